From an optimization exercise on the open Yosys and OpenROAD flow, aimed at a short achievable clock period and few clock cycles per item; shortcuts taken in it are not production practice. RTL that was checked went through simulation tests only; none was proved equivalent to the original. Runs are listed by start time; runs that overlapped did not see each other's results, and the first one shown may already differ from the original design. Not every run is shown, and edits may drop behaviour that the tests do not exercise. Function not checked in runs 21 and 22: the RTL went through the layout flow alone. The clock cells of runs 13 to 15, 18 to 20 and 22 to 30 come from the design's own scripts or RTL, not from TritonCTS. The flow treats the clock pin as an ideal source. Dropping or thinning the clock tree relies on that and would not hold on a real chip. No activity file was given, so power comes from the tool's default toggle rates.

--- flow/config.mk ---
export PLATFORM = sky130hd
export DESIGN_NAME = hub75_output
export DESIGN_NICKNAME = hub75_output
export VERILOG_FILES = /design/flow/design.v
export SDC_FILE = /design/flow/constraint.sdc
export NUM_CORES = 4
export LEC_CHECK = 0
export CAP_MARGIN = 20
export CORE_MARGIN = 2
export CORE_UTILIZATION = 40
export SLEW_MARGIN = 20
--- flow/constraint.sdc ---
create_clock -name core_clock -period 5.0 [get_ports {clk_in}]
set_input_delay 1.0000 -clock core_clock [delete_from_list [all_inputs] [get_ports {clk_in}]]
set_output_delay 1.0000 -clock core_clock [all_outputs]
set_load 0.01 [all_outputs]
--- flow/design.v ---
package pov_pkg;
   typedef struct packed {
      logic [3-1:0] blue;
      logic [3-1:0] green;
      logic [3-1:0] red;
   } pixel_t;
   typedef struct packed {
      logic [64*3*3-1:0] lower;
      logic [64*3*3-1:0] upper;
   } column_pair_t;
   typedef struct packed {
      logic blue;
      logic green;
      logic red;
   } rgb_bits_t;
   typedef logic [($clog2(3))-1:0] plane_t;       
   typedef logic [($clog2(64))-1:0]   pixel_idx_t;   
endpackage
`timescale 1ns/1ps
module column_buffer (
   input  logic                     clk_in,
   input  logic                     rst_in,
   input  logic                     load,
   input  logic                     frame_done,
   input  pov_pkg::column_pair_t    column_data,
   input  logic [($clog2(32))-1:0]   address_data,
   output pov_pkg::column_pair_t    column_pair,
   output logic [($clog2(32))-1:0]   hub75_address
);
   logic busy;   
   always_ff @(posedge clk_in) begin
      if (load) begin
         column_pair <= column_data;
      end
   end
   always_ff @(posedge clk_in) begin
      if (rst_in) begin
         hub75_address <= '0;
      end else if (load) begin
         hub75_address <= address_data;   
      end
   end
   always_ff @(posedge clk_in) begin
      if (rst_in) begin
         busy <= 1'b0;
      end else if (load) begin
         busy <= 1'b1;
      end else if (frame_done) begin
         busy <= 1'b0;
      end
   end
endmodule
`timescale 1ns/1ps
module bcm_plane_select (
   input  pov_pkg::column_pair_t  column_pair,
   input  pov_pkg::pixel_idx_t    pixel_idx,
   input  pov_pkg::plane_t        plane,
   output pov_pkg::rgb_bits_t     rgb0,
   output pov_pkg::rgb_bits_t     rgb1
);
   logic [8:0] px_upper;   
   logic [8:0] px_lower;
   assign px_upper = column_pair.upper[pixel_idx * 9 +: 9];
   assign px_lower = column_pair.lower[pixel_idx * 9 +: 9];
   always_comb begin
      rgb0 = '0;
      rgb1 = '0;
      if (plane < 3) begin
         rgb0 = {px_upper[6 + plane], px_upper[3 + plane], px_upper[plane]};   
         rgb1 = {px_lower[6 + plane], px_lower[3 + plane], px_lower[plane]};   
      end
   end
endmodule
`timescale 1ns/1ps
module bcm_period_timer (
   input  logic             clk_in,
   input  logic             rst_in,
   input  logic             period_start,
   input  pov_pkg::plane_t  plane,
   output logic             period_last
);
   localparam int COUNT_W = ($clog2((10 << (3 - 1)) + 1));
   typedef logic [COUNT_W-1:0] count_t;
   count_t count;     
   logic   running;
   assign running     = (count != '0);
   assign period_last = (count == count_t'(1));   
   always_ff @(posedge clk_in) begin
      if (rst_in) begin
         count <= '0;
      end else if (period_start) begin
         count <= count_t'(10 << plane);
      end else if (running) begin
         count <= count - 1'b1;
      end
   end
endmodule
`timescale 1ns/1ps
module hub75_scan_ctrl (
   input  logic                 clk_in,
   input  logic                 rst_in,
   input  logic                 tvalid,
   output logic                 tready,
   output logic                 tlast,
   output logic                 load,
   output pov_pkg::pixel_idx_t  pixel_idx,
   output pov_pkg::plane_t      plane,
   output logic                 period_start,
   input  logic                 period_last,
   output logic                 led_clk,
   output logic                 led_latch,
   output logic                 led_blank
);
   typedef enum logic [1:0] {
      ST_IDLE,
      ST_SHIFT,
      ST_LATCH,
      ST_DISPLAY
   } state_t;
   localparam pov_pkg::pixel_idx_t LAST_PIXEL = pov_pkg::pixel_idx_t'(64 - 1);
   localparam pov_pkg::plane_t     LAST_PLANE = pov_pkg::plane_t'(3 - 1);
   state_t state;
   state_t state_next;
   logic   last_pixel;
   logic   last_plane;
   logic   plane_done;
   assign last_pixel = (pixel_idx == LAST_PIXEL);
   assign last_plane = (plane == LAST_PLANE);
   assign plane_done = (state == ST_DISPLAY) && period_last;
   assign tready       = (state == ST_IDLE);
   assign load         = tready && tvalid;
   assign tlast        = plane_done && last_plane;
   assign period_start = (state == ST_LATCH);   
   always_comb begin
      state_next = state;
      case (state)
         ST_IDLE: begin
            if (load) begin
               state_next = ST_SHIFT;
            end
         end
         ST_SHIFT: begin
            if (last_pixel) begin
               state_next = ST_LATCH;
            end
         end
         ST_LATCH: begin
            state_next = ST_DISPLAY;
         end
         ST_DISPLAY: begin
            if (period_last) begin
               state_next = last_plane ? ST_IDLE : ST_SHIFT;
            end
         end
         default: state_next = ST_IDLE;
      endcase
   end
   always_ff @(posedge clk_in) begin
      if (rst_in) begin
         state     <= ST_IDLE;
         pixel_idx <= '0;
         plane     <= '0;
         led_latch <= 1'b0;
         led_blank <= 1'b1;
      end else begin
         state     <= state_next;
         led_latch <= (state_next == ST_LATCH);
         led_blank <= (state_next != ST_DISPLAY);   
         if (state == ST_SHIFT) begin
            pixel_idx <= last_pixel ? '0 : pixel_idx + 1'b1;
         end
         if (plane_done) begin
            plane <= last_plane ? '0 : plane + 1'b1;   
         end
      end
   end
   always_ff @(posedge clk_in) begin
      if (rst_in) begin
         led_clk <= 1'b0;
      end else begin
         led_clk <= (state_next == ST_SHIFT);
      end
   end
endmodule
`timescale 1ns/1ps
module hub75_output (
   input  logic                     clk_in,
   input  logic                     rst_in,
   input  pov_pkg::column_pair_t    column_data,
   input  logic [($clog2(32))-1:0]   address_data,
   input  logic                     tvalid,
   output logic                     tready,
   output logic                     tlast,
   output pov_pkg::rgb_bits_t       rgb0,
   output pov_pkg::rgb_bits_t       rgb1,
   output logic                     led_clk,
   output logic                     led_latch,
   output logic                     led_blank,
   output logic [($clog2(32))-1:0]   hub75_address
);
   logic                   load;
   logic                   period_start;
   logic                   period_last;
   pov_pkg::pixel_idx_t    pixel_idx;
   pov_pkg::plane_t        plane;
   pov_pkg::column_pair_t  column_pair;   
   hub75_scan_ctrl u_ctrl (
      .clk_in       (clk_in),
      .rst_in       (rst_in),
      .tvalid       (tvalid),
      .tready       (tready),
      .tlast        (tlast),
      .load         (load),
      .pixel_idx    (pixel_idx),
      .plane        (plane),
      .period_start (period_start),
      .period_last  (period_last),
      .led_clk      (led_clk),
      .led_latch    (led_latch),
      .led_blank    (led_blank)
   );
   column_buffer u_buffer (
      .clk_in        (clk_in),
      .rst_in        (rst_in),
      .load          (load),
      .frame_done    (tlast),   
      .column_data   (column_data),
      .address_data  (address_data),
      .column_pair   (column_pair),
      .hub75_address (hub75_address)
   );
   bcm_plane_select u_select (
      .column_pair (column_pair),
      .pixel_idx   (pixel_idx),
      .plane       (plane),
      .rgb0        (rgb0),
      .rgb1        (rgb1)
   );
   bcm_period_timer u_timer (
      .clk_in       (clk_in),
      .rst_in       (rst_in),
      .period_start (period_start),
      .plane        (plane),
      .period_last  (period_last)
   );
endmodule
--- flow/run.sh ---
#!/bin/bash
# synth_recipe.tcl (not shown) runs the flow's synth.tcl, then flattens the netlist and writes it again
# the make line also repeats each setting of config.mk as NAME=value (left out here)
make -C /OpenROAD-flow-scripts/flow DESIGN_CONFIG=/design/flow/config.mk WORK_HOME=/design/flow/orfs CLKGATE_MAP_FILE= SYNTH_SCRIPT=/design/flow/synth_recipe.tcl finish
==> notes.md, run 1 <==
Reg power frac = 50.2%
Crit end category = output pin
CP cell instances = buf_16, buf_16, mux4_2, a22o_1, a221oi_4, buf_4, o22ai_1, o21ai_2, nand3_2, clkdlybuf4s50_1
Clock tree buffer depth = 3
Global route total overflow = 0
Hold Fails Final Rpt = 0
Slew headroom = 42.2%
Synthesis Warnings = 4
Endpoints failing setup = 0
Power share of the combinational group = 9.6%
DR WL/cell = 35.6 um
Pins Over Slew Limit = 0
Startpoint types = flop
DR vias = 26600
Initial DRC Count = 2623
GRT Util Overall = 29.8%
Sw Pwr = 5.08 mW
Worst vdd ir = 0.305 mV
Synth Register Bits = 1176
H-tree depth = 4
Cells after Synth = 1909
Pin count of the biggest net entering global routing = 124
Hold Crit Class = reg -> reg
Most frequent cells in the layout = clkdlybuf4s50_1, edfxtp_1, mux4_2, clkbuf_16, buf_4
Clk network pwr share = 40.2%
CP bufs+invs = 4
DRC = 0
Pre-Repair DR Iteration Count = 7
Post-route ant nets = 0
Pleak = 20.9 nW
Most used DFF post-synth = edfxtp_1
Core area = 112000 um^2
Multiplexer share of the synthesized area = 16.3%
Post-layout util = 57.0%
Reg2reg setup slack = 2.51 ns
DP Wirelength = 136 mm
CP arrival = 3.91 ns
Mapped cell area = 45000 um^2
Simple-Gate Fraction of Synth Area = 1.09%
Port Buf Inserts = 1175
Final instance area = 63800 um^2
Final #Nets = 4391
CTS tree = done
Design Power = 23.5 mW
Area Growth Syn to Fin = 41.8%
Power per cell area = 369 nW/um^2
Die W = 339 um
Final min period = 4.91 ns
Sw frac = 21.6%
Outcome = finished clean
Starting Density = 40.2%
Num Clock Sinks = 1176
CP Class = reg -> out
DR vias/cell = 5.46
Die Y = 339 um
Syn avg cell area = 23.6 um^2
Clock root buffer = clkbuf_16
Int Power = 18.5 mW
Hold WS = 0.497 ns
Critical-path top delay cell = clkdlybuf4s50_1
Maxcap violations = 0
Crit-path leading delay family = buffers and inverters
First-pass GRT wire length = 233 mm
Worst hold start = u_buffer.hub75_address[3]$_SDFFE_PP0P_
Hold Path Depth = 2
Total wire length = 173 mm
Worst hold endpoint = u_buffer.hub75_address[3]$_SDFFE_PP0P_
Syn_nets = 3073
Compound-Gate Fraction of Synth Area = 2.65%
Worst R2R End = u_ctrl.led_clk$_SDFF_PP0_
EDFF count, synth = 1152
Clk pin slew, worst setup/hold paths = 0.05 ns
Largest family of logic cells by synthesized area = multiplexers
Post-synthesis adder-cell area fraction = 0.111%
Period utilization = 98.2%
Xor/xnor cell area share of the yosys netlist = 0.136%
Worst skew pair latency = 0.74 ns
FFs w/ async S/R, synth = 0%
Total die area = 115000 um^2
Share of layout cells above drive strength 1 = 18.7%
Reg2Reg Depth = 8
CP max FO = 11
Reg2Reg Launch Point = u_ctrl.pixel_idx[4]$_SDFFE_PP0P_
Critical Path Max Stage Delay = 0.52 ns
Dpl cell area = 59100 um^2
Critical Path Source = u_ctrl.pixel_idx[0]$_SDFFE_PP0P_
Cell Rows = 123
Antenna violations before repair = 91
Distinct cells, synth = 57
CTS buffer count = 131
Sequential area share after synthesis = 77.9%
Routability cong. = 0.932
Commonest non-fill, non-tap cell in the layout = clkdlybuf4s50_1
Top cell by count, worst path = buf_16
Hold buffers post-CTS = 0
Clock skew = 0.0148 ns
FMAX = 204 MHz
Ports = 1176
Slew @ Worst Pin = 0.866 ns
Vias in the first global route = 28200
Crit path required time = 4.00 ns
## metal layers
metal | vias to the layer above | routed length, um | global-route usage, %
met2 | 1439 | 92400 | 53.1
met3 | 305 | 14100 | 8.05
met1 | 13900 | 61100 | 34.3
met5 | - | 295 | 0
li1 | 11000 | - | -
met4 | 46 | 5530 | 10.7
## tightest hold or removal path: stages (launching register included)
cell and delay, ns:
dfxtp_1 0.32, mux2i_1 0.07, nor2_1 0.07
## through the flow
stage	setup TNS [ns]	setup slack, ns	cells
2_1_floorplan	0	0.297	1909
3_3_place_gp	0	0.292	4586
3_5_place_dp	0	0.279	4586
4_1_cts	0	0.00261	4825
5_1_grt	-0.000370	-0.000370	4860
6_report	0	0.0894	4871
## logic make-up (layout without fill, tap and decap cells)
family,after synthesis,count (layout)
adders and majority gates,4,4
DFF,1176,1176
muxes,351,351
buffers and inverters,107,1523
AOI/OAI and AO/OA,162,162
other,0,46
and+or+nand+nor,102,102
xor gates and xnor gates,7,7
## how the worst max path moves through the flow
stage                                end  cells after the start  slack, ns
2_1_floorplan  u_ctrl.led_clk$_SDFF_PP0_                      5       0.30
3_3_place_gp                     rgb0[0]                      8       0.29
3_5_place_dp                     rgb0[0]                      8       0.28
4_1_cts                          rgb1[0]                     11      0.003
5_1_grt                          rgb1[2]                     10    -0.0004
6_report                         rgb1[2]                     10       0.09
## sequential cells by signal, summed over array words and instances (netlist names)
name                    count
u_buffer.column_pair     1152
u_buffer.hub75_address      5
u_ctrl.led_blank            1
u_ctrl.led_clk              1
u_ctrl.led_latch            1
u_ctrl.pixel_idx            6
u_ctrl.plane                2
u_ctrl.state                2
u_timer.count               6
## power by group through the flow
| stage | logic (mW) | registers (mW) | clock network [mW] |
|---|---|---|---|
| 5_1_grt | 2.38 | 11.9 | 10.0 |
| 2_1_floorplan | 0.843 | 12.0 | 0 |
| 3_3_place_gp | 2.19 | 12.0 | 0 |
| 4_1_cts | 2.28 | 11.8 | 9.60 |
| 6_report | 2.27 | 11.8 | 9.46 |
| 3_5_place_dp | 2.23 | 12.0 | 0 |
## layout make-up
cell class	count	area (um^2)
Antenna cell	46	115
Timing Repair Buffer	1286	13200
Inverter	6	22.5
Tap cell	1500	1880
Clock buffer	167	3570
Sequential cell	1176	35100
Fill cell	8511	48200
Clock inverter	64	603
Multi-Input combinational cell	626	9320
## cells in the mapped netlist, types with 11 or more instances
library cell  instances  area [um^2]
nor2_1               30          113
buf_6                17          191
mux2i_1              39          390
buf_4                27          203
clkbuf_1             16         60.1
a22oi_1              39          293
o221ai_1             15          131
mux4_1               11          289
a21oi_1              29          145
buf_2                29          145
a22o_1               15          131
mux4_2              291         6550
a221oi_1             16          140
dfxtp_1              24          480
nand2_1              21         78.8
edfxtp_1           1152        34600
## timing repair
action | in CTS | in global routing
setup buffers | 2 | 0
gates resized for setup | 35 | 3
pin swaps | 2 | 0
endpoints found under the setup margin | 6 | 2
endpoints found under the hold margin | 0 | 0
cloned | 6 | 0
Testbench counts, summed over its fixed seeds: cycles 85,120, items 320.
==> run 2, diff against run 1 <==
==> flow/design.v (replaced) <==
package pov_pkg;
   typedef struct packed {
      logic [3-1:0] blue;
      logic [3-1:0] green;
      logic [3-1:0] red;
   } pixel_t;
   typedef struct packed {
      logic [64*3*3-1:0] lower;
      logic [64*3*3-1:0] upper;
   } column_pair_t;
   typedef struct packed {
      logic blue;
      logic green;
      logic red;
   } rgb_bits_t;
   typedef logic [($clog2(3))-1:0] plane_t;       
   typedef logic [($clog2(64))-1:0]   pixel_idx_t;   
endpackage
`timescale 1ns/1ps
module column_buffer (
   input  logic                     clk_in,
   input  logic                     load,
   input  pov_pkg::column_pair_t    column_data,
   output pov_pkg::rgb_bits_t       rgb0,
   output pov_pkg::rgb_bits_t       rgb1
);
   localparam int NPIX  = 64;
   localparam int SLOT  = NPIX + 1;
   localparam int DEPTH = 3 * SLOT;
   logic [DEPTH-1:0] line_q    [6];    
   logic [DEPTH-1:0] line_load [6];
   bcm_plane_select u_order (
      .column_pair (column_data),
      .line_0      (line_load[0]),
      .line_1      (line_load[1]),
      .line_2      (line_load[2]),
      .line_3      (line_load[3]),
      .line_4      (line_load[4]),
      .line_5      (line_load[5])
   );
   always_ff @(posedge clk_in) begin
      for (int l = 0; l < 6; l++) begin
         if (load) begin
            line_q[l] <= line_load[l];
         end else begin
            line_q[l] <= {1'b0, line_q[l][DEPTH-1:1]};
         end
      end
   end
   assign rgb0 = {line_q[2][0], line_q[1][0], line_q[0][0]};
   assign rgb1 = {line_q[5][0], line_q[4][0], line_q[3][0]};
endmodule
`timescale 1ns/1ps
module bcm_plane_select (
   input  pov_pkg::column_pair_t  column_pair,
   output logic [3*(64+1)-1:0] line_0,
   output logic [3*(64+1)-1:0] line_1,
   output logic [3*(64+1)-1:0] line_2,
   output logic [3*(64+1)-1:0] line_3,
   output logic [3*(64+1)-1:0] line_4,
   output logic [3*(64+1)-1:0] line_5
);
   localparam int NPIX = 64;
   localparam int SLOT = NPIX + 1;
   localparam int NB   = 3;
   always_comb begin
      line_0 = '0;
      line_1 = '0;
      line_2 = '0;
      line_3 = '0;
      line_4 = '0;
      line_5 = '0;
      for (int s = 0; s < NB; s++) begin
         for (int k = 0; k < NPIX; k++) begin
            line_0[s*SLOT + k] = column_pair.upper[k*9 + 0*NB + (NB-1-s)];
            line_1[s*SLOT + k] = column_pair.upper[k*9 + 1*NB + (NB-1-s)];
            line_2[s*SLOT + k] = column_pair.upper[k*9 + 2*NB + (NB-1-s)];
            line_3[s*SLOT + k] = column_pair.lower[k*9 + 0*NB + (NB-1-s)];
            line_4[s*SLOT + k] = column_pair.lower[k*9 + 1*NB + (NB-1-s)];
            line_5[s*SLOT + k] = column_pair.lower[k*9 + 2*NB + (NB-1-s)];
         end
      end
   end
endmodule
`timescale 1ns/1ps
module bcm_period_timer (
   input  logic             clk_in,
   input  logic             rst_in,
   input  logic             period_start,    
   input  pov_pkg::plane_t  plane,           
   input  logic             last_plane,      
   output logic             led_blank,
   output logic             tlast
);
   localparam int COUNT_W = ($clog2((10 << (3 - 1)) + 1));
   typedef logic [COUNT_W-1:0] count_t;
   count_t count;       
   count_t count_next;
   logic   closing;     
   always_comb begin
      if (period_start) begin
         count_next = count_t'(10 << plane);
      end else if (count != '0) begin
         count_next = count - 1'b1;
      end else begin
         count_next = '0;
      end
   end
   always_ff @(posedge clk_in) begin
      if (rst_in) begin
         count     <= '0;
         closing   <= 1'b0;
         led_blank <= 1'b1;
         tlast     <= 1'b0;
      end else begin
         count     <= count_next;
         if (period_start) begin
            closing <= last_plane;
         end
         led_blank <= (count_next == '0);
         tlast     <= (count_next == count_t'(1)) && (period_start ? last_plane : closing);
      end
   end
endmodule
`timescale 1ns/1ps
module hub75_scan_ctrl (
   input  logic                 clk_in,
   input  logic                 rst_in,
   input  logic                 tvalid,
   output logic                 tready,
   output logic                 latch_now,     
   output pov_pkg::plane_t      latch_plane,
   output logic                 latch_last,
   output logic                 led_clk,
   output logic                 led_latch
);
   localparam int NPIX  = 64;
   localparam int SLOT  = NPIX + 1;
   localparam int NB    = 3;
   logic                     run;     
   logic [($clog2(64)):0]      pos;     
   logic [1:0]               slot;    
   logic                     transfer;
   logic                     slot_end;
   logic                     col_end;
   assign transfer = tvalid && tready;
   assign slot_end = run && (pos == NPIX);             
   assign col_end  = slot_end && (slot == 2'(NB - 1));
   assign latch_now   = slot_end;
   assign latch_plane = pov_pkg::plane_t'(NB - 1) - pov_pkg::plane_t'(slot);
   assign latch_last  = (slot == 2'(NB - 1));
   always_ff @(posedge clk_in) begin
      if (rst_in) begin
         run       <= 1'b0;
         pos       <= '0;
         slot      <= '0;
         tready    <= 1'b1;
         led_clk   <= 1'b0;
         led_latch <= 1'b0;
      end else begin
         if (!run || col_end) begin
            run    <= transfer;
            pos    <= '0;
            slot   <= '0;
            tready <= !transfer;
            led_clk   <= transfer;
            led_latch <= 1'b0;
         end else begin
            if (slot_end) begin
               pos  <= '0;
               slot <= slot + 1'b1;
            end else begin
               pos  <= pos + 1'b1;
            end
            tready    <= (pos == NPIX - 1) && (slot == 2'(NB - 1));
            led_clk   <= (pos != NPIX - 1);
            led_latch <= (pos == NPIX - 1);
         end
      end
   end
endmodule
`timescale 1ns/1ps
module hub75_output (
   input  logic                     clk_in,
   input  logic                     rst_in,
   input  pov_pkg::column_pair_t    column_data,
   input  logic [($clog2(32))-1:0]   address_data,
   input  logic                     tvalid,
   output logic                     tready,
   output logic                     tlast,
   output pov_pkg::rgb_bits_t       rgb0,
   output pov_pkg::rgb_bits_t       rgb1,
   output logic                     led_clk,
   output logic                     led_latch,
   output logic                     led_blank,
   output logic [($clog2(32))-1:0]   hub75_address
);
   logic                   latch_now;
   pov_pkg::plane_t        latch_plane;
   logic                   latch_last;
   logic [($clog2(32))-1:0] address_q;    
   hub75_scan_ctrl u_ctrl (
      .clk_in      (clk_in),
      .rst_in      (rst_in),
      .tvalid      (tvalid),
      .tready      (tready),
      .latch_now   (latch_now),
      .latch_plane (latch_plane),
      .latch_last  (latch_last),
      .led_clk     (led_clk),
      .led_latch   (led_latch)
   );
   column_buffer u_buffer (
      .clk_in      (clk_in),
      .load        (tready),
      .column_data (column_data),
      .rgb0        (rgb0),
      .rgb1        (rgb1)
   );
   bcm_period_timer u_timer (
      .clk_in       (clk_in),
      .rst_in       (rst_in),
      .period_start (latch_now),
      .plane        (latch_plane),
      .last_plane   (latch_last),
      .led_blank    (led_blank),
      .tlast        (tlast)
   );
   always_ff @(posedge clk_in) begin
      if (tready) begin
         address_q <= address_data;
      end
   end
   always_ff @(posedge clk_in) begin
      if (rst_in) begin
         hub75_address <= '0;
      end else if (latch_now && (latch_plane == pov_pkg::plane_t'(3 - 1))) begin
         hub75_address <= address_q;
      end
   end
endmodule
==> run 2 against run 1 <==
Effect of this change:
- the run now fails in I/O pin placement
- synthesized cell count increased by 37%
- area after synthesis down 15%
==> notes.md, run 2 <==
Synth Register Bits = 1196
Area contributors post-synth = dfxtp_1, mux2_2, buf_2
Die Y = 314 um
FFs w/ async S/R, synth = 0%
Die W = 314 um
Synthesis Warnings = 8
Syn_nets = 3773
Exit stage = I/O pin placement
Outcome = did not finish
EDFF count, synth = 5
Distinct cells, synth = 41
Mapped cell area = 38400 um^2
Most used DFF post-synth = dfxtp_1
Cell taking the most area after synthesis = dfxtp_1
Starting Density = 40.4%
Synth top area share = 62.1%
Cell Rows = 113
Most instantiated cells after synthesis = dfxtp_1, mux2_2, buf_2
Syn avg cell area = 14.7 um^2
Top-count cell post-synth = dfxtp_1
Sequential area share after synthesis = 62.5%
Stop Error = [ERROR PPL-0024] Number of IO pins (1176) exceeds maximum number of available positions (1132). Increase the die perimeter from 1255.10um to 1599.36um.
Cells after Synth = 2606
run 2: logic make-up after synthesis:
kind of cell	Yosys count	share of synthesized area (%)
adder cells (fa/ha/maj)	7	0.228
XOR/XNOR	9	0.205
AND/OR/NAND/NOR	76	1.10
multiplexers	1146	33.6
buffers and inverters	149	1.94
flip-flops	1196	62.5
AO/OA/AOI/OAI	23	0.398
Testbench counts for the RTL of run 2, summed over its fixed seeds: cycles 62,488, items 320.
==> run 3, diff against run 2 <==
--- a/flow/config.mk
+++ b/flow/config.mk
@@ -6,6 +6,6 @@
 export NUM_CORES = 4
 export LEC_CHECK = 0
 export CAP_MARGIN = 20
-export CORE_MARGIN = 2
-export CORE_UTILIZATION = 40
+export CORE_AREA = 2 2 408 408
+export DIE_AREA = 0 0 410 410
 export SLEW_MARGIN = 20
==> run 3 against run 2 <==
Effect of this change:
- now clean on timing, DRC and antenna
- area after synthesis did not move
- synthesized cell count stayed put
==> notes.md, run 3 <==
Outcome = finished clean
Mapped cell area = 38400 um^2
Critical Path Max Stage Delay = 0.84 ns
DRC = 0
Synth Register Bits = 1196
Crit path required time = 4.00 ns
Critical-path top delay cell = dfxtp_4
Power per cell area = 413 nW/um^2
H-tree depth = 4
Endpoints failing setup = 0
Slew headroom = 33.9%
Post_cts resized = 0
Hold Crit Class = reg -> reg
Cells after Synth = 2606
Top-count cell post-synth = dfxtp_1
Synthesis Warnings = 8
Max reg flops = 1164
Total die area = 168000 um^2
Period utilization = 66.6%
Post-CTS setup buffer count = 0
Most used DFF post-synth = dfxtp_1
CTS buffer count = 133
FMAX = 300 MHz
Clk pin slew, worst setup/hold paths = 0.06 ns
CP cell instances = clkdlybuf4s50_1
DP Wirelength = 91.6 mm
Vias in the first global route = 24900
Largest Register = u_buffer.line_q
Area Growth Syn to Fin = 48.3%
Largest regs = u_buffer.line_q (1164), u_ctrl.pos (7), u_timer.count (6)
Hold Fails Final Rpt = 0
Slew @ Worst Pin = 0.991 ns
Distinct cells, synth = 41
DR WL/cell = 19.4 um
Cell taking the most area after synthesis = dfxtp_1
Routability cong. = 0.825
Die Y = 410 um
Clock skew = 0.0314 ns
Syn_nets = 3773
Commonest non-fill, non-tap cell in the layout = dfxtp_1
Sequential area share after synthesis = 62.5%
Setup TNS = 0 ns
Cell Rows = 149
Most instantiated cells after synthesis = dfxtp_1, mux2_2, buf_2
Design Power = 23.5 mW
Total wire length = 119 mm
Crit end category = output pin
Pins Over Slew Limit = 0
Initial DRC Count = 945
Pleak = 22.0 nW
Core area = 164000 um^2
Post-route ant nets = 0
CP bufs+invs = 1
CP arrival = 2.33 ns
Maxcap violations = 0
Num Clock Sinks = 1196
Area contributors post-synth = dfxtp_1, mux2_2, buf_2
Final #Nets = 4963
Clock root buffer = clkbuf_16
Die W = 410 um
WP depth = 1
Port Buf Inserts = 1175
Pre-Repair DR Iteration Count = 4
GRT Util Overall = 13.6%
Synth top area share = 62.1%
Ports = 1176
Final min period = 3.33 ns
EDFF count, synth = 5
Clock tree buffer depth = 3
FFs w/ async S/R, synth = 0%
Worst vdd ir = 0.343 mV
Syn avg cell area = 14.7 um^2
DR vias/cell = 3.87
CP Class = reg -> out
CTS tree = done
Hold Path Depth = 1
First-pass GRT wire length = 166 mm
Starting Density = 23.4%
Worst skew pair latency = 0.79 ns
Share of layout cells above drive strength 1 = 35.4%
Crit-path leading delay family = flip-flops
Reg2Reg Depth = 3
Most frequent cells in the layout = dfxtp_1, clkdlybuf4s50_1, mux2_2, clkbuf_16, clkbuf_1
Hold buffers post-CTS = 0
RSZ-0062 raised after global routing = no
Antenna violations before repair = 59
Pin count of the biggest net entering global routing = 178
CP max FO = 41
Global route total overflow = 0
DR vias = 23700
Startpoint types = flop
run 3: cell families after synthesis:
logic type                 after synthesis  share of synthesized area (%)
DFF                                   1196                           62.5
adders and majority gates                7                          0.228
buffers and inverters                  149                           1.94
and+or+nand+nor                         76                           1.10
xor gates and xnor gates                 9                          0.205
AOI/OAI and AO/OA                       23                          0.398
muxes                                 1146                           33.6
run 3: worst paths after layout:
check                             startpoint                              end  slack (ns)
max                 u_ctrl.tready$_SDFF_PP1_                           tready        1.67
min          u_buffer.line_q[3][183]$_DFF_P_  u_buffer.line_q[3][182]$_DFF_P_        0.43
max reg2reg         u_ctrl.tready$_SDFF_PP1_   u_buffer.line_q[0][22]$_DFF_P_        2.44
min reg2reg  u_buffer.line_q[3][183]$_DFF_P_  u_buffer.line_q[3][182]$_DFF_P_        0.43
run 3: layer usage:
layer | wire length, um | GRT usage (%) | vias to the layer above
li1 | - | - | 11500
met1 | 44700 | 14.8 | 11200
met2 | 60000 | 23.7 | 798
met3 | 11200 | 5.38 | 187
met4 | 2940 | 5.52 | 24
met5 | 155 | 0 | -
run 3: final cells by class:
class                           count  area, um^2
Clock buffer                      198        3940
Multi-Input combinational cell   1261       13600
Fill cell                       16100      107000
Inverter                            8        30.0
Tap cell                         2189        2740
Sequential cell                  1196       24000
Timing Repair Buffer             1196       12000
Clock inverter                     40         497
Antenna cell                       34        85.1
run 3: power breakdown:
group          total, mW  switching [mW]  internal, mW
logic               2.67           0.800          1.87
registers           11.0           0.393          10.6
clock network       9.82            4.07          5.76
run 3: per-stage QoR:
stage | utilization, % | worst slack (ns) | cells | hold slack, ns | area, um^2
finish | 34.7 | 1.67 | 6122 | 0.432 | 56900
global route | 34.6 | 1.50 | 6112 | 0.447 | 56900
CTS | 34.6 | 1.48 | 6088 | 0.431 | 56800
detailed placement | 31.9 | 2.35 | 5850 | 0.424 | 52400
global placement | 31.9 | 2.37 | 5850 | 0.419 | 52400
floorplan | - | 3.23 | 2606 | 0.414 | 38400
==> run 4, diff against run 3 <==
--- a/flow/design.v
+++ b/flow/design.v
@@ -128,6 +128,7 @@
    input  logic                 rst_in,
    input  logic                 tvalid,
    output logic                 tready,
+   output logic                 shift_q,       
    output logic                 latch_now,     
    output pov_pkg::plane_t      latch_plane,
    output logic                 latch_last,
@@ -140,10 +141,12 @@
    logic                     run;     
    logic [($clog2(64)):0]      pos;     
    logic [1:0]               slot;    
+   logic                     ready;
    logic                     transfer;
    logic                     slot_end;
    logic                     col_end;
-   assign transfer = tvalid && tready;
+   assign ready    = !run || col_end;
+   assign transfer = tvalid && ready;
    assign slot_end = run && (pos == NPIX);             
    assign col_end  = slot_end && (slot == 2'(NB - 1));
    assign latch_now   = slot_end;
@@ -155,6 +158,7 @@
          pos       <= '0;
          slot      <= '0;
          tready    <= 1'b1;
+         shift_q   <= 1'b0;
          led_clk   <= 1'b0;
          led_latch <= 1'b0;
       end else begin
@@ -163,6 +167,7 @@
             pos    <= '0;
             slot   <= '0;
             tready <= !transfer;
+            shift_q <= transfer;
             led_clk   <= transfer;
             led_latch <= 1'b0;
          end else begin
@@ -173,6 +178,7 @@
                pos  <= pos + 1'b1;
             end
             tready    <= (pos == NPIX - 1) && (slot == 2'(NB - 1));
+            shift_q   <= !((pos == NPIX - 1) && (slot == 2'(NB - 1)));
             led_clk   <= (pos != NPIX - 1);
             led_latch <= (pos == NPIX - 1);
          end
@@ -195,6 +201,7 @@
    output logic                     led_blank,
    output logic [($clog2(32))-1:0]   hub75_address
 );
+   logic                   shift_q;
    logic                   latch_now;
    pov_pkg::plane_t        latch_plane;
    logic                   latch_last;
@@ -204,6 +211,7 @@
       .rst_in      (rst_in),
       .tvalid      (tvalid),
       .tready      (tready),
+      .shift_q     (shift_q),
       .latch_now   (latch_now),
       .latch_plane (latch_plane),
       .latch_last  (latch_last),
@@ -212,7 +220,7 @@
    );
    column_buffer u_buffer (
       .clk_in      (clk_in),
-      .load        (tready),
+      .load        (!shift_q),
       .column_data (column_data),
       .rgb0        (rgb0),
       .rgb1        (rgb1)
@@ -227,7 +235,7 @@
       .tlast        (tlast)
    );
    always_ff @(posedge clk_in) begin
-      if (tready) begin
+      if (!shift_q) begin
          address_q <= address_data;
       end
    end
--- a/flow/config.mk
+++ b/flow/config.mk
@@ -8,4 +8,5 @@
 export CAP_MARGIN = 20
 export CORE_AREA = 2 2 408 408
 export DIE_AREA = 0 0 410 410
+export SETUP_SLACK_MARGIN = 3.0
 export SLEW_MARGIN = 20
==> run 4 against run 3 <==
Effect of this change:
- still clean on timing, DRC and antenna
- critical path depth is the same
- non-clock buffer count up 19
- die area unchanged
- clock power increased by 1%
- cell count hardly changed
- via count increased by 0.47%
- first-iteration DRC count is 3.7% higher
- wire length increased by 3.4%
- critical path type unchanged
- total power shrank 0.30%
- fmax up 49%
- worst setup slack better by 1.1 ns
- combinational power down 3%
==> notes.md, run 4 <==
Outcome = finished clean
Hold WS = 0.428 ns
Routability cong. = 0.859
Startpoint types = flop
Syn_nets = 3776
Power per cell area = 409 nW/um^2
CP arrival = 1.23 ns
Most instantiated cells after synthesis = dfxtp_1, mux2_2, buf_2
Cells after Synth = 2609
Most frequent cells in the layout = dfxtp_1, clkdlybuf4s50_1, mux2_2, clkbuf_16, clkbuf_8
Pins Over Slew Limit = 0
Worst vdd ir = 0.339 mV
RSZ-0062 raised after global routing = yes
Antenna violations before repair = 37
CTS buffer count = 134
Die W = 410 um
Num Clock Sinks = 1197
Largest regs = u_buffer.line_q (1164), u_ctrl.pos (7), u_timer.count (6)
Top-count cell post-synth = dfxtp_1
Design Power = 23.4 mW
Area Growth Syn to Fin = 48.9%
Synth Register Bits = 1197
DR WL/cell = 20.1 um
Max reg flops = 1164
H-tree depth = 4
Clock root buffer = clkbuf_16
Clk pin slew, worst setup/hold paths = 0.06 ns
Post-layout util = 34.8%
CP Class = reg -> out
Crit-path leading delay family = flip-flops
Worst hold endpoint = u_buffer.line_q[4][64]$_SDFF_PN0_
Worst skew pair latency = 0.77 ns
Hold Crit Class = reg -> reg
Worst hold start = u_buffer.line_q[4][65]$_DFF_P_
Pin count of the biggest net entering global routing = 106
Cell taking the most area after synthesis = dfxtp_1
Slew headroom = 50.1%
Endpoints failing setup = 0
Synthesis Warnings = 8
Global route total overflow = 0
Critical-path top delay cell = dfxtp_2
DR vias/cell = 3.88
Total wire length = 123 mm
FMAX = 448 MHz
Distinct cells, synth = 40
Maxcap violations = 0
Reg2Reg Depth = 6
Commonest non-fill, non-tap cell in the layout = dfxtp_1
Die Y = 410 um
FFs w/ async S/R, synth = 0%
CTS tree = done
Post-route ant nets = 0
Hold Path Depth = 1
Hold buffers post-CTS = 0
Core area = 164000 um^2
Vias in the first global route = 25000
Mapped cell area = 38400 um^2
CP max FO = 1
Worst R2R End = u_timer.led_blank$_SDFF_PP1_
Largest Register = u_buffer.line_q
Hold Fails Final Rpt = 0
DR vias = 23800
Multi-input logic area = 13700 um^2
Setup TNS = 0 ns
Port Buf Inserts = 1175
EDFF count, synth = 5
Most used DFF post-synth = dfxtp_1
Crit path required time = 4.00 ns
Period utilization = 44.6%
Sequential area share after synthesis = 62.5%
Slew @ Worst Pin = 0.748 ns
Clock tree buffer depth = 3
Register Area = 24000 um^2
Final min period = 2.23 ns
Share of layout cells above drive strength 1 = 36.5%
Fill cells = 16100
Reg2Reg Launch Point = u_timer.count[0]$_SDFF_PP0_
Ports = 1176
Pleak = 21.8 nW
Total die area = 168000 um^2
CP cell instances = buf_6
Initial DRC Count = 980
Crit end category = output pin
Reg2reg setup slack = 3.10 ns
DRC = 0
CP bufs+invs = 1
DP Wirelength = 95.1 mm
Cell Rows = 149
Critical Path Max Stage Delay = 0.35 ns
Clock skew = 0.0233 ns
First-pass GRT wire length = 171 mm
Syn avg cell area = 14.7 um^2
Starting Density = 23.4%
Area contributors post-synth = dfxtp_1, mux2_2, buf_2
Pre-Repair DR Iteration Count = 4
Final #Nets = 4986
GRT Util Overall = 14.1%
Synth top area share = 62.1%
run 4: cell types whose count changed after synthesis, sizes merged, moves of 2 or more:
cell / delta
nand2: +2
nor2b: -6
nor2: -3
and2: +5
or3: +2
run 4: power by group:
group	internal, mW	switching (mW)	leakage [nW]
logic	1.81	0.772	9.49
registers	10.6	0.348	10.1
clock network	5.99	3.94	2.23
run 4: cell families after synthesis:
family / share of synthesized area [%]
AND/OR/NAND/NOR: 1.08
buffers and inverters: 1.95
multiplexers: 33.6
AO/OA/AOI/OAI: 0.443
adder cells (fa/ha/maj): 0.228
flip-flops: 62.5
XOR/XNOR: 0.182
run 4: how the worst max path moves through the flow:
stage,slack [ns],startpoint,to,cells past startpoint
detailed placement,2.41,rst_in,u_ctrl.pos[2]$_SDFF_PP0_,4
floorplan,3.20,rst_in,u_ctrl.pos[2]$_SDFF_PP0_,4
global route,2.69,u_ctrl.tready$_SDFF_PP1_,tready,1
CTS,2.68,u_ctrl.tready$_SDFF_PP1_,tready,1
finish,2.77,u_ctrl.tready$_SDFF_PP1_,tready,1
global placement,2.40,rst_in,u_ctrl.pos[4]$_SDFF_PP0_,4
run 4: per-layer routing:
layer	global-route usage [%]	vias up	wire length (um)
li1	-	11500	-
met1	16.0	11400	49200
met2	25.0	683	63000
met3	4.74	153	8470
met4	4.15	18	2230
met5	0	-	101
run 4: metrics by stage:
stage	instances	area, um^2	worst slack [ns]
global placement	5864	52500	2.40
detailed placement	5864	52500	2.41
floorplan	2609	38400	3.20
finish	6127	57200	2.77
CTS	6109	57100	2.68
global route	6120	57200	2.69
run 4: what timing repair did:
action	4_1_cts	5_1_grt
setup buffers	7	1
resized for setup	102	1
endpoints found under the setup margin	1004	18
run 4: area by class of cell:
type,instances,area share (%)
antenna,17,0.0744
clock buffer,204,7.19
clock inverter,34,0.685
inverter,9,0.0591
multi-input combinational,1262,23.9
sequential,1197,42.0
tap,2189,4.79
timing repair buffer,1215,21.3
Testbench counts for the RTL of run 4, summed over its fixed seeds: cycles 62,488, items 320.
==> run 5, diff against run 4 <==
--- a/flow/config.mk
+++ b/flow/config.mk
@@ -7,6 +7,8 @@
 export LEC_CHECK = 0
 export CAP_MARGIN = 20
 export CORE_AREA = 2 2 408 408
+export CTS_CLUSTER_DIAMETER = 80
+export CTS_CLUSTER_SIZE = 30
 export DIE_AREA = 0 0 410 410
 export SETUP_SLACK_MARGIN = 3.0
 export SLEW_MARGIN = 20
==> run 5 against run 4 <==
Effect of this change:
- non-clock buffer count up 1
- area after synthesis unchanged
- final area down 3.0%
- count of clock-buffer cells in the layout down 129
- worst setup slack better by 0.048 ns
- die area unchanged
- register-to-register slack about the same
- total power down 13%
- critical path depth unchanged
- still clean
- clock power down about 30%
- utilization down 1.1 points
- synthesized cell count unchanged
==> notes.md, run 5 <==
Worst skew pair latency = 0.70 ns
Cell Rows = 149
Crit path required time = 4.00 ns
Dpl cell area = 52500 um^2
Area contributors post-synth = dfxtp_1, mux2_2, buf_2
Hold buffers post-CTS = 0
DR WL/cell = 20.2 um
Commonest non-fill, non-tap cell in the layout = dfxtp_1
Clock tree buffer depth = 3
Final instance area = 55500 um^2
Pin count of the biggest net entering global routing = 106
Core area = 164000 um^2
Syn_nets = 3776
CTS tree = done
Syn avg cell area = 14.7 um^2
DR vias = 23300
Slew headroom = 50.7%
Die Y = 410 um
Clk pin slew, worst setup/hold paths = 0.11 ns
Most instantiated cells after synthesis = dfxtp_1, mux2_2, buf_2
Power per cell area = 369 nW/um^2
Clock skew = 0.0670 ns
Pleak = 20.9 nW
Cells after Synth = 2609
Critical-path top delay cell = dfxtp_2
Starting Density = 23.4%
Synth top area share = 62.1%
Outcome = finished clean
Max reg flops = 1164
Initial DRC Count = 1066
CP max FO = 1
Design Power = 20.5 mW
Ports = 1176
DR vias/cell = 3.86
Most used DFF post-synth = dfxtp_1
Slew @ Worst Pin = 0.740 ns
FMAX = 458 MHz
DRC = 0
CP bufs+invs = 1
Top-count cell post-synth = dfxtp_1
Vias in the first global route = 24400
Antenna violations before repair = 60
DP Wirelength = 95.1 mm
FFs w/ async S/R, synth = 0%
Distinct cells, synth = 40
Crit-path leading delay family = flip-flops
Synth Register Bits = 1197
Startpoint types = flop
Setup TNS = 0 ns
Pre-Repair DR Iteration Count = 4
EDFF count, synth = 5
Synthesis Warnings = 8
Total die area = 168000 um^2
Critical Path Max Stage Delay = 0.36 ns
GRT Util Overall = 13.8%
Period utilization = 43.6%
Maxcap violations = 0
Most frequent cells in the layout = dfxtp_1, clkdlybuf4s50_1, mux2_2, clkbuf_16, buf_4
Sequential area share after synthesis = 62.5%
Port Buf Inserts = 1175
Die W = 410 um
Clock root buffer = clkbuf_16
Routability cong. = 0.859
RSZ-0062 raised after global routing = yes
Post-route ant nets = 0
CP Class = reg -> out
CTS buffer count = 71
Pins Over Slew Limit = 0
Worst vdd ir = 0.283 mV
Endpoints failing setup = 0
CP arrival = 1.18 ns
Global route total overflow = 0
Final min period = 2.18 ns
CP cell instances = buf_6
Largest regs = u_buffer.line_q (1164), u_ctrl.pos (7), u_timer.count (6)
Share of layout cells above drive strength 1 = 35.5%
Total wire length = 122 mm
Area Growth Syn to Fin = 44.4%
Largest Register = u_buffer.line_q
Hold Crit Class = reg -> reg
Cell taking the most area after synthesis = dfxtp_1
Hold Fails Final Rpt = 0
H-tree depth = 3
First-pass GRT wire length = 168 mm
Num Clock Sinks = 1197
Final #Nets = 4924
Crit end category = output pin
Mapped cell area = 38400 um^2
## run 5: cell types whose count changed in the layout (fill, tap and decap cells not counted), sizes merged
| cell | previous run | this run |
|---|---|---|
| clkbuf | 204 | 75 |
| inv | 14 | 32 |
| diode | 17 | 34 |
| bufinv | 6 | 2 |
| clkinv | 23 | 26 |
| clkinvlp | 0 | 2 |
| buf | 56 | 57 |
## run 5: layer usage
metal / share of wire, % / wire, um / GRT usage (%)
met2: 51 / 61700 / 24.1
met5: 0.13 / 156 / 1.01
met3: 8.0 / 9700 / 4.71
met1: 39 / 47300 / 15.5
met4: 2.4 / 2870 / 5.17
## run 5: area by class of cell
type                       instances  area [um^2]
fill                           16200       109000
sequential                      1197        24000
multi-input combinational       1262        13700
timing repair buffer            1216        12200
tap                             2189         2740
clock buffer                      75         1820
clock inverter                    53          880
antenna                           34         85.1
inverter                           9         33.8
## run 5: path summary, 6_finish.rpt
path	from	depth (start not counted)	slack (ns)	to
setup / recovery	u_ctrl.tready$_SDFF_PP1_	1	2.82	tready
hold / removal	u_buffer.line_q[2][154]$_DFF_P_	1	0.42	u_buffer.line_q[2][153]$_DFF_P_
setup reg to reg	u_ctrl.pos[0]$_SDFF_PP0_	7	3.09	u_timer.tlast$_SDFF_PP0_
hold reg to reg	u_buffer.line_q[2][154]$_DFF_P_	1	0.42	u_buffer.line_q[2][153]$_DFF_P_
## run 5: kinds of logic after synthesis
logic type	count (synthesis)	synth area share [%]
fa+ha+maj	7	0.228
compound gates	26	0.443
simple gates	75	1.08
flops	1197	62.5
mux	1146	33.6
xor+xnor	8	0.182
buf+inv	150	1.95
## run 5: metrics by stage
step / utilization (%) / worst slack (ns) / hold WS (ns) / cells
2_1_floorplan: - / 3.20 / 0.412 / 2609
3_3_place_gp: 32.0 / 2.40 / 0.416 / 5864
3_5_place_dp: 32.0 / 2.41 / 0.417 / 5864
4_1_cts: 33.7 / 2.72 / 0.424 / 6000
5_1_grt: 33.8 / 2.73 / 0.436 / 6032
6_report: 33.8 / 2.82 / 0.420 / 6035
## run 5: where the power goes
part | switching (mW) | internal (mW)
Sequential | 0.347 | 10.5
Combinational | 0.774 | 1.81
Clock | 3.91 | 3.09
Total | 5.03 | 15.4
## run 5: timing repair
item / 4_1_cts / 5_1_grt
setup buffers: 8 / 1
endpoints found under the setup margin: 1017 / 18
resized for setup: 103 / 3
gates cloned: 0 / 0
==> run 6, diff against run 5 <==
--- a/flow/config.mk
+++ b/flow/config.mk
@@ -7,8 +7,8 @@
 export LEC_CHECK = 0
 export CAP_MARGIN = 20
 export CORE_AREA = 2 2 408 408
-export CTS_CLUSTER_DIAMETER = 80
-export CTS_CLUSTER_SIZE = 30
+export CTS_CLUSTER_DIAMETER = 60
+export CTS_CLUSTER_SIZE = 20
 export DIE_AREA = 0 0 410 410
 export SETUP_SLACK_MARGIN = 3.0
 export SLEW_MARGIN = 20
==> run 6 against run 5 <==
Effect of this change:
- worst hold slack got worse by 0.0077 ns
- non-clock buffer count unchanged
- flip-flop and latch count unchanged
- clock power increased by 15%
- largest cell class unchanged
- highest routed layer unchanged
==> notes.md, run 6 <==
Outcome = finished clean
Power share of the combinational group = 12.0%
CP max FO = 1
EDFF count, synth = 5
Syn_nets = 3776
Top-count cell post-synth = dfxtp_1
Total wire length = 122 mm
Routability cong. = 0.859
Global route total overflow = 0
Met2 usage in global routing = 24.4%
Clock skew = 0.0471 ns
Vias in the first global route = 24700
Pins Over Slew Limit = 0
Most used DFF post-synth = dfxtp_1
Slew headroom = 50.6%
Syn avg cell area = 14.7 um^2
Area contributors post-synth = dfxtp_1, mux2_2, buf_2
Most frequent cells in the layout = dfxtp_1, clkdlybuf4s50_1, mux2_2, clkbuf_16, buf_4
H-tree depth = 3
Sw Pwr = 5.07 mW
Max reg flops = 1164
Power per cell area = 384 nW/um^2
Cell Rows = 149
Endpoints failing setup = 0
Reg power frac = 50.6%
Crit end category = output pin
GRT busiest layer = met2
Global Route met3 Usage = 4.80%
Critical-path top delay cell = dfxtp_2
CP Class = reg -> out
Worst skew pair latency = 0.73 ns
Initial DRC Count = 1053
DR WL/cell = 20.1 um
Worst vdd ir = 0.366 mV
CP bufs+invs = 1
Crit-path leading delay family = flip-flops
Antenna violations before repair = 60
Synth Register Bits = 1197
FFs w/ async S/R, synth = 0%
Sequential area share after synthesis = 62.5%
Largest regs = u_buffer.line_q (1164), u_ctrl.pos (7), u_timer.count (6)
CTS tree = done
DR vias/cell = 3.87
Total die area = 168000 um^2
Clock root buffer = clkbuf_16
Most instantiated cells after synthesis = dfxtp_1, mux2_2, buf_2
Period utilization = 44.0%
Cell taking the most area after synthesis = dfxtp_1
Hold Fails Final Rpt = 0
Core area = 164000 um^2
Die W = 410 um
Mapped cell area = 38400 um^2
Pleak = 21.2 nW
Final worst slack = 2.80 ns
Setup TNS = 0 ns
Commonest non-fill, non-tap cell in the layout = dfxtp_1
Startpoint types = flop
Starting Density = 23.4%
Final #Nets = 4947
GRT Util Overall = 13.9%
DR vias = 23500
First-pass GRT wire length = 169 mm
Pin count of the biggest net entering global routing = 106
Largest Register = u_buffer.line_q
Area Growth Syn to Fin = 45.9%
Final min period = 2.20 ns
Critical Path Max Stage Delay = 0.36 ns
DP Wirelength = 95.1 mm
Port Buf Inserts = 1175
Die Y = 410 um
RSZ-0062 raised after global routing = yes
CP cell instances = buf_6
Synthesis Warnings = 8
Sw frac = 23.5%
FMAX = 454 MHz
CTS buffer count = 94
Pre-Repair DR Iteration Count = 6
Share of layout cells above drive strength 1 = 36.0%
DRC = 0
Synth top area share = 62.1%
Clk pin slew, worst setup/hold paths = 0.08 ns
Cells after Synth = 2609
Met1 track demand over resource = 15.3%
Place WS = 2.41 ns
Post-route ant nets = 0
Clk network pwr share = 37.4%
Crit path required time = 4.00 ns
Slew @ Worst Pin = 0.741 ns
Num Clock Sinks = 1197
Maxcap violations = 0
Int Power = 16.5 mW
Clock tree buffer depth = 3
Ports = 1176
CP arrival = 1.20 ns
Distinct cells, synth = 40
Hold Crit Class = reg -> reg
## run 6: cells by family (layout without fill, tap and decap cells)
| logic type | after synthesis | count (layout) | share of synthesized area [%] |
|---|---|---|---|
| buffers and inverters | 150 | 1400 | 1.95 |
| adder cells (fa/ha/maj) | 7 | 7 | 0.228 |
| AND/OR/NAND/NOR | 75 | 75 | 1.08 |
| multiplexers | 1146 | 1146 | 33.6 |
| XOR/XNOR | 8 | 8 | 0.182 |
| flip-flops | 1197 | 1197 | 62.5 |
| other | 0 | 33 | 0 |
| AO/OA/AOI/OAI | 26 | 26 | 0.443 |
## run 6: final cells by class
class / count / area, um^2
Inverter: 9 / 33.8
Sequential cell: 1197 / 24000
Clock inverter: 69 / 888
Timing Repair Buffer: 1216 / 12200
Antenna cell: 33 / 82.6
Multi-Input combinational cell: 1262 / 13700
Tap cell: 2189 / 2740
Clock buffer: 106 / 2430
Fill cell: 16200 / 108000
## run 6: power by group through the flow
stage	clock [mW]	combinational [mW]	sequential, mW
final	8.06	2.58	10.9
after CTS	8.36	2.60	10.9
after floorplan	0	1.40	10.9
after global routing	8.68	2.78	11.0
after global placement	0	2.50	11.1
after detailed placement	0	2.54	11.1
## run 6: per-layer routing
layer | up-vias | routed length (um) | part of all wire (%)
met4 | 30 | 2980 | 2.4
met1 | 11200 | 47300 | 39
li1 | 11500 | - | -
met2 | 683 | 62200 | 51
met5 | - | 185 | 0.15
met3 | 178 | 9560 | 7.8
## run 6: final timing paths
path | slack, ns | depth (start not counted) | end | from
min reg2reg | 0.41 | 1 | u_buffer.line_q[3][179]$_DFF_P_ | u_buffer.line_q[3][180]$_DFF_P_
min | 0.41 | 1 | u_buffer.line_q[3][179]$_DFF_P_ | u_buffer.line_q[3][180]$_DFF_P_
max | 2.80 | 1 | tready | u_ctrl.tready$_SDFF_PP1_
max reg2reg | 3.10 | 6 | u_timer.led_blank$_SDFF_PP1_ | u_timer.count[0]$_SDFF_PP0_
## run 6: repair_timing
| item | 4_1_cts | 5_1_grt |
|---|---|---|
| setup endpoints to repair | 1016 | 18 |
| hold buffers | 0 | 0 |
| resized for setup | 102 | 3 |
| gates cloned | 0 | 0 |
| setup buffers | 8 | 1 |
## run 6: metrics by stage
step | cell area, um^2 | util (%) | hold WS (ns) | total power [mW] | cells
finish | 56100 | 34.1 | 0.413 | 21.5 | 6081
global route | 56100 | 34.1 | 0.425 | 22.4 | 6080
CTS | 56000 | 34.1 | 0.417 | 21.9 | 6047
detailed placement | 52500 | 32.0 | 0.417 | 13.7 | 5864
global placement | 52500 | 32.0 | 0.416 | 13.6 | 5864
floorplan | 38400 | - | 0.412 | 12.3 | 2609
==> run 7, diff against run 6 <==
--- a/flow/config.mk
+++ b/flow/config.mk
@@ -7,8 +7,7 @@
 export LEC_CHECK = 0
 export CAP_MARGIN = 20
 export CORE_AREA = 2 2 408 408
-export CTS_CLUSTER_DIAMETER = 60
-export CTS_CLUSTER_SIZE = 20
 export DIE_AREA = 0 0 410 410
+export PLACE_DENSITY = 0.9
 export SETUP_SLACK_MARGIN = 3.0
 export SLEW_MARGIN = 20
==> run 7 against run 6 <==
Effect of this change:
- still clean
- cell count increased by 0.35%
- worst hold slack improved by 0.0072 ns
- die area unchanged
- highest routed layer unchanged
==> notes.md, run 7 <==
Clk pin slew, worst setup/hold paths = 0.07 ns
DR WL/cell = 20.2 um
Period utilization = 44.3%
Startpoint types = flop
Hold Crit Class = reg -> reg
FFs w/ async S/R, synth = 0%
Final #Nets = 4970
Syn avg cell area = 14.7 um^2
Syn_nets = 3776
Global route total overflow = 0
Synth Register Bits = 1197
Slew @ Worst Pin = 0.853 ns
Clock root buffer = clkbuf_16
Critical-path top delay cell = dfxtp_4
Worst skew pair latency = 0.71 ns
Final min period = 2.22 ns
Power per cell area = 397 nW/um^2
GRT Util Overall = 14.0%
Most frequent cells in the layout = dfxtp_1, clkdlybuf4s50_1, mux2_2, clkbuf_16, buf_4
Outcome = finished clean
Core area = 164000 um^2
Num Clock Sinks = 1197
DR vias/cell = 4.01
Die Y = 410 um
Port Buf Inserts = 1175
Largest regs = u_buffer.line_q (1164), u_ctrl.pos (7), u_timer.count (6)
Die W = 410 um
Sequential area share after synthesis = 62.5%
Distinct cells, synth = 40
Slew headroom = 43.1%
Fill cells = 15500
CTS tree = done
Most instantiated cells after synthesis = dfxtp_1, mux2_2, buf_2
Commonest non-fill, non-tap cell in the layout = dfxtp_1
CP arrival = 1.22 ns
Cell Count, Final, Fillers Out = 6102
Worst vdd ir = 0.363 mV
Hold Fails Final Rpt = 0
Ports = 1176
Max reg flops = 1164
Total die area = 168000 um^2
Cell taking the most area after synthesis = dfxtp_1
DRC = 0
Cells after Synth = 2609
Area Growth Syn to Fin = 47.4%
Vias in the first global route = 26800
Crit-path leading delay family = flip-flops
Clock tree buffer depth = 3
Endpoints failing setup = 0
RSZ-0062 raised after global routing = yes
Cell Rows = 149
Design Power = 22.5 mW
EDFF count, synth = 5
Most used DFF post-synth = dfxtp_1
H-tree depth = 3
Top-count cell post-synth = dfxtp_1
Area contributors post-synth = dfxtp_1, mux2_2, buf_2
FMAX = 451 MHz
First-pass GRT wire length = 172 mm
Post-route ant nets = 0
Crit end category = output pin
Initial DRC Count = 1169
Crit path required time = 4.00 ns
DP Wirelength = 93.1 mm
CP bufs+invs = 1
Maxcap violations = 0
Critical Path Max Stage Delay = 0.38 ns
Dpl cells = 5864
Starting Density = 23.4%
Total wire length = 123 mm
Pin count of the biggest net entering global routing = 160
Pre-Repair DR Iteration Count = 5
Pleak = 21.5 nW
Largest Register = u_buffer.line_q
CP cell instances = buf_6
Routability cong. = 0.938
CP Class = reg -> out
CP max FO = 1
Setup TNS = 0 ns
Clock skew = 0.0245 ns
CTS buffer count = 116
Mapped cell area = 38400 um^2
Synthesis Warnings = 8
Share of layout cells above drive strength 1 = 36.3%
DR vias = 24400
Pins Over Slew Limit = 0
Antenna violations before repair = 39
Synth top area share = 62.1%
run 7: cell types whose count changed in the layout (fill, tap and decap cells not counted), moves of 4 or more:
cell	previous run	this run
clkbuf_16	95	119
dfxtp_4	1	5
clkinvlp_4	11	3
clkbuf_8	1	23
diode_2	33	17
inv_16	4	0
inv_8	11	2
clkinv_2	9	20
clkbuf_1	10	26
clkinv_8	8	1
clkinv_4	7	2
run 7: path summary, 6_finish.rpt:
kind | start | to | slack, ns | cells after the start
worst max-delay path | u_buffer.line_q[0][0]$_DFF_P_ | rgb0[0] | 2.78 | 1
worst min register to register | u_buffer.line_q[0][65]$_DFF_P_ | u_buffer.line_q[0][64]$_SDFF_PN0_ | 0.42 | 1
worst min-delay path | u_buffer.line_q[0][65]$_DFF_P_ | u_buffer.line_q[0][64]$_SDFF_PN0_ | 0.42 | 1
worst max register to register | u_timer.count[0]$_SDFF_PP0_ | u_timer.led_blank$_SDFF_PP1_ | 3.06 | 6
run 7: repair_timing:
| item | 4_1_cts | 5_1_grt |
|---|---|---|
| setup buffers | 8 | 2 |
| hold buffers | 0 | 0 |
| endpoints found under the setup margin | 953 | 19 |
| hold endpoints to repair | 0 | 0 |
| gates resized for setup | 111 | 6 |
run 7: logic make-up after synthesis:
logic type	share of synthesized area [%]
buffers and inverters	1.95
and+or+nand+nor	1.08
AOI/OAI and AO/OA	0.443
DFF	62.5
xor gates and xnor gates	0.182
muxes	33.6
adders and majority gates	0.228
run 7: through the flow:
| stage | utilization, % | cell area [um^2] | hold WS, ns | setup WS, ns |
|---|---|---|---|---|
| 2_1_floorplan | - | 38400 | 0.412 | 3.20 |
| 3_3_place_gp | 32.0 | 52500 | 0.415 | 2.45 |
| 3_5_place_dp | 32.0 | 52500 | 0.420 | 2.41 |
| 4_1_cts | 34.4 | 56500 | 0.430 | 2.68 |
| 5_1_grt | 34.5 | 56600 | 0.439 | 2.69 |
| 6_report | 34.5 | 56600 | 0.420 | 2.78 |
run 7: metal layers:
| metal | up-vias | GRT usage [%] | part of all wire, % | wire length [um] |
|---|---|---|---|---|
| met2 | 911 | 24.7 | 50 | 62200 |
| met3 | 240 | 4.43 | 7.5 | 9290 |
| met5 | - | 0 | 0.10 | 126 |
| met4 | 18 | 5.72 | 3.7 | 4510 |
| li1 | 11500 | - | - | - |
| met1 | 11800 | 15.4 | 38 | 47200 |
run 7: cell type report:
| type | instances | area [um^2] | share of cell area (%) |
|---|---|---|---|
| inverters | 9 | 33.8 | 0.0597 |
| multi-input cells | 1262 | 13700 | 24.1 |
| repair buffers | 1217 | 12200 | 21.6 |
| well taps | 2189 | 2740 | 4.84 |
| diodes | 17 | 42.5 | 0.0751 |
| flip-flops and latches | 1197 | 24000 | 42.5 |
| clock buffers | 168 | 3390 | 5.99 |
| clock inverters | 43 | 457 | 0.807 |
run 7: power breakdown:
group	total [mW]	switching [mW]	internal, mW
Clock	8.85	3.78	5.07
Combinational	2.64	0.825	1.82
Sequential	11.0	0.431	10.6
Total	22.5	5.04	17.4
run 7: worst register-to-register path: stages (launching register included):
cell and delay (ns):
dfxtp_1 0.40, inv_1 0.11, ha_1 0.34, and4b_1 0.18, a311o_1 0.29, a22o_2 0.26, a31o_2 0.24
==> run 8, diff against run 7 <==
--- a/flow/config.mk
+++ b/flow/config.mk
@@ -6,8 +6,10 @@
 export NUM_CORES = 4
 export LEC_CHECK = 0
 export CAP_MARGIN = 20
-export CORE_AREA = 2 2 408 408
-export DIE_AREA = 0 0 410 410
+export CORE_AREA = 2 2 398 398
+export CTS_CLUSTER_DIAMETER = 80
+export CTS_CLUSTER_SIZE = 30
+export DIE_AREA = 0 0 400 400
 export PLACE_DENSITY = 0.9
 export SETUP_SLACK_MARGIN = 3.0
 export SLEW_MARGIN = 20
==> run 8 against run 7 <==
Effect of this change:
- sequential power about the same
- wire length decreased by 5.9%
- non-clock buffer count increased by 1
- synthesized cell count unchanged
- total power decreased by 13%
- worst hold slack improved by 0.021 ns
- fmax increased by 1.5%
- largest cell class unchanged
==> notes.md, run 8 <==
Synthesis Warnings = 8
Reg2Reg Launch Point = u_ctrl.shift_q$_SDFF_PP0_
Worst vdd ir = 0.300 mV
Hold Fails Final Rpt = 0
Worst hold endpoint = u_buffer.line_q[0][172]$_DFF_P_
Initial DRC Count = 1210
Syn_nets = 3776
CP Class = reg -> out
Clock skew = 0.0281 ns
Dpl cells = 5735
CP max FO = 2
CP arrival = 1.18 ns
Commonest non-fill, non-tap cell in the layout = dfxtp_1
Clk network pwr share = 30.8%
Sw frac = 24.0%
CP cell instances = buf_6
Synth Register Bits = 1197
Critical-path top delay cell = dfxtp_4
Starting Density = 24.6%
Cell Rows = 145
Fill cells = 14600
DRC = 0
Reg power frac = 55.7%
Largest Register = u_buffer.line_q
DR WL/cell = 19.8 um
Clock tree buffer depth = 3
Die Y = 400 um
Crit end category = output pin
Cells after Synth = 2609
Vias in the first global route = 25100
H-tree depth = 2
Pre-Repair DR Iteration Count = 5
Global route total overflow = 0
Worst hold start = u_buffer.line_q[0][173]$_DFF_P_
Clock root buffer = clkbuf_16
Cell Count, Final, Fillers Out = 5878
DP Wirelength = 89.4 mm
FFs w/ async S/R, synth = 0%
Final #Nets = 4914
Port Buf Inserts = 1175
Final min period = 2.18 ns
Sw Pwr = 4.71 mW
Register Area = 24000 um^2
Sequential area share after synthesis = 62.5%
Core area = 156000 um^2
Worst skew pair latency = 0.69 ns
Die W = 400 um
Setup TNS = 0 ns
CP bufs+invs = 1
EDFF count, synth = 5
Most instantiated cells after synthesis = dfxtp_1, mux2_2, buf_2
Critical Path Max Stage Delay = 0.38 ns
FMAX = 458 MHz
Total die area = 160000 um^2
Reg2reg setup slack = 3.02 ns
Synth top area share = 62.1%
Slew @ Worst Pin = 1.04 ns
Area contributors post-synth = dfxtp_1, mux2_2, buf_2
Slew headroom = 30.4%
Multi-input logic area = 13700 um^2
Antenna violations before repair = 34
Reg2Reg Depth = 4
First-pass GRT wire length = 157 mm
Total wire length = 116 mm
CTS buffer count = 59
Distinct cells, synth = 40
Num Clock Sinks = 1197
CTS tree = done
Routability cong. = 0.893
Mapped cell area = 38400 um^2
Int Power = 14.9 mW
Most used DFF post-synth = dfxtp_1
Hold Crit Class = reg -> reg
Pleak = 20.7 nW
GRT Util Overall = 13.2%
Crit-path leading delay family = flip-flops
Clk pin slew, worst setup/hold paths = 0.11 ns
Cell taking the most area after synthesis = dfxtp_1
Power per cell area = 358 nW/um^2
Power share of the combinational group = 13.5%
Pin count of the biggest net entering global routing = 208
Period utilization = 43.7%
Area Growth Syn to Fin = 42.6%
Endpoints failing setup = 0
Top-count cell post-synth = dfxtp_1
Startpoint types = flop
RSZ-0062 raised after global routing = yes
Post-route ant nets = 0
WP depth = 1
Maxcap violations = 0
Most frequent cells in the layout = dfxtp_1, clkdlybuf4s50_1, mux2_2, clkbuf_16, buf_4
Largest regs = u_buffer.line_q (1164), u_ctrl.pos (7), u_timer.count (6)
DR vias = 23800
Max reg flops = 1164
Syn avg cell area = 14.7 um^2
Ports = 1176
DR vias/cell = 4.05
Hold Path Depth = 1
Crit path required time = 4.00 ns
Outcome = finished clean
Pins Over Slew Limit = 0
Worst R2R End = u_buffer.line_q[5][156]$_DFF_P_
Share of layout cells above drive strength 1 = 35.2%
[run 8: layer usage]
metal / GRT usage [%] / part of all wire (%) / up-vias / wire length (um)
met5: 0 / 0.060 / - / 70
met4: 6.81 / 5.0 / 12 / 5790
met3: 4.23 / 8.2 / 251 / 9470
met2: 22.9 / 49 / 839 / 57300
met1: 14.5 / 37 / 11400 / 43500
li1: - / - / 11300 / -
[run 8: how the worst max path moves through the flow]
stage	slack, ns	to	startpoint
2_1_floorplan	3.20	u_ctrl.pos[2]$_SDFF_PP0_	rst_in
3_3_place_gp	2.44	u_ctrl.pos[2]$_SDFF_PP0_	rst_in
3_5_place_dp	2.42	u_ctrl.pos[5]$_SDFF_PP0_	rst_in
4_1_cts	2.74	hub75_address[2]	hub75_address[2]$_SDFFE_PP0P_
5_1_grt	2.75	hub75_address[2]	hub75_address[2]$_SDFFE_PP0P_
6_report	2.82	hub75_address[2]	hub75_address[2]$_SDFFE_PP0P_
[run 8: kinds of logic after synthesis]
family | count (synthesis) | synth area share [%]
adders and majority gates | 7 | 0.228
AOI/OAI and AO/OA | 26 | 0.443
xor gates and xnor gates | 8 | 0.182
and+or+nand+nor | 75 | 1.08
DFF | 1197 | 62.5
buffers and inverters | 150 | 1.95
muxes | 1146 | 33.6
[run 8: repair_timing]
item	4_1_cts	5_1_grt
pin swaps	0	1
endpoints found under the setup margin	616	164
gates cloned	1	1
setup buffers	6	1
gates resized for setup	106	9
hold buffers	0	0
[run 8: stage by stage]
| stage | hold slack (ns) | instance area (um^2) | utilization, % | power, mW | setup slack (ns) |
|---|---|---|---|---|---|
| after floorplan | 0.412 | 38400 | - | 12.3 | 3.20 |
| after global placement | 0.414 | 52400 | 33.6 | 13.6 | 2.44 |
| after detailed placement | 0.418 | 52400 | 33.6 | 13.7 | 2.42 |
| after CTS | 0.443 | 54600 | 35.0 | 19.7 | 2.74 |
| after global routing | 0.456 | 54800 | 35.1 | 20.3 | 2.75 |
| final | 0.441 | 54800 | 35.1 | 19.6 | 2.82 |
[run 8: cell type report]
class                           count  share of cell area, %
Inverter                            9                 0.0617
Clock buffer                       65                   2.81
Clock inverter                     44                   1.10
Antenna cell                       25                  0.114
Multi-Input combinational cell   1262                   25.0
Sequential cell                  1197                   43.9
Tap cell                         2058                   4.70
Timing Repair Buffer             1218                   22.4
[run 8: power groups by stage]
| stage | clock network, mW | logic, mW | registers (mW) |
|---|---|---|---|
| CTS | 6.16 | 2.64 | 10.9 |
| floorplan | 0 | 1.40 | 10.9 |
| global placement | 0 | 2.48 | 11.1 |
| detailed placement | 0 | 2.57 | 11.1 |
| global route | 6.48 | 2.83 | 11.0 |
| finish | 6.04 | 2.65 | 10.9 |
==> run 9, diff against run 8 <==
--- a/flow/config.mk
+++ b/flow/config.mk
@@ -7,9 +7,9 @@
 export LEC_CHECK = 0
 export CAP_MARGIN = 20
 export CORE_AREA = 2 2 398 398
-export CTS_CLUSTER_DIAMETER = 80
-export CTS_CLUSTER_SIZE = 30
+export CTS_CLUSTER_DIAMETER = 60
+export CTS_CLUSTER_SIZE = 25
 export DIE_AREA = 0 0 400 400
-export PLACE_DENSITY = 0.9
+export PLACE_DENSITY = 0.8
 export SETUP_SLACK_MARGIN = 3.0
 export SLEW_MARGIN = 20
==> run 9 against run 8 <==
Effect of this change:
- global-route usage rose by 0.27 points
- synthesized cell count did not move
- clock power rose by about 20%
- sequential power barely moved
- wire length rose by 0.27%
- sequential share of layout area fell by 0.55 points
- via count fell by 1.2%
- fmax rose by 1.4%
- highest routed layer unchanged
- worst setup slack improved by 0.031 ns
==> notes.md, run 9 <==
EDFF count, synth = 5
Die W = 400 um
Starting Density = 24.6%
Worst hold start = u_buffer.line_q[5][65]$_DFF_P_
Clock root buffer = clkbuf_16
Top-count cell post-synth = dfxtp_1
Pre-Repair DR Iteration Count = 5
CP Class = reg -> out
GRT Util Overall = 13.5%
Final worst slack = 2.85 ns
Commonest non-fill, non-tap cell in the layout = dfxtp_1
Crit path required time = 4.00 ns
Reg2Reg Launch Point = u_timer.count[0]$_SDFF_PP0_
Power per cell area = 375 nW/um^2
Reg2Reg Depth = 6
Worst skew pair latency = 0.68 ns
Clock tree buffer depth = 3
CP max FO = 2
Cell Rows = 145
Mapped cell area = 38400 um^2
Dpl cells = 5732
Vias in the first global route = 24700
Initial DRC Count = 1013
CP bufs+invs = 1
FFs w/ async S/R, synth = 0%
Most used DFF post-synth = dfxtp_1
Final min period = 2.15 ns
Place WS = 2.38 ns
Largest Register = u_buffer.line_q
Routability cong. = 0.882
Critical-path top delay cell = dfxtp_4
Cells after Synth = 2609
Area contributors post-synth = dfxtp_1, mux2_2, buf_2
CP cell instances = buf_6
Worst R2R End = u_timer.led_blank$_SDFF_PP1_
Endpoints failing setup = 0
DRC = 0
FMAX = 465 MHz
Post-route ant nets = 0
Synth Register Bits = 1197
Num Clock Sinks = 1197
Final #Nets = 4932
Crit-path leading delay family = flip-flops
Slew headroom = 55.4%
Clk pin slew, worst setup/hold paths = 0.09 ns
Synthesis Warnings = 8
Hold Fails Final Rpt = 0
RSZ-0062 raised after global routing = yes
First-pass GRT wire length = 157 mm
DR vias = 23500
Area Growth Syn to Fin = 44.4%
Largest regs = u_buffer.line_q (1164), u_ctrl.pos (7), u_timer.count (6)
Die Y = 400 um
Share of layout cells above drive strength 1 = 35.8%
Total wire length = 116 mm
Cell Count, Final, Fillers Out = 5903
Pins Over Slew Limit = 0
DP Wirelength = 89.2 mm
DR WL/cell = 19.7 um
Distinct cells, synth = 40
Ports = 1176
Synth top area share = 62.1%
Post-layout util = 35.5%
Pin count of the biggest net entering global routing = 102
Cell taking the most area after synthesis = dfxtp_1
Outcome = finished clean
Period utilization = 43.1%
Total die area = 160000 um^2
Max reg flops = 1164
Setup TNS = 0 ns
Maxcap violations = 0
Slew @ Worst Pin = 0.667 ns
Syn avg cell area = 14.7 um^2
Most instantiated cells after synthesis = dfxtp_1, mux2_2, buf_2
Reg2reg setup slack = 3.08 ns
Sequential area share after synthesis = 62.5%
CTS tree = done
H-tree depth = 3
Hold Path Depth = 1
Syn_nets = 3776
Most frequent cells in the layout = dfxtp_1, clkdlybuf4s50_1, mux2_2, clkbuf_16, buf_4
Hold Crit Class = reg -> reg
Design Power = 20.8 mW
Port Buf Inserts = 1175
Startpoint types = flop
Global route total overflow = 0
CP arrival = 1.15 ns
Worst vdd ir = 0.270 mV
Worst hold endpoint = u_buffer.line_q[5][64]$_SDFF_PN0_
Crit end category = output pin
Antenna violations before repair = 27
Critical Path Max Stage Delay = 0.36 ns
CTS buffer count = 79
DR vias/cell = 3.99
Clock skew = 0.0386 ns
Core area = 156000 um^2
Pleak = 21.0 nW
[run 9: per-layer routing]
metal | global-route usage [%] | up-vias | routed length (um)
met5 | 0 | - | 77
met4 | 5.19 | 12 | 4050
li1 | - | 11400 | -
met2 | 23.5 | 765 | 57700
met3 | 4.64 | 201 | 9090
met1 | 15.1 | 11200 | 45500
[run 9: cells by family (layout without fill, tap and decap cells)]
group / after synthesis / count (layout) / synth area share, %
multiplexers: 1146 / 1146 / 33.6
flip-flops: 1197 / 1197 / 62.5
AO/OA/AOI/OAI: 26 / 26 / 0.443
other: 0 / 16 / 0
buffers and inverters: 150 / 1370 / 1.95
AND/OR/NAND/NOR: 75 / 75 / 1.08
XOR/XNOR: 8 / 8 / 0.182
adder cells (fa/ha/maj): 7 / 7 / 0.228
[run 9: worst register-to-register path: stages (launching register included)]
cell	delay, ns
dfxtp_1	0.40
inv_1	0.11
ha_1	0.30
and4b_1	0.22
a311o_1	0.29
a22o_2	0.26
a31o_2	0.25
[run 9: worst max path at each step]
| stage | to | from | depth (start not counted) |
|---|---|---|---|
| 2_1_floorplan | u_ctrl.pos[2]$_SDFF_PP0_ | rst_in | 4 |
| 3_3_place_gp | u_ctrl.pos[2]$_SDFF_PP0_ | rst_in | 4 |
| 3_5_place_dp | u_ctrl.pos[3]$_SDFF_PP0_ | rst_in | 4 |
| 4_1_cts | hub75_address[0] | hub75_address[0]$_SDFFE_PP0P_ | 1 |
| 5_1_grt | hub75_address[0] | hub75_address[0]$_SDFFE_PP0P_ | 1 |
| 6_report | hub75_address[0] | hub75_address[0]$_SDFFE_PP0P_ | 1 |
[run 9: final cells by class]
cell class / instances / area [um^2]
fillers: 14900 / 101000
flip-flops and latches: 1197 / 24000
multi-input cells: 1262 / 13700
repair buffers: 1216 / 12300
well taps: 2058 / 2570
clock buffers: 87 / 2080
clock inverters: 58 / 772
diodes: 16 / 40.0
inverters: 9 / 33.8
[run 9: report_power, final]
group / switching [mW] / leakage [nW] / internal (mW)
combinational: 0.808 / 9.53 / 1.82
sequential: 0.393 / 10.1 / 10.5
clock: 3.81 / 1.37 / 3.43
total: 5.01 / 21.0 / 15.8
[run 9: through the flow]
stage | hold WS (ns) | instance area, um^2
after floorplan | 0.412 | 38400
after global placement | 0.415 | 52300
after detailed placement | 0.417 | 52300
after CTS | 0.421 | 55400
after global routing | 0.447 | 55400
final | 0.418 | 55500
[run 9: repair_timing]
action | CTS | global route
setup endpoints to repair | 921 | 19
endpoints found under the hold margin | 0 | 0
resized for setup | 111 | 4
setup buffers | 8 | 0
cloned | 2 | 0
pin swaps | 0 | 1
hold buffers | 0 | 0
==> run 10, diff against run 9 <==
==> flow/flow/run.sh (new file) <==
#!/bin/bash
# standard ORFS layout with denser pin placement (and the extra ORFS settings below); full tool output in standard.log
bash standard.sh 'PLACE_PINS_ARGS=-min_distance 1 -min_distance_in_tracks' finish > standard.log 2>&1
==> flow/standard.sh (new file) <==
#!/bin/bash
# synth_recipe.tcl (not shown) runs the flow's synth.tcl, then flattens the netlist and writes it again
# the make line also repeats each setting of config.mk as NAME=value (left out here)
make -C /OpenROAD-flow-scripts/flow DESIGN_CONFIG=/design/flow/config.mk WORK_HOME=/design/flow/orfs CLKGATE_MAP_FILE= SYNTH_SCRIPT=/design/flow/synth_recipe.tcl "${@:-finish}"
--- a/flow/config.mk
+++ b/flow/config.mk
@@ -6,10 +6,10 @@
 export NUM_CORES = 4
 export LEC_CHECK = 0
 export CAP_MARGIN = 20
-export CORE_AREA = 2 2 398 398
+export CORE_AREA = 2 2 288 288
 export CTS_CLUSTER_DIAMETER = 60
 export CTS_CLUSTER_SIZE = 25
-export DIE_AREA = 0 0 400 400
+export DIE_AREA = 0 0 290 290
 export PLACE_DENSITY = 0.8
 export SETUP_SLACK_MARGIN = 3.0
 export SLEW_MARGIN = 20
removed: flow/run.sh
==> run 10 against run 9 <==
Effect of this change:
- critical path depth did not move
- critical endpoint is now hub75_address[1]
- largest power group unchanged
- largest cell class unchanged
- sequential share of layout area increased by 0.98 points
- cell count down 15%
- die area decreased by 47%
- worst hold slack improved by 0.019 ns
- sequential power is essentially flat
- register-to-register slack lost 0.06 ns
- critical path type unchanged
==> notes.md, run 10 <==
Outcome = finished clean
Syn avg cell area = 14.7 um^2
Synthesis Warnings = 8
Int Power = 15.6 mW
RSZ-0062 raised after global routing = yes
Clock skew = 0.0338 ns
Ports = 1176
Fill cells = 6014
DRC = 0
Largest Register = u_buffer.line_q
CP Class = reg -> out
Total die area = 84100 um^2
Cell Count, Final, Fillers Out = 5005
Crit end category = output pin
Area contributors post-synth = dfxtp_1, mux2_2, buf_2
H-tree depth = 3
EDFF count, synth = 5
Endpoints failing setup = 0
Crit-path leading delay family = flip-flops
Synth Register Bits = 1197
Hold Fails Final Rpt = 0
GRT Util Overall = 25.9%
FFs w/ async S/R, synth = 0%
CP bufs+invs = 1
Critical Path Max Stage Delay = 0.37 ns
Cells after Synth = 2609
Core area = 80800 um^2
Period utilization = 42.1%
Clk pin slew, worst setup/hold paths = 0.09 ns
Clk network pwr share = 34.4%
Syn_nets = 3776
Most instantiated cells after synthesis = dfxtp_1, mux2_2, buf_2
Setup TNS = 0 ns
FMAX = 476 MHz
Total wire length = 113 mm
Final #Nets = 4905
Design Power = 20.3 mW
Reg power frac = 53.3%
CP arrival = 1.10 ns
WP depth = 1
Pre-Repair DR Iteration Count = 8
Most used DFF post-synth = dfxtp_1
DR WL/cell = 22.5 um
Num Clock Sinks = 1197
Worst R2R End = u_buffer.line_q[0][8]$_DFF_P_
Hold buffers post-CTS = 0
Worst skew pair latency = 0.64 ns
Worst vdd ir = 0.314 mV
Critical Path Source = hub75_address[1]$_SDFFE_PP0P_
CTS tree = done
Slew @ Worst Pin = 0.661 ns
Crit path required time = 4.00 ns
Reg2reg setup slack = 3.02 ns
Hold Crit Class = reg -> reg
Mapped cell area = 38400 um^2
Post-route ant nets = 0
CTS buffer count = 76
Pins Over Slew Limit = 0
Vias in the first global route = 25500
Routability cong. = 0.932
Die Y = 290 um
Power per cell area = 374 nW/um^2
Sequential area share after synthesis = 62.5%
Reg2Reg Launch Point = u_ctrl.shift_q$_SDFF_PP0_
Cell taking the most area after synthesis = dfxtp_1
Dpl cells = 4716
Synth top area share = 62.1%
Critical-path top delay cell = dfxtp_2
Final min period = 2.10 ns
Startpoint types = flop
First-pass GRT wire length = 162 mm
Clock root buffer = clkbuf_16
Most frequent cells in the layout = dfxtp_1, clkdlybuf4s50_1, mux2_2, clkbuf_16, nor2_1
DP Wirelength = 82.5 mm
Place WS = 2.37 ns
DR vias/cell = 4.99
Critical Path End = hub75_address[1]
Commonest non-fill, non-tap cell in the layout = dfxtp_1
Clock tree buffer depth = 3
Final worst slack = 2.90 ns
Starting Density = 47.5%
Max reg flops = 1164
Die W = 290 um
Maxcap violations = 0
Initial DRC Count = 1088
DR vias = 25000
Port Buf Inserts = 1175
CP cell instances = buf_6
Power share of the combinational group = 12.3%
Sw Pwr = 4.65 mW
Reg2Reg Depth = 2
Slew headroom = 55.9%
Pin count of the biggest net entering global routing = 145
Sw frac = 22.9%
Global route total overflow = 0
CP max FO = 2
Share of layout cells above drive strength 1 = 35.2%
Largest regs = u_buffer.line_q (1164), u_ctrl.pos (7), u_timer.count (6)
Distinct cells, synth = 40
Cell Rows = 104
Antenna violations before repair = 175
Area Growth Syn to Fin = 41.2%
Pleak = 20.8 nW
Top-count cell post-synth = dfxtp_1
-- run 10: cell counts after synthesis --
No cell type changed its count.
-- run 10: final cells by class --
| cell class | instances | area, um^2 | area share (%) |
|---|---|---|---|
| Inverter | 9 | 33.8 | 0.0623 |
| Multi-Input combinational cell | 1262 | 13700 | 25.2 |
| Antenna cell | 149 | 373 | 0.688 |
| Timing Repair Buffer | 1192 | 12100 | 22.3 |
| Sequential cell | 1197 | 24000 | 44.3 |
| Clock inverter | 51 | 672 | 1.24 |
| Clock buffer | 85 | 2060 | 3.80 |
| Tap cell | 1060 | 1330 | 2.45 |
-- run 10: per-stage QoR --
step | util, % | hold slack, ns | cell area (um^2)
floorplan | - | 0.412 | 38400
global placement | 63.1 | 0.414 | 51000
detailed placement | 63.1 | 0.419 | 51000
CTS | 66.5 | 0.434 | 53800
global route | 67.1 | 0.437 | 54200
finish | 67.1 | 0.437 | 54200
-- run 10: power by group through the flow --
stage | Combinational [mW] | Sequential [mW] | Clock, mW
2_1_floorplan | 1.40 | 10.9 | 0
3_3_place_gp | 2.41 | 11.0 | 0
3_5_place_dp | 2.46 | 11.0 | 0
4_1_cts | 2.50 | 10.8 | 7.14
5_1_grt | 2.70 | 10.9 | 7.51
6_report | 2.51 | 10.8 | 6.98
-- run 10: worst min-delay path by stage --
stage	startpoint	endpoint	cells past startpoint
finish	u_buffer.line_q[4][65]$_DFF_P_	u_buffer.line_q[4][64]$_SDFF_PN0_	1
global route	u_buffer.line_q[3][17]$_DFF_P_	u_buffer.line_q[3][16]$_DFF_P_	1
CTS	u_buffer.line_q[1][65]$_DFF_P_	u_buffer.line_q[1][64]$_SDFF_PN0_	1
detailed placement	u_buffer.line_q[2][130]$_DFF_P_	u_buffer.line_q[2][129]$_SDFF_PN0_	1
global placement	u_buffer.line_q[4][65]$_DFF_P_	u_buffer.line_q[4][64]$_SDFF_PN0_	1
floorplan	u_buffer.line_q[0][130]$_DFF_P_	u_buffer.line_q[0][129]$_SDFF_PN0_	1
-- run 10: logic make-up (layout without fill, tap and decap cells) --
logic type,count (synthesis),count (layout),synth area share [%]
and+or+nand+nor,75,75,1.08
DFF,1197,1197,62.5
adders and majority gates,7,7,0.228
muxes,1146,1146,33.6
AOI/OAI and AO/OA,26,26,0.443
other,0,149,0
buffers and inverters,150,1337,1.95
xor gates and xnor gates,8,8,0.182
-- run 10: worst register-to-register path, cell delays in order (launching register included) --
cell and delay [ns]:
dfxtp_4 0.77, buf_4 0.68, mux2_2 0.44
-- run 10: what timing repair did --
item	4_1_cts	5_1_grt
setup endpoints to repair	507	112
gates cloned	1	2
gates resized for setup	99	7
pin swaps	0	0
setup buffers	1	0
-- run 10: metal layers --
metal	global-route usage, %	wire, um	vias to the layer above
met3	15.1	13300	523
li1	-	-	11500
met1	26.5	40100	11600
met2	36.5	48300	1306
met4	24.9	10500	70
met5	2.44	496	-
==> run 11, diff against run 10 <==
==> flow/flow/run.sh (replaced) <==
#!/bin/bash
# standard ORFS layout with denser pin placement (and the extra ORFS settings below); full tool output in standard.log
bash standard.sh 'PLACE_PINS_ARGS=-min_distance 1 -min_distance_in_tracks' 'CTS_ARGS=-sink_clustering_enable -repair_clock_nets -sink_clustering_size 35 -sink_clustering_max_diameter 70 -distance_between_buffers 1000 -branching_point_buffers_distance 1000' finish > standard.log 2>&1
--- a/flow/config.mk
+++ b/flow/config.mk
@@ -7,8 +7,6 @@
 export LEC_CHECK = 0
 export CAP_MARGIN = 20
 export CORE_AREA = 2 2 288 288
-export CTS_CLUSTER_DIAMETER = 60
-export CTS_CLUSTER_SIZE = 25
 export DIE_AREA = 0 0 290 290
 export PLACE_DENSITY = 0.8
 export SETUP_SLACK_MARGIN = 3.0
==> run 11 against run 10 <==
Effect of this change:
- still clean on timing, DRC and antenna
- worst hold slack worse by 0.013 ns
- final area down 1.6%
- area after synthesis unchanged
- non-clock buffer count unchanged
- wire length down 1.4%
- flip-flop and latch count unchanged
- critical path depth unchanged
- via count down 1.7%
- fmax down 0.61%
- register-to-register slack worse by 0.03 ns
- clock skew up 0.0046 ns
- total power down 7.3%
- critical path type unchanged
==> notes.md, run 11 <==
Cell taking the most area after synthesis = dfxtp_1
Multiplexer share of the synthesized area = 33.6%
CTS tree = done
Crit path required time = 4.00 ns
Commonest non-fill, non-tap cell in the layout = dfxtp_1
Sequential area share after synthesis = 62.5%
Distinct cells, synth = 40
FMAX = 473 MHz
DR vias/cell = 4.95
CP arrival = 1.12 ns
EDFF count, synth = 5
RSZ-0062 raised after global routing = yes
Synth Register Bits = 1197
Most instantiated cells after synthesis = dfxtp_1, mux2_2, buf_2
Post-route ant nets = 0
Worst hold endpoint = u_buffer.line_q[2][64]$_SDFF_PN0_
Hold buffers post-CTS = 0
Power per cell area = 353 nW/um^2
Total die area = 84100 um^2
CP Class = reg -> out
Critical-path top delay cell = dfxtp_2
CP max FO = 1
Num Clock Sinks = 1197
Die W = 290 um
Fill cells = 6099
Starting Density = 47.5%
Mapped cell area = 38400 um^2
Pins Over Slew Limit = 0
Endpoints failing setup = 0
CTS buffer count = 51
CP cell instances = buf_6
DR WL met3 = 13.0 mm
CP bufs+invs = 1
Pre-Repair DR Iteration Count = 5
Vias in the first global route = 25200
Largest regs = u_buffer.line_q (1164), u_ctrl.pos (7), u_timer.count (6)
Most frequent cells in the layout = dfxtp_1, clkdlybuf4s50_1, mux2_2, clkbuf_16, nor2_1
H-tree depth = 2
Worst vdd ir = 0.349 mV
Worst hold start = u_buffer.line_q[2][65]$_DFF_P_
DR WL/cell = 22.4 um
Hold Crit Class = reg -> reg
Reg2Reg Launch Point = u_ctrl.shift_q$_SDFF_PP0_
Cells after Synth = 2609
Slew headroom = 55.0%
Clock root buffer = clkbuf_16
Met2 WL = 47.5 mm
Antenna violations before repair = 179
First-pass GRT wire length = 160 mm
Pin count of the biggest net entering global routing = 145
Simple-Gate Fraction of Synth Area = 1.08%
Xor/xnor cell area share of the yosys netlist = 0.182%
DP Wirelength = 82.5 mm
Top Metal Used = met5
Port Buf Inserts = 1175
Largest family of logic cells by synthesized area = multiplexers
Slew @ Worst Pin = 0.675 ns
Post-synthesis adder-cell area fraction = 0.228%
Syn_nets = 3776
Clk pin slew, worst setup/hold paths = 0.12 ns
Outcome = finished clean
Area contributors post-synth = dfxtp_1, mux2_2, buf_2
Compound-Gate Fraction of Synth Area = 0.443%
Total wire length = 111 mm
Synthesis Warnings = 8
Largest Register = u_buffer.line_q
Synth top area share = 62.1%
Initial DRC Count = 1181
Final #Nets = 4880
Design Power = 18.8 mW
Reg2reg setup slack = 2.99 ns
Period utilization = 42.3%
GRT Util Overall = 25.6%
Worst skew pair latency = 0.66 ns
Pleak = 20.4 nW
Area Growth Syn to Fin = 38.9%
Most used DFF post-synth = dfxtp_1
Critical Path Max Stage Delay = 0.36 ns
Final min period = 2.12 ns
Reg2Reg Depth = 2
Syn avg cell area = 14.7 um^2
Maxcap violations = 0
Share of layout cells above drive strength 1 = 34.5%
DR vias = 24500
Max reg flops = 1164
Startpoint types = flop
Crit end category = output pin
DRC = 0
Clock tree buffer depth = 3
Setup TNS = 0 ns
FFs w/ async S/R, synth = 0%
Global route total overflow = 0
Hold Fails Final Rpt = 0
Hold Path Depth = 1
Top-count cell post-synth = dfxtp_1
Worst R2R End = u_buffer.line_q[5][190]$_DFF_P_
Core area = 80800 um^2
Post-Route M1 WL = 39.9 mm
Clock skew = 0.0384 ns
Ports = 1176
Cell Rows = 104
Routability cong. = 0.932
Die Y = 290 um
Crit-path leading delay family = flip-flops
## run 11: worst max-delay path by stage
stage                             startpoint                       end  slack (ns)  cells after the start
5_1_grt        hub75_address[0]$_SDFFE_PP0P_          hub75_address[0]        2.82                      1
2_1_floorplan                         rst_in  u_ctrl.pos[2]$_SDFF_PP0_        3.20                      4
3_5_place_dp                          rst_in  u_ctrl.pos[4]$_SDFF_PP0_        2.37                      4
6_report       u_buffer.line_q[3][0]$_DFF_P_                   rgb1[0]        2.88                      1
3_3_place_gp                          rst_in  u_ctrl.pos[2]$_SDFF_PP0_        2.38                      4
4_1_cts        u_buffer.line_q[3][0]$_DFF_P_                   rgb1[0]        2.83                      1
## run 11: timing repair
action                     4_1_cts  5_1_grt
setup endpoints to repair      518      190
pin swaps                        0        1
setup buffers                    1        0
cloned                           1        2
gates resized for setup         99       11
## run 11: report_power, final
group	switching (mW)	internal [mW]
sequential	0.279	10.5
clock	3.36	2.15
combinational	0.704	1.80
## run 11: cell families after synthesis
group | Yosys count
simple gates | 75
fa+ha+maj | 7
xor+xnor | 8
mux | 1146
flops | 1197
buf+inv | 150
compound gates | 26
## run 11: layout make-up
type,count,area [um^2],share of cell area [%]
diodes,149,373,0.699
clock buffers,53,1320,2.46
clock inverters,37,537,1.01
inverters,9,33.8,0.0633
multi-input cells,1262,13700,25.6
flip-flops and latches,1197,24000,45.0
well taps,1060,1330,2.49
repair buffers,1192,12100,22.6
## run 11: layer usage
metal	global-route usage (%)	vias up
met2	36.2	1182
met5	2.44	-
met4	24.5	68
met1	26.2	11400
li1	-	11400
met3	14.9	503
## run 11: through the flow
stage / worst slack (ns) / hold slack [ns] / instance area, um^2 / std cells / utilization, %
2_1_floorplan: 3.20 / 0.412 / 38400 / 2609 / -
3_3_place_gp: 2.38 / 0.414 / 51000 / 4716 / 63.1
3_5_place_dp: 2.37 / 0.419 / 51000 / 4716 / 63.1
4_1_cts: 2.83 / 0.438 / 52900 / 4808 / 65.4
5_1_grt: 2.82 / 0.431 / 53300 / 4942 / 66.0
6_report: 2.88 / 0.424 / 53400 / 4959 / 66.0
==> run 12, diff against run 11 <==
==> flow/flow/run.sh (replaced) <==
#!/bin/bash
# standard ORFS layout with denser pin placement (and the extra ORFS settings below); full tool output in standard.log
bash standard.sh 'PLACE_PINS_ARGS=-min_distance 1 -min_distance_in_tracks' 'CTS_ARGS=-sink_clustering_enable -repair_clock_nets -sink_clustering_size 30 -sink_clustering_max_diameter 60 -balance_levels' finish > standard.log 2>&1
==> run 12 against run 11 <==
Effect of this change:
- count of clock-buffer cells in the layout increased by 30
- sequential power hardly changed
- register-to-register slack improved by 0.02 ns
- still clean on timing, DRC and antenna
- critical path type unchanged
- total power increased by 8.6%
==> notes.md, run 12 <==
Pin count of the biggest net entering global routing = 145
Core area = 80800 um^2
Global route total overflow = 0
DR WL met3 = 12.9 mm
Top Metal Used = met5
GRT Util Overall = 25.9%
Met2 WL = 48.5 mm
Hold Fails Final Rpt = 0
Die Y = 290 um
Post-route ant nets = 0
Vias in the first global route = 25600
CTS tree = done
Crit path required time = 4.00 ns
Reg power frac = 52.9%
EDFF count, synth = 5
Hold Path Depth = 1
First-pass GRT wire length = 162 mm
FFs w/ async S/R, synth = 0%
CP bufs+invs = 1
Sw frac = 23.2%
Critical Path Source = u_buffer.line_q[0][0]$_DFF_P_
Setup TNS = 0 ns
Routability cong. = 0.932
Largest regs = u_buffer.line_q (1164), u_ctrl.pos (7), u_timer.count (6)
Period utilization = 41.8%
Slew headroom = 54.2%
Area Growth Syn to Fin = 41.4%
Crit end category = output pin
Worst skew pair latency = 0.64 ns
Maxcap violations = 0
Syn avg cell area = 14.7 um^2
Initial DRC Count = 1180
Clock skew = 0.0366 ns
Power per cell area = 376 nW/um^2
Hold buffers post-CTS = 0
Pre-Repair DR Iteration Count = 7
Final #Nets = 4904
Final min period = 2.09 ns
Hold Crit Class = reg -> reg
Most instantiated cells after synthesis = dfxtp_1, mux2_2, buf_2
Total die area = 84100 um^2
DR vias = 24800
Share of layout cells above drive strength 1 = 35.2%
Die W = 290 um
CTS buffer count = 74
Num Clock Sinks = 1197
Area contributors post-synth = dfxtp_1, mux2_2, buf_2
Reg2Reg Launch Point = u_ctrl.shift_q$_SDFF_PP0_
Distinct cells, synth = 40
Starting Density = 47.5%
Clk network pwr share = 34.7%
Antenna violations before repair = 174
RSZ-0062 raised after global routing = yes
Reg2Reg Depth = 2
DR WL/cell = 22.7 um
Port Buf Inserts = 1175
Power share of the combinational group = 12.3%
Crit-path leading delay family = flip-flops
CP Class = reg -> out
CP max FO = 1
Clock root buffer = clkbuf_16
Top-count cell post-synth = dfxtp_1
Place WS = 2.37 ns
Most frequent cells in the layout = dfxtp_1, clkdlybuf4s50_1, mux2_2, clkbuf_16, nor2_1
Worst hold endpoint = u_buffer.line_q[2][175]$_DFF_P_
Int Power = 15.7 mW
Slew @ Worst Pin = 0.686 ns
Critical-path top delay cell = dfxtp_1
DR vias/cell = 4.96
Largest Register = u_buffer.line_q
Synth top area share = 62.1%
Worst vdd ir = 0.327 mV
Worst hold start = u_buffer.line_q[2][176]$_DFF_P_
Max reg flops = 1164
Reg2reg setup slack = 3.01 ns
Post-Route M1 WL = 40.8 mm
Critical Path Max Stage Delay = 0.33 ns
Mapped cell area = 38400 um^2
Clock tree buffer depth = 3
CP arrival = 1.09 ns
Final worst slack = 2.91 ns
Pins Over Slew Limit = 0
Total wire length = 113 mm
Synthesis Warnings = 8
Worst R2R End = u_buffer.line_q[0][3]$_DFF_P_
Endpoints failing setup = 0
Cells after Synth = 2609
Sw Pwr = 4.73 mW
Cell Rows = 104
Sequential area share after synthesis = 62.5%
Ports = 1176
Pleak = 20.9 nW
Commonest non-fill, non-tap cell in the layout = dfxtp_1
Syn_nets = 3776
CP cell instances = buf_2
H-tree depth = 3
Clk pin slew, worst setup/hold paths = 0.10 ns
Synth Register Bits = 1197
Most used DFF post-synth = dfxtp_1
Outcome = finished clean
FMAX = 478 MHz
Cell taking the most area after synthesis = dfxtp_1
DRC = 0
Startpoint types = flop
DP Wirelength = 82.5 mm
[run 12: cell counts after synthesis]
No cell type changed its count.
[run 12: metal layers]
layer | vias up | track usage (%)
li1 | 11500 | -
met3 | 536 | 14.7
met4 | 74 | 25.5
met2 | 1242 | 36.3
met5 | - | 1.53
met1 | 11500 | 26.7
[run 12: cell type report]
cell class,count,area [um^2]
Inverter,9,33.8
Fill cell,5952,26500
Clock inverter,52,776
Clock buffer,83,2020
Sequential cell,1197,24000
Antenna cell,147,368
Timing Repair Buffer,1193,12100
Tap cell,1060,1330
Multi-Input combinational cell,1262,13700
[run 12: worst max path at each step]
| stage | endpoint | slack (ns) | depth (start not counted) |
|---|---|---|---|
| 6_report | rgb0[0] | 2.91 | 1 |
| 5_1_grt | hub75_address[0] | 2.86 | 1 |
| 4_1_cts | rgb0[0] | 2.86 | 1 |
| 3_5_place_dp | u_ctrl.pos[4]$_SDFF_PP0_ | 2.37 | 4 |
| 3_3_place_gp | u_ctrl.pos[2]$_SDFF_PP0_ | 2.38 | 4 |
| 2_1_floorplan | u_ctrl.pos[2]$_SDFF_PP0_ | 3.20 | 4 |
[run 12: logic make-up (layout without fill, tap and decap cells)]
logic type	Yosys count	after routing	share of synthesized area (%)
and+or+nand+nor	75	75	1.08
xor gates and xnor gates	8	8	0.182
adders and majority gates	7	7	0.228
muxes	1146	1146	33.6
AOI/OAI and AO/OA	26	26	0.443
DFF	1197	1197	62.5
other	0	147	0
buffers and inverters	150	1337	1.95
[run 12: through the flow]
stage | util, % | instances | hold WS, ns | instance area [um^2] | power (mW)
2_1_floorplan | - | 2609 | 0.412 | 38400 | 12.3
3_3_place_gp | 63.1 | 4716 | 0.414 | 51000 | 13.4
3_5_place_dp | 63.1 | 4716 | 0.419 | 51000 | 13.5
4_1_cts | 66.6 | 4854 | 0.430 | 53800 | 20.6
5_1_grt | 67.2 | 4988 | 0.446 | 54300 | 21.2
6_report | 67.2 | 5003 | 0.427 | 54300 | 20.4
[run 12: power by group through the flow]
stage | registers [mW] | clock network (mW) | logic [mW]
after floorplan | 10.9 | 0 | 1.40
after global placement | 11.0 | 0 | 2.41
after detailed placement | 11.0 | 0 | 2.46
after CTS | 10.8 | 7.26 | 2.50
after global routing | 10.9 | 7.62 | 2.71
final | 10.8 | 7.10 | 2.52
[run 12: timing repair]
action	4_1_cts	5_1_grt
cloned	1	2
gates resized for setup	99	10
pin swaps	0	1
setup buffers	2	0
setup endpoints to repair	483	141
==> run 13, diff against run 12 <==
==> flow/flow/run.sh (replaced) <==
#!/bin/bash
# Standard ORFS layout (standard.sh) with two changes:
#  - pins placed one routing track apart instead of two, so the die can be smaller;
#  - the clock tree is built by flow/manual_cts.tcl (a two-level tree of clkbuf_16)
#    instead of TritonCTS.
# Full tool output goes to standard.log; ORFS's per-step logs are under orfs/logs.
bash standard.sh 'PLACE_PINS_ARGS=-min_distance 1 -min_distance_in_tracks' "PRE_CTS_TCL=$PWD/flow/manual_cts.tcl" finish > standard.log 2>&1
==> flow/flow/manual_cts.tcl (new file) <==
# Two-level clock tree built by hand, in place of TritonCTS.
#   clk_in -> MID_N clkbuf_16 (one per group of leaf buffers)
#          -> leaf clkbuf_16 (one per cluster of about LEAF_SIZE flops)
#          -> flip-flop clock pins
# Every flop sees the same number of buffers; clusters come from k-means
# on the placed flop positions, each buffer sits at its loads' centroid.

set leaf_size 25
set mid_n 4
set leaf_cap [expr {int($leaf_size * 1.3)}]
set buf_master_name sky130_fd_sc_hd__clkbuf_16
set leaf_master_name sky130_fd_sc_hd__clkbuf_16

set db [ord::get_db]
set block [ord::get_db_block]
set master [$db findMaster $buf_master_name]
set leaf_master [$db findMaster $leaf_master_name]
set clk_net [$block findNet clk_in]

proc iterm_xy {it} {
  set bb [[$it getInst] getBBox]
  return [list [expr {([$bb xMin] + [$bb xMax]) / 2.0}] [expr {([$bb yMin] + [$bb yMax]) / 2.0}]]
}

# k-means; pts is a list of {x y}; returns the cluster index of each point
proc kmeans {pts k iters} {
  set n [llength $pts]
  # seed with points spread along the sorted order
  set order [lsort -real -index 0 [lmap p $pts {set p}]]
  set cx {}
  set cy {}
  for {set i 0} {$i < $k} {incr i} {
    set p [lindex $order [expr {int(($i + 0.5) * $n / $k)}]]
    lappend cx [lindex $p 0]
    lappend cy [lindex $p 1]
  }
  # better seeding: grid over the bounding box
  set xs [lmap p $pts {lindex $p 0}]
  set ys [lmap p $pts {lindex $p 1}]
  set x0 [tcl::mathfunc::min {*}$xs]
  set x1 [tcl::mathfunc::max {*}$xs]
  set y0 [tcl::mathfunc::min {*}$ys]
  set y1 [tcl::mathfunc::max {*}$ys]
  set g [expr {int(ceil(sqrt($k)))}]
  set cx {}
  set cy {}
  for {set i 0} {$i < $k} {incr i} {
    set gx [expr {$i % $g}]
    set gy [expr {$i / $g}]
    set rows [expr {int(ceil(double($k) / $g))}]
    lappend cx [expr {$x0 + ($gx + 0.5) * ($x1 - $x0) / $g}]
    lappend cy [expr {$y0 + ($gy + 0.5) * ($y1 - $y0) / $rows}]
  }
  set assign [lrepeat $n 0]
  for {set it 0} {$it < $iters} {incr it} {
    set assign {}
    foreach p $pts {
      set px [lindex $p 0]
      set py [lindex $p 1]
      set best 0
      set bd 1e30
      for {set c 0} {$c < $k} {incr c} {
        set dx [expr {$px - [lindex $cx $c]}]
        set dy [expr {$py - [lindex $cy $c]}]
        set d [expr {$dx * $dx + $dy * $dy}]
        if {$d < $bd} {
          set bd $d
          set best $c
        }
      }
      lappend assign $best
    }
    set sx [lrepeat $k 0.0]
    set sy [lrepeat $k 0.0]
    set sn [lrepeat $k 0]
    foreach p $pts a $assign {
      lset sx $a [expr {[lindex $sx $a] + [lindex $p 0]}]
      lset sy $a [expr {[lindex $sy $a] + [lindex $p 1]}]
      lset sn $a [expr {[lindex $sn $a] + 1}]
    }
    for {set c 0} {$c < $k} {incr c} {
      if {[lindex $sn $c] > 0} {
        lset cx $c [expr {[lindex $sx $c] / [lindex $sn $c]}]
        lset cy $c [expr {[lindex $sy $c] / [lindex $sn $c]}]
      }
    }
  }
  return [list $assign $cx $cy]
}

proc place_at {inst x y} {
  set m [$inst getMaster]
  set w [$m getWidth]
  set h [$m getHeight]
  $inst setLocation [expr {int($x - $w / 2)}] [expr {int($y - $h / 2)}]
  $inst setPlacementStatus PLACED
}

# sinks: every clock pin on clk_in
set sinks {}
foreach it [$clk_net getITerms] {
  if {[$it isInputSignal] || [[$it getMTerm] getSigType] == "CLOCK" || 1} {
    lappend sinks $it
  }
}
set n_sinks [llength $sinks]
set n_leaf [expr {int(ceil(double($n_sinks) / $leaf_size))}]
puts "manual CTS: $n_sinks sinks, $n_leaf leaf buffers, $mid_n mid buffers"

set pts [lmap it $sinks {iterm_xy $it}]
lassign [kmeans $pts $n_leaf 30] assign lcx lcy

# split any cluster over leaf_cap in two, until none is
set changed 1
while {$changed} {
  set changed 0
  set cnt [lrepeat $n_leaf 0]
  foreach a $assign { lset cnt $a [expr {[lindex $cnt $a] + 1}] }
  for {set c 0} {$c < $n_leaf} {incr c} {
    if {[lindex $cnt $c] > $leaf_cap} {
      set idx {}
      set sub {}
      set i 0
      foreach p $pts a $assign {
        if {$a == $c} { lappend idx $i; lappend sub $p }
        incr i
      }
      lassign [kmeans $sub 2 20] sa scx scy
      lset lcx $c [lindex $scx 0]
      lset lcy $c [lindex $scy 0]
      lappend lcx [lindex $scx 1]
      lappend lcy [lindex $scy 1]
      foreach i $idx a $sa {
        if {$a == 1} { lset assign $i $n_leaf }
      }
      incr n_leaf
      set changed 1
      break
    }
  }
}
# drop empty clusters
set cnt [lrepeat $n_leaf 0]
foreach a $assign { lset cnt $a [expr {[lindex $cnt $a] + 1}] }
set remap {}
set ncx {}
set ncy {}
set k 0
for {set c 0} {$c < $n_leaf} {incr c} {
  if {[lindex $cnt $c] > 0} {
    lappend remap $k
    lappend ncx [lindex $lcx $c]
    lappend ncy [lindex $lcy $c]
    incr k
  } else {
    lappend remap -1
  }
}
set assign [lmap a $assign {lindex $remap $a}]
set lcx $ncx
set lcy $ncy
set n_leaf $k

# leaf buffers
set leaf_insts {}
for {set c 0} {$c < $n_leaf} {incr c} {
  set inst [odb::dbInst_create $block $leaf_master "clkbuf_leaf_m$c"]
  set net [odb::dbNet_create $block "clknet_leaf_m$c"]
  $net setSigType CLOCK
  [$inst findITerm X] connect $net
  place_at $inst [lindex $lcx $c] [lindex $lcy $c]
  lappend leaf_insts $inst
  set leaf_net($c) $net
  set leaf_cnt($c) 0
}
foreach it $sinks a $assign {
  $it disconnect
  $it connect $leaf_net($a)
  incr leaf_cnt($a)
}
set sizes {}
for {set c 0} {$c < $n_leaf} {incr c} { lappend sizes $leaf_cnt($c) }
puts "manual CTS: leaf cluster sizes $sizes"

# mid buffers over the leaf buffers
set lpts {}
for {set c 0} {$c < $n_leaf} {incr c} { lappend lpts [list [lindex $lcx $c] [lindex $lcy $c]] }
lassign [kmeans $lpts $mid_n 30] massign mcx mcy
for {set m 0} {$m < $mid_n} {incr m} {
  set inst [odb::dbInst_create $block $master "clkbuf_mid_m$m"]
  set net [odb::dbNet_create $block "clknet_mid_m$m"]
  $net setSigType CLOCK
  [$inst findITerm X] connect $net
  [$inst findITerm A] connect $clk_net
  place_at $inst [lindex $mcx $m] [lindex $mcy $m]
  set mid_net($m) $net
  set mid_cnt($m) 0
}
foreach inst $leaf_insts a $massign {
  [$inst findITerm A] connect $mid_net($a)
  incr mid_cnt($a)
}
set sizes {}
for {set m 0} {$m < $mid_n} {incr m} { lappend sizes $mid_cnt($m) }
puts "manual CTS: mid group sizes $sizes"

set_propagated_clock [all_clocks]

# the tree is built: the flow's own CTS call becomes a no-op
proc clock_tree_synthesis {args} {
  puts "manual CTS: clock_tree_synthesis $args skipped"
}
--- a/flow/config.mk
+++ b/flow/config.mk
@@ -9,5 +9,5 @@
 export CORE_AREA = 2 2 288 288
 export DIE_AREA = 0 0 290 290
 export PLACE_DENSITY = 0.8
-export SETUP_SLACK_MARGIN = 3.0
+export SETUP_SLACK_MARGIN = 3.5
 export SLEW_MARGIN = 20
==> run 13 against run 12 <==
Effect of this change:
- still clean
- worst setup slack improved by 0.14 ns
- sequential power barely moved
- die area did not move
- worst hold slack got worse by 0.023 ns
- largest power group unchanged
==> notes.md, run 13 <==
Design Power = 18.4 mW
Syn avg cell area = 14.7 um^2
Synth Register Bits = 1197
Die W = 290 um
Maxcap violations = 0
Hold WS = 0.404 ns
Mapped cell area = 38400 um^2
Worst skew pair latency = 0.46 ns
FMAX = 513 MHz
DR vias = 24900
Synth top area share = 62.1%
Crit end category = output pin
Outcome = finished clean
Slew @ Worst Pin = 0.480 ns
Final min period = 1.95 ns
Port Buf Inserts = 1175
Pins Over Slew Limit = 0
Commonest non-fill, non-tap cell in the layout = dfxtp_1
GRT Util Overall = 24.9%
Antenna violations before repair = 160
Clk network pwr share = 25.8%
Final #Nets = 4952
Core area = 80800 um^2
First-pass GRT wire length = 157 mm
Dpl cells = 4720
Reg power frac = 59.0%
DR WL/cell = 23.1 um
DR vias/cell = 5.01
Cell taking the most area after synthesis = dfxtp_1
Synthesis Warnings = 8
Top-count cell post-synth = dfxtp_1
Syn_nets = 3776
Multi-input logic area = 13900 um^2
Power per cell area = 338 nW/um^2
RSZ-0062 raised after global routing = yes
Final instance area = 54300 um^2
Largest Register = u_buffer.line_q
Int Power = 14.5 mW
DP Wirelength = 80.6 mm
Pleak = 20.9 nW
Pre-Repair DR Iteration Count = 7
Crit-path leading delay family = flip-flops
Post-route ant nets = 0
FFs w/ async S/R, synth = 0%
Total wire length = 115 mm
Die Y = 290 um
Crit path required time = 4.00 ns
EDFF count, synth = 5
Total die area = 84100 um^2
Power share of the combinational group = 15.2%
Period utilization = 39.0%
Pin count of the biggest net entering global routing = 71
Distinct cells, synth = 40
Fill cells = 5915
DRC = 0
Critical-path top delay cell = dfxtp_2
Sw Pwr = 3.88 mW
Area Growth Syn to Fin = 41.5%
CP Class = reg -> out
Hold Crit Class = reg -> reg
Clock skew = 0.0730 ns
Worst vdd ir = 0.283 mV
CP bufs+invs = 1
CP arrival = 0.95 ns
Area contributors post-synth = dfxtp_1, mux2_2, buf_2
Most instantiated cells after synthesis = dfxtp_1, mux2_2, buf_2
Clk pin slew, worst setup/hold paths = 0.10 ns
Slew headroom = 68.0%
Hold Fails Final Rpt = 0
Cells after Synth = 2609
Register Area = 24000 um^2
Global route total overflow = 0
Most used DFF post-synth = dfxtp_1
CP cell instances = buf_6
Sw frac = 21.1%
Hold buffers post-CTS = 0
Ports = 1176
Most frequent cells in the layout = dfxtp_1, clkdlybuf4s50_1, mux2_2, clkbuf_16, buf_6
CP max FO = 2
Vias in the first global route = 25200
Dpl cell area = 51100 um^2
Critical Path Max Stage Delay = 0.36 ns
Cell Rows = 104
Sequential area share after synthesis = 62.5%
Startpoint types = flop
Max reg flops = 1164
Routability cong. = 0.914
Cell Count, Final, Fillers Out = 4965
Initial DRC Count = 985
Largest regs = u_buffer.line_q (1164), u_ctrl.pos (7), u_timer.count (6)
Starting Density = 47.5%
Setup TNS = 0 ns
Share of layout cells above drive strength 1 = 35.9%
Endpoints failing setup = 0
run 13: routing by layer:
metal  GRT usage [%]  vias up  wire, um
met3            14.3      415     14000
met2            37.3     1197     50100
met5            2.38        -       641
li1                -    11500         -
met1            25.7    11700     41500
met4            18.1       86      8470
run 13: timing repair:
| item | CTS | global route |
|---|---|---|
| resized for setup | 147 | 55 |
| setup buffers | 26 | 7 |
| setup endpoints to repair | 1211 | 597 |
| pin swaps | 5 | 12 |
| cloned | 12 | 23 |
run 13: power groups by stage:
stage | Sequential (mW) | Clock (mW) | Combinational [mW]
global route | 10.9 | 5.16 | 2.98
CTS | 10.8 | 4.85 | 2.68
floorplan | 10.9 | 0 | 1.43
finish | 10.8 | 4.74 | 2.78
detailed placement | 11.0 | 0 | 2.49
global placement | 11.0 | 0 | 2.44
run 13: cells by family after synthesis:
logic type / Yosys count / synth area share [%]
and+or+nand+nor: 75 / 1.08
adders and majority gates: 7 / 0.228
buffers and inverters: 150 / 1.95
DFF: 1197 / 62.5
muxes: 1146 / 33.6
xor gates and xnor gates: 8 / 0.182
AOI/OAI and AO/OA: 26 / 0.443
run 13: worst register-to-register path, cell delays in order (launching register included):
cell      delay [ns]
dfxtp_1         0.36
inv_1           0.13
ha_1            0.47
nand2_2         0.18
a21boi_2        0.21
a31o_2          0.23
run 13: stage by stage:
step	setup WS, ns	util (%)
2_1_floorplan	3.36	-
3_3_place_gp	2.49	63.2
3_5_place_dp	2.48	63.2
4_1_cts	3.04	65.9
5_1_grt	3.02	67.2
6_report	3.05	67.2
run 13: final cells by class:
cell class	count	area share, %
flip-flops and latches	1197	44.2
multi-input cells	1262	25.5
repair buffers	1260	24.6
plain buffers	55	2.53
well taps	1060	2.44
diodes	122	0.562
inverters	9	0.0668
run 13: final timing paths:
path                                                      start                            endpoint  slack, ns  cells after the start
worst max-delay path              hub75_address[1]$_SDFFE_PP0P_                    hub75_address[1]       3.05                      1
worst max register to register      u_ctrl.slot[0]$_SDFFE_PP0P_        u_timer.led_blank$_SDFF_PP1_       3.31                      5
worst min-delay path            u_buffer.line_q[5][130]$_DFF_P_  u_buffer.line_q[5][129]$_SDFF_PN0_       0.40                      1
worst min register to register  u_buffer.line_q[5][130]$_DFF_P_  u_buffer.line_q[5][129]$_SDFF_PN0_       0.40                      1
==> run 14, diff against run 13 <==
--- a/flow/flow/manual_cts.tcl
+++ b/flow/flow/manual_cts.tcl
@@ -5,11 +5,11 @@
 # Every flop sees the same number of buffers; clusters come from k-means
 # on the placed flop positions, each buffer sits at its loads' centroid.
 
-set leaf_size 25
+set leaf_size 15
 set mid_n 4
 set leaf_cap [expr {int($leaf_size * 1.3)}]
 set buf_master_name sky130_fd_sc_hd__clkbuf_16
-set leaf_master_name sky130_fd_sc_hd__clkbuf_16
+set leaf_master_name sky130_fd_sc_hd__clkbuf_8
 
 set db [ord::get_db]
 set block [ord::get_db_block]
==> run 14 against run 13 <==
Effect of this change:
- still clean
- worst hold slack improved by 0.0015 ns
- synthesized cell count stayed put
- first-iteration DRC count up 9.3%
- global-route usage barely moved
- worst setup slack worse by 0.035 ns
- fmax is 1.8% lower
- final area rose by 2.1%
- flip-flop and latch count unchanged
- critical path type unchanged
- critical endpoint unchanged
- largest cell class unchanged
- largest power group unchanged
- highest routed layer unchanged
==> notes.md, run 14 <==
Outcome = finished clean
Area Growth Syn to Fin = 44.4%
Pre-Repair DR Iteration Count = 5
FMAX = 504 MHz
DR vias/cell = 4.99
Distinct cells, synth = 40
Worst skew pair latency = 0.48 ns
Hold buffers post-CTS = 0
Critical Path Max Stage Delay = 0.36 ns
DRC = 0
Setup TNS = 0 ns
Pins Over Slew Limit = 0
Largest Register = u_buffer.line_q
Syn_nets = 3776
Slew @ Worst Pin = 0.402 ns
CP arrival = 0.99 ns
GRT Util Overall = 24.9%
Ports = 1176
Register Area = 24000 um^2
Total die area = 84100 um^2
Die W = 290 um
Most used DFF post-synth = dfxtp_1
Hold Fails Final Rpt = 0
WP depth = 1
CP bufs+invs = 1
CP max FO = 2
Pin count of the biggest net entering global routing = 71
Sequential area share after synthesis = 62.5%
Total wire length = 118 mm
Maxcap violations = 0
Reg2Reg Depth = 7
Syn avg cell area = 14.7 um^2
Critical Path End = hub75_address[1]
Fill cells = 5764
Design Power = 18.4 mW
Crit path required time = 4.00 ns
Slew headroom = 73.2%
Synth Register Bits = 1197
Synthesis Warnings = 8
Pleak = 21.7 nW
Cells after Synth = 2609
Commonest non-fill, non-tap cell in the layout = dfxtp_1
Area contributors post-synth = dfxtp_1, mux2_2, buf_2
Cell taking the most area after synthesis = dfxtp_1
Synth top area share = 62.1%
Crit-path leading delay family = flip-flops
Core area = 80800 um^2
Period utilization = 39.7%
RSZ-0062 raised after global routing = yes
CP Class = reg -> out
Antenna violations before repair = 162
Starting Density = 47.5%
Global route total overflow = 0
DP Wirelength = 80.6 mm
Port Buf Inserts = 1175
Crit end category = output pin
Clk pin slew, worst setup/hold paths = 0.11 ns
Share of layout cells above drive strength 1 = 37.2%
Reg2Reg Launch Point = u_ctrl.pos[1]$_SDFF_PP0_
Post-route ant nets = 0
Clock skew = 0.0792 ns
Mapped cell area = 38400 um^2
Reg2reg setup slack = 3.33 ns
Vias in the first global route = 25400
Routability cong. = 0.914
Power per cell area = 331 nW/um^2
Largest regs = u_buffer.line_q (1164), u_ctrl.pos (7), u_timer.count (6)
Most instantiated cells after synthesis = dfxtp_1, mux2_2, buf_2
Multi-input logic area = 14300 um^2
Final min period = 1.99 ns
First-pass GRT wire length = 158 mm
Top-count cell post-synth = dfxtp_1
CP cell instances = buf_6
Critical Path Source = hub75_address[1]$_SDFFE_PP0P_
Initial DRC Count = 1077
Endpoints failing setup = 0
DR vias = 25100
FFs w/ async S/R, synth = 0%
Cell Rows = 104
Worst vdd ir = 0.333 mV
DR WL/cell = 23.4 um
Hold Crit Class = reg -> reg
Die Y = 290 um
Critical-path top delay cell = dfxtp_2
Final #Nets = 5025
Max reg flops = 1164
Most frequent cells in the layout = dfxtp_1, clkdlybuf4s50_1, mux2_2, mux2_4, clkbuf_8
EDFF count, synth = 5
Startpoint types = flop
Worst R2R End = u_timer.tlast$_SDFF_PP0_
-- run 14: cell count changes in the layout (fill, tap and decap cells not counted), sizes merged --
cell	previous run	this run
buf	83	109
clkbuf	74	121
diode	122	116
-- run 14: routing by layer --
metal | GRT usage [%] | vias to the layer above | part of all wire [%]
li1 | - | 11600 | -
met1 | 25.7 | 11800 | 36
met2 | 37.3 | 1197 | 44
met3 | 14.6 | 444 | 12
met4 | 18.4 | 100 | 7.1
met5 | 0.851 | - | 0.59
-- run 14: cell families after synthesis --
group	share of synthesized area (%)
compound gates	0.443
xor+xnor	0.182
fa+ha+maj	0.228
buf+inv	1.95
flops	62.5
mux	33.6
simple gates	1.08
-- run 14: stage by stage --
| stage | util, % | area, um^2 | std cells | hold WS, ns | setup WS (ns) |
|---|---|---|---|---|---|
| floorplan | - | 38500 | 2609 | 0.412 | 3.36 |
| global placement | 63.2 | 51100 | 4720 | 0.414 | 2.49 |
| detailed placement | 63.2 | 51100 | 4720 | 0.420 | 2.48 |
| CTS | 65.9 | 53300 | 4850 | 0.398 | 2.99 |
| global route | 68.6 | 55400 | 5014 | 0.416 | 2.98 |
| finish | 68.7 | 55500 | 5032 | 0.405 | 3.01 |
-- run 14: how the worst min path moves through the flow --
stage / start / end / slack (ns) / cells past startpoint
after global placement: u_buffer.line_q[3][130]$_DFF_P_ / u_buffer.line_q[3][129]$_SDFF_PN0_ / 0.41 / 1
after detailed placement: u_buffer.line_q[0][130]$_DFF_P_ / u_buffer.line_q[0][129]$_SDFF_PN0_ / 0.42 / 1
after floorplan: u_buffer.line_q[0][130]$_DFF_P_ / u_buffer.line_q[0][129]$_SDFF_PN0_ / 0.41 / 1
after CTS: u_buffer.line_q[0][120]$_DFF_P_ / u_buffer.line_q[0][119]$_DFF_P_ / 0.40 / 1
final: u_buffer.line_q[0][120]$_DFF_P_ / u_buffer.line_q[0][119]$_DFF_P_ / 0.41 / 1
after global routing: u_buffer.line_q[4][31]$_DFF_P_ / u_buffer.line_q[4][30]$_DFF_P_ / 0.42 / 1
-- run 14: layout make-up --
class | count | area share (%)
diodes | 116 | 0.523
repair buffers | 1295 | 25.5
inverters | 9 | 0.0654
flip-flops and latches | 1197 | 43.3
plain buffers | 93 | 2.39
multi-input cells | 1262 | 25.8
well taps | 1060 | 2.39
-- run 14: report_power, final --
group          total, mW  leakage, nW  switching [mW]  internal (mW)
Clock               4.54        0.690            2.82           1.72
Combinational       2.97         10.9           0.863           2.11
Sequential          10.8         10.1           0.294           10.5
-- run 14: timing repair --
action | in CTS | in global routing
setup buffers | 24 | 27
setup endpoints to repair | 1211 | 699
resized for setup | 148 | 204
gates cloned | 13 | 39
endpoints found under the hold margin | 0 | 0
pin swaps | 6 | 16
==> run 15, diff against run 14 <==
--- a/flow/flow/manual_cts.tcl
+++ b/flow/flow/manual_cts.tcl
@@ -5,16 +5,13 @@
 # Every flop sees the same number of buffers; clusters come from k-means
 # on the placed flop positions, each buffer sits at its loads' centroid.
 
-set leaf_size 15
+set leaf_size 20
 set mid_n 4
-set leaf_cap [expr {int($leaf_size * 1.3)}]
 set buf_master_name sky130_fd_sc_hd__clkbuf_16
-set leaf_master_name sky130_fd_sc_hd__clkbuf_8
 
 set db [ord::get_db]
 set block [ord::get_db_block]
 set master [$db findMaster $buf_master_name]
-set leaf_master [$db findMaster $leaf_master_name]
 set clk_net [$block findNet clk_in]
 
 proc iterm_xy {it} {
@@ -110,61 +107,10 @@
 set pts [lmap it $sinks {iterm_xy $it}]
 lassign [kmeans $pts $n_leaf 30] assign lcx lcy
 
-# split any cluster over leaf_cap in two, until none is
-set changed 1
-while {$changed} {
-  set changed 0
-  set cnt [lrepeat $n_leaf 0]
-  foreach a $assign { lset cnt $a [expr {[lindex $cnt $a] + 1}] }
-  for {set c 0} {$c < $n_leaf} {incr c} {
-    if {[lindex $cnt $c] > $leaf_cap} {
-      set idx {}
-      set sub {}
-      set i 0
-      foreach p $pts a $assign {
-        if {$a == $c} { lappend idx $i; lappend sub $p }
-        incr i
-      }
-      lassign [kmeans $sub 2 20] sa scx scy
-      lset lcx $c [lindex $scx 0]
-      lset lcy $c [lindex $scy 0]
-      lappend lcx [lindex $scx 1]
-      lappend lcy [lindex $scy 1]
-      foreach i $idx a $sa {
-        if {$a == 1} { lset assign $i $n_leaf }
-      }
-      incr n_leaf
-      set changed 1
-      break
-    }
-  }
-}
-# drop empty clusters
-set cnt [lrepeat $n_leaf 0]
-foreach a $assign { lset cnt $a [expr {[lindex $cnt $a] + 1}] }
-set remap {}
-set ncx {}
-set ncy {}
-set k 0
-for {set c 0} {$c < $n_leaf} {incr c} {
-  if {[lindex $cnt $c] > 0} {
-    lappend remap $k
-    lappend ncx [lindex $lcx $c]
-    lappend ncy [lindex $lcy $c]
-    incr k
-  } else {
-    lappend remap -1
-  }
-}
-set assign [lmap a $assign {lindex $remap $a}]
-set lcx $ncx
-set lcy $ncy
-set n_leaf $k
-
 # leaf buffers
 set leaf_insts {}
 for {set c 0} {$c < $n_leaf} {incr c} {
-  set inst [odb::dbInst_create $block $leaf_master "clkbuf_leaf_m$c"]
+  set inst [odb::dbInst_create $block $master "clkbuf_leaf_m$c"]
   set net [odb::dbNet_create $block "clknet_leaf_m$c"]
   $net setSigType CLOCK
   [$inst findITerm X] connect $net
==> run 15 against run 14 <==
Effect of this change:
- still clean on timing, DRC and antenna
- worst setup slack better by 0.026 ns
- fmax increased by 1.3%
- clock power increased by 12%
- critical path depth unchanged
- combinational power down 7.7%
- critical path type unchanged
- largest power group unchanged
- highest routed layer unchanged
==> notes.md, run 15 <==
Outcome = finished clean
Area Growth Syn to Fin = 41.2%
Post-route ant nets = 0
CP arrival = 0.96 ns
Crit end category = output pin
Post-layout util = 67.1%
Largest regs = u_buffer.line_q (1164), u_ctrl.pos (7), u_timer.count (6)
Pre-Repair DR Iteration Count = 7
Clock skew = 0.0637 ns
CP bufs+invs = 1
Reg2Reg Launch Point = u_ctrl.pos[1]$_SDFF_PP0_
Final instance area = 54300 um^2
Endpoints failing setup = 0
Period utilization = 39.2%
Max reg flops = 1164
Most frequent cells in the layout = dfxtp_1, clkdlybuf4s50_1, mux2_2, clkbuf_16
Hold WS = 0.425 ns
Pins Over Slew Limit = 0
Final #Nets = 4949
Die W = 290 um
Synth top area share = 62.1%
Starting Density = 47.5%
Area contributors post-synth = dfxtp_1, mux2_2, buf_2
Hold Fails Final Rpt = 0
Most used DFF post-synth = dfxtp_1
Startpoint types = flop
Vias in the first global route = 25200
DR vias/cell = 4.98
Syn_nets = 3776
Hold Crit Class = reg -> reg
Pin count of the biggest net entering global routing = 71
Antenna violations before repair = 160
Worst skew pair latency = 0.48 ns
Distinct cells, synth = 40
Power per cell area = 344 nW/um^2
Global route total overflow = 0
CP cell instances = buf_6
Mapped cell area = 38400 um^2
Cell taking the most area after synthesis = dfxtp_1
Share of layout cells above drive strength 1 = 35.9%
RSZ-0062 raised after global routing = yes
GRT Util Overall = 24.7%
Maxcap violations = 0
Worst vdd ir = 0.317 mV
Cells after Synth = 2609
Crit-path leading delay family = flip-flops
Core area = 80800 um^2
Cell Rows = 104
Synth Register Bits = 1197
Critical Path Max Stage Delay = 0.34 ns
Die Y = 290 um
CP Class = reg -> out
Slew @ Worst Pin = 0.400 ns
Dpl cell area = 51100 um^2
FFs w/ async S/R, synth = 0%
Pleak = 20.8 nW
Sequential area share after synthesis = 62.5%
Setup TNS = 0 ns
Slew headroom = 73.3%
DR vias = 24700
Most instantiated cells after synthesis = dfxtp_1, mux2_2, buf_2
Port Buf Inserts = 1175
Commonest non-fill, non-tap cell in the layout = dfxtp_1
DP Wirelength = 80.6 mm
Worst hold start = u_buffer.line_q[5][126]$_DFF_P_
Initial DRC Count = 1103
Critical Path Source = hub75_address[2]$_SDFFE_PP0P_
DR WL/cell = 22.6 um
Reg2reg setup slack = 3.34 ns
First-pass GRT wire length = 157 mm
Synthesis Warnings = 8
Total wire length = 112 mm
Routability cong. = 0.914
DRC = 0
Clk pin slew, worst setup/hold paths = 0.08 ns
Critical-path top delay cell = dfxtp_2
Top-count cell post-synth = dfxtp_1
Syn avg cell area = 14.7 um^2
FMAX = 510 MHz
Final min period = 1.96 ns
Ports = 1176
CP max FO = 2
Largest Register = u_buffer.line_q
EDFF count, synth = 5
Crit path required time = 4.00 ns
Design Power = 18.7 mW
Total die area = 84100 um^2
run 15: per-layer routing:
layer | vias up | global-route usage [%] | routed length (um)
met4 | 88 | 18.4 | 8510
met3 | 432 | 14.2 | 13300
met1 | 11500 | 25.3 | 40400
li1 | 11500 | - | -
met2 | 1171 | 37.5 | 49300
met5 | - | 1.19 | 642
run 15: final cells by class:
| type | instances | area, um^2 |
|---|---|---|
| Fill cell | 5918 | 26600 |
| Sequential cell | 1197 | 24000 |
| Multi-Input combinational cell | 1262 | 13800 |
| Timing Repair Buffer | 1248 | 13100 |
| Buffer | 64 | 1600 |
| Tap cell | 1060 | 1330 |
| Antenna cell | 122 | 305 |
| Inverter | 9 | 36.3 |
run 15: repair_timing:
| item | in CTS | in global routing |
|---|---|---|
| pin swaps | 6 | 14 |
| gates resized for setup | 145 | 38 |
| setup buffers | 24 | 11 |
| cloned | 10 | 11 |
| setup endpoints to repair | 1211 | 481 |
| hold buffers | 0 | 0 |
run 15: final timing paths:
path | cells after the start | end
max reg2reg | 7 | u_timer.tlast$_SDFF_PP0_
min reg2reg | 1 | u_buffer.line_q[5][125]$_DFF_P_
min | 1 | u_buffer.line_q[5][125]$_DFF_P_
max | 1 | hub75_address[2]
run 15: cells by family (layout without fill, tap and decap cells):
| group | count (synthesis) | in the layout | share of synthesized area, % |
|---|---|---|---|
| other | 0 | 122 | 0 |
| adders and majority gates | 7 | 7 | 0.228 |
| xor gates and xnor gates | 8 | 8 | 0.182 |
| AOI/OAI and AO/OA | 26 | 26 | 0.443 |
| buffers and inverters | 150 | 1321 | 1.95 |
| DFF | 1197 | 1197 | 62.5 |
| and+or+nand+nor | 75 | 75 | 1.08 |
| muxes | 1146 | 1146 | 33.6 |
run 15: metrics by stage:
stage                     setup slack [ns]  std cells
final                                 3.04       4962
after global routing                  3.02       4938
after CTS                             3.03       4818
after detailed placement              2.48       4720
after global placement                2.49       4720
after floorplan                       3.36       2609
run 15: report_power, final:
part	switching, mW	internal, mW	total (mW)
Sequential	0.281	10.5	10.8
Combinational	0.795	1.94	2.74
Clock	2.84	2.26	5.09
run 15: worst reg2reg max path, stage by stage (launching register included):
cell      delay (ns)
dfxtp_2         0.33
inv_2           0.04
ha_4            0.14
and4bb_1        0.21
and3_4          0.23
a311oi_4        0.27
a22o_2          0.21
and4b_1         0.18
==> run 16, diff against run 15 <==
--- a/flow/flow/manual_cts.tcl
+++ b/flow/flow/manual_cts.tcl
@@ -5,13 +5,16 @@
 # Every flop sees the same number of buffers; clusters come from k-means
 # on the placed flop positions, each buffer sits at its loads' centroid.
 
-set leaf_size 20
+set leaf_size 30
 set mid_n 4
-set buf_master_name sky130_fd_sc_hd__clkbuf_16
+set leaf_cap [expr {int($leaf_size * 1.3)}]
+set buf_master_name sky130_fd_sc_hd__clkinv_16
+set leaf_master_name sky130_fd_sc_hd__clkinv_8
 
 set db [ord::get_db]
 set block [ord::get_db_block]
 set master [$db findMaster $buf_master_name]
+set leaf_master [$db findMaster $leaf_master_name]
 set clk_net [$block findNet clk_in]
 
 proc iterm_xy {it} {
@@ -85,6 +88,13 @@
   return [list $assign $cx $cy]
 }
 
+proc out_iterm {inst} {
+  foreach it [$inst getITerms] {
+    if {[$it isOutputSignal]} { return $it }
+  }
+  error "no output pin on [$inst getName]"
+}
+
 proc place_at {inst x y} {
   set m [$inst getMaster]
   set w [$m getWidth]
@@ -107,13 +117,64 @@
 set pts [lmap it $sinks {iterm_xy $it}]
 lassign [kmeans $pts $n_leaf 30] assign lcx lcy
 
+# split any cluster over leaf_cap in two, until none is
+set changed 1
+while {$changed} {
+  set changed 0
+  set cnt [lrepeat $n_leaf 0]
+  foreach a $assign { lset cnt $a [expr {[lindex $cnt $a] + 1}] }
+  for {set c 0} {$c < $n_leaf} {incr c} {
+    if {[lindex $cnt $c] > $leaf_cap} {
+      set idx {}
+      set sub {}
+      set i 0
+      foreach p $pts a $assign {
+        if {$a == $c} { lappend idx $i; lappend sub $p }
+        incr i
+      }
+      lassign [kmeans $sub 2 20] sa scx scy
+      lset lcx $c [lindex $scx 0]
+      lset lcy $c [lindex $scy 0]
+      lappend lcx [lindex $scx 1]
+      lappend lcy [lindex $scy 1]
+      foreach i $idx a $sa {
+        if {$a == 1} { lset assign $i $n_leaf }
+      }
+      incr n_leaf
+      set changed 1
+      break
+    }
+  }
+}
+# drop empty clusters
+set cnt [lrepeat $n_leaf 0]
+foreach a $assign { lset cnt $a [expr {[lindex $cnt $a] + 1}] }
+set remap {}
+set ncx {}
+set ncy {}
+set k 0
+for {set c 0} {$c < $n_leaf} {incr c} {
+  if {[lindex $cnt $c] > 0} {
+    lappend remap $k
+    lappend ncx [lindex $lcx $c]
+    lappend ncy [lindex $lcy $c]
+    incr k
+  } else {
+    lappend remap -1
+  }
+}
+set assign [lmap a $assign {lindex $remap $a}]
+set lcx $ncx
+set lcy $ncy
+set n_leaf $k
+
 # leaf buffers
 set leaf_insts {}
 for {set c 0} {$c < $n_leaf} {incr c} {
-  set inst [odb::dbInst_create $block $master "clkbuf_leaf_m$c"]
+  set inst [odb::dbInst_create $block $leaf_master "clkbuf_leaf_m$c"]
   set net [odb::dbNet_create $block "clknet_leaf_m$c"]
   $net setSigType CLOCK
-  [$inst findITerm X] connect $net
+  [out_iterm $inst] connect $net
   place_at $inst [lindex $lcx $c] [lindex $lcy $c]
   lappend leaf_insts $inst
   set leaf_net($c) $net
@@ -136,7 +197,7 @@
   set inst [odb::dbInst_create $block $master "clkbuf_mid_m$m"]
   set net [odb::dbNet_create $block "clknet_mid_m$m"]
   $net setSigType CLOCK
-  [$inst findITerm X] connect $net
+  [out_iterm $inst] connect $net
   [$inst findITerm A] connect $clk_net
   place_at $inst [lindex $mcx $m] [lindex $mcy $m]
   set mid_net($m) $net
==> run 16 against run 15 <==
Effect of this change:
- area after synthesis is the same
- synthesized cell count unchanged
- the flow now stops in global routing
==> notes.md, run 16 <==
GRT Util Overall = 60.2%
Synthesis Warnings = 8
Worst Endpoint after GRT Repair = rgb1[1]
Port Buf Inserts = 1175
Synth Register Bits = 1197
Die W = 290 um
Most instantiated cells after synthesis = dfxtp_1, mux2_2, buf_2
Exit stage = global routing
Distinct cells, synth = 40
Cell Rows = 104
Worst EP kind = output port
EDFF count, synth = 5
Hold buffers post-CTS = 0
Cell taking the most area after synthesis = dfxtp_1
Outcome = did not finish
Area contributors post-synth = dfxtp_1, mux2_2, buf_2
Ports = 1176
DP Wirelength = 80.6 mm
Syn avg cell area = 14.7 um^2
Sequential area share after synthesis = 62.5%
Top-count cell post-synth = dfxtp_1
Syn_nets = 3776
Routability cong. = 0.914
Die Y = 290 um
Synth top area share = 62.1%
Stop Error = [ERROR GRT-0232] Routing congestion too high. Check the congestion heatmap in the GUI.
Cells after Synth = 2609
FFs w/ async S/R, synth = 0%
Mapped cell area = 38400 um^2
Place WS = 2.48 ns
Starting Density = 47.5%
Global route total overflow = 8
Most used DFF post-synth = dfxtp_1
Pin count of the biggest net entering global routing = 71
## run 16: power by group through the flow
stage          clock, mW  sequential (mW)  combinational (mW)
4_1_cts             31.8             11.0                2.98
3_5_place_dp           0             11.0                2.49
3_3_place_gp           0             11.0                2.44
2_1_floorplan          0             10.9                1.43
## run 16: repair_timing
action | 4_1_cts
resized for setup | 180
pin swaps | 4
gates cloned | 13
setup buffers | 32
setup endpoints to repair | 1210
## run 16: worst max path at each step
stage	from	to	slack, ns	cells past startpoint
2_1_floorplan	u_ctrl.pos[0]$_SDFF_PP0_	u_timer.count[1]$_SDFF_PP0_	3.36	8
3_3_place_gp	rst_in	u_ctrl.pos[2]$_SDFF_PP0_	2.49	4
3_5_place_dp	rst_in	u_ctrl.pos[2]$_SDFF_PP0_	2.48	4
4_1_cts	u_buffer.line_q[4][0]$_DFF_P_	rgb1[1]	2.96	1
## run 16: logic make-up after synthesis
family / Yosys count / synth area share [%]
mux: 1146 / 33.6
buf+inv: 150 / 1.95
xor+xnor: 8 / 0.182
flops: 1197 / 62.5
fa+ha+maj: 7 / 0.228
simple gates: 75 / 1.08
compound gates: 26 / 0.443
## run 16: per-stage QoR
stage	instance area (um^2)	instances	utilization [%]	power, mW
CTS	72800	6003	90.0	45.8
detailed placement	51100	4720	63.2	13.5
floorplan	38500	2609	-	12.3
global placement	51100	4720	63.2	13.5
## run 16: routing by layer
layer  overflow  global-route usage (%)
met3          0                    40.3
met4          5                    65.9
met1          1                    53.2
met5          0                    11.5
met2          2                    86.3
==> run 17, diff against run 16 <==
--- a/flow/flow/manual_cts.tcl
+++ b/flow/flow/manual_cts.tcl
@@ -5,11 +5,11 @@
 # Every flop sees the same number of buffers; clusters come from k-means
 # on the placed flop positions, each buffer sits at its loads' centroid.
 
-set leaf_size 30
+set leaf_size 40
 set mid_n 4
 set leaf_cap [expr {int($leaf_size * 1.3)}]
 set buf_master_name sky130_fd_sc_hd__clkinv_16
-set leaf_master_name sky130_fd_sc_hd__clkinv_8
+set leaf_master_name sky130_fd_sc_hd__clkinv_16
 
 set db [ord::get_db]
 set block [ord::get_db_block]
==> run 17 against run 16 <==
Effect of this change:
- the flow stops in clock tree synthesis
- synthesized cell count did not move
- area after synthesis did not move
==> notes.md, run 17 <==
Cells after Synth = 2609
Exit stage = clock tree synthesis
EDFF count, synth = 5
Die Y = 290 um
DP Wirelength = 80.6 mm
Die W = 290 um
Sequential area share after synthesis = 62.5%
Area contributors post-synth = dfxtp_1, mux2_2, buf_2
Outcome = did not finish
Dpl cell area = 51100 um^2
Most used DFF post-synth = dfxtp_1
Ports = 1176
Syn_nets = 3776
Most instantiated cells after synthesis = dfxtp_1, mux2_2, buf_2
Top-count cell post-synth = dfxtp_1
Port Buf Inserts = 1175
Mapped cell area = 38400 um^2
Syn avg cell area = 14.7 um^2
Synthesis Warnings = 8
Stop Error = [ERROR DPL-0038] Utilization greater than 100%, impossible to legalize
Routability cong. = 0.914
Cell taking the most area after synthesis = dfxtp_1
Distinct cells, synth = 40
Place WS = 2.48 ns
Starting Density = 47.5%
Dpl cells = 4720
Synth Register Bits = 1197
FFs w/ async S/R, synth = 0%
Synth top area share = 62.1%
Cell Rows = 104
-- run 17: cell counts after synthesis --
Identical to the previous run, type by type.
-- run 17: how the worst max path moves through the flow --
stage                                        to  slack [ns]  cells past startpoint
floorplan           u_timer.count[1]$_SDFF_PP0_        3.36                      8
global placement       u_ctrl.pos[2]$_SDFF_PP0_        2.49                      4
detailed placement     u_ctrl.pos[2]$_SDFF_PP0_        2.48                      4
-- run 17: logic make-up after synthesis --
family | share of synthesized area, %
buffers and inverters | 1.95
AO/OA/AOI/OAI | 0.443
AND/OR/NAND/NOR | 1.08
adder cells (fa/ha/maj) | 0.228
flip-flops | 62.5
XOR/XNOR | 0.182
multiplexers | 33.6
-- run 17: power groups by stage --
stage / combinational (mW) / sequential (mW) / clock (mW)
after global placement: 2.44 / 11.0 / 0
after detailed placement: 2.49 / 11.0 / 0
after floorplan: 1.43 / 10.9 / 0
==> run 18, diff against run 17 <==
--- a/flow/flow/manual_cts.tcl
+++ b/flow/flow/manual_cts.tcl
@@ -5,11 +5,11 @@
 # Every flop sees the same number of buffers; clusters come from k-means
 # on the placed flop positions, each buffer sits at its loads' centroid.
 
-set leaf_size 40
+set leaf_size 20
 set mid_n 4
 set leaf_cap [expr {int($leaf_size * 1.3)}]
 set buf_master_name sky130_fd_sc_hd__clkinv_16
-set leaf_master_name sky130_fd_sc_hd__clkinv_16
+set leaf_master_name sky130_fd_sc_hd__clkinv_8
 
 set db [ord::get_db]
 set block [ord::get_db_block]
@@ -217,3 +217,9 @@
 proc clock_tree_synthesis {args} {
   puts "manual CTS: clock_tree_synthesis $args skipped"
 }
+
+# the flow would next clone clock inverters onto every register; the
+# tree's inverters are meant to be shared, so that step is skipped too
+proc repair_clock_inverters {args} {
+  puts "manual CTS: repair_clock_inverters skipped"
+}
==> run 18 against run 17 <==
Effect of this change:
- now clean on timing, DRC and antenna
- synthesized cell count unchanged
- area after synthesis unchanged
==> notes.md, run 18 <==
Outcome = finished clean
Die Y = 290 um
Mapped cell area = 38400 um^2
Slew headroom = 66.2%
CP arrival = 0.88 ns
Pre-Repair DR Iteration Count = 5
Syn_nets = 3776
Max reg flops = 1164
Starting Density = 47.5%
Worst vdd ir = 0.476 mV
Clk pin slew, worst setup/hold paths = 0.11 ns
Critical Path Max Stage Delay = 0.37 ns
Global Route met3 Usage = 14.6%
Area Growth Syn to Fin = 40.5%
Hold buffers post-CTS = 0
Setup TNS = 0 ns
DR vias = 24800
DP Wirelength = 80.6 mm
CP bufs+invs = 1
Power per cell area = 326 nW/um^2
Most frequent cells in the layout = dfxtp_1, clkdlybuf4s50_1, mux2_2, clkinv_8, buf_6
GRT busiest layer = met2
Total wire length = 113 mm
Cells after Synth = 2609
Most used DFF post-synth = dfxtp_1
Met1 track demand over resource = 25.3%
Hold WS = 0.417 ns
DR vias/cell = 4.99
Period utilization = 37.6%
Die W = 290 um
Final #Nets = 4959
Commonest non-fill, non-tap cell in the layout = dfxtp_1
RSZ-0062 raised after global routing = yes
Met2 usage in global routing = 37.1%
Startpoint types = flop
Cell Count, Final, Fillers Out = 4962
Total die area = 84100 um^2
Endpoints failing setup = 0
Synth Register Bits = 1197
Crit path required time = 4.00 ns
Hold Fails Final Rpt = 0
FMAX = 532 MHz
Critical-path top delay cell = dfxtp_2
Most instantiated cells after synthesis = dfxtp_1, mux2_2, buf_2
Clock skew = 0.103 ns
Core area = 80800 um^2
Crit-path leading delay family = flip-flops
Worst skew pair latency = 0.39 ns
Hold Crit Class = reg -> reg
Maxcap violations = 0
Global route total overflow = 0
Pins Over Slew Limit = 0
Area contributors post-synth = dfxtp_1, mux2_2, buf_2
FFs w/ async S/R, synth = 0%
Synthesis Warnings = 8
Post-route ant nets = 0
Top-count cell post-synth = dfxtp_1
Sequential area share after synthesis = 62.5%
Pin count of the biggest net entering global routing = 71
Port Buf Inserts = 1175
Share of layout cells above drive strength 1 = 36.1%
DR WL/cell = 22.7 um
Slew @ Worst Pin = 0.507 ns
Syn avg cell area = 14.7 um^2
CP max FO = 2
Pleak = 20.6 nW
Antenna violations before repair = 154
Crit end category = output pin
Largest Register = u_buffer.line_q
First-pass GRT wire length = 156 mm
Largest regs = u_buffer.line_q (1164), u_ctrl.pos (7), u_timer.count (6)
CP cell instances = buf_6
Distinct cells, synth = 40
Dpl cells = 4720
Cell taking the most area after synthesis = dfxtp_1
Initial DRC Count = 1001
Final min period = 1.88 ns
GRT Util Overall = 24.6%
Cell Rows = 104
DRC = 0
EDFF count, synth = 5
Ports = 1176
CP Class = reg -> out
Synth top area share = 62.1%
Vias in the first global route = 25100
Routability cong. = 0.914
==> run 18: routing by layer <==
layer / part of all wire (%) / up-vias
met1: 36 / 11600
met4: 7.4 / 94
met3: 12 / 433
li1: - / 11500
met2: 44 / 1157
met5: 0.58 / -
==> run 18: layout make-up <==
type / count / area, um^2
antenna: 112 / 280
multi-input combinational: 1262 / 13800
tap: 1060 / 1330
inverter: 79 / 1230
fill: 5942 / 26800
sequential: 1197 / 24000
timing repair buffer: 1252 / 13200
==> run 18: power breakdown <==
group / internal, mW / switching [mW]
clock: 0.555 / 3.45
combinational: 1.95 / 0.799
sequential: 10.5 / 0.281
==> run 18: logic make-up after synthesis <==
family                   after synthesis  share of synthesized area (%)
buffers and inverters                150                           1.95
XOR/XNOR                               8                          0.182
AND/OR/NAND/NOR                       75                           1.08
AO/OA/AOI/OAI                         26                          0.443
flip-flops                          1197                           62.5
adder cells (fa/ha/maj)                7                          0.228
multiplexers                        1146                           33.6
==> run 18: stage by stage <==
| stage | util [%] | area, um^2 | worst slack (ns) | total power [mW] |
|---|---|---|---|---|
| after global placement | 63.2 | 51100 | 2.49 | 13.5 |
| after global routing | 66.7 | 53900 | 3.08 | 18.4 |
| final | 66.8 | 54000 | 3.12 | 17.6 |
| after CTS | 65.6 | 53000 | 3.13 | 17.6 |
| after floorplan | - | 38500 | 3.36 | 12.3 |
| after detailed placement | 63.2 | 51100 | 2.48 | 13.5 |
==> run 18: worst paths after layout <==
kind | slack (ns) | cells after the start | start | to
min reg2reg | 0.42 | 1 | u_buffer.line_q[5][128]$_DFF_P_ | u_buffer.line_q[5][127]$_DFF_P_
max reg2reg | 3.31 | 5 | u_ctrl.slot[0]$_SDFFE_PP0P_ | u_timer.tlast$_SDFF_PP0_
min | 0.42 | 1 | u_buffer.line_q[5][128]$_DFF_P_ | u_buffer.line_q[5][127]$_DFF_P_
max | 3.12 | 1 | hub75_address[3]$_SDFFE_PP0P_ | hub75_address[3]
==> run 18: repair_timing <==
action                     4_1_cts  5_1_grt
setup endpoints to repair     1211      681
resized for setup              148       45
setup buffers                   23        7
cloned                          10       20
pin swaps                        7       17
==> run 19, diff against run 18 <==
--- a/flow/flow/manual_cts.tcl
+++ b/flow/flow/manual_cts.tcl
@@ -5,7 +5,7 @@
 # Every flop sees the same number of buffers; clusters come from k-means
 # on the placed flop positions, each buffer sits at its loads' centroid.
 
-set leaf_size 20
+set leaf_size 16
 set mid_n 4
 set leaf_cap [expr {int($leaf_size * 1.3)}]
 set buf_master_name sky130_fd_sc_hd__clkinv_16
==> run 19 against run 18 <==
Effect of this change:
- worst setup slack got worse by 0.11 ns
- utilization increased by 0.96 points
- final area increased by 1.4%
- worst hold slack got worse by 0.077 ns
- cell count increased by 0.95%
- highest routed layer unchanged
==> notes.md, run 19 <==
Cell Rows = 104
Max reg flops = 1164
Design Power = 18.1 mW
DR vias = 25000
Die W = 290 um
Initial DRC Count = 951
Worst skew pair latency = 0.48 ns
Maxcap violations = 0
FFs w/ async S/R, synth = 0%
Worst R2R End = u_timer.tlast$_SDFF_PP0_
Antenna violations before repair = 165
Post-route ant nets = 0
CP max FO = 2
Hold Fails Final Rpt = 0
Worst vdd ir = 0.674 mV
EDFF count, synth = 5
Area Growth Syn to Fin = 42.5%
Hold Crit Class = reg -> reg
Cell taking the most area after synthesis = dfxtp_1
Distinct cells, synth = 40
Critical Path Max Stage Delay = 0.36 ns
Final #Nets = 4998
Period utilization = 39.8%
Global route total overflow = 0
Final min period = 1.99 ns
Slew headroom = 67.0%
Clock skew = 0.140 ns
Hold Path Depth = 1
Syn avg cell area = 14.7 um^2
Worst hold endpoint = u_buffer.line_q[0][54]$_DFF_P_
Met2 WL = 50.8 mm
Core area = 80800 um^2
Synth Register Bits = 1197
Commonest non-fill, non-tap cell in the layout = dfxtp_1
Top Metal Used = met5
Top-count cell post-synth = dfxtp_1
Setup TNS = 0 ns
CP Class = reg -> out
Synth top area share = 62.1%
Synthesis Warnings = 8
First-pass GRT wire length = 158 mm
FMAX = 503 MHz
Hold WS = 0.341 ns
Starting Density = 47.5%
Most instantiated cells after synthesis = dfxtp_1, mux2_2, buf_2
Pre-Repair DR Iteration Count = 7
Worst hold start = u_buffer.line_q[0][55]$_DFF_P_
Reg2Reg Depth = 5
Area contributors post-synth = dfxtp_1, mux2_2, buf_2
DP Wirelength = 80.6 mm
Port Buf Inserts = 1175
Critical-path top delay cell = dfxtp_2
CP cell instances = buf_6
Pleak = 20.9 nW
DR WL met3 = 13.9 mm
Reg2Reg Launch Point = u_ctrl.slot[0]$_SDFFE_PP0P_
Routability cong. = 0.914
DR WL/cell = 23.0 um
Largest regs = u_buffer.line_q (1164), u_ctrl.pos (7), u_timer.count (6)
Crit path required time = 4.00 ns
Cells after Synth = 2609
Power per cell area = 331 nW/um^2
Crit end category = output pin
Startpoint types = flop
Outcome = finished clean
Slew @ Worst Pin = 0.494 ns
Syn_nets = 3776
DR vias/cell = 4.99
Vias in the first global route = 25300
Most used DFF post-synth = dfxtp_1
Hold buffers post-CTS = 0
Endpoints failing setup = 0
Mapped cell area = 38400 um^2
Total wire length = 115 mm
Total die area = 84100 um^2
Die Y = 290 um
Ports = 1176
Most frequent cells in the layout = dfxtp_1, clkdlybuf4s50_1, mux2_2, clkinv_8, buf_16
Share of layout cells above drive strength 1 = 36.8%
CP bufs+invs = 1
GRT Util Overall = 24.9%
Reg2reg setup slack = 3.23 ns
RSZ-0062 raised after global routing = yes
Largest Register = u_buffer.line_q
Crit-path leading delay family = flip-flops
Pin count of the biggest net entering global routing = 71
Clk pin slew, worst setup/hold paths = 0.12 ns
Post-Route M1 WL = 41.4 mm
DRC = 0
Sequential area share after synthesis = 62.5%
Pins Over Slew Limit = 0
CP arrival = 0.99 ns
[run 19: cell counts after synthesis]
Identical to the previous run, type by type.
[run 19: logic make-up after synthesis]
kind of cell | share of synthesized area [%]
flip-flops | 62.5
multiplexers | 33.6
adder cells (fa/ha/maj) | 0.228
AND/OR/NAND/NOR | 1.08
AO/OA/AOI/OAI | 0.443
buffers and inverters | 1.95
XOR/XNOR | 0.182
[run 19: how the worst max path moves through the flow]
| stage | startpoint | endpoint | slack, ns | cells after the start |
|---|---|---|---|---|
| global placement | rst_in | u_ctrl.pos[2]$_SDFF_PP0_ | 2.49 | 4 |
| finish | hub75_address[3]$_SDFFE_PP0P_ | hub75_address[3] | 3.01 | 1 |
| global route | hub75_address[3]$_SDFFE_PP0P_ | hub75_address[3] | 2.97 | 1 |
| detailed placement | rst_in | u_ctrl.pos[2]$_SDFF_PP0_ | 2.48 | 4 |
| CTS | hub75_address[1]$_SDFFE_PP0P_ | hub75_address[1] | 2.99 | 1 |
| floorplan | u_ctrl.pos[0]$_SDFF_PP0_ | u_timer.count[1]$_SDFF_PP0_ | 3.36 | 8 |
[run 19: worst register-to-register path, cell delays in order (launching register included)]
cell,delay (ns)
dfxtp_1,0.43
inv_1,0.13
ha_1,0.39
nor4_1,0.34
a22o_2,0.21
and4b_1,0.21
[run 19: timing repair]
action,4_1_cts,5_1_grt
pin swaps,6,16
endpoints found under the setup margin,1211,529
setup buffers,24,13
gates cloned,13,28
resized for setup,153,52
[run 19: per-layer routing]
layer  vias up  track usage, %
li1      11600               -
met1     11700            25.3
met2      1200            37.4
met3       450            15.2
met4       100            18.2
met5         -           0.908
[run 19: power breakdown]
part	switching (mW)	total (mW)	internal (mW)	leakage (nW)
sequential	0.285	10.8	10.5	10.1
clock	3.77	4.48	0.710	0.646
combinational	0.828	2.83	2.00	10.2
[run 19: layout make-up]
type                    count  area (um^2)
diodes                    120          300
fillers                  5889        26100
inverters                 100         1570
multi-input cells        1262        13900
flip-flops and latches   1197        24000
well taps                1060         1330
repair buffers           1270        13600
[run 19: stage by stage]
stage          instances  utilization, %  cell area (um^2)  worst slack [ns]
2_1_floorplan       2609               -             38500              3.36
3_3_place_gp        4720            63.2             51100              2.49
3_5_place_dp        4720            63.2             51100              2.48
4_1_cts             4848            66.2             53500              2.99
5_1_grt             4986            67.7             54700              2.97
6_report            5009            67.7             54700              3.01
==> run 20, diff against run 19 <==
==> flow/flow/run.sh (replaced) <==
#!/bin/bash
# Standard ORFS layout (standard.sh) with two changes:
#  - pins placed one routing track apart instead of two, so the die can be smaller;
#  - the clock tree is built by flow/manual_cts.tcl (a two-level inverter tree, see
#    there) instead of TritonCTS; it also puts each output port's buffer and register
#    next to the port.
# Full tool output goes to standard.log; ORFS's per-step logs are under orfs/logs.
bash standard.sh 'PLACE_PINS_ARGS=-min_distance 1 -min_distance_in_tracks' "PRE_CTS_TCL=$PWD/flow/manual_cts.tcl" finish > standard.log 2>&1
--- a/flow/flow/manual_cts.tcl
+++ b/flow/flow/manual_cts.tcl
@@ -1,12 +1,16 @@
-# Two-level clock tree built by hand, in place of TritonCTS.
-#   clk_in -> MID_N clkbuf_16 (one per group of leaf buffers)
-#          -> leaf clkbuf_16 (one per cluster of about LEAF_SIZE flops)
+# Two-level clock tree built by hand, in place of TritonCTS (run as the
+# flow's PRE_CTS_TCL hook, so the rest of ORFS's CTS step - legalization,
+# timing repair - runs as usual).
+#   clk_in -> MID_N clkinv_16 (one per group of leaf inverters)
+#          -> leaf clkinv_8 (one per cluster of about LEAF_SIZE flops)
 #          -> flip-flop clock pins
-# Every flop sees the same number of buffers; clusters come from k-means
-# on the placed flop positions, each buffer sits at its loads' centroid.
-
-set leaf_size 16
+# Two inversions, so every flop is clocked on the rising edge of clk_in, and
+# every flop sees the same two cells. Clusters come from k-means on the
+# placed flop positions; each cell sits at its loads' centroid.
+
+set leaf_size 20
 set mid_n 4
+set move_outputs 1
 set leaf_cap [expr {int($leaf_size * 1.3)}]
 set buf_master_name sky130_fd_sc_hd__clkinv_16
 set leaf_master_name sky130_fd_sc_hd__clkinv_8
@@ -25,16 +29,7 @@
 # k-means; pts is a list of {x y}; returns the cluster index of each point
 proc kmeans {pts k iters} {
   set n [llength $pts]
-  # seed with points spread along the sorted order
-  set order [lsort -real -index 0 [lmap p $pts {set p}]]
-  set cx {}
-  set cy {}
-  for {set i 0} {$i < $k} {incr i} {
-    set p [lindex $order [expr {int(($i + 0.5) * $n / $k)}]]
-    lappend cx [lindex $p 0]
-    lappend cy [lindex $p 1]
-  }
-  # better seeding: grid over the bounding box
+  # seed on a grid over the bounding box
   set xs [lmap p $pts {lindex $p 0}]
   set ys [lmap p $pts {lindex $p 1}]
   set x0 [tcl::mathfunc::min {*}$xs]
@@ -103,12 +98,49 @@
   $inst setPlacementStatus PLACED
 }
 
+# Output ports: put each port's buffer next to its pin and the register
+# that drives the buffer next to the buffer, so the register-to-port path
+# is short. The detailed placement that follows legalizes them.
+if {$move_outputs} {
+  set core [$block getCoreArea]
+  foreach bt [$block getBTerms] {
+    if {[$bt getIoType] != "OUTPUT"} { continue }
+    set pbb [$bt getBBox]
+    set px [expr {([$pbb xMin] + [$pbb xMax]) / 2.0}]
+    set py [expr {([$pbb yMin] + [$pbb yMax]) / 2.0}]
+    # inward direction from the nearest core edge
+    set x [expr {max([$core xMin], min([$core xMax], $px))}]
+    set y [expr {max([$core yMin], min([$core yMax], $py))}]
+    set dx 0
+    set dy 0
+    if {$px <= [$core xMin]} { set dx 1 } elseif {$px >= [$core xMax]} { set dx -1 }
+    if {$py <= [$core yMin]} { set dy 1 } elseif {$py >= [$core yMax]} { set dy -1 }
+    set obuf ""
+    foreach it [[$bt getNet] getITerms] {
+      if {[$it isOutputSignal]} { set obuf [$it getInst] }
+    }
+    if {$obuf == ""} { continue }
+    set freg ""
+    foreach it [$obuf getITerms] {
+      if {[$it isInputSignal] && [$it getNet] != "NULL"} {
+        foreach it2 [[$it getNet] getITerms] {
+          if {[$it2 isOutputSignal]} { set freg [$it2 getInst] }
+        }
+      }
+    }
+    set step 5000
+    place_at $obuf [expr {$x + $dx * $step}] [expr {$y + $dy * $step}]
+    if {$freg != "" && [[$freg getMaster] isSequential]} {
+      place_at $freg [expr {$x + $dx * 3 * $step}] [expr {$y + $dy * 3 * $step}]
+    }
+    puts "manual CTS: port [$bt getName] buffer [$obuf getName] register [expr {$freg == {} ? {-} : [$freg getName]}]"
+  }
+}
+
 # sinks: every clock pin on clk_in
 set sinks {}
 foreach it [$clk_net getITerms] {
-  if {[$it isInputSignal] || [[$it getMTerm] getSigType] == "CLOCK" || 1} {
-    lappend sinks $it
-  }
+  lappend sinks $it
 }
 set n_sinks [llength $sinks]
 set n_leaf [expr {int(ceil(double($n_sinks) / $leaf_size))}]
==> run 20 against run 19 <==
Effect of this change:
- synthesized cell count unchanged
- combinational power barely moved
- wire length fell by 1.2%
- via count down 0.38%
- still clean
- clock skew is 0.054 ns lower
- sequential share of layout area rose by 0.52 points
- highest routed layer unchanged
- utilization decreased by 0.77 points
- worst setup slack improved by 0.054 ns
- fmax is 2.8% higher
- register-to-register slack got worse by 0.03 ns
- worst hold slack improved by 0.088 ns
==> notes.md, run 20 <==
Outcome = finished clean
Met2 usage in global routing = 37.9%
Synth Register Bits = 1197
Largest regs = u_buffer.line_q (1164), u_ctrl.pos (7), u_timer.count (6)
Slew @ Worst Pin = 0.443 ns
Maxcap violations = 0
Clk network pwr share = 22.6%
Crit-path leading delay family = flip-flops
EDFF count, synth = 5
Max reg flops = 1164
Post-layout util = 67.0%
Starting Density = 47.5%
Post-route ant nets = 0
Critical-path top delay cell = dfxtp_4
Synth top area share = 62.1%
Critical Path End = hub75_address[0]
CP Class = reg -> out
Sw Pwr = 4.54 mW
RSZ-0062 raised after global routing = yes
Critical Path Source = hub75_address[0]$_SDFFE_PP0P_
Reg2reg setup slack = 3.20 ns
GRT busiest layer = met2
DR vias = 24900
Synthesis Warnings = 8
Most frequent cells in the layout = dfxtp_1, clkdlybuf4s50_1, mux2_2, clkinv_8, buf_4
Pin count of the biggest net entering global routing = 71
Pins Over Slew Limit = 0
Pleak = 20.6 nW
CP bufs+invs = 1
Period utilization = 38.7%
Worst skew pair latency = 0.37 ns
CP max FO = 2
Syn avg cell area = 14.7 um^2
Met1 track demand over resource = 25.9%
Most instantiated cells after synthesis = dfxtp_1, mux2_2, buf_2
Syn_nets = 3776
Mapped cell area = 38400 um^2
Setup TNS = 0 ns
Hold Fails Final Rpt = 0
Final #Nets = 4962
Ports = 1176
Total die area = 84100 um^2
FMAX = 517 MHz
Die Y = 290 um
Critical Path Max Stage Delay = 0.41 ns
Global route total overflow = 0
Hold Crit Class = reg -> reg
Pre-Repair DR Iteration Count = 5
Power share of the combinational group = 15.9%
Cell Rows = 104
Total wire length = 114 mm
Most used DFF post-synth = dfxtp_1
DR WL/cell = 22.8 um
Routability cong. = 0.914
Final instance area = 54100 um^2
First-pass GRT wire length = 159 mm
Startpoint types = flop
Clock skew = 0.0856 ns
GRT Util Overall = 25.0%
Distinct cells, synth = 40
Slew headroom = 70.5%
Sequential area share after synthesis = 62.5%
Crit end category = output pin
Port Buf Inserts = 1175
Cell taking the most area after synthesis = dfxtp_1
Reg power frac = 61.5%
Worst R2R End = u_timer.led_blank$_SDFF_PP1_
CP arrival = 0.94 ns
Reg2Reg Launch Point = u_ctrl.pos[1]$_SDFF_PP0_
Reg2Reg Depth = 8
Initial DRC Count = 1090
DR vias/cell = 5.01
WP depth = 1
Share of layout cells above drive strength 1 = 36.6%
Power per cell area = 325 nW/um^2
FFs w/ async S/R, synth = 0%
Dpl cell area = 51100 um^2
Die W = 290 um
Int Power = 13.1 mW
Hold buffers post-CTS = 0
Worst vdd ir = 0.467 mV
CP cell instances = buf_6
Commonest non-fill, non-tap cell in the layout = dfxtp_1
Core area = 80800 um^2
Vias in the first global route = 25300
Cells after Synth = 2609
Crit path required time = 4.00 ns
Endpoints failing setup = 0
Top-count cell post-synth = dfxtp_1
Area Growth Syn to Fin = 40.9%
DP Wirelength = 80.6 mm
Clk pin slew, worst setup/hold paths = 0.12 ns
Area contributors post-synth = dfxtp_1, mux2_2, buf_2
Final min period = 1.94 ns
Global Route met3 Usage = 14.7%
Sw frac = 25.8%
Antenna violations before repair = 157
Largest Register = u_buffer.line_q
DRC = 0
-- run 20: cell type report --
class / count / area, um^2
Fill cell: 5937 / 26700
Inverter: 78 / 1210
Timing Repair Buffer: 1256 / 13200
Tap cell: 1060 / 1330
Multi-Input combinational cell: 1262 / 14000
Sequential cell: 1197 / 24000
Antenna cell: 124 / 310
-- run 20: stage by stage --
stage,setup slack (ns),std cells,hold WS (ns),power [mW]
CTS,3.07,4832,0.430,17.6
global route,3.03,4951,0.431,18.4
global placement,2.49,4720,0.414,13.5
detailed placement,2.48,4720,0.420,13.5
finish,3.06,4977,0.428,17.6
floorplan,3.36,2609,0.412,12.3
-- run 20: how the worst min path moves through the flow --
stage,endpoint,from,cells past startpoint,slack [ns]
final,u_buffer.line_q[0][93]$_DFF_P_,u_buffer.line_q[0][94]$_DFF_P_,1,0.43
after floorplan,u_buffer.line_q[0][129]$_SDFF_PN0_,u_buffer.line_q[0][130]$_DFF_P_,1,0.41
after CTS,u_buffer.line_q[0][179]$_DFF_P_,u_buffer.line_q[0][180]$_DFF_P_,1,0.43
after global routing,u_buffer.line_q[0][179]$_DFF_P_,u_buffer.line_q[0][180]$_DFF_P_,1,0.43
after global placement,u_buffer.line_q[3][129]$_SDFF_PN0_,u_buffer.line_q[3][130]$_DFF_P_,1,0.41
after detailed placement,u_buffer.line_q[0][129]$_SDFF_PN0_,u_buffer.line_q[0][130]$_DFF_P_,1,0.42
-- run 20: cell families (layout without fill, tap and decap cells) --
group	Yosys count	in the layout	share of synthesized area, %
buf+inv	150	1334	1.95
xor+xnor	8	8	0.182
other cells	0	124	0
flops	1197	1197	62.5
fa+ha+maj	7	7	0.228
simple gates	75	75	1.08
compound gates	26	26	0.443
mux	1146	1146	33.6
-- run 20: routing by layer --
metal	up-vias	wire [um]
li1	11500	-
met1	11600	40900
met2	1252	49800
met3	432	14200
met4	86	8150
met5	-	621
-- run 20: power groups by stage --
stage	logic, mW	registers [mW]	clock network [mW]
2_1_floorplan	1.43	10.9	0
3_3_place_gp	2.44	11.0	0
3_5_place_dp	2.49	11.0	0
4_1_cts	2.68	10.8	4.11
5_1_grt	2.99	10.9	4.48
6_report	2.80	10.8	3.97
-- run 20: what timing repair did --
| action | CTS | global route |
|---|---|---|
| cloned | 10 | 13 |
| setup endpoints to repair | 1211 | 375 |
| gates resized for setup | 157 | 62 |
| setup buffers | 33 | 8 |
| pin swaps | 15 | 19 |
==> run 21, diff against run 20 <==
==> flow/design.v (replaced) <==
package pov_pkg;
   typedef struct packed {
      logic [3-1:0] blue;
      logic [3-1:0] green;
      logic [3-1:0] red;
   } pixel_t;
   typedef struct packed {
      logic [64*3*3-1:0] lower;
      logic [64*3*3-1:0] upper;
   } column_pair_t;
   typedef struct packed {
      logic blue;
      logic green;
      logic red;
   } rgb_bits_t;
   typedef logic [($clog2(3))-1:0] plane_t;       
   typedef logic [($clog2(64))-1:0]   pixel_idx_t;   
endpackage
`timescale 1ns/1ps
module column_buffer (
   input  logic                     clk_in,
   input  pov_pkg::column_pair_t    column_data,
   input  logic                     shift_n,       
   input  logic [3:0]               stage_idx,     
   input  logic [1:0]               group,         
   input  logic                     take_stage,    
   input  logic                     take_input,    
   input  logic                     input_plane1,  
   output pov_pkg::rgb_bits_t       rgb0,
   output pov_pkg::rgb_bits_t       rgb1
);
   localparam int NPIX  = 64;
   localparam int DEPTH = 2 * NPIX;
   logic [5:0][NPIX-1:0]  plane2;
   logic [5:0][NPIX-1:0]  plane1;
   logic [5:0][NPIX-1:0]  plane0;
   logic [5:0][3:0]       stage_q;
   logic [5:0][DEPTH-1:0] store_q;
   logic [5:0]       rgb_q;
   bcm_plane_select u_p2 (.column_pair(column_data), .plane(pov_pkg::plane_t'(2)), .line(plane2));
   bcm_plane_select u_p1 (.column_pair(column_data), .plane(pov_pkg::plane_t'(1)), .line(plane1));
   bcm_plane_select u_p0 (.column_pair(column_data), .plane(pov_pkg::plane_t'(0)), .line(plane0));
   always_ff @(posedge clk_in) begin
      for (int l = 0; l < 6; l++) begin
         for (int g = 0; g < 4; g++) begin
            stage_q[l][g] <= plane2[l][g*16 + stage_idx];
         end
      end
   end
   always_ff @(posedge clk_in) begin
      for (int l = 0; l < 6; l++) begin
         if (!shift_n) begin
            store_q[l] <= {plane0[l], 1'b0, plane1[l][NPIX-1:1]};
         end else begin
            store_q[l] <= {1'b0, store_q[l][DEPTH-1:1]};
         end
      end
   end
   always_ff @(posedge clk_in) begin
      for (int l = 0; l < 6; l++) begin
         if (take_stage) begin
            rgb_q[l] <= stage_q[l][group];
         end else if (take_input) begin
            rgb_q[l] <= input_plane1 ? plane1[l][0] : plane2[l][0];
         end else begin
            rgb_q[l] <= store_q[l][0];
         end
      end
   end
   assign rgb0 = {rgb_q[2], rgb_q[1], rgb_q[0]};
   assign rgb1 = {rgb_q[5], rgb_q[4], rgb_q[3]};
endmodule
`timescale 1ns/1ps
module bcm_plane_select (
   input  pov_pkg::column_pair_t         column_pair,
   input  pov_pkg::plane_t               plane,
   output logic [5:0][64-1:0] line
);
   localparam int NPIX = 64;
   localparam int NB   = 3;
   localparam int PIXW = 3 * NB;
   always_comb begin
      for (int l = 0; l < 6; l++) begin
         for (int k = 0; k < NPIX; k++) begin
            if (l < 3) begin
               line[l][k] = column_pair.upper[k*PIXW + l*NB + plane];
            end else begin
               line[l][k] = column_pair.lower[k*PIXW + (l-3)*NB + plane];
            end
         end
      end
   end
endmodule
`timescale 1ns/1ps
module bcm_period_timer (
   input  logic             clk_in,
   input  logic             rst_in,
   input  logic             period_start,    
   input  pov_pkg::plane_t  plane,           
   input  logic             last_plane,      
   output logic             led_blank,
   output logic             tlast
);
   localparam int COUNT_W = ($clog2((10 << (3 - 1)) + 1));
   typedef logic [COUNT_W-1:0] count_t;
   count_t count;       
   count_t count_next;
   logic   closing;     
   always_comb begin
      if (period_start) begin
         count_next = count_t'(10 << plane);
      end else if (count != '0) begin
         count_next = count - 1'b1;
      end else begin
         count_next = '0;
      end
   end
   always_ff @(posedge clk_in) begin
      if (rst_in) begin
         count     <= '0;
         closing   <= 1'b0;
         led_blank <= 1'b1;
         tlast     <= 1'b0;
      end else begin
         count     <= count_next;
         if (period_start) begin
            closing <= last_plane;
         end
         led_blank <= (count_next == '0);
         tlast     <= (count_next == count_t'(1)) && (period_start ? last_plane : closing);
      end
   end
endmodule
`timescale 1ns/1ps
module hub75_scan_ctrl (
   input  logic                 clk_in,
   input  logic                 rst_in,
   input  logic                 tvalid,
   output logic                 tready,
   output logic                 shift_n,       
   output logic [3:0]           stage_idx,
   output logic [1:0]           group,
   output logic                 take_stage,
   output logic                 take_input,
   output logic                 input_plane1,
   output logic                 latch_now,     
   output pov_pkg::plane_t      latch_plane,
   output logic                 latch_last,
   output logic                 led_clk,
   output logic                 led_latch
);
   localparam int NPIX  = 64;
   localparam int NB    = 3;
   logic                     run;     
   logic [($clog2(64)):0]      pos;     
   logic [1:0]               slot;    
   logic                     start;
   logic                     slot_end;
   logic                     col_end;
   logic [($clog2(64)):0]      pos_inc;
   assign slot_end = run && (pos == NPIX);             
   assign col_end  = slot_end && (slot == 2'(NB - 1));
   assign start    = tvalid && (!run || col_end);
   assign pos_inc  = pos + 1'b1;
   assign latch_now   = slot_end;
   assign latch_plane = pov_pkg::plane_t'(NB - 1) - pov_pkg::plane_t'(slot);
   assign latch_last  = (slot == 2'(NB - 1));
   assign take_stage   = run && (slot == 2'd0) && !slot_end;
   assign take_input   = !run || slot_end && (slot != 2'd1);
   assign input_plane1 = run && (slot == 2'd0);
   assign group        = pos_inc[5:4];
   always_ff @(posedge clk_in) begin
      if (rst_in) begin
         run       <= 1'b0;
         pos       <= '0;
         slot      <= '0;
         tready    <= 1'b0;
         shift_n   <= 1'b1;
         stage_idx <= 4'd1;
         led_clk   <= 1'b0;
         led_latch <= 1'b0;
      end else begin
         if (!run || col_end) begin
            run       <= start;
            pos       <= '0;
            slot      <= '0;
            stage_idx <= start ? 4'd2 : 4'd1;
            led_clk   <= start;
            led_latch <= 1'b0;
            tready    <= 1'b0;
            shift_n   <= 1'b1;
         end else begin
            if (slot_end) begin
               pos       <= '0;
               slot      <= slot + 1'b1;
               stage_idx <= 4'd1;
            end else begin
               pos       <= pos_inc;
               stage_idx <= (slot == 2'd0 && pos_inc <= 61) ? 4'(pos + 2'd3) : 4'd1;
            end
            led_clk   <= (pos != NPIX - 1);
            led_latch <= (pos == NPIX - 1);
            tready    <= (pos == NPIX - 1) && (slot == 2'd0);
            shift_n   <= !((pos == NPIX - 1) && (slot == 2'd0));
         end
      end
   end
endmodule
`timescale 1ns/1ps
module hub75_output (
   input  logic                     clk_in,
   input  logic                     rst_in,
   input  pov_pkg::column_pair_t    column_data,
   input  logic [($clog2(32))-1:0]   address_data,
   input  logic                     tvalid,
   output logic                     tready,
   output logic                     tlast,
   output pov_pkg::rgb_bits_t       rgb0,
   output pov_pkg::rgb_bits_t       rgb1,
   output logic                     led_clk,
   output logic                     led_latch,
   output logic                     led_blank,
   output logic [($clog2(32))-1:0]   hub75_address
);
   logic                   shift_n;
   logic [3:0]             stage_idx;
   logic [1:0]             group;
   logic                   take_stage;
   logic                   take_input;
   logic                   input_plane1;
   logic                   latch_now;
   pov_pkg::plane_t        latch_plane;
   logic                   latch_last;
   hub75_scan_ctrl u_ctrl (
      .clk_in       (clk_in),
      .rst_in       (rst_in),
      .tvalid       (tvalid),
      .tready       (tready),
      .shift_n      (shift_n),
      .stage_idx    (stage_idx),
      .group        (group),
      .take_stage   (take_stage),
      .take_input   (take_input),
      .input_plane1 (input_plane1),
      .latch_now    (latch_now),
      .latch_plane  (latch_plane),
      .latch_last   (latch_last),
      .led_clk      (led_clk),
      .led_latch    (led_latch)
   );
   column_buffer u_buffer (
      .clk_in       (clk_in),
      .column_data  (column_data),
      .shift_n      (shift_n),
      .stage_idx    (stage_idx),
      .group        (group),
      .take_stage   (take_stage),
      .take_input   (take_input),
      .input_plane1 (input_plane1),
      .rgb0         (rgb0),
      .rgb1         (rgb1)
   );
   bcm_period_timer u_timer (
      .clk_in       (clk_in),
      .rst_in       (rst_in),
      .period_start (latch_now),
      .plane        (latch_plane),
      .last_plane   (latch_last),
      .led_blank    (led_blank),
      .tlast        (tlast)
   );
   always_ff @(posedge clk_in) begin
      if (rst_in) begin
         hub75_address <= '0;
      end else if (!shift_n) begin
         hub75_address <= address_data;
      end
   end
endmodule
--- a/flow/config.mk
+++ b/flow/config.mk
@@ -6,8 +6,8 @@
 export NUM_CORES = 4
 export LEC_CHECK = 0
 export CAP_MARGIN = 20
-export CORE_AREA = 2 2 288 288
-export DIE_AREA = 0 0 290 290
+export CORE_AREA = 2 2 258 258
+export DIE_AREA = 0 0 260 260
 export PLACE_DENSITY = 0.8
 export SETUP_SLACK_MARGIN = 3.5
 export SLEW_MARGIN = 20
==> run 21 against run 20 <==
Effect of this change:
- the flow now stops in global routing
- area after synthesis shrank 23%
- synthesized cell count decreased by 22%
==> notes.md, run 21 <==
Outcome = did not finish
Exit stage = global routing
Stop Error = [ERROR GRT-0116] Global routing finished with congestion. Check the congestion regions in the DRC Viewer.
Most instantiated cells after synthesis = dfxtp_1, mux2_2, mux4_2
Top-count cell post-synth = dfxtp_1
Pin count of the biggest net entering global routing = 82
FFs w/ async S/R, synth = 0%
Largest family of logic cells by synthesized area = multiplexers
Vias in the first global route = 24900
Cell taking the most area after synthesis = dfxtp_1
Cell Rows = 93
Mapped cell area = 29600 um^2
Syn avg cell area = 14.5 um^2
Simple-Gate Fraction of Synth Area = 1.79%
First-pass GRT wire length = 157 mm
Ports = 1176
EDFF count, synth = 0
Post-synthesis adder-cell area fraction = 0.464%
Area contributors post-synth = dfxtp_1, mux2_2, mux4_2
Hold buffers post-CTS = 0
Syn_nets = 3208
Port Buf Inserts = 1175
Synthesis Warnings = 5
Starting Density = 45.9%
Synth Register Bits = 830
Die Y = 260 um
Die W = 260 um
DP Wirelength = 82.2 mm
Global route total overflow = 5
Distinct cells, synth = 46
Multiplexer share of the synthesized area = 38.2%
Sequential area share after synthesis = 56.1%
GRT Util Overall = 31.8%
Most used DFF post-synth = dfxtp_1
Synth top area share = 56.1%
Xor/xnor cell area share of the yosys netlist = 0.266%
Compound-Gate Fraction of Synth Area = 1.29%
Routability cong. = 1.08
Cells after Synth = 2037
[run 21: changes by cell type after synthesis, sizes merged, moves of 12 or more]
cell and change:
buf -103, clkbuf +87, dfxtp -362, mux2 -390, mux4 +120, nor2 +12
[run 21: kinds of logic after synthesis]
family,count (synthesis)
muxes,887
DFF,830
buffers and inverters,137
and+or+nand+nor,106
AOI/OAI and AO/OA,57
adders and majority gates,11
xor gates and xnor gates,9
[run 21: worst min-delay path by stage]
stage               slack [ns]                     startpoint                               end
CTS                       0.42  u_buffer.store_q[334]$_DFF_P_     u_buffer.store_q[333]$_DFF_P_
detailed placement        0.42  u_buffer.store_q[448]$_DFF_P_  u_buffer.store_q[447]$_SDFF_PN0_
global placement          0.41  u_buffer.store_q[448]$_DFF_P_  u_buffer.store_q[447]$_SDFF_PN0_
floorplan                 0.41  u_buffer.store_q[192]$_DFF_P_  u_buffer.store_q[191]$_SDFF_PN0_
[run 21: timing repair]
action / CTS
resized for setup: 1422
pin swaps: 21
setup endpoints to repair: 827
gates cloned: 15
hold endpoints to repair: 0
setup buffers: 36
[run 21: per-layer routing]
layer	track usage [%]	GRT overflow
met5	2.56	0
met4	27.4	0
met3	16.4	0
met2	48.8	5
met1	31.6	0
[run 21: power groups by stage]
stage | combinational [mW] | sequential [mW] | clock (mW)
after floorplan | 0.721 | 7.19 | 0
after global placement | 1.70 | 7.27 | 0
after detailed placement | 1.76 | 7.28 | 0
after CTS | 1.82 | 7.11 | 3.00
[run 21: stage by stage]
stage	power (mW)	instances	cell area (um^2)	util, %	setup WS [ns]
after floorplan	7.92	2037	29800	-	2.98
after global placement	8.97	3953	42200	65.3	2.25
after detailed placement	9.04	3953	42200	65.3	2.18
after CTS	11.9	4059	43300	67.1	3.02
==> run 22, diff against run 21 <==
--- a/flow/config.mk
+++ b/flow/config.mk
@@ -6,8 +6,8 @@
 export NUM_CORES = 4
 export LEC_CHECK = 0
 export CAP_MARGIN = 20
-export CORE_AREA = 2 2 258 258
-export DIE_AREA = 0 0 260 260
+export CORE_AREA = 2 2 288 288
+export DIE_AREA = 0 0 290 290
 export PLACE_DENSITY = 0.8
 export SETUP_SLACK_MARGIN = 3.5
 export SLEW_MARGIN = 20
==> run 22 against run 21 <==
Effect of this change:
- now clean on timing, DRC and antenna
- synthesized cell count unchanged
- area after synthesis stayed put
==> notes.md, run 22 <==
Startpoint types = flop
EDFF count, synth = 0
Share of layout cells above drive strength 1 = 46.2%
Hold Crit Class = reg -> reg
RSZ-0062 raised after global routing = yes
Post-layout util = 54.3%
First-pass GRT wire length = 146 mm
Hold Fails Final Rpt = 0
Antenna violations before repair = 141
CP max FO = 4
Slew headroom = 33.7%
Clock skew = 0.0682 ns
Outcome = finished clean
Maxcap violations = 0
Routability cong. = 1.01
Worst skew pair latency = 0.30 ns
Commonest non-fill, non-tap cell in the layout = dfxtp_1
Global route total overflow = 0
Largest Register = u_buffer.store_q
Pin count of the biggest net entering global routing = 75
Crit end category = flop
Clk network pwr share = 24.1%
Total die area = 84100 um^2
DRC = 0
Pleak = 18.0 nW
Period utilization = 39.6%
Vias in the first global route = 22900
CP arrival = 2.16 ns
Top-count cell post-synth = dfxtp_1
Sequential area share after synthesis = 56.1%
Design Power = 11.8 mW
CP Class = reg -> reg
DR vias/cell = 4.97
FFs w/ async S/R, synth = 0%
Post-route ant nets = 0
Power share of the combinational group = 15.5%
Slew @ Worst Pin = 0.995 ns
Dpl cells = 4159
Reg power frac = 60.4%
Most used DFF post-synth = dfxtp_1
DR WL/cell = 23.6 um
Synthesis Warnings = 5
Crit path required time = 5.18 ns
Sw frac = 26.2%
Mapped cell area = 29600 um^2
Synth Register Bits = 830
DP Wirelength = 75.7 mm
Total wire length = 104 mm
Starting Density = 36.7%
Pre-Repair DR Iteration Count = 7
Sw Pwr = 3.08 mW
Area contributors post-synth = dfxtp_1, mux2_2, mux4_2
Core area = 80800 um^2
GRT Util Overall = 23.1%
Cell Rows = 104
Clk pin slew, worst setup/hold paths = 0.11 ns
FMAX = 505 MHz
Reg2reg setup slack = 3.02 ns
Setup TNS = 0 ns
Synth top area share = 56.1%
Ports = 1176
Hold buffers post-CTS = 0
Most instantiated cells after synthesis = dfxtp_1, mux2_2, mux4_2
Cell Count, Final, Fillers Out = 4399
Port Buf Inserts = 1175
DR vias = 21900
Distinct cells, synth = 46
Cell taking the most area after synthesis = dfxtp_1
Pins Over Slew Limit = 0
Syn avg cell area = 14.5 um^2
Cells after Synth = 2037
Die Y = 290 um
Die W = 290 um
Most frequent cells in the layout = dfxtp_1, clkdlybuf4s50_1, mux2_2, buf_2, mux4_2
Max reg flops = 768
Largest regs = u_buffer.store_q (768), u_buffer.stage_q (24), u_ctrl.pos (7)
Endpoints failing setup = 0
Power per cell area = 268 nW/um^2
Int Power = 8.69 mW
Area Growth Syn to Fin = 48.1%
Initial DRC Count = 1131
Final #Nets = 4386
Syn_nets = 3208
Worst vdd ir = 0.385 mV
Final min period = 1.98 ns
run 22: cell counts after synthesis:
Identical to the previous run, type by type.
run 22: worst paths after layout:
check	to	startpoint	cells past startpoint
worst min register to register	u_buffer.store_q[85]$_DFF_P_	u_buffer.store_q[86]$_DFF_P_	1
worst max register to register	u_timer.tlast$_SDFF_PP0_	u_timer.count[1]$_SDFF_PP0_	7
worst max-delay path	u_timer.tlast$_SDFF_PP0_	u_timer.count[1]$_SDFF_PP0_	7
worst min-delay path	u_buffer.store_q[85]$_DFF_P_	u_buffer.store_q[86]$_DFF_P_	1
run 22: kinds of logic after synthesis:
family	share of synthesized area, %
AOI/OAI and AO/OA	1.29
xor gates and xnor gates	0.266
adders and majority gates	0.464
buffers and inverters	1.89
DFF	56.1
muxes	38.2
and+or+nand+nor	1.79
run 22: cell type report:
class / instances / area, um^2
Timing Repair Buffer: 1251 / 11700
Antenna cell: 126 / 315
Multi-Input combinational cell: 1070 / 12900
Fill cell: 6752 / 36900
Inverter: 62 / 913
Sequential cell: 830 / 16700
Tap cell: 1060 / 1330
run 22: stage by stage:
step | area [um^2] | hold WS, ns | worst slack [ns]
after floorplan | 29800 | 0.412 | 2.98
after global placement | 42500 | 0.414 | 2.17
after detailed placement | 42500 | 0.426 | 2.15
after CTS | 43100 | 0.416 | 3.06
after global routing | 43800 | 0.432 | 2.94
final | 43900 | 0.414 | 3.02
run 22: routing by layer:
metal | vias up | routed length [um] | global-route usage (%)
met5 | - | 173 | 1.13
met4 | 30 | 9680 | 20.5
met3 | 462 | 10200 | 10.2
met2 | 1274 | 46900 | 35.2
met1 | 10300 | 36700 | 24.0
li1 | 9790 | - | -
run 22: power groups by stage:
stage	clock [mW]	sequential [mW]	combinational (mW)
floorplan	0	7.19	0.721
global placement	0	7.28	1.71
detailed placement	0	7.28	1.74
CTS	2.95	7.11	1.78
global route	3.20	7.14	1.95
finish	2.83	7.11	1.83
run 22: repair_timing:
action	4_1_cts	5_1_grt
gates cloned	8	8
endpoints found under the setup margin	845	200
pin swaps	22	11
setup buffers	37	11
gates resized for setup	1465	61
run 22: critical path, stage by stage (launching register included):
cell and delay (ns):
dfxtp_1 0.41, inv_1 0.09, ha_1 0.24, xnor2_1 0.23
nand2_1 0.13, nor3_1 0.26, nand2_1 0.15, nor4b_4 0.36
==> run 23, diff against run 22 <==
--- a/flow/design.v
+++ b/flow/design.v
@@ -21,8 +21,8 @@
    input  logic                     clk_in,
    input  pov_pkg::column_pair_t    column_data,
    input  logic                     shift_n,       
-   input  logic [3:0]               stage_idx,     
-   input  logic [1:0]               group,         
+   input  logic [7:0]               stage_sel,     
+   input  logic [7:0]               group_sel,     
    input  logic                     take_stage,    
    input  logic                     take_input,    
    input  logic                     input_plane1,  
@@ -34,18 +34,28 @@
    logic [5:0][NPIX-1:0]  plane2;
    logic [5:0][NPIX-1:0]  plane1;
    logic [5:0][NPIX-1:0]  plane0;
-   logic [5:0][3:0]       stage_q;
+   logic [5:0][7:0]       stage_q;
+   logic [5:0][7:0]       stage_d;
+   logic [5:0]            staged;
    logic [5:0][DEPTH-1:0] store_q;
    logic [5:0]       rgb_q;
    bcm_plane_select u_p2 (.column_pair(column_data), .plane(pov_pkg::plane_t'(2)), .line(plane2));
    bcm_plane_select u_p1 (.column_pair(column_data), .plane(pov_pkg::plane_t'(1)), .line(plane1));
    bcm_plane_select u_p0 (.column_pair(column_data), .plane(pov_pkg::plane_t'(0)), .line(plane0));
-   always_ff @(posedge clk_in) begin
-      for (int l = 0; l < 6; l++) begin
-         for (int g = 0; g < 4; g++) begin
-            stage_q[l][g] <= plane2[l][g*16 + stage_idx];
-         end
-      end
+   always_comb begin
+      stage_d = '0;
+      staged  = '0;
+      for (int l = 0; l < 6; l++) begin
+         for (int g = 0; g < 8; g++) begin
+            for (int k = 0; k < 8; k++) begin
+               stage_d[l][g] = stage_d[l][g] | (stage_sel[k] & plane2[l][g*8 + k]);
+            end
+            staged[l] = staged[l] | (group_sel[g] & stage_q[l][g]);
+         end
+      end
+   end
+   always_ff @(posedge clk_in) begin
+      stage_q <= stage_d;
    end
    always_ff @(posedge clk_in) begin
       for (int l = 0; l < 6; l++) begin
@@ -59,7 +69,7 @@
    always_ff @(posedge clk_in) begin
       for (int l = 0; l < 6; l++) begin
          if (take_stage) begin
-            rgb_q[l] <= stage_q[l][group];
+            rgb_q[l] <= staged[l];
          end else if (take_input) begin
             rgb_q[l] <= input_plane1 ? plane1[l][0] : plane2[l][0];
          end else begin
@@ -126,8 +136,8 @@
          if (period_start) begin
             closing <= last_plane;
          end
-         led_blank <= (count_next == '0);
-         tlast     <= (count_next == count_t'(1)) && (period_start ? last_plane : closing);
+         led_blank <= !period_start && (count <= count_t'(1));
+         tlast     <= !period_start && (count == count_t'(2)) && closing;
       end
    end
 endmodule
@@ -138,8 +148,8 @@
    input  logic                 tvalid,
    output logic                 tready,
    output logic                 shift_n,       
-   output logic [3:0]           stage_idx,
-   output logic [1:0]           group,
+   output logic [7:0]           stage_sel,
+   output logic [7:0]           group_sel,
    output logic                 take_stage,
    output logic                 take_input,
    output logic                 input_plane1,
@@ -158,17 +168,15 @@
    logic                     slot_end;
    logic                     col_end;
    logic [($clog2(64)):0]      pos_inc;
+   logic [($clog2(64)):0]      pos_inc2;
    assign slot_end = run && (pos == NPIX);             
    assign col_end  = slot_end && (slot == 2'(NB - 1));
    assign start    = tvalid && (!run || col_end);
    assign pos_inc  = pos + 1'b1;
+   assign pos_inc2 = pos + 2'd2;
    assign latch_now   = slot_end;
    assign latch_plane = pov_pkg::plane_t'(NB - 1) - pov_pkg::plane_t'(slot);
    assign latch_last  = (slot == 2'(NB - 1));
-   assign take_stage   = run && (slot == 2'd0) && !slot_end;
-   assign take_input   = !run || slot_end && (slot != 2'd1);
-   assign input_plane1 = run && (slot == 2'd0);
-   assign group        = pos_inc[5:4];
    always_ff @(posedge clk_in) begin
       if (rst_in) begin
          run       <= 1'b0;
@@ -176,7 +184,11 @@
          slot      <= '0;
          tready    <= 1'b0;
          shift_n   <= 1'b1;
-         stage_idx <= 4'd1;
+         stage_sel    <= 8'b0000_0010;
+         group_sel    <= 8'b0000_0001;
+         take_stage   <= 1'b0;
+         take_input   <= 1'b1;
+         input_plane1 <= 1'b0;
          led_clk   <= 1'b0;
          led_latch <= 1'b0;
       end else begin
@@ -184,7 +196,11 @@
             run       <= start;
             pos       <= '0;
             slot      <= '0;
-            stage_idx <= start ? 4'd2 : 4'd1;
+            stage_sel    <= start ? 8'b0000_0100 : 8'b0000_0010;
+            group_sel    <= 8'b0000_0001;
+            take_stage   <= start;
+            take_input   <= !start;
+            input_plane1 <= start;
             led_clk   <= start;
             led_latch <= 1'b0;
             tready    <= 1'b0;
@@ -193,11 +209,15 @@
             if (slot_end) begin
                pos       <= '0;
                slot      <= slot + 1'b1;
-               stage_idx <= 4'd1;
             end else begin
                pos       <= pos_inc;
-               stage_idx <= (slot == 2'd0 && pos_inc <= 61) ? 4'(pos + 2'd3) : 4'd1;
             end
+            stage_sel    <= (slot == 2'd0 && pos <= 60) ? {stage_sel[6:0], stage_sel[7]}
+                                                        : 8'b0000_0010;
+            group_sel    <= 8'(1) << pos_inc2[5:3];
+            take_stage   <= (slot == 2'd0) && (pos <= NPIX - 2);
+            take_input   <= (pos == NPIX - 1) && (slot != 2'd1);
+            input_plane1 <= (slot == 2'd0) && !slot_end;
             led_clk   <= (pos != NPIX - 1);
             led_latch <= (pos == NPIX - 1);
             tready    <= (pos == NPIX - 1) && (slot == 2'd0);
@@ -223,8 +243,8 @@
    output logic [($clog2(32))-1:0]   hub75_address
 );
    logic                   shift_n;
-   logic [3:0]             stage_idx;
-   logic [1:0]             group;
+   logic [7:0]             stage_sel;
+   logic [7:0]             group_sel;
    logic                   take_stage;
    logic                   take_input;
    logic                   input_plane1;
@@ -237,8 +257,8 @@
       .tvalid       (tvalid),
       .tready       (tready),
       .shift_n      (shift_n),
-      .stage_idx    (stage_idx),
-      .group        (group),
+      .stage_sel    (stage_sel),
+      .group_sel    (group_sel),
       .take_stage   (take_stage),
       .take_input   (take_input),
       .input_plane1 (input_plane1),
@@ -252,8 +272,8 @@
       .clk_in       (clk_in),
       .column_data  (column_data),
       .shift_n      (shift_n),
-      .stage_idx    (stage_idx),
-      .group        (group),
+      .stage_sel    (stage_sel),
+      .group_sel    (group_sel),
       .take_stage   (take_stage),
       .take_input   (take_input),
       .input_plane1 (input_plane1),
--- a/flow/config.mk
+++ b/flow/config.mk
@@ -6,8 +6,8 @@
 export NUM_CORES = 4
 export LEC_CHECK = 0
 export CAP_MARGIN = 20
-export CORE_AREA = 2 2 288 288
-export DIE_AREA = 0 0 290 290
+export CORE_AREA = 2 2 273 273
+export DIE_AREA = 0 0 275 275
 export PLACE_DENSITY = 0.8
 export SETUP_SLACK_MARGIN = 3.5
 export SLEW_MARGIN = 20
==> run 23 against run 22 <==
Effect of this change:
- total power fell by 0.61%
- utilization rose by 7.1 points
- critical path depth fell by 6
- combinational power fell by 25%
- final area is 2.0% higher
- clock power increased by 6%
- clock skew is 0.020 ns higher
- die area down 10%
- worst setup slack better by 0.19 ns
- fmax increased by 11%
- sequential share of layout area up 1.0 points
- wire length shrank 0.34%
==> notes.md, run 23 <==
Clk network pwr share = 25.6%
Commonest non-fill, non-tap cell in the layout = dfxtp_1
Design Power = 11.7 mW
Hold Crit Class = reg -> reg
Startpoint types = flop
GRT Util Overall = 25.2%
Power per cell area = 261 nW/um^2
Int Power = 8.64 mW
Dpl cells = 4230
DR vias/cell = 5.18
Sw Pwr = 3.06 mW
Final #Nets = 4546
Die Y = 275 um
Area Growth Syn to Fin = 51.0%
Worst skew pair latency = 0.34 ns
CP max FO = 2
Hold Fails Final Rpt = 0
Crit end category = output pin
Sw frac = 26.1%
Most frequent cells in the layout = dfxtp_1, clkdlybuf4s50_1, mux2_2, dlygate4sd2_1, a22oi_1
Pins Over Slew Limit = 0
Initial DRC Count = 1558
Endpoints failing setup = 0
CP bufs+invs = 1
Starting Density = 40.7%
Port Buf Inserts = 1175
EDFF count, synth = 0
Setup TNS = 0 ns
Syn avg cell area = 13.4 um^2
Routability cong. = 1.01
Clock skew = 0.0887 ns
Reg power frac = 62.7%
Core area = 72800 um^2
Maxcap violations = 0
DRC = 0
CP Class = reg -> out
Sequential area share after synthesis = 58.7%
Global route total overflow = 0
FMAX = 560 MHz
Ports = 1176
Post-route ant nets = 0
Pin count of the biggest net entering global routing = 77
FFs w/ async S/R, synth = 0%
Cells after Synth = 2214
Pleak = 18.6 nW
DR WL/cell = 23.2 um
Top-count cell post-synth = dfxtp_1
Crit-path leading delay family = flip-flops
Area contributors post-synth = dfxtp_1, mux2_2, a22oi_1
DR vias = 23100
Most instantiated cells after synthesis = dfxtp_1, mux2_2, a22oi_1
Cell taking the most area after synthesis = dfxtp_1
Syn_nets = 3386
Antenna violations before repair = 149
Period utilization = 35.7%
DP Wirelength = 74.4 mm
Total die area = 75600 um^2
Synth top area share = 58.7%
Largest Register = u_buffer.store_q
Power share of the combinational group = 11.7%
Slew @ Worst Pin = 0.805 ns
Distinct cells, synth = 45
Total wire length = 103 mm
Outcome = finished clean
Max reg flops = 768
Crit path required time = 4.00 ns
Synthesis Warnings = 5
Critical Path Max Stage Delay = 0.36 ns
Share of layout cells above drive strength 1 = 31.7%
Hold WS = 0.409 ns
First-pass GRT wire length = 143 mm
Slew headroom = 46.3%
Final min period = 1.78 ns
CP arrival = 0.78 ns
Most used DFF post-synth = dfxtp_1
Mapped cell area = 29600 um^2
Largest regs = u_buffer.store_q (768), u_buffer.stage_q (48)
Cell Count, Final, Fillers Out = 4449
Cell Rows = 99
Die W = 275 um
CP cell instances = buf_6
RSZ-0062 raised after global routing = yes
Synth Register Bits = 869
Worst vdd ir = 0.361 mV
Pre-Repair DR Iteration Count = 6
Vias in the first global route = 23000
Clk pin slew, worst setup/hold paths = 0.10 ns
Critical-path top delay cell = dfxtp_2
-- run 23: cell type report --
cell class,count,area (um^2)
antenna,118,295
fill,5859,28100
multi-input combinational,1202,12400
tap,959,1200
timing repair buffer,1239,12400
sequential,869,17500
inverter,62,976
-- run 23: worst register-to-register path: stages, from the launching register on --
cell     delay [ns]
dfxtp_4        0.36
or4b_4         0.62
or3b_4         0.44
nand2_4        0.13
nor2_1         0.05
-- run 23: repair_timing --
action	in CTS	in global routing
hold buffers	0	0
endpoints found under the setup margin	854	236
cloned	8	4
pin swaps	210	82
setup buffers	25	9
resized for setup	622	172
-- run 23: cells by family after synthesis --
family | after synthesis | share of synthesized area (%)
multiplexers | 768 | 29.1
flip-flops | 869 | 58.7
AO/OA/AOI/OAI | 247 | 6.08
AND/OR/NAND/NOR | 165 | 3.21
buffers and inverters | 144 | 2.08
XOR/XNOR | 9 | 0.266
adder cells (fa/ha/maj) | 12 | 0.507
-- run 23: final timing paths --
path | startpoint | end | slack [ns] | cells past startpoint
worst min register to register | u_buffer.store_q[511]$_SDFF_PP0_ | u_buffer.store_q[510]$_DFF_P_ | 0.41 | 1
worst min-delay path | u_buffer.store_q[511]$_SDFF_PP0_ | u_buffer.store_q[510]$_DFF_P_ | 0.41 | 1
worst max register to register | u_ctrl.pos[5]$_SDFF_PP0_ | u_ctrl.pos[3]$_SDFF_PP0_ | 3.28 | 4
worst max-delay path | hub75_address[1]$_SDFFE_PP0N_ | hub75_address[1] | 3.22 | 1
-- run 23: metrics by stage --
stage	cell area (um^2)	setup slack, ns	util [%]
2_1_floorplan	29700	3.28	-
3_3_place_gp	42200	2.52	58.0
3_5_place_dp	42200	2.47	58.0
4_1_cts	43700	3.21	60.0
5_1_grt	44600	3.19	61.3
6_report	44700	3.22	61.4
-- run 23: routing by layer --
metal  vias to the layer above  wire [um]  GRT usage, %
met5                         -        520         0.752
met4                        76       7150          16.2
met3                       504      14000          14.9
met2                      1352      45600          38.4
met1                     10700      36100          26.4
li1                      10500          -             -
-- run 23: power by group through the flow --
stage	Sequential (mW)	Combinational (mW)	Clock, mW
floorplan	7.41	0.373	0
global placement	7.47	1.35	0
detailed placement	7.47	1.37	0
CTS	7.32	1.33	3.11
global route	7.36	1.46	3.37
finish	7.33	1.37	3.00
Testbench counts for the RTL of run 23, summed over its fixed seeds: cycles 62,488, items 320.
==> run 24, diff against run 23 <==
--- a/flow/config.mk
+++ b/flow/config.mk
@@ -6,8 +6,8 @@
 export NUM_CORES = 4
 export LEC_CHECK = 0
 export CAP_MARGIN = 20
-export CORE_AREA = 2 2 273 273
-export DIE_AREA = 0 0 275 275
+export CORE_AREA = 2 2 288 288
+export DIE_AREA = 0 0 290 290
 export PLACE_DENSITY = 0.8
 export SETUP_SLACK_MARGIN = 3.5
 export SLEW_MARGIN = 20
==> run 24 against run 23 <==
Effect of this change:
- still clean on timing, DRC and antenna
- cell count grew 2.2%
- fmax shrank 0.35%
- utilization shrank 5.7 points
- area after synthesis is the same
- final area grew 0.56%
- wire length grew 1.1%
- clock power is essentially flat
- global-route usage shrank 2.3 points
- largest cell class unchanged
- largest power group unchanged
- highest routed layer unchanged
==> notes.md, run 24 <==
Cell Count, Final, Fillers Out = 4546
Critical Path Max Stage Delay = 0.37 ns
Syn avg cell area = 13.4 um^2
Post-route ant nets = 0
Distinct cells, synth = 45
Crit path required time = 4.00 ns
Synthesis Warnings = 5
EDFF count, synth = 0
Dpl cells = 4328
Initial DRC Count = 1222
Sw Pwr = 3.10 mW
Final instance area = 45000 um^2
CP max FO = 2
Worst hold endpoint = u_buffer.store_q[424]$_DFF_P_
Routability cong. = 0.936
Setup TNS = 0 ns
Area contributors post-synth = dfxtp_1, mux2_2, a22oi_1
Ports = 1176
Die W = 290 um
Worst hold start = u_buffer.store_q[425]$_DFF_P_
Max reg flops = 768
Fill cells = 6701
Startpoint types = flop
Cells after Synth = 2214
Hold WS = 0.378 ns
Area Growth Syn to Fin = 51.9%
Maxcap violations = 0
Slew headroom = 45.6%
Dpl cell area = 42300 um^2
DR WL/cell = 23.0 um
Global route total overflow = 0
Final #Nets = 4555
Pre-Repair DR Iteration Count = 9
Total wire length = 105 mm
DR vias = 23200
Top-count cell post-synth = dfxtp_1
Slew @ Worst Pin = 0.816 ns
Antenna violations before repair = 139
Clock skew = 0.112 ns
FFs w/ async S/R, synth = 0%
First-pass GRT wire length = 147 mm
Reg power frac = 62.2%
Most frequent cells in the layout = dfxtp_1, clkdlybuf4s50_1, mux2_2, dlygate4sd2_1, a22oi_1
Largest Register = u_buffer.store_q
Crit end category = output pin
Mapped cell area = 29600 um^2
Starting Density = 36.7%
Die Y = 290 um
DRC = 0
CP Class = reg -> out
Port Buf Inserts = 1175
Synth top area share = 58.7%
Worst vdd ir = 0.361 mV
Core area = 80800 um^2
Outcome = finished clean
Pin count of the biggest net entering global routing = 91
Commonest non-fill, non-tap cell in the layout = dfxtp_1
Cell taking the most area after synthesis = dfxtp_1
Pleak = 18.6 nW
GRT Util Overall = 22.9%
Largest regs = u_buffer.store_q (768), u_buffer.stage_q (48)
Endpoints failing setup = 0
Hold Crit Class = reg -> reg
Reg2Reg Launch Point = u_ctrl.pos[2]$_SDFF_PP0_
Reg2Reg Depth = 4
Share of layout cells above drive strength 1 = 32.1%
Synth Register Bits = 869
GRT busiest layer = met2
Worst R2R End = u_ctrl.pos[6]$_SDFF_PP0_
Most instantiated cells after synthesis = dfxtp_1, mux2_2, a22oi_1
Vias in the first global route = 23600
Cell Rows = 104
CP arrival = 0.79 ns
Period utilization = 35.8%
Reg2reg setup slack = 3.29 ns
Most used DFF post-synth = dfxtp_1
Final min period = 1.79 ns
CP cell instances = buf_6
Met2 usage in global routing = 36.1%
Critical-path top delay cell = dfxtp_2
Sw frac = 26.3%
Int Power = 8.68 mW
Crit-path leading delay family = flip-flops
DP Wirelength = 77.1 mm
RSZ-0062 raised after global routing = yes
Worst skew pair latency = 0.38 ns
Met1 track demand over resource = 23.0%
Power per cell area = 262 nW/um^2
Sequential area share after synthesis = 58.7%
Clk network pwr share = 25.5%
Clk pin slew, worst setup/hold paths = 0.10 ns
Global Route met3 Usage = 12.4%
DR vias/cell = 5.10
Hold Path Depth = 1
CP bufs+invs = 1
FMAX = 558 MHz
Total die area = 84100 um^2
Hold Fails Final Rpt = 0
Syn_nets = 3386
Pins Over Slew Limit = 0
Power share of the combinational group = 12.4%
[run 24: cell count changes in the layout (fill, tap and decap cells not counted), sizes merged, moves of 8 or more]
cell,before,now
clkdlybuf4s50,742,791
dlygate4sd2,327,291
diode,118,105
clkdlybuf4s15,21,10
clkbuf,12,2
buf,79,87
[run 24: stage by stage]
stage                     power, mW  worst slack [ns]  util (%)
after floorplan                7.79              3.28         -
after global placement         8.84              2.56      52.4
after detailed placement       8.87              2.51      52.4
after CTS                      11.8              3.21      54.4
after global routing           12.3              3.17      55.6
final                          11.8              3.21      55.7
[run 24: worst max path at each step]
| stage | end | slack [ns] | cells after the start | start |
|---|---|---|---|---|
| detailed placement | u_ctrl.stage_sel[5]$_SDFF_PP0_ | 2.51 | 6 | rst_in |
| finish | hub75_address[2] | 3.21 | 1 | hub75_address[2]$_SDFFE_PP0N_ |
| CTS | rgb0[1] | 3.21 | 1 | u_buffer.rgb_q[1]$_DFF_P_ |
| global placement | u_ctrl.stage_sel[4]$_SDFF_PP0_ | 2.56 | 6 | rst_in |
| floorplan | u_ctrl.pos[1]$_SDFF_PP0_ | 3.28 | 5 | u_ctrl.pos[2]$_SDFF_PP0_ |
| global route | hub75_address[2] | 3.17 | 1 | hub75_address[2]$_SDFFE_PP0N_ |
[run 24: kinds of logic (layout without fill, tap and decap cells)]
group,Yosys count,in the layout,synth area share (%)
mux,768,768,29.1
xor+xnor,9,9,0.266
flops,869,869,58.7
compound gates,247,247,6.08
fa+ha+maj,12,12,0.507
simple gates,165,166,3.21
buf+inv,144,1310,2.08
other cells,0,105,0
[run 24: metal layers]
layer / up-vias / wire (um) / share of wire, %
met1: 10800 / 36500 / 35
met5: - / 407 / 0.39
met2: 1450 / 46900 / 45
li1: 10400 / - / -
met4: 72 / 8300 / 7.9
met3: 471 / 12400 / 12
[run 24: final cells by class]
type	count	area [um^2]	share of cell area, %
antenna	105	263	0.584
multi-input combinational	1202	12400	27.7
sequential	869	17500	38.8
tap	1060	1330	2.95
timing repair buffer	1248	12500	27.8
inverter	62	983	2.19
[run 24: repair_timing]
action,CTS,global route
gates cloned,6,2
endpoints found under the setup margin,840,240
pin swaps,209,84
setup buffers,34,16
resized for setup,561,167
hold buffers,0,0
[run 24: power groups by stage]
stage                     combinational [mW]  clock [mW]  sequential (mW)
after global placement                  1.38           0             7.46
final                                   1.46        3.00             7.32
after global routing                    1.54        3.39             7.35
after floorplan                        0.373           0             7.41
after detailed placement                1.40           0             7.47
after CTS                               1.38        3.12             7.32
==> run 25, diff against run 24 <==
--- a/flow/flow/manual_cts.tcl
+++ b/flow/flow/manual_cts.tcl
@@ -8,7 +8,7 @@
 # every flop sees the same two cells. Clusters come from k-means on the
 # placed flop positions; each cell sits at its loads' centroid.
 
-set leaf_size 20
+set leaf_size 26
 set mid_n 4
 set move_outputs 1
 set leaf_cap [expr {int($leaf_size * 1.3)}]
==> run 25 against run 24 <==
Effect of this change:
- still clean
- flip-flop and latch count is the same
- critical endpoint unchanged
- first-iteration DRC count decreased by 3.8%
- register-to-register slack about the same
- via count is 0.70% lower
- highest routed layer unchanged
- critical path type unchanged
- total power is 2.9% lower
- combinational power is 5% lower
- utilization is 0.59 points lower
- clock skew fell by 0.031 ns
==> notes.md, run 25 <==
Outcome = finished clean
Crit end category = output pin
Sequential area share after synthesis = 58.7%
Die W = 290 um
Worst skew pair latency = 0.31 ns
Most frequent cells in the layout = dfxtp_1, mux2_2, clkdlybuf4s50_1, dlygate4sd2_1, a22oi_1
Hold Crit Class = reg -> reg
Final #Nets = 4533
Worst hold start = u_buffer.store_q[245]$_DFF_P_
Reg power frac = 64.0%
CP bufs+invs = 1
Largest regs = u_buffer.store_q (768), u_buffer.stage_q (48)
Post-layout util = 55.1%
Port Buf Inserts = 1175
Total die area = 84100 um^2
Largest Register = u_buffer.store_q
Cell taking the most area after synthesis = dfxtp_1
CP cell instances = buf_6
CP max FO = 2
Ports = 1176
Core area = 80800 um^2
Commonest non-fill, non-tap cell in the layout = dfxtp_1
Max reg flops = 768
Register Area = 17500 um^2
Pin count of the biggest net entering global routing = 78
Share of layout cells above drive strength 1 = 31.3%
Period utilization = 34.9%
Syn avg cell area = 13.4 um^2
Global Route met3 Usage = 12.5%
Cell Count, Final, Fillers Out = 4539
Most used DFF post-synth = dfxtp_1
Fill cells = 6816
DR vias/cell = 5.08
Synthesis Warnings = 5
Antenna violations before repair = 149
EDFF count, synth = 0
RSZ-0062 raised after global routing = yes
Power share of the combinational group = 12.1%
CP Class = reg -> out
Sw frac = 25.2%
Multi-input logic area = 12400 um^2
Slew headroom = 46.1%
DR WL/cell = 22.9 um
Clock skew = 0.0805 ns
Die Y = 290 um
Critical-path top delay cell = dfxtp_2
DRC = 0
Maxcap violations = 0
Sw Pwr = 2.88 mW
Worst vdd ir = 0.314 mV
Design Power = 11.4 mW
Crit-path leading delay family = flip-flops
Final min period = 1.74 ns
Total wire length = 104 mm
GRT Util Overall = 23.0%
Dpl cells = 4328
CP arrival = 0.74 ns
Clk network pwr share = 23.9%
Most instantiated cells after synthesis = dfxtp_1, mux2_2, a22oi_1
First-pass GRT wire length = 147 mm
Cell Rows = 104
Post-route ant nets = 0
Startpoint types = flop
Global route total overflow = 0
Distinct cells, synth = 45
GRT busiest layer = met2
Pleak = 18.5 nW
Routability cong. = 0.936
Area contributors post-synth = dfxtp_1, mux2_2, a22oi_1
Pins Over Slew Limit = 0
Endpoints failing setup = 0
Reg2Reg Launch Point = u_ctrl.pos[2]$_SDFF_PP0_
Critical Path Source = hub75_address[2]$_SDFFE_PP0N_
Cells after Synth = 2214
Power per cell area = 257 nW/um^2
Synth top area share = 58.7%
Hold buffers post-CTS = 0
Crit path required time = 4.00 ns
Starting Density = 36.7%
DR vias = 23000
FFs w/ async S/R, synth = 0%
Pre-Repair DR Iteration Count = 7
Clk pin slew, worst setup/hold paths = 0.12 ns
DP Wirelength = 77.1 mm
Met1 track demand over resource = 22.9%
Vias in the first global route = 23500
Area Growth Syn to Fin = 50.3%
Synth Register Bits = 869
Setup TNS = 0 ns
Mapped cell area = 29600 um^2
FMAX = 573 MHz
Initial DRC Count = 1176
Critical Path Max Stage Delay = 0.37 ns
Int Power = 8.56 mW
Top-count cell post-synth = dfxtp_1
Hold Fails Final Rpt = 0
Syn_nets = 3386
Met2 usage in global routing = 35.9%
Slew @ Worst Pin = 0.809 ns
-- run 25: cell counts after synthesis --
No cell type changed its count.
-- run 25: layer usage --
| layer | share of wire (%) | vias to the layer above | wire length (um) |
|---|---|---|---|
| met5 | 0.39 | - | 408 |
| li1 | - | 10400 | - |
| met3 | 12 | 438 | 12600 |
| met4 | 8.3 | 66 | 8640 |
| met2 | 44 | 1406 | 46200 |
| met1 | 35 | 10700 | 36200 |
-- run 25: through the flow --
stage / hold slack, ns / setup WS (ns) / instance area (um^2)
2_1_floorplan: 0.412 / 3.28 / 29700
5_1_grt: 0.382 / 3.23 / 44500
3_3_place_gp: 0.414 / 2.56 / 42300
6_report: 0.370 / 3.26 / 44500
4_1_cts: 0.385 / 3.27 / 43600
3_5_place_dp: 0.418 / 2.51 / 42300
-- run 25: layout make-up --
| type | count | share of cell area (%) |
|---|---|---|
| Inverter | 50 | 1.75 |
| Timing Repair Buffer | 1238 | 27.6 |
| Antenna cell | 120 | 0.675 |
| Sequential cell | 869 | 39.2 |
| Multi-Input combinational cell | 1202 | 27.8 |
| Tap cell | 1060 | 2.98 |
-- run 25: kinds of logic (layout without fill, tap and decap cells) --
kind of cell | Yosys count | in the layout | share of synthesized area [%]
other | 0 | 120 | 0
adders and majority gates | 12 | 12 | 0.507
DFF | 869 | 869 | 58.7
and+or+nand+nor | 165 | 166 | 3.21
AOI/OAI and AO/OA | 247 | 247 | 6.08
muxes | 768 | 768 | 29.1
xor gates and xnor gates | 9 | 9 | 0.266
buffers and inverters | 144 | 1288 | 2.08
-- run 25: worst paths after layout --
kind | to | slack [ns] | cells past startpoint
min reg2reg | u_buffer.store_q[244]$_DFF_P_ | 0.37 | 1
max reg2reg | u_ctrl.pos[1]$_SDFF_PP0_ | 3.28 | 3
min | u_buffer.store_q[244]$_DFF_P_ | 0.37 | 1
max | hub75_address[2] | 3.26 | 1
-- run 25: power by group through the flow --
stage / registers, mW / logic (mW) / clock network, mW
global route: 7.35 / 1.48 / 3.10
floorplan: 7.41 / 0.373 / 0
global placement: 7.46 / 1.38 / 0
finish: 7.33 / 1.39 / 2.73
CTS: 7.32 / 1.35 / 2.86
detailed placement: 7.47 / 1.40 / 0
-- run 25: timing repair --
action,4_1_cts,5_1_grt
pin swaps,249,50
gates cloned,7,4
setup endpoints to repair,844,210
resized for setup,739,143
setup buffers,26,11
==> run 26, diff against run 25 <==
--- a/flow/flow/manual_cts.tcl
+++ b/flow/flow/manual_cts.tcl
@@ -8,7 +8,7 @@
 # every flop sees the same two cells. Clusters come from k-means on the
 # placed flop positions; each cell sits at its loads' centroid.
 
-set leaf_size 26
+set leaf_size 14
 set mid_n 4
 set move_outputs 1
 set leaf_cap [expr {int($leaf_size * 1.3)}]
==> run 26 against run 25 <==
Effect of this change:
- still clean
- combinational power increased by 3%
- utilization increased by 0.64 points
- die area unchanged
- synthesized cell count unchanged
- sequential share of layout area decreased by 0.45 points
- via count increased by 1.3%
- final area increased by 1.2%
- total power increased by 7.7%
- sequential power about the same
==> notes.md, run 26 <==
Outcome = finished clean
Final instance area = 45000 um^2
Power share of the combinational group = 11.6%
GRT Util Overall = 23.0%
Routability cong. = 0.936
Synth Register Bits = 869
Die Y = 290 um
Period utilization = 37.5%
Max reg flops = 768
DR vias = 23300
Reg2Reg Launch Point = u_ctrl.pos[5]$_SDFF_PP0_
First-pass GRT wire length = 147 mm
Pin count of the biggest net entering global routing = 91
Reg power frac = 59.4%
Final min period = 1.88 ns
DR WL met3 = 12.8 mm
Pins Over Slew Limit = 0
Int Power = 8.85 mW
Met2 WL = 46.7 mm
Synth top area share = 58.7%
Maxcap violations = 0
Worst skew pair latency = 0.44 ns
Pleak = 18.3 nW
Post-route ant nets = 0
Hold Crit Class = reg -> reg
Startpoint types = flop
Sw Pwr = 3.47 mW
Mapped cell area = 29600 um^2
Port Buf Inserts = 1175
Hold buffers post-CTS = 0
Post-Route M1 WL = 35.4 mm
Ports = 1176
FFs w/ async S/R, synth = 0%
Largest Register = u_buffer.store_q
Crit path required time = 4.00 ns
CP arrival = 0.88 ns
Hold Fails Final Rpt = 0
Initial DRC Count = 1166
Hold WS = 0.392 ns
DRC = 0
Worst hold endpoint = u_buffer.store_q[249]$_DFF_P_
Sw frac = 28.2%
Top Metal Used = met5
Worst hold start = u_buffer.store_q[250]$_DFF_P_
Critical-path top delay cell = dfxtp_2
Slew @ Worst Pin = 0.801 ns
Area Growth Syn to Fin = 52.0%
Setup TNS = 0 ns
Most frequent cells in the layout = clkdlybuf4s50_1, dfxtp_1, mux2_2, dlygate4sd2_1, a22oi_1
CP Class = reg -> out
Starting Density = 36.7%
Clock skew = 0.156 ns
Crit end category = output pin
Critical Path Max Stage Delay = 0.34 ns
Dpl cell area = 42300 um^2
Slew headroom = 46.6%
Total die area = 84100 um^2
Synthesis Warnings = 5
Cell taking the most area after synthesis = dfxtp_1
Clk network pwr share = 29.0%
Most used DFF post-synth = dfxtp_1
Reg2reg setup slack = 3.30 ns
Die W = 290 um
Distinct cells, synth = 45
Sequential area share after synthesis = 58.7%
Vias in the first global route = 23900
Clk pin slew, worst setup/hold paths = 0.10 ns
FMAX = 533 MHz
Pre-Repair DR Iteration Count = 8
Syn avg cell area = 13.4 um^2
Worst vdd ir = 0.531 mV
Reg2Reg Depth = 4
Global route total overflow = 0
Syn_nets = 3386
Area contributors post-synth = dfxtp_1, mux2_2, a22oi_1
EDFF count, synth = 0
Hold Path Depth = 1
Crit-path leading delay family = flip-flops
Cells after Synth = 2214
Total wire length = 104 mm
Worst R2R End = u_ctrl.pos[6]$_SDFF_PP0_
Fill cells = 6736
Cell Rows = 104
Power per cell area = 274 nW/um^2
Share of layout cells above drive strength 1 = 31.6%
Largest regs = u_buffer.store_q (768), u_buffer.stage_q (48)
Commonest non-fill, non-tap cell in the layout = clkdlybuf4s50_1
DR vias/cell = 5.11
CP bufs+invs = 1
Final #Nets = 4574
RSZ-0062 raised after global routing = yes
Endpoints failing setup = 0
DP Wirelength = 77.1 mm
Antenna violations before repair = 136
DR WL/cell = 22.7 um
CP cell instances = buf_6
Core area = 80800 um^2
Top-count cell post-synth = dfxtp_1
Post-layout util = 55.7%
CP max FO = 2
Most instantiated cells after synthesis = dfxtp_1, mux2_2, a22oi_1
-- run 26: cell families after synthesis --
family | Yosys count | synth area share, %
flip-flops | 869 | 58.7
multiplexers | 768 | 29.1
AO/OA/AOI/OAI | 247 | 6.08
AND/OR/NAND/NOR | 165 | 3.21
buffers and inverters | 144 | 2.08
adder cells (fa/ha/maj) | 12 | 0.507
XOR/XNOR | 9 | 0.266
-- run 26: layout make-up --
| cell class | count | area, um^2 | area share (%) |
|---|---|---|---|
| sequential | 869 | 17500 | 38.8 |
| tap | 1060 | 1330 | 2.95 |
| inverter | 88 | 1400 | 3.12 |
| antenna | 104 | 260 | 0.578 |
| timing repair buffer | 1241 | 12400 | 27.4 |
| multi-input combinational | 1202 | 12200 | 27.1 |
-- run 26: how the worst max path moves through the flow --
| stage | start | end | cells after the start |
|---|---|---|---|
| CTS | hub75_address[0]$_SDFFE_PP0N_ | hub75_address[0] | 1 |
| global placement | rst_in | u_ctrl.stage_sel[4]$_SDFF_PP0_ | 6 |
| finish | hub75_address[0]$_SDFFE_PP0N_ | hub75_address[0] | 1 |
| global route | hub75_address[0]$_SDFFE_PP0N_ | hub75_address[0] | 1 |
| floorplan | u_ctrl.pos[2]$_SDFF_PP0_ | u_ctrl.pos[1]$_SDFF_PP0_ | 5 |
| detailed placement | rst_in | u_ctrl.stage_sel[5]$_SDFF_PP0_ | 6 |
-- run 26: worst reg2reg max path, delay by kind of cell, from the launching register on --
kind	cells	cell delay, ns
and+or+nand+nor	4	1.24
DFF	1	0.35
-- run 26: per-layer routing --
| metal | vias to the layer above | global-route usage, % |
|---|---|---|
| met3 | 484 | 12.8 |
| met1 | 10800 | 22.6 |
| met5 | - | 0 |
| met4 | 66 | 17.5 |
| li1 | 10500 | - |
| met2 | 1481 | 36.1 |
-- run 26: repair_timing --
item | in CTS | in global routing
pin swaps | 206 | 58
endpoints found under the setup margin | 838 | 107
gates resized for setup | 533 | 90
cloned | 6 | 2
setup buffers | 33 | 10
-- run 26: metrics by stage --
step | std cells | power [mW] | setup slack, ns
3_5_place_dp | 4328 | 8.87 | 2.51
2_1_floorplan | 2214 | 7.79 | 3.28
5_1_grt | 4544 | 12.9 | 3.09
6_report | 4564 | 12.3 | 3.12
4_1_cts | 4448 | 12.4 | 3.11
3_3_place_gp | 4328 | 8.84 | 2.56
-- run 26: power by group through the flow --
stage	logic, mW	registers [mW]	clock network [mW]
floorplan	0.373	7.41	0
global placement	1.38	7.46	0
detailed placement	1.40	7.47	0
CTS	1.37	7.32	3.73
global route	1.52	7.34	4.00
finish	1.43	7.32	3.58
==> run 27, diff against run 26 <==
--- a/flow/design.v
+++ b/flow/design.v
@@ -153,6 +153,7 @@
    output logic                 take_stage,
    output logic                 take_input,
    output logic                 input_plane1,
+   output logic                 addr_take,     
    output logic                 latch_now,     
    output pov_pkg::plane_t      latch_plane,
    output logic                 latch_last,
@@ -189,6 +190,7 @@
          take_stage   <= 1'b0;
          take_input   <= 1'b1;
          input_plane1 <= 1'b0;
+         addr_take    <= 1'b0;
          led_clk   <= 1'b0;
          led_latch <= 1'b0;
       end else begin
@@ -201,6 +203,7 @@
             take_stage   <= start;
             take_input   <= !start;
             input_plane1 <= start;
+            addr_take    <= 1'b0;
             led_clk   <= start;
             led_latch <= 1'b0;
             tready    <= 1'b0;
@@ -218,6 +221,7 @@
             take_stage   <= (slot == 2'd0) && (pos <= NPIX - 2);
             take_input   <= (pos == NPIX - 1) && (slot != 2'd1);
             input_plane1 <= (slot == 2'd0) && !slot_end;
+            addr_take    <= (slot == 2'd0) && (pos == NPIX - 2);
             led_clk   <= (pos != NPIX - 1);
             led_latch <= (pos == NPIX - 1);
             tready    <= (pos == NPIX - 1) && (slot == 2'd0);
@@ -248,6 +252,8 @@
    logic                   take_stage;
    logic                   take_input;
    logic                   input_plane1;
+   logic                   addr_take;
+   logic [($clog2(32))-1:0] address_q;
    logic                   latch_now;
    pov_pkg::plane_t        latch_plane;
    logic                   latch_last;
@@ -262,6 +268,7 @@
       .take_stage   (take_stage),
       .take_input   (take_input),
       .input_plane1 (input_plane1),
+      .addr_take    (addr_take),
       .latch_now    (latch_now),
       .latch_plane  (latch_plane),
       .latch_last   (latch_last),
@@ -290,10 +297,15 @@
       .tlast        (tlast)
    );
    always_ff @(posedge clk_in) begin
+      if (addr_take) begin
+         address_q <= address_data;
+      end
+   end
+   always_ff @(posedge clk_in) begin
       if (rst_in) begin
          hub75_address <= '0;
-      end else if (!shift_n) begin
-         hub75_address <= address_data;
+      end else begin
+         hub75_address <= address_q;
       end
    end
 endmodule
--- a/flow/flow/manual_cts.tcl
+++ b/flow/flow/manual_cts.tcl
@@ -8,12 +8,12 @@
 # every flop sees the same two cells. Clusters come from k-means on the
 # placed flop positions; each cell sits at its loads' centroid.
 
-set leaf_size 14
+set leaf_size 34
 set mid_n 4
 set move_outputs 1
-set leaf_cap [expr {int($leaf_size * 1.3)}]
+set leaf_cap [expr {int($leaf_size * 1.2)}]
 set buf_master_name sky130_fd_sc_hd__clkinv_16
-set leaf_master_name sky130_fd_sc_hd__clkinv_8
+set leaf_master_name sky130_fd_sc_hd__clkinv_16
 
 set db [ord::get_db]
 set block [ord::get_db_block]
==> run 27 against run 26 <==
Effect of this change:
- still clean on timing, DRC and antenna
- cell count fell by 1.2%
- final area is 1.3% lower
- sequential power grew 0.7%
- largest cell class unchanged
- largest power group unchanged
==> notes.md, run 27 <==
Outcome = finished clean
CP Class = reg -> out
Starting Density = 36.9%
Commonest non-fill, non-tap cell in the layout = dfxtp_1
Crit end category = output pin
Hold Fails Final Rpt = 0
GRT Util Overall = 23.6%
DR WL/cell = 23.5 um
Synth Register Bits = 875
Critical-path top delay cell = dfxtp_2
Period utilization = 35.3%
Clk pin slew, worst setup/hold paths = 0.10 ns
Area contributors post-synth = dfxtp_1, mux2_2, a22oi_1
Critical Path Max Stage Delay = 0.34 ns
Crit path required time = 4.00 ns
FMAX = 566 MHz
Worst hold endpoint = u_buffer.store_q[717]$_DFF_P_
Final #Nets = 4505
Slew headroom = 45.2%
Hold Crit Class = reg -> reg
Core area = 80800 um^2
Worst vdd ir = 0.458 mV
Power per cell area = 267 nW/um^2
Maxcap violations = 0
Top Metal Used = met5
Max reg flops = 768
Pre-Repair DR Iteration Count = 7
Endpoints failing setup = 0
Largest regs = u_buffer.store_q (768), u_buffer.stage_q (48)
Worst hold start = u_buffer.store_q[718]$_DFF_P_
Share of layout cells above drive strength 1 = 29.6%
Total wire length = 106 mm
DR WL met3 = 12.7 mm
Pleak = 18.1 nW
Critical Path Source = u_buffer.rgb_q[1]$_DFF_P_
Cells after Synth = 2222
Met2 WL = 47.3 mm
CP arrival = 0.77 ns
Ports = 1176
Final min period = 1.77 ns
Total die area = 84100 um^2
Hold Path Depth = 1
Top-count cell post-synth = dfxtp_1
Routability cong. = 0.945
Largest Register = u_buffer.store_q
Cell taking the most area after synthesis = dfxtp_1
Distinct cells, synth = 46
Syn avg cell area = 13.4 um^2
Reg2Reg Depth = 4
CP max FO = 1
RSZ-0062 raised after global routing = yes
Initial DRC Count = 1270
Antenna violations before repair = 144
Worst R2R End = u_ctrl.group_sel[3]$_SDFF_PP0_
DRC = 0
CP bufs+invs = 1
Startpoint types = flop
DR vias = 22800
Clock skew = 0.0847 ns
Most frequent cells in the layout = dfxtp_1, clkdlybuf4s50_1, mux2_2, dlygate4sd2_1, a22oi_1
Syn_nets = 3393
Pins Over Slew Limit = 0
Pin count of the biggest net entering global routing = 87
Global route total overflow = 0
Most used DFF post-synth = dfxtp_1
Worst skew pair latency = 0.36 ns
Slew @ Worst Pin = 0.822 ns
First-pass GRT wire length = 150 mm
Final instance area = 44500 um^2
Reg2Reg Launch Point = u_ctrl.pos[5]$_SDFF_PP0_
Cell Rows = 104
Synth top area share = 58.5%
Reg2reg setup slack = 3.49 ns
Post-route ant nets = 0
Die W = 290 um
Dpl cell area = 42500 um^2
Crit-path leading delay family = flip-flops
FFs w/ async S/R, synth = 0%
CP cell instances = buf_6
Area Growth Syn to Fin = 49.2%
DP Wirelength = 79.1 mm
Most instantiated cells after synthesis = dfxtp_1, mux2_2, a22oi_1
Vias in the first global route = 23400
Sequential area share after synthesis = 59.0%
Post-Route M1 WL = 36.9 mm
EDFF count, synth = 5
Die Y = 290 um
DR vias/cell = 5.06
Port Buf Inserts = 1175
Mapped cell area = 29800 um^2
Setup TNS = 0 ns
Synthesis Warnings = 5
## run 27: where the power goes
group,internal [mW],switching (mW),total [mW]
Sequential,7.25,0.113,7.37
Combinational,0.992,0.399,1.39
Clock,0.501,2.62,3.12
## run 27: through the flow
stage | power (mW) | cells | utilization [%] | hold WS [ns] | setup WS [ns]
4_1_cts | 12.0 | 4388 | 54.1 | 0.396 | 3.22
2_1_floorplan | 7.85 | 2222 | - | 0.412 | 3.43
3_5_place_dp | 8.94 | 4339 | 52.6 | 0.421 | 2.22
3_3_place_gp | 8.90 | 4339 | 52.6 | 0.414 | 2.24
5_1_grt | 12.4 | 4495 | 55.0 | 0.409 | 3.20
6_report | 11.9 | 4509 | 55.0 | 0.402 | 3.23
## run 27: repair_timing
item,CTS,global route
hold buffers,0,0
gates cloned,4,4
resized for setup,511,101
pin swaps,168,55
setup buffers,10,0
setup endpoints to repair,841,161
endpoints found under the hold margin,0,0
## run 27: how the worst max path moves through the flow
stage | endpoint | slack [ns] | cells after the start
after global routing | rgb0[1] | 3.20 | 1
final | rgb0[1] | 3.23 | 1
after global placement | u_ctrl.group_sel[3]$_SDFF_PP0_ | 2.24 | 5
after CTS | tready | 3.22 | 1
after floorplan | u_ctrl.group_sel[3]$_SDFF_PP0_ | 3.43 | 4
after detailed placement | u_ctrl.group_sel[5]$_SDFF_PP0_ | 2.22 | 5
## run 27: cells by family (layout without fill, tap and decap cells)
logic type	Yosys count	count (layout)	synth area share, %
simple gates	171	171	3.20
flops	875	875	59.0
fa+ha+maj	11	11	0.462
mux	763	763	28.8
compound gates	251	251	6.18
xor+xnor	8	8	0.235
buf+inv	143	1253	2.16
other cells	0	117	0
## run 27: routing by layer
metal | up-vias | GRT usage [%]
li1 | 10300 | -
met1 | 10600 | 23.9
met2 | 1393 | 36.4
met3 | 440 | 12.1
met4 | 68 | 19.0
met5 | - | 1.02
## run 27: final cells by class
| cell class | count | area, um^2 |
|---|---|---|
| antenna | 117 | 293 |
| fill | 6763 | 36300 |
| inverter | 43 | 1080 |
| multi-input combinational | 1204 | 12100 |
| sequential | 875 | 17600 |
| tap | 1060 | 1330 |
| timing repair buffer | 1210 | 12100 |
Testbench counts for the RTL of run 27, summed over its fixed seeds: cycles 62,488, items 320.
==> run 28, diff against run 27 <==
--- a/flow/flow/manual_cts.tcl
+++ b/flow/flow/manual_cts.tcl
@@ -8,12 +8,12 @@
 # every flop sees the same two cells. Clusters come from k-means on the
 # placed flop positions; each cell sits at its loads' centroid.
 
-set leaf_size 34
+set leaf_size 26
 set mid_n 4
 set move_outputs 1
-set leaf_cap [expr {int($leaf_size * 1.2)}]
+set leaf_cap [expr {int($leaf_size * 1.3)}]
 set buf_master_name sky130_fd_sc_hd__clkinv_16
-set leaf_master_name sky130_fd_sc_hd__clkinv_16
+set leaf_master_name sky130_fd_sc_hd__clkinv_8
 
 set db [ord::get_db]
 set block [ord::get_db_block]
==> run 28 against run 27 <==
Effect of this change:
- wire length up 1.3%
- cell count up 0.93%
- register-to-register slack better by 0.03 ns
- critical path depth unchanged
- total power down 3.5%
- global-route usage about the same
- synthesized cell count unchanged
- critical path type unchanged
- largest power group unchanged
==> notes.md, run 28 <==
Outcome = finished clean
FMAX = 571 MHz
Ports = 1176
Hold Crit Class = reg -> reg
Sw Pwr = 2.88 mW
Fill cells = 6813
Area Growth Syn to Fin = 49.9%
Crit path required time = 4.00 ns
CP bufs+invs = 1
Worst hold start = u_buffer.store_q[546]$_DFF_P_
CP cell instances = buf_6
Register Area = 17600 um^2
Pleak = 19.2 nW
Commonest non-fill, non-tap cell in the layout = dfxtp_1
FFs w/ async S/R, synth = 0%
Hold buffers post-CTS = 0
Total wire length = 107 mm
Reg2Reg Launch Point = u_ctrl.stage_sel[5]$_SDFF_PP0_
Design Power = 11.5 mW
Worst vdd ir = 0.342 mV
Max reg flops = 768
Largest regs = u_buffer.store_q (768), u_buffer.stage_q (48)
Core area = 80800 um^2
DP Wirelength = 79.1 mm
Int Power = 8.58 mW
Worst skew pair latency = 0.29 ns
Final #Nets = 4522
Vias in the first global route = 23400
Synthesis Warnings = 5
Endpoints failing setup = 0
Mapped cell area = 29800 um^2
CP Class = reg -> out
DR WL/cell = 23.6 um
Area contributors post-synth = dfxtp_1, mux2_2, a22oi_1
Post-route ant nets = 0
Share of layout cells above drive strength 1 = 29.9%
Pin count of the biggest net entering global routing = 87
Distinct cells, synth = 46
Hold Fails Final Rpt = 0
Setup TNS = 0 ns
RSZ-0062 raised after global routing = yes
DRC = 0
Syn avg cell area = 13.4 um^2
GRT Util Overall = 23.5%
Top-count cell post-synth = dfxtp_1
Cell Rows = 104
Slew @ Worst Pin = 0.770 ns
Pins Over Slew Limit = 0
EDFF count, synth = 5
Most instantiated cells after synthesis = dfxtp_1, mux2_2, a22oi_1
Reg power frac = 64.3%
Clock skew = 0.0654 ns
Startpoint types = flop
Synth top area share = 58.5%
DR vias/cell = 5.08
Crit-path leading delay family = flip-flops
Most frequent cells in the layout = dfxtp_1, mux2_2, clkdlybuf4s50_1, dlygate4sd2_1, a22oi_1
Critical Path Max Stage Delay = 0.34 ns
Period utilization = 35.0%
Power share of the combinational group = 12.0%
Sequential area share after synthesis = 59.0%
Clk network pwr share = 23.7%
Post-layout util = 55.3%
Antenna violations before repair = 165
Routability cong. = 0.945
Slew headroom = 48.7%
Critical Path Source = u_buffer.rgb_q[5]$_DFF_P_
DR vias = 23100
Multi-input logic area = 12400 um^2
Total die area = 84100 um^2
Pre-Repair DR Iteration Count = 7
Critical-path top delay cell = dfxtp_2
CP max FO = 1
Sw frac = 25.1%
Most used DFF post-synth = dfxtp_1
Power per cell area = 257 nW/um^2
Cell taking the most area after synthesis = dfxtp_1
Initial DRC Count = 1303
Cells after Synth = 2222
Syn_nets = 3393
Clk pin slew, worst setup/hold paths = 0.12 ns
Port Buf Inserts = 1175
Die W = 290 um
Die Y = 290 um
Largest Register = u_buffer.store_q
CP arrival = 0.75 ns
Global route total overflow = 0
Crit end category = output pin
Maxcap violations = 0
First-pass GRT wire length = 150 mm
Final min period = 1.75 ns
Synth Register Bits = 875
Starting Density = 36.9%
-- run 28: through the flow --
stage               cell area (um^2)  hold slack [ns]  std cells  worst slack (ns)
global placement               42500            0.414       4339              2.24
global route                   44600            0.421       4526              3.22
CTS                            43500            0.421       4398              3.23
finish                         44700            0.416       4551              3.25
floorplan                      29800            0.412       2222              3.43
detailed placement             42500            0.421       4339              2.22
-- run 28: per-layer routing --
layer | wire, um | GRT usage [%] | vias to the layer above
met3 | 12600 | 12.8 | 466
met5 | 431 | 0.681 | -
met4 | 8330 | 18.3 | 62
met2 | 48400 | 36.8 | 1435
li1 | - | - | 10400
met1 | 37500 | 23.4 | 10800
-- run 28: kinds of logic (layout without fill, tap and decap cells) --
logic type | Yosys count | in the layout | synth area share (%)
compound gates | 251 | 251 | 6.18
xor+xnor | 8 | 8 | 0.235
fa+ha+maj | 11 | 11 | 0.462
buf+inv | 143 | 1270 | 2.16
flops | 875 | 875 | 59.0
mux | 763 | 763 | 28.8
other cells | 0 | 142 | 0
simple gates | 171 | 171 | 3.20
-- run 28: layout make-up --
type | instances | area share, %
inverters | 49 | 1.68
multi-input cells | 1204 | 27.9
well taps | 1060 | 2.97
repair buffers | 1221 | 27.2
flip-flops and latches | 875 | 39.5
diodes | 142 | 0.796
-- run 28: final timing paths --
kind	to	slack [ns]	cells past startpoint
hold / removal	u_buffer.store_q[545]$_DFF_P_	0.42	1
setup reg to reg	u_buffer.stage_q[23]$_DFF_P_	3.52	3
hold reg to reg	u_buffer.store_q[545]$_DFF_P_	0.42	1
setup / recovery	rgb1[2]	3.25	1
-- run 28: power by group through the flow --
stage / Sequential, mW / Combinational, mW / Clock, mW
finish: 7.37 / 1.37 / 2.72
global route: 7.40 / 1.47 / 3.07
CTS: 7.37 / 1.34 / 2.83
detailed placement: 7.52 / 1.42 / 0
global placement: 7.51 / 1.39 / 0
floorplan: 7.47 / 0.376 / 0
-- run 28: repair_timing --
action                                  CTS  global route
resized for setup                       759           202
endpoints found under the setup margin  843           346
setup buffers                            14             5
pin swaps                               201            35
gates cloned                              4             6
==> run 29, diff against run 28 <==
--- a/flow/flow/manual_cts.tcl
+++ b/flow/flow/manual_cts.tcl
@@ -11,7 +11,7 @@
 set leaf_size 26
 set mid_n 4
 set move_outputs 1
-set leaf_cap [expr {int($leaf_size * 1.3)}]
+set leaf_cap [expr {int($leaf_size * 1.15)}]
 set buf_master_name sky130_fd_sc_hd__clkinv_16
 set leaf_master_name sky130_fd_sc_hd__clkinv_8
 
==> run 29 against run 28 <==
Effect of this change:
- first-iteration DRC count is 3.7% higher
- global-route usage shrank 0.14 points
- fmax is 0.27% lower
- utilization down 0.15 points
- register-to-register slack hardly changed
- flip-flop and latch count unchanged
- worst hold slack better by 0.0066 ns
- die area did not move
- critical path type unchanged
- largest cell class unchanged
==> notes.md, run 29 <==
Outcome = finished clean
CP bufs+invs = 1
Endpoints failing setup = 0
EDFF count, synth = 5
Distinct cells, synth = 46
Syn_nets = 3393
Worst R2R End = u_buffer.stage_q[23]$_DFF_P_
Pin count of the biggest net entering global routing = 99
Cell Rows = 104
Crit-path leading delay family = flip-flops
Total wire length = 107 mm
Power per cell area = 259 nW/um^2
FMAX = 569 MHz
Reg2Reg Depth = 3
CP Class = reg -> out
Synth Register Bits = 875
Largest regs = u_buffer.store_q (768), u_buffer.stage_q (48)
Syn avg cell area = 13.4 um^2
Cell taking the most area after synthesis = dfxtp_1
RSZ-0062 raised after global routing = yes
Core area = 80800 um^2
Critical Path End = hub75_address[1]
Worst vdd ir = 0.322 mV
Slew @ Worst Pin = 0.695 ns
Most used DFF post-synth = dfxtp_1
CP cell instances = buf_6
Max reg flops = 768
Post-route ant nets = 0
DRC = 0
Most frequent cells in the layout = dfxtp_1, mux2_2, clkdlybuf4s50_1, dlygate4sd2_1, a22oi_1
Area Growth Syn to Fin = 49.5%
DP Wirelength = 79.1 mm
Maxcap violations = 0
Clock skew = 0.0652 ns
Critical Path Source = hub75_address[1]$_SDFF_PP0_
Area contributors post-synth = dfxtp_1, mux2_2, a22oi_1
Crit path required time = 4.00 ns
Post-layout util = 55.1%
Global route total overflow = 0
Reg2reg setup slack = 3.52 ns
Routability cong. = 0.945
Hold Crit Class = reg -> reg
Most instantiated cells after synthesis = dfxtp_1, mux2_2, a22oi_1
Critical Path Max Stage Delay = 0.35 ns
Port Buf Inserts = 1175
Pins Over Slew Limit = 0
First-pass GRT wire length = 149 mm
WP depth = 1
Period utilization = 35.1%
Top-count cell post-synth = dfxtp_1
Reg2Reg Launch Point = u_ctrl.stage_sel[5]$_SDFF_PP0_
Die W = 290 um
Setup TNS = 0 ns
Total die area = 84100 um^2
Slew headroom = 53.6%
Hold WS = 0.422 ns
Crit end category = output pin
Critical-path top delay cell = dfxtp_2
Initial DRC Count = 1351
Final min period = 1.76 ns
CP max FO = 1
Synth top area share = 58.5%
Clk pin slew, worst setup/hold paths = 0.11 ns
Synthesis Warnings = 5
Sequential area share after synthesis = 59.0%
CP arrival = 0.76 ns
Worst skew pair latency = 0.30 ns
Largest Register = u_buffer.store_q
Starting Density = 36.9%
DR WL/cell = 23.5 um
Fill cells = 6801
Mapped cell area = 29800 um^2
DR vias = 23000
Commonest non-fill, non-tap cell in the layout = dfxtp_1
Startpoint types = flop
Ports = 1176
Cells after Synth = 2222
Final #Nets = 4522
Die Y = 290 um
DR vias/cell = 5.07
Share of layout cells above drive strength 1 = 30.1%
Vias in the first global route = 23300
FFs w/ async S/R, synth = 0%
Antenna violations before repair = 156
Pre-Repair DR Iteration Count = 7
GRT Util Overall = 23.4%
Pleak = 18.7 nW
Hold Path Depth = 1
Hold buffers post-CTS = 0
Hold Fails Final Rpt = 0
run 29: worst reg2reg max path, cell delays in order (launching register included):
cell and delay [ns]:
dfxtp_2 0.52, buf_6 0.42, a22oi_1 0.23, nand4_1 0.19
run 29: worst min path at each step:
stage,startpoint,endpoint
floorplan,u_buffer.store_q[192]$_DFF_P_,u_buffer.store_q[191]$_SDFF_PN0_
global placement,u_buffer.store_q[192]$_DFF_P_,u_buffer.store_q[191]$_SDFF_PN0_
detailed placement,u_buffer.store_q[320]$_DFF_P_,u_buffer.store_q[319]$_SDFF_PN0_
CTS,u_buffer.store_q[378]$_DFF_P_,u_buffer.store_q[377]$_DFF_P_
global route,u_buffer.store_q[378]$_DFF_P_,u_buffer.store_q[377]$_DFF_P_
finish,u_buffer.store_q[378]$_DFF_P_,u_buffer.store_q[377]$_DFF_P_
run 29: layout make-up:
cell class / count / area, um^2 / area share [%]
inverters: 53 / 817 / 1.83
flip-flops and latches: 875 / 17600 / 39.6
well taps: 1060 / 1330 / 2.98
diodes: 131 / 328 / 0.736
repair buffers: 1217 / 12200 / 27.3
multi-input cells: 1204 / 12300 / 27.6
run 29: per-layer routing:
| layer | part of all wire, % | track usage, % | wire length (um) | vias to the layer above |
|---|---|---|---|---|
| met5 | 0.43 | 0.510 | 460 | - |
| met4 | 7.5 | 17.5 | 8030 | 66 |
| met3 | 12 | 12.3 | 12400 | 443 |
| met2 | 45 | 36.9 | 48100 | 1379 |
| met1 | 35 | 23.4 | 37600 | 10800 |
| li1 | - | - | - | 10400 |
run 29: cells by family after synthesis:
family	count (synthesis)	share of synthesized area, %
AOI/OAI and AO/OA	251	6.18
xor gates and xnor gates	8	0.235
adders and majority gates	11	0.462
buffers and inverters	143	2.16
DFF	875	59.0
muxes	763	28.8
and+or+nand+nor	171	3.20
run 29: where the power goes:
group	internal (mW)	total (mW)	switching, mW
logic	0.972	1.38	0.408
registers	7.25	7.37	0.114
clock network	0.386	2.80	2.42
run 29: stage by stage:
step / instances / total power, mW / instance area, um^2 / setup slack, ns
after floorplan: 2222 / 7.85 / 29800 / 3.43
after global placement: 4339 / 8.90 / 42500 / 2.24
after detailed placement: 4339 / 8.94 / 42500 / 2.22
after CTS: 4397 / 11.6 / 43500 / 3.23
after global routing: 4522 / 12.0 / 44500 / 3.22
final: 4540 / 11.6 / 44500 / 3.24
run 29: timing repair:
item,CTS,global route
setup buffers,10,5
gates resized for setup,693,179
pin swaps,201,50
hold endpoints to repair,0,0
setup endpoints to repair,842,293
cloned,3,7
==> run 30, diff against run 29 <==
--- a/flow/config.mk
+++ b/flow/config.mk
@@ -6,8 +6,8 @@
 export NUM_CORES = 4
 export LEC_CHECK = 0
 export CAP_MARGIN = 20
-export CORE_AREA = 2 2 288 288
-export DIE_AREA = 0 0 290 290
+export CORE_AREA = 2 2 273 273
+export DIE_AREA = 0 0 275 275
 export PLACE_DENSITY = 0.8
 export SETUP_SLACK_MARGIN = 3.5
 export SLEW_MARGIN = 20
==> run 30 against run 29 <==
Effect of this change:
- first-iteration DRC count rose by 16%
- fmax increased by 0.42%
- clock skew is 0.0013 ns lower
- wire length increased by 2.7%
- largest power group unchanged
- highest routed layer unchanged
==> notes.md, run 30 <==
Pre-Repair DR Iteration Count = 7
Total wire length = 109 mm
Distinct cells, synth = 46
Outcome = finished clean
Most instantiated cells after synthesis = dfxtp_1, mux2_2, a22oi_1
Most frequent cells in the layout = dfxtp_1, clkdlybuf4s50_1, mux2_2, dlygate4sd2_1, a22oi_1
Fill cells = 5795
Clock skew = 0.0639 ns
Mapped cell area = 29800 um^2
Initial DRC Count = 1572
Global Route met3 Usage = 13.8%
Period utilization = 35.0%
Routability cong. = 0.953
Reg2reg setup slack = 3.45 ns
Hold buffers post-CTS = 0
Post-route ant nets = 0
Global route total overflow = 0
Synth top area share = 58.5%
Synth Register Bits = 875
Slew headroom = 49.0%
Die W = 275 um
Critical Path Source = hub75_address[0]$_SDFF_PP0_
Core area = 72800 um^2
CP max FO = 1
Top-count cell post-synth = dfxtp_1
Antenna violations before repair = 143
Hold Crit Class = reg -> reg
FFs w/ async S/R, synth = 0%
CP arrival = 0.75 ns
Cell Rows = 99
Pleak = 19.0 nW
GRT Util Overall = 25.7%
DP Wirelength = 77.3 mm
Synthesis Warnings = 5
Crit path required time = 4.00 ns
Final min period = 1.75 ns
Area Growth Syn to Fin = 50.9%
Pin count of the biggest net entering global routing = 78
Most used DFF post-synth = dfxtp_1
Worst skew pair latency = 0.35 ns
DRC = 0
Port Buf Inserts = 1175
Sequential area share after synthesis = 59.0%
Critical Path End = hub75_address[0]
Pins Over Slew Limit = 0
Dpl cells = 4238
CP cell instances = buf_6
Cells after Synth = 2222
Cell Count, Final, Fillers Out = 4452
Power per cell area = 259 nW/um^2
Largest regs = u_buffer.store_q (768), u_buffer.stage_q (48)
Max reg flops = 768
Largest Register = u_buffer.store_q
Cell taking the most area after synthesis = dfxtp_1
Vias in the first global route = 23000
Final worst slack = 3.25 ns
Commonest non-fill, non-tap cell in the layout = dfxtp_1
Hold Fails Final Rpt = 0
Reg2Reg Depth = 3
Share of layout cells above drive strength 1 = 31.4%
Maxcap violations = 0
Syn avg cell area = 13.4 um^2
Worst vdd ir = 0.319 mV
DR vias = 23400
GRT busiest layer = met2
Total die area = 75600 um^2
Worst R2R End = u_buffer.store_q[75]$_DFF_P_
Starting Density = 40.9%
Met2 usage in global routing = 38.5%
Die Y = 275 um
Place WS = 2.22 ns
FMAX = 572 MHz
Clk pin slew, worst setup/hold paths = 0.12 ns
Multi-input logic area = 12400 um^2
Setup TNS = 0 ns
WP depth = 1
Crit-path leading delay family = flip-flops
Final #Nets = 4547
DR WL/cell = 24.6 um
Critical-path top delay cell = dfxtp_2
Reg2Reg Launch Point = u_ctrl.shift_n$_SDFF_PP1_
Area contributors post-synth = dfxtp_1, mux2_2, a22oi_1
Ports = 1176
Critical Path Max Stage Delay = 0.36 ns
CP Class = reg -> out
Met1 track demand over resource = 25.7%
Endpoints failing setup = 0
First-pass GRT wire length = 145 mm
Startpoint types = flop
Syn_nets = 3393
EDFF count, synth = 5
Post-layout util = 61.7%
RSZ-0062 raised after global routing = yes
Register Area = 17600 um^2
DR vias/cell = 5.26
CP bufs+invs = 1
Crit end category = output pin
Slew @ Worst Pin = 0.765 ns
## run 30: cell counts after synthesis
No cell type changed its count.
## run 30: cell type report
class                   count  share of cell area [%]
diodes                    119                   0.662
inverters                  57                    1.96
multi-input cells        1205                    27.5
flip-flops and latches    875                    39.2
well taps                 959                    2.67
repair buffers           1237                    28.1
## run 30: kinds of logic after synthesis
logic type | share of synthesized area [%]
AO/OA/AOI/OAI | 6.18
XOR/XNOR | 0.235
adder cells (fa/ha/maj) | 0.462
buffers and inverters | 2.16
flip-flops | 59.0
multiplexers | 28.8
AND/OR/NAND/NOR | 3.20
## run 30: worst min-delay path by stage
stage	to	cells past startpoint	from	slack, ns
2_1_floorplan	u_buffer.store_q[191]$_SDFF_PN0_	1	u_buffer.store_q[192]$_DFF_P_	0.41
3_3_place_gp	u_buffer.store_q[703]$_SDFF_PN0_	1	u_buffer.store_q[704]$_DFF_P_	0.41
3_5_place_dp	u_buffer.store_q[319]$_SDFF_PN0_	1	u_buffer.store_q[320]$_DFF_P_	0.42
4_1_cts	u_buffer.store_q[720]$_DFF_P_	1	u_buffer.store_q[721]$_DFF_P_	0.40
5_1_grt	u_buffer.store_q[302]$_DFF_P_	1	u_buffer.store_q[303]$_DFF_P_	0.42
6_report	u_buffer.store_q[720]$_DFF_P_	1	u_buffer.store_q[721]$_DFF_P_	0.40
## run 30: power by group
| part | internal, mW | switching (mW) |
|---|---|---|
| registers | 7.26 | 0.116 |
| clock network | 0.410 | 2.50 |
| logic | 0.980 | 0.406 |
## run 30: what timing repair did
action	in CTS	in global routing
setup endpoints to repair	886	553
endpoints found under the hold margin	0	0
resized for setup	632	222
pin swaps	125	65
setup buffers	10	12
cloned	8	16
## run 30: layer usage
metal  up-vias  wire [um]
li1      10400          -
met1     10900      37500
met2      1512      47900
met3       516      14500
met4        62       9070
met5         -        401
## run 30: through the flow
step                      area, um^2  hold slack (ns)  power (mW)
after floorplan                29800            0.412        7.85
after global placement         42400            0.413        8.90
after detailed placement       42400            0.421        8.93
after CTS                      43600            0.403        11.7
after global routing           44900            0.421        12.1
final                          45000            0.404        11.7
==> run 31, diff against run 30 <==
--- a/flow/config.mk
+++ b/flow/config.mk
@@ -6,8 +6,8 @@
 export NUM_CORES = 4
 export LEC_CHECK = 0
 export CAP_MARGIN = 20
-export CORE_AREA = 2 2 273 273
-export DIE_AREA = 0 0 275 275
-export PLACE_DENSITY = 0.8
+export CORE_AREA = 2 2 288 288
+export DIE_AREA = 0 0 290 290
+export PLACE_DENSITY = 0.9
 export SETUP_SLACK_MARGIN = 3.5
 export SLEW_MARGIN = 20
==> run 31 against run 30 <==
Effect of this change:
- the run now fails in global routing
- synthesized cell count is the same
- area after synthesis is the same
==> notes.md, run 31 <==
Outcome = did not finish
Exit stage = global routing
Stop Error = [ERROR GRT-0232] Routing congestion too high. Check the congestion heatmap in the GUI.
Top-count cell post-synth = dfxtp_1
Syn_nets = 3393
EDFF count, synth = 5
Pin count of the biggest net entering global routing = 53
Synthesis Warnings = 5
GRT Util Overall = 30.2%
Die Y = 290 um
Cell taking the most area after synthesis = dfxtp_1
Global route total overflow = 7
Area contributors post-synth = dfxtp_1, mux2_2, a22oi_1
Most instantiated cells after synthesis = dfxtp_1, mux2_2, a22oi_1
Ports = 1176
Cells after Synth = 2222
Syn avg cell area = 13.4 um^2
Place WS = 1.87 ns
Mapped cell area = 29800 um^2
Distinct cells, synth = 46
DP Wirelength = 81.1 mm
Synth Register Bits = 875
Die W = 290 um
Hold buffers post-CTS = 0
Port Buf Inserts = 1175
Worst EP kind = output port
FFs w/ async S/R, synth = 0%
Worst Endpoint after GRT Repair = led_clk
Cell Rows = 104
Routability cong. = 0.995
Starting Density = 36.9%
Sequential area share after synthesis = 59.0%
Synth top area share = 58.5%
Most used DFF post-synth = dfxtp_1
run 31: cell counts after synthesis:
Identical to the previous run, type by type.
run 31: logic make-up after synthesis:
kind of cell             count (synthesis)  share of synthesized area (%)
multiplexers                           763                           28.8
AO/OA/AOI/OAI                          251                           6.18
flip-flops                             875                           59.0
XOR/XNOR                                 8                          0.235
buffers and inverters                  143                           2.16
adder cells (fa/ha/maj)                 11                          0.462
AND/OR/NAND/NOR                        171                           3.20
run 31: power groups by stage:
stage,Clock (mW),Sequential (mW),Combinational (mW)
4_1_cts,3.02,7.38,1.37
3_5_place_dp,0,7.53,1.42
3_3_place_gp,0,7.52,1.38
2_1_floorplan,0,7.47,0.376
run 31: through the flow:
stage / instances / total power, mW / utilization [%] / instance area, um^2
3_3_place_gp: 4341 / 8.90 / 52.6 / 42500
3_5_place_dp: 4341 / 8.95 / 52.6 / 42500
4_1_cts: 4420 / 11.8 / 54.5 / 44000
2_1_floorplan: 2222 / 7.85 / - / 29800
run 31: repair_timing:
action / in CTS
gates cloned: 13
setup buffers: 16
pin swaps: 190
setup endpoints to repair: 885
gates resized for setup: 607
run 31: metal layers:
layer	track usage, %	GRT overflow
met1	29.9	0
met2	46.9	5
met3	16.6	0
met4	23.6	2
met5	2.72	0
run 31: worst min-delay path by stage:
stage | cells past startpoint | endpoint
floorplan | 1 | u_buffer.store_q[191]$_SDFF_PN0_
global placement | 1 | u_buffer.store_q[575]$_SDFF_PN0_
detailed placement | 1 | u_buffer.store_q[447]$_SDFF_PN0_
CTS | 1 | u_buffer.store_q[522]$_DFF_P_

==> re-timing with driven ports <==
No port has a modelled driver above. Below, the same layouts with a new extraction and two added sets of constraints. Step 1 sets driving cells, clkbuf_16 on the clock port and buf_2 on the other inputs (assumed; they add their load-dependent delay and slew). Step 2, shift: input delay + t, output delay - t, t = (earliest + latest rising clock arrival at the registers) / 2. This alone moves slack from input paths to output paths. Three values: ideal, step 1, step 2; two values: the first two.
run	t, ns	setup WS [ns]	pins driven straight from the clock port
run 1	0.798	0.089 / 0.024 / 0.822	1
run 3	0.854	1.672 / 1.590 / 2.365	1
run 4	0.833	2.769 / 2.692 / 2.346	1
run 5	0.756	2.818 / 2.735 / 2.301	1
run 6	0.791	2.800 / 2.717 / 2.359	1
run 7	0.781	2.784 / 2.708 / 2.333	1
run 8	0.749	2.816 / 2.739 / 2.368	1
run 9	0.742	2.847 / 2.771 / 2.340	1
run 10	0.696	2.897 / 2.829 / 2.678	1
run 11	0.706	2.884 / 2.818 / 2.700	1
run 12	0.683	2.910 / 2.847 / 2.663	1
run 13	0.574	3.049 / 2.910 / 3.021	4
run 14	0.594	3.014 / 2.874 / 3.035	4
run 15	0.600	3.040 / 2.900 / 3.019	4
run 18	0.619	3.121 / 2.844 / 3.089	4
run 19	0.701	3.010 / 2.737 / 3.004	4
run 20	0.619	3.064 / 2.790 / 2.965	4
run 22	0.545	3.021 / 2.930 / 2.686	4
run 23	0.585	3.215 / 2.945 / 2.819	4
run 24	0.586	3.209 / 2.940 / 2.968	4
run 25	0.535	3.256 / 2.996 / 2.951	4
run 26	0.613	3.124 / 2.860 / 2.978	4
run 27	0.590	3.233 / 2.968 / 3.078	4
run 28	0.540	3.248 / 2.974 / 3.124	4
run 29	0.549	3.243 / 2.967 / 3.083	4
run 30	0.565	3.251 / 2.990 / 3.073	4
After both steps setup and hold are still met in every run listed. The setup slack of run 5, which loses most, moves by -0.083 ns with the drivers and by -0.517 ns with both steps.
